Context: an optimization exercise on an open-source flow, tuned for small area, a short achievable clock period and few clock cycles per item. The choices shown serve that exercise and are no tape-out recipe. Where RTL was checked, it was by simulation tests only, not by an equivalence proof against the original. The runs stand in the order in which they began. Some may have run side by side, so a run need not build on the results above it, and the first need not be the original design. Not every run is shown, and edits may drop behaviour that the tests do not exercise. Function not checked in runs 1 to 6, 8 and 10 to 12: the RTL went through the layout flow alone.

--- flow/run.sh ---
#!/bin/bash
# synth_recipe.tcl (not shown) runs the flow's synth.tcl, then flattens the netlist and writes it again
# the make line also repeats each setting of config.mk as NAME=value (left out here)
make -C /OpenROAD-flow-scripts/flow DESIGN_CONFIG=/design/flow/config.mk WORK_HOME=/design/flow/orfs CLKGATE_MAP_FILE= SYNTH_SCRIPT=/design/flow/synth_recipe.tcl finish
--- flow/config.mk ---
export PLATFORM = sky130hd
export DESIGN_NAME = particle_update_step_unit
export DESIGN_NICKNAME = particle_update_step_unit
export VERILOG_FILES = /design/flow/design.v
export SDC_FILE = /design/flow/constraint.sdc
export NUM_CORES = 4
export LEC_CHECK = 0
export CAP_MARGIN = 20
export CORE_MARGIN = 2
export CORE_UTILIZATION = 40
export SLEW_MARGIN = 20
export SYNTH_MEMORY_MAX_BITS = 16384
--- flow/constraint.sdc ---
create_clock -name core_clock -period 16.0 [get_ports {clk}]
set_input_delay 3.2000 -clock core_clock [delete_from_list [all_inputs] [get_ports {clk}]]
set_output_delay 3.2000 -clock core_clock [all_outputs]
set_load 0.01 [all_outputs]
--- flow/design.v ---
package pus_pkg;
  function automatic logic [33:0] rom_pair(input logic [7:0] m);
    case (m)
      8'd0: rom_pair = {17'h00000, 17'h10000};
      8'd1: rom_pair = {17'h00192, 17'h0ffff};
      8'd2: rom_pair = {17'h00324, 17'h0fffb};
      8'd3: rom_pair = {17'h004b6, 17'h0fff5};
      8'd4: rom_pair = {17'h00648, 17'h0ffec};
      8'd5: rom_pair = {17'h007da, 17'h0ffe1};
      8'd6: rom_pair = {17'h0096c, 17'h0ffd4};
      8'd7: rom_pair = {17'h00afe, 17'h0ffc4};
      8'd8: rom_pair = {17'h00c90, 17'h0ffb1};
      8'd9: rom_pair = {17'h00e21, 17'h0ff9c};
      8'd10: rom_pair = {17'h00fb3, 17'h0ff85};
      8'd11: rom_pair = {17'h01144, 17'h0ff6b};
      8'd12: rom_pair = {17'h012d5, 17'h0ff4e};
      8'd13: rom_pair = {17'h01466, 17'h0ff30};
      8'd14: rom_pair = {17'h015f7, 17'h0ff0e};
      8'd15: rom_pair = {17'h01787, 17'h0feeb};
      8'd16: rom_pair = {17'h01918, 17'h0fec4};
      8'd17: rom_pair = {17'h01aa8, 17'h0fe9c};
      8'd18: rom_pair = {17'h01c38, 17'h0fe71};
      8'd19: rom_pair = {17'h01dc7, 17'h0fe43};
      8'd20: rom_pair = {17'h01f56, 17'h0fe13};
      8'd21: rom_pair = {17'h020e5, 17'h0fde1};
      8'd22: rom_pair = {17'h02274, 17'h0fdac};
      8'd23: rom_pair = {17'h02402, 17'h0fd74};
      8'd24: rom_pair = {17'h02590, 17'h0fd3b};
      8'd25: rom_pair = {17'h0271e, 17'h0fcfe};
      8'd26: rom_pair = {17'h028ab, 17'h0fcc0};
      8'd27: rom_pair = {17'h02a38, 17'h0fc7f};
      8'd28: rom_pair = {17'h02bc4, 17'h0fc3b};
      8'd29: rom_pair = {17'h02d50, 17'h0fbf5};
      8'd30: rom_pair = {17'h02edc, 17'h0fbad};
      8'd31: rom_pair = {17'h03067, 17'h0fb62};
      8'd32: rom_pair = {17'h031f1, 17'h0fb15};
      8'd33: rom_pair = {17'h0337c, 17'h0fac5};
      8'd34: rom_pair = {17'h03505, 17'h0fa73};
      8'd35: rom_pair = {17'h0368e, 17'h0fa1f};
      8'd36: rom_pair = {17'h03817, 17'h0f9c8};
      8'd37: rom_pair = {17'h0399f, 17'h0f96e};
      8'd38: rom_pair = {17'h03b27, 17'h0f913};
      8'd39: rom_pair = {17'h03cae, 17'h0f8b4};
      8'd40: rom_pair = {17'h03e34, 17'h0f854};
      8'd41: rom_pair = {17'h03fba, 17'h0f7f1};
      8'd42: rom_pair = {17'h0413f, 17'h0f78c};
      8'd43: rom_pair = {17'h042c3, 17'h0f724};
      8'd44: rom_pair = {17'h04447, 17'h0f6ba};
      8'd45: rom_pair = {17'h045cb, 17'h0f64e};
      8'd46: rom_pair = {17'h0474d, 17'h0f5df};
      8'd47: rom_pair = {17'h048cf, 17'h0f56e};
      8'd48: rom_pair = {17'h04a50, 17'h0f4fa};
      8'd49: rom_pair = {17'h04bd1, 17'h0f484};
      8'd50: rom_pair = {17'h04d50, 17'h0f40c};
      8'd51: rom_pair = {17'h04ecf, 17'h0f391};
      8'd52: rom_pair = {17'h0504d, 17'h0f314};
      8'd53: rom_pair = {17'h051cb, 17'h0f295};
      8'd54: rom_pair = {17'h05348, 17'h0f213};
      8'd55: rom_pair = {17'h054c3, 17'h0f18f};
      8'd56: rom_pair = {17'h0563e, 17'h0f109};
      8'd57: rom_pair = {17'h057b9, 17'h0f080};
      8'd58: rom_pair = {17'h05932, 17'h0eff5};
      8'd59: rom_pair = {17'h05aaa, 17'h0ef68};
      8'd60: rom_pair = {17'h05c22, 17'h0eed9};
      8'd61: rom_pair = {17'h05d99, 17'h0ee47};
      8'd62: rom_pair = {17'h05f0f, 17'h0edb3};
      8'd63: rom_pair = {17'h06084, 17'h0ed1c};
      8'd64: rom_pair = {17'h061f8, 17'h0ec83};
      8'd65: rom_pair = {17'h0636b, 17'h0ebe8};
      8'd66: rom_pair = {17'h064dd, 17'h0eb4b};
      8'd67: rom_pair = {17'h0664e, 17'h0eaab};
      8'd68: rom_pair = {17'h067be, 17'h0ea0a};
      8'd69: rom_pair = {17'h0692d, 17'h0e966};
      8'd70: rom_pair = {17'h06a9b, 17'h0e8bf};
      8'd71: rom_pair = {17'h06c08, 17'h0e817};
      8'd72: rom_pair = {17'h06d74, 17'h0e76c};
      8'd73: rom_pair = {17'h06edf, 17'h0e6bf};
      8'd74: rom_pair = {17'h07049, 17'h0e610};
      8'd75: rom_pair = {17'h071b2, 17'h0e55e};
      8'd76: rom_pair = {17'h0731a, 17'h0e4aa};
      8'd77: rom_pair = {17'h07480, 17'h0e3f4};
      8'd78: rom_pair = {17'h075e6, 17'h0e33c};
      8'd79: rom_pair = {17'h0774a, 17'h0e282};
      8'd80: rom_pair = {17'h078ad, 17'h0e1c6};
      8'd81: rom_pair = {17'h07a10, 17'h0e107};
      8'd82: rom_pair = {17'h07b70, 17'h0e046};
      8'd83: rom_pair = {17'h07cd0, 17'h0df83};
      8'd84: rom_pair = {17'h07e2f, 17'h0debe};
      8'd85: rom_pair = {17'h07f8c, 17'h0ddf7};
      8'd86: rom_pair = {17'h080e8, 17'h0dd2d};
      8'd87: rom_pair = {17'h08243, 17'h0dc62};
      8'd88: rom_pair = {17'h0839c, 17'h0db94};
      8'd89: rom_pair = {17'h084f5, 17'h0dac4};
      8'd90: rom_pair = {17'h0864c, 17'h0d9f2};
      8'd91: rom_pair = {17'h087a1, 17'h0d91e};
      8'd92: rom_pair = {17'h088f6, 17'h0d848};
      8'd93: rom_pair = {17'h08a49, 17'h0d770};
      8'd94: rom_pair = {17'h08b9a, 17'h0d696};
      8'd95: rom_pair = {17'h08ceb, 17'h0d5ba};
      8'd96: rom_pair = {17'h08e3a, 17'h0d4db};
      8'd97: rom_pair = {17'h08f88, 17'h0d3fb};
      8'd98: rom_pair = {17'h090d4, 17'h0d318};
      8'd99: rom_pair = {17'h0921f, 17'h0d234};
      8'd100: rom_pair = {17'h09368, 17'h0d14d};
      8'd101: rom_pair = {17'h094b0, 17'h0d065};
      8'd102: rom_pair = {17'h095f7, 17'h0cf7a};
      8'd103: rom_pair = {17'h0973c, 17'h0ce8e};
      8'd104: rom_pair = {17'h09880, 17'h0cd9f};
      8'd105: rom_pair = {17'h099c2, 17'h0ccae};
      8'd106: rom_pair = {17'h09b03, 17'h0cbbc};
      8'd107: rom_pair = {17'h09c42, 17'h0cac7};
      8'd108: rom_pair = {17'h09d80, 17'h0c9d1};
      8'd109: rom_pair = {17'h09ebc, 17'h0c8d9};
      8'd110: rom_pair = {17'h09ff7, 17'h0c7de};
      8'd111: rom_pair = {17'h0a130, 17'h0c6e2};
      8'd112: rom_pair = {17'h0a268, 17'h0c5e4};
      8'd113: rom_pair = {17'h0a39e, 17'h0c4e4};
      8'd114: rom_pair = {17'h0a4d2, 17'h0c3e2};
      8'd115: rom_pair = {17'h0a605, 17'h0c2de};
      8'd116: rom_pair = {17'h0a736, 17'h0c1d8};
      8'd117: rom_pair = {17'h0a866, 17'h0c0d1};
      8'd118: rom_pair = {17'h0a994, 17'h0bfc7};
      8'd119: rom_pair = {17'h0aac1, 17'h0bebc};
      8'd120: rom_pair = {17'h0abeb, 17'h0bdaf};
      8'd121: rom_pair = {17'h0ad14, 17'h0bca0};
      8'd122: rom_pair = {17'h0ae3c, 17'h0bb8f};
      8'd123: rom_pair = {17'h0af62, 17'h0ba7d};
      8'd124: rom_pair = {17'h0b086, 17'h0b968};
      8'd125: rom_pair = {17'h0b1a8, 17'h0b852};
      8'd126: rom_pair = {17'h0b2c9, 17'h0b73a};
      8'd127: rom_pair = {17'h0b3e8, 17'h0b620};
      8'd128: rom_pair = {17'h0b505, 17'h0b505};
      default: rom_pair = 34'h0;
    endcase
  endfunction
endpackage
module particle_update_step_unit (
  input  logic               clk,
  input  logic               rst_n,
  input  logic               in_valid,
  output logic               in_stall,
  input  logic signed [31:0] in_pos_x,
  input  logic signed [31:0] in_pos_y,
  input  logic signed [31:0] in_vel_x,
  input  logic signed [31:0] in_vel_y,
  input  logic signed [31:0] in_life_left,
  input  logic signed [31:0] in_gravity_amount,
  input  logic        [15:0] in_gravity_angle,
  input  logic               in_last_of_list,
  output logic               out_valid,
  input  logic               out_stall,
  output logic               out_keep,
  output logic        [12:0] out_slot,
  output logic signed [31:0] out_new_x,
  output logic signed [31:0] out_new_y,
  output logic signed [31:0] out_new_vel_x,
  output logic signed [31:0] out_new_vel_y,
  output logic signed [31:0] out_new_life,
  output logic               out_end_of_list
);
  logic        [7:0]  tab_m;
  logic               tab_sw;
  logic        [33:0] tab_q;
  logic        [16:0] cos_in, sin_in;
  always_comb begin
    tab_m  = 8'(({1'b0, (in_gravity_angle[13] ? ~in_gravity_angle[12:5]
                                               :  in_gravity_angle[12:5])} + 9'd1) >> 1);
    tab_sw = in_gravity_angle[13] ^ in_gravity_angle[14];
    tab_q  = pus_pkg::rom_pair(tab_m);
    sin_in = tab_sw ? tab_q[16:0]  : tab_q[33:17];
    cos_in = tab_sw ? tab_q[33:17] : tab_q[16:0];
  end
  logic               v1;
  logic signed [31:0] px1, py1, vx1, vy1, life1, amt1;
  logic        [16:0] cmag1, smag1;
  logic               cneg1, sneg1;
  logic               last1;
  logic               ov, sv;       
  logic               en_out;
  logic               move;         
  assign in_stall = v1 && sv;
  assign en_out   = !ov || !out_stall;
  assign move     = v1 && !sv;
  always_ff @(posedge clk) begin
    if (!rst_n) begin
      v1 <= 1'b0;
    end else if (!in_stall) begin
      v1 <= in_valid;
    end
  end
  always_ff @(posedge clk) begin
    if (!in_stall) begin
      px1   <= in_pos_x;
      py1   <= in_pos_y;
      vx1   <= in_vel_x;
      vy1   <= in_vel_y;
      life1 <= in_life_left;
      amt1  <= in_gravity_amount;
      cmag1 <= cos_in;
      smag1 <= sin_in;
      cneg1 <= in_gravity_angle[15] ^ in_gravity_angle[14];
      sneg1 <= in_gravity_angle[15];
      last1 <= in_last_of_list;
    end
  end
  logic signed [32:0] life_d;
  logic signed [31:0] life_n;
  logic               keep;
  logic        [12:0] cnt;
  logic               nx, ny;        
  logic signed [49:0] acc_x, acc_y;
  logic signed [33:0] rx, ry;
  logic signed [31:0] sx, sy;
  logic               r_keep, r_last;
  logic        [12:0] r_slot;
  logic signed [31:0] r_x, r_y, r_vx, r_vy, r_life;
  always_comb begin
    life_d = 33'(life1) - 33'sd65536;
    life_n = (life_d[32] != life_d[31]) ? 32'sh80000000 : life_d[31:0];
    keep   = (life1 > 32'sd65536);
    nx = cneg1;
    ny = !sneg1;
    acc_x = (50'(vx1) <<< 16) + 50'sd32768
          + 50'($signed(nx ? ~amt1 : amt1)) * 50'($signed({1'b0, cmag1}))
          + (nx ? 50'(cmag1) : 50'd0);
    acc_y = (50'(vy1) <<< 16) + 50'sd32767
          + 50'($signed(ny ? ~amt1 : amt1)) * 50'($signed({1'b0, smag1}))
          + (ny ? 50'(smag1) : 50'd0);
    rx = acc_x[49:16];
    ry = acc_y[49:16];
    sx = (rx[33:31] == 3'b000 || rx[33:31] == 3'b111) ? rx[31:0]
       : (rx[33] ? 32'sh80000000 : 32'sh7FFFFFFF);
    sy = (ry[33:31] == 3'b000 || ry[33:31] == 3'b111) ? ry[31:0]
       : (ry[33] ? 32'sh80000000 : 32'sh7FFFFFFF);
    r_keep = keep;
    r_last = last1;
    r_life = life_n;
    r_slot = keep ? cnt : 13'd0;
    r_x    = keep ? px1 + vx1 : 32'sd0;
    r_y    = keep ? py1 + vy1 : 32'sd0;
    r_vx   = keep ? sx : 32'sd0;
    r_vy   = keep ? sy : 32'sd0;
  end
  always_ff @(posedge clk) begin
    if (!rst_n) begin
      cnt <= '0;
    end else if (move) begin
      if (last1)     cnt <= '0;
      else if (keep) cnt <= cnt + 13'd1;
    end
  end
  logic               o_keep, o_last;
  logic        [12:0] o_slot;
  logic signed [31:0] o_x, o_y, o_vx, o_vy, o_life;
  logic               k_keep, k_last;
  logic        [12:0] k_slot;
  logic signed [31:0] k_x, k_y, k_vx, k_vy, k_life;
  always_ff @(posedge clk) begin
    if (!rst_n) begin
      ov <= 1'b0;
      sv <= 1'b0;
    end else begin
      if (en_out) begin
        ov <= sv || v1;
        sv <= 1'b0;
      end else if (!sv) begin
        sv <= v1;
      end
    end
  end
  always_ff @(posedge clk) begin
    if (en_out) begin
      if (sv) begin
        o_keep <= k_keep; o_slot <= k_slot; o_x <= k_x; o_y <= k_y;
        o_vx <= k_vx; o_vy <= k_vy; o_life <= k_life; o_last <= k_last;
      end else begin
        o_keep <= r_keep; o_slot <= r_slot; o_x <= r_x; o_y <= r_y;
        o_vx <= r_vx; o_vy <= r_vy; o_life <= r_life; o_last <= r_last;
      end
    end
  end
  always_ff @(posedge clk) begin
    if (!en_out && !sv) begin
      k_keep <= r_keep; k_slot <= r_slot; k_x <= r_x; k_y <= r_y;
      k_vx <= r_vx; k_vy <= r_vy; k_life <= r_life; k_last <= r_last;
    end
  end
  assign out_valid       = ov;
  assign out_keep        = o_keep;
  assign out_slot        = o_slot;
  assign out_new_x       = o_x;
  assign out_new_y       = o_y;
  assign out_new_vel_x   = o_vx;
  assign out_new_vel_y   = o_vy;
  assign out_new_life    = o_life;
  assign out_end_of_list = o_last;
endmodule
==> results of run 1 <==
-- worst max path at each step --
stage | start | to | depth (start not counted)
floorplan | out_stall | k_keep | 2
global placement | cneg1 | o_vx[2] | 27
detailed placement | cneg1 | o_vx[16] | 27
CTS | cneg1 | o_vx[16] | 27
global route | cneg1 | o_vx[16] | 29
finish | cneg1 | o_vx[16] | 27
-- worst reg2reg max path, cell delays in order, from the launching register on --
cell,delay (ns)
edfxtp_1,0.32
buf_4,0.58
xor2_1,0.25
buf_4,0.24
nand2_1,0.17
fa_1,0.73
inv_1,0.14
fa_1,0.84
inv_1,0.23
fa_1,0.53
inv_1,0.05
fa_1,0.54
inv_1,0.06
fa_1,0.47
inv_1,0.05
fa_1,0.43
ha_1,0.33
ha_1,0.36
a21o_1,0.19
a21o_1,0.18
a21oi_1,0.22
o221ai_1,0.21
o311ai_0,0.71
nor4_2,0.08
o21ai_2,0.13
buf_4,0.31
or2_1,0.80
o21ai_0,0.22
-- synth_stat cells (16+ instances only) --
cell type	n
a211oi_1	29
a21o_1	76
a21oi_1	269
a311oi_1	21
a31oi_1	28
and2_1	551
and3_1	17
buf_2	43
clkbuf_1	282
dfxtp_1	16
edfxtp_1	579
fa_1	1147
ha_1	401
inv_1	1268
mux2_2	59
nand2_1	896
nand2b_1	27
nand3_1	80
nand4_1	19
nor2_1	302
nor2b_1	41
nor3_1	58
o211ai_1	67
o21a_1	16
o21ai_0	145
o21bai_1	29
o22ai_1	18
o31ai_1	67
xnor2_1	146
xor2_1	95
-- state kept, by name (all words and copies together) (netlist names), 17 cells and up --
name,count
amt1,32
cmag1,17
k_life,32
k_vx,32
k_vy,32
k_x,32
k_y,32
life1,32
o_life,32
o_vx,32
o_vy,32
o_x,32
o_y,32
px1,32
py1,32
smag1,17
vx1,32
vy1,32
-- through the flow --
stage,hold WS [ns],utilization [%]
floorplan,0.4663,-
finish,0.5078,45.33
global placement,0.4817,44.03
detailed placement,0.5085,44.04
CTS,0.4993,45.30
global route,0.5209,45.32
-- per-layer routing --
layer	share of wire, %	routed length, µm
met4	5.2	11460
met3	6.1	13520
met5	0	0
met1	41	91000
met2	48	106100
-- cell families after synthesis --
| family | count (synthesis) | synth area share, % |
|---|---|---|
| buffers and inverters | 1614 | 8.700 |
| AO/OA/AOI/OAI | 909 | 8.464 |
| flip-flops | 595 | 25.06 |
| multiplexers | 79 | 1.312 |
| AND/OR/NAND/NOR | 2053 | 13.82 |
| XOR/XNOR | 243 | 3.034 |
| adder cells (fa/ha/maj) | 1548 | 39.61 |
-- cell type report --
class	instances	share of cell area, %
inverters	1270	5.985
repair buffers	529	6.249
well taps	2340	3.676
diodes	9	0.02828
multi-input cells	4832	59.05
flip-flops and latches	595	22.24
clock buffers	86	2.312
clock inverters	39	0.4681
-- cells in the final DEF (no fill, tap or decap), drive strengths merged, types with 28 or more instances in the layout --
cell type      count
clkinv            28
and2             551
mux2              59
o21bai            29
o21ai            168
nor2             303
a21o              76
xor2              96
a21oi            270
xnor2            147
ha               401
clkbuf            86
buf              145
a31oi             28
clkdlybuf4s50    384
fa              1147
a211oi            29
nand3             80
edfxtp           579
nor3              59
nand2            896
o211ai            68
inv             1277
o31ai             70
nor2b             41
==> results.sh, run 1 <==
export IMPL_core_area_um2=175700
export IMPL_fill_cells=16620
export IMPL_synth_area_top_cells="fa_1 (33%), edfxtp_1 (25%), ha_1 (7.1%)"
export IMPL_slew_limit_headroom_pct=28.16
export IMPL_dr_pass1_iters=8
export IMPL_drc=0
export IMPL_num_rows=154
export IMPL_grt_pass1_wl_mm=337.7
export IMPL_synth_edff_count=579
export IMPL_avgSynthCellArea_um2=10.03
export IMPL_whs_path_depth=2
export IMPL_rsz0062_at_grt="false"
export IMPL_placed_area_um2=77390
export IMPL_grt_use_met3_pct=3.448
export IMPL_setup_viol=0
export IMPL_die_y_um=424.3
export IMPL_vias=51570
export IMPL_ant_nets=0
export IMPL_numCtsBuffers=69
export IMPL_setup_ws_ns=6.315
export IMPL_min_path_type="reg -> reg"
export IMPL_cts_setup_buffers=0
export IMPL_worstMarginPinSlew_ns=1.078
export IMPL_die_area_um2=180000
export IMPL_cts_root_buf="clkbuf_16"
export IMPL_wl_mm=222.1
export IMPL_clk_latency_ns=0.69
export IMPL_grt_overflow=0
export IMPL_async_reset_ff_share_pct=0
export IMPL_grtUsageMet1_pct=32.46
export IMPL_r2r_end="o_vx[16]"
export IMPL_drt_initial_drc_count=3870
export IMPL_path_buf_inv=8
export IMPL_drv_slew=0
export IMPL_synth_top_flop_cell="edfxtp_1"
export IMPL_hold_buffers=0
export IMPL_top_usage_layer="met2"
export IMPL_grtUsageMet2_pct=40.99
export IMPL_vias_per_cell=5.317
export IMPL_reg2reg_setup_slack_ns=6.31
export IMPL_r2r_start="cneg1"
export IMPL_track_usage_pct=24.84
export IMPL_ys_ff_latch=595
export IMPL_ys_warn_count=1
export IMPL_outcome="timing/DRC/antenna clean"
export IMPL_final_nets=9058
export IMPL_place_gp_congestion=0.9925
export IMPL_layout_area_seq_um2=17710
export IMPL_ff2ff_path_depth=27
export IMPL_skew_ns=0.05330
export IMPL_seq_area_frac_synth_pct=25.06
export IMPL_critPathArrivalTime_ns=10.07
export IMPL_period_needed_ns=9.686
export IMPL_cap_violations=0
export IMPL_cts_sinks=595
export IMPL_yosysTopAreaCellShare_pct=32.50
export IMPL_path_common_cell="fa_1"
export IMPL_critPathLaunchType="flop"
export IMPL_hold_start="k_y[3]"
export IMPL_die_x_um=424.3
export IMPL_place_inst=9565
export IMPL_hold_viol=0
export IMPL_critical_path_top_delay_family="adder cells"
export IMPL_max_stage_delay_ns=0.84
export IMPL_post_drt_wl_per_cell_um=22.89
export IMPL_multi_input_area_um2=47030
export IMPL_finalNonFillerCells=9700
export IMPL_yosys_area_top_type="fa_1"
export IMPL_synth_cells=7041
export IMPL_crit_type="reg -> reg"
export IMPL_cp_data_required_time_ns=16.38
export IMPL_design_area_um2=79650
export IMPL_fin_crit_sh_pct=60.53
export IMPL_cts_buffer_depth=3
export IMPL_htreeDepth=3
export IMPL_netlist_area_um2=70650
export IMPL_dp_slack_ns=6.245
export IMPL_port_buffers=384
export IMPL_cp_max_fo=49
export IMPL_min_to="o_y[3]"
export IMPL_synth_distinct_cells=98
export IMPL_cts_tree="built"
export IMPL_end_kind="flop"
export IMPL_max_freq_mhz=103.2
export IMPL_grt_pass1_vias=54280
export IMPL_drive_above_1_share_pct=5.169
export IMPL_cts_resized=0
export IMPL_initial_core_util_pct=40.20
export IMPL_area_growth_pct=12.75
export IMPL_setup_tns_final_ns=0
export IMPL_antenna_found_initial=16
export IMPL_dp_final_hpwl_mm=167.0
export IMPL_clkTransAtPathRegs_ns=0.06
export IMPL_ios=390
export IMPL_grt_start_max_net_pins=161
export IMPL_crit_slowest_cell="fa_1"
Power of run 1 is left out: the tool's default activity adds up to more than one toggle a clock period on the data nets, which glitch-free logic cannot reach.
==> run 2: changes to the inputs <==
--- a/flow/config.mk
+++ b/flow/config.mk
@@ -6,7 +6,9 @@
 export NUM_CORES = 4
 export LEC_CHECK = 0
+export ABC_CLOCK_PERIOD_IN_PS = 4000
 export CAP_MARGIN = 20
 export CORE_MARGIN = 2
 export CORE_UTILIZATION = 40
+export SETUP_SLACK_MARGIN = 5
 export SLEW_MARGIN = 20
 export SYNTH_MEMORY_MAX_BITS = 16384
==> results.sh, run 2 <==
export IMPL_outcome="timing/DRC/antenna clean"
export IMPL_dp_final_hpwl_mm=168.8
export IMPL_grt_pass1_vias=53970
export IMPL_place_inst=9566
export IMPL_vias_per_cell=5.315
export IMPL_htreeDepth=3
export IMPL_area_growth_pct=12.64
export IMPL_synth_most_common_cell="inv_1"
export IMPL_setup_tns_final_ns=0
export IMPL_post_route_util_pct=45.28
export IMPL_synth_distinct_cells=98
export IMPL_finalNonFillerCells=9699
export IMPL_ff2ff_path_depth=27
export IMPL_wl_mm=222.8
export IMPL_synth_top_flop_cell="edfxtp_1"
export IMPL_clkTransAtPathRegs_ns=0.06
export IMPL_hold_viol=0
export IMPL_mostFrequentLayoutCells="inv_1 (1268), fa_1 (1147), nand2_1 (893), edfxtp_1 (579), and2_1 (551)"
export IMPL_place_gp_congestion=1.012
export IMPL_hold_start="cnt[6]"
export IMPL_seq_area_frac_synth_pct=25.06
export IMPL_cap_violations=0
export IMPL_max_freq_mhz=100.0
export IMPL_worstMarginPinSlew_ns=1.146
export IMPL_critPathLaunchType="flop"
export IMPL_cts_setup_buffers=0
export IMPL_cts_root_buf="clkbuf_16"
export IMPL_skew_ns=0.02558
export IMPL_cp_max_fo=49
export IMPL_clk_latency_ns=0.67
export IMPL_ios=390
export IMPL_cts_buffer_depth=3
export IMPL_cts_resized=0
export IMPL_die_y_um=424.3
export IMPL_core_area_um2=175700
export IMPL_avgSynthCellArea_um2=10.03
export IMPL_grt_overflow=0
export IMPL_netlist_area_um2=70650
export IMPL_ys_warn_count=1
export IMPL_setup_viol=0
export IMPL_cp_data_required_time_ns=16.34
export IMPL_hold_buffers=0
export IMPL_synth_cells=7041
export IMPL_antenna_found_initial=18
export IMPL_track_usage_pct=24.85
export IMPL_period_needed_ns=9.999
export IMPL_grt_start_max_net_pins=89
export IMPL_grt_pass1_wl_mm=338.0
export IMPL_die_area_um2=180000
export IMPL_drc=0
export IMPL_port_buffers=384
export IMPL_min_to="cnt[6]"
export IMPL_dr_pass1_iters=5
export IMPL_synth_edff_count=579
export IMPL_numCtsBuffers=68
export IMPL_slew_limit_headroom_pct=21.61
export IMPL_drv_slew=0
export IMPL_drive_above_1_share_pct=5.144
export IMPL_cts_sinks=595
export IMPL_r2r_start="cneg1"
export IMPL_final_nets=9059
export IMPL_drt_initial_drc_count=3750
export IMPL_fin_crit_sh_pct=62.49
export IMPL_initial_core_util_pct=40.20
export IMPL_crit_type="reg -> reg"
export IMPL_rsz0062_at_grt="false"
export IMPL_synth_area_top_cells="fa_1 (33%), edfxtp_1 (25%), ha_1 (7.1%)"
export IMPL_cts_tree="built"
export IMPL_yosys_area_top_type="fa_1"
export IMPL_synth_common_cells="inv_1 (1268), fa_1 (1147), nand2_1 (896)"
export IMPL_num_rows=154
export IMPL_vias=51550
export IMPL_min_path_type="reg -> reg"
export IMPL_final_common_cell="inv_1"
export IMPL_reg2reg_setup_slack_ns=6.00
export IMPL_end_kind="flop"
export IMPL_r2r_end="o_vx[8]"
export IMPL_die_x_um=424.3
export IMPL_post_drt_wl_per_cell_um=22.97
export IMPL_critPathArrivalTime_ns=10.34
export IMPL_whs_path_depth=2
export IMPL_async_reset_ff_share_pct=0
export IMPL_yosysTopAreaCellShare_pct=32.50
export IMPL_ant_nets=0
export IMPL_ys_ff_latch=595
run 2: cell counts after synthesis:
No cell type changed its count.
run 2: per-layer routing:
metal  up-vias  global-route usage (%)  share of wire [%]
met5         -                       0              0.017
met4         6                   11.79                5.2
met1     26570                   33.14                 42
met3       337                   3.033                5.6
li1      22910                       -                  -
met2      1727                   40.38                 47
run 2: kinds of logic after synthesis:
kind of cell,after synthesis,synth area share (%)
and+or+nand+nor,2053,13.82
buffers and inverters,1614,8.700
adders and majority gates,1548,39.61
AOI/OAI and AO/OA,909,8.464
DFF,595,25.06
xor gates and xnor gates,243,3.034
muxes,79,1.312
run 2: how the worst max path moves through the flow:
stage          cells past startpoint   from        to
3_3_place_gp                      27  cneg1   o_vx[8]
2_1_floorplan                      4     sv  in_stall
6_report                          27  cneg1   o_vx[8]
5_1_grt                           27  cneg1   o_vx[8]
3_5_place_dp                      27  cneg1   o_vx[8]
4_1_cts                           27  cneg1   o_vx[8]
run 2: critical path, cell delays in order, from the launching register on:
cell and delay (ns):
edfxtp_1 0.33, buf_4 0.63, xor2_1 0.20, buf_4 0.27, nand2_1 0.18, fa_1 0.72, inv_1 0.13, fa_1 0.86
inv_1 0.26, fa_1 0.53, inv_1 0.05, fa_1 0.53, inv_1 0.05, fa_1 0.50, inv_1 0.06, fa_1 0.43
ha_1 0.32, ha_1 0.37, a21o_1 0.19, a21o_1 0.18, a21oi_1 0.21, o221ai_1 0.21, o311ai_0 0.77, nor4_2 0.07
o21ai_2 0.13, buf_4 0.33, or2_1 0.82, o21ai_0 0.26
run 2: final cells by class:
class                      instances  area [µm²]
inverter                        1270        4767
sequential                       595       17710
multi-input combinational       4832       47020
clock buffer                      87        1824
timing repair buffer             531        4975
fill                           16700       96150
tap                             2340        2928
antenna                           11       27.53
clock inverter                    33       317.8
run 2: through the flow:
stage          hold slack (ns)  setup WS, ns  area, µm²
2_1_floorplan           0.4663         6.633      70660
3_3_place_gp            0.4833         6.250      77350
3_5_place_dp            0.4927         6.029      77350
4_1_cts                 0.5021         6.013      79490
5_1_grt                 0.5291         5.310      79570
6_report                0.5099         6.001      79570
Power of run 2 is left out for the same reason.
==> run 3: changes to the inputs <==
--- a/flow/design.v
+++ b/flow/design.v
@@ -204,4 +204,29 @@
     end
   end
+  function automatic logic [49:0] booth_macc(input logic [31:0] a,
+                                             input logic [16:0] m,
+                                             input logic        neg,
+                                             input logic [31:0] v,
+                                             input logic [15:0] c);
+    logic [19:0] mm;
+    logic [33:0] a1, a2, b;
+    logic        one, two, ng;
+    logic [49:0] acc, k;
+    mm  = {2'b00, m, 1'b0};
+    a1  = {{2{a[31]}}, a};
+    a2  = {a[31], a, 1'b0};
+    acc = {~v[31], v[30:0], 16'd0} + 50'(c);
+    k   = 50'd1 << 47;
+    for (int i = 0; i < 9; i++) begin
+      one = mm[2*i+1] ^ mm[2*i];
+      two = (mm[2*i+2] & ~mm[2*i+1] & ~mm[2*i]) | (~mm[2*i+2] & mm[2*i+1] & mm[2*i]);
+      ng  = mm[2*i+2] ^ neg;
+      b   = ({34{one}} & a1) | ({34{two}} & a2);
+      b   = b ^ {34{ng}};
+      acc = acc + (50'({~b[33], b[32:0]}) << (2*i)) + (50'(ng) << (2*i));
+      k   = k + (50'd1 << (33 + 2*i));
+    end
+    booth_macc = acc - k;
+  endfunction
   logic signed [32:0] life_d;
   logic signed [31:0] life_n;
@@ -221,10 +246,6 @@
     nx = cneg1;
     ny = !sneg1;
-    acc_x = (50'(vx1) <<< 16) + 50'sd32768
-          + 50'($signed(nx ? ~amt1 : amt1)) * 50'($signed({1'b0, cmag1}))
-          + (nx ? 50'(cmag1) : 50'd0);
-    acc_y = (50'(vy1) <<< 16) + 50'sd32767
-          + 50'($signed(ny ? ~amt1 : amt1)) * 50'($signed({1'b0, smag1}))
-          + (ny ? 50'(smag1) : 50'd0);
+    acc_x = booth_macc(amt1, cmag1, nx, vx1, 16'd32768);
+    acc_y = booth_macc(amt1, smag1, ny, vy1, 16'd32767);
     rx = acc_x[49:16];
     ry = acc_y[49:16];
==> flow/flow/run.sh (new file) <==
#!/bin/bash
# Standard ORFS layout (standard.sh, unchanged synthesis and steps),
# with repair_timing aiming for setup slack of 11.5 ns at the design's
# period instead of 0, so that the layout's achieved period is pushed down.
set -euo pipefail
bash standard.sh SETUP_SLACK_MARGIN=11.5 finish > make_finish.log 2>&1
==> flow/standard.sh (new file) <==
#!/bin/bash
# synth_recipe.tcl (not shown) runs the flow's synth.tcl, then flattens the netlist and writes it again
# the make line also repeats each setting of config.mk as NAME=value (left out here)
make -C /OpenROAD-flow-scripts/flow DESIGN_CONFIG=/design/flow/config.mk WORK_HOME=/design/flow/orfs CLKGATE_MAP_FILE= SYNTH_SCRIPT=/design/flow/synth_recipe.tcl "${@:-finish}"
--- a/flow/config.mk
+++ b/flow/config.mk
@@ -6,9 +6,7 @@
 export NUM_CORES = 4
 export LEC_CHECK = 0
-export ABC_CLOCK_PERIOD_IN_PS = 4000
 export CAP_MARGIN = 20
 export CORE_MARGIN = 2
 export CORE_UTILIZATION = 40
-export SETUP_SLACK_MARGIN = 5
 export SLEW_MARGIN = 20
 export SYNTH_MEMORY_MAX_BITS = 16384
removed: flow/run.sh
==> results.sh, run 3 <==
export IMPL_outcome="timing/DRC/antenna clean"
export IMPL_synth_xor_area_share_pct=11.97
export IMPL_vias_per_cell=6.054
export IMPL_ios=390
export IMPL_synth_area_top_cells="edfxtp_1 (29%), fa_1 (17%), xnor2_1 (8.3%)"
export IMPL_drv_slew=0
export IMPL_antenna_found_initial=10
export IMPL_synth_compound_area_share_pct=17.92
export IMPL_numCtsBuffers=69
export IMPL_critPathLaunchType="flop"
export IMPL_initial_core_util_pct=40.20
export IMPL_synth_most_common_cell="edfxtp_1"
export IMPL_synth_comb_area_leader="adder cells"
export IMPL_async_reset_ff_share_pct=0
export IMPL_place_inst=8128
export IMPL_cap_violations=0
export IMPL_cts_buffer_depth=3
export IMPL_whs_path_depth=2
export IMPL_netlist_area_um2=60130
export IMPL_fin_crit_sh_pct=46.45
export IMPL_synth_top_flop_cell="edfxtp_1"
export IMPL_vias=53290
export IMPL_worstMarginPinSlew_ns=0.9293
export IMPL_wl_mm=235.9
export IMPL_drc=0
export IMPL_hold_viol=0
export IMPL_mostFrequentLayoutCells="edfxtp_1 (579), inv_1 (539), xnor2_1 (519), fa_1 (464), a22oi_1 (457)"
export IMPL_port_buffers=384
export IMPL_synth_edff_count=579
export IMPL_setup_tns_final_ns=0
export IMPL_yosysTopAreaCellShare_pct=28.91
export IMPL_hold_buffers=0
export IMPL_slew_limit_headroom_pct=38.05
export IMPL_synth_area_mux_share_pct=1.652
export IMPL_crit_type="reg -> reg"
export IMPL_synth_distinct_cells=85
export IMPL_finalNonFillerCells=8803
export IMPL_core_area_um2=149600
export IMPL_cts_sinks=595
export IMPL_die_x_um=391.7
export IMPL_ant_nets=0
export IMPL_grt_overflow=0
export IMPL_drt_initial_drc_count=6227
export IMPL_grt_start_max_net_pins=77
export IMPL_setup_viol=0
export IMPL_rsz0062_at_grt="true"
export IMPL_track_usage_pct=29.77
export IMPL_avgSynthCellArea_um2=9.831
export IMPL_skew_ns=0.03268
export IMPL_grt_pass1_wl_mm=344.8
export IMPL_synth_fa_ha_area_share_pct=24.08
export IMPL_grt_pass1_vias=53370
export IMPL_clkTransAtPathRegs_ns=0.06
export IMPL_cts_tree="built"
export IMPL_fill_cells=13160
export IMPL_min_path_type="reg -> reg"
export IMPL_period_needed_ns=7.432
export IMPL_final_nets=7801
export IMPL_die_area_um2=153500
export IMPL_clk_latency_ns=0.70
export IMPL_cts_root_buf="clkbuf_16"
export IMPL_final_common_cell="edfxtp_1"
export IMPL_num_rows=142
export IMPL_place_gp_congestion=0.9419
export IMPL_htreeDepth=3
export IMPL_critPathArrivalTime_ns=7.85
export IMPL_dr_pass1_iters=6
export IMPL_dp_final_hpwl_mm=140.3
export IMPL_max_freq_mhz=134.6
export IMPL_die_y_um=391.7
export IMPL_ys_ff_latch=595
export IMPL_end_kind="flop"
export IMPL_cp_max_fo=8
export IMPL_seq_area_frac_synth_pct=29.45
export IMPL_synth_common_cells="edfxtp_1 (579), inv_1 (569), xnor2_1 (567)"
export IMPL_synth_cells=6117
export IMPL_post_drt_wl_per_cell_um=26.80
export IMPL_ys_warn_count=1
export IMPL_cp_data_required_time_ns=16.42
export IMPL_drive_above_1_share_pct=25.04
export IMPL_ff2ff_path_depth=27
export IMPL_yosys_area_top_type="edfxtp_1"
export IMPL_synth_simple_area_share_pct=8.104
export IMPL_area_growth_pct=32.20
## run 3: cell types whose count changed after synthesis, sizes merged, moves of 420 or more
cell / previous run / this run
xnor2: 147 / 567
nand2: 896 / 359
fa: 1147 / 499
and2: 551 / 35
inv: 1269 / 581
a22oi: 4 / 507
## run 3: final cells by class
| type | count | area, µm² | area share (%) |
|---|---|---|---|
| inverter | 583 | 2349 | 2.954 |
| timing repair buffer | 1015 | 10910 | 13.73 |
| timing repair inverter | 3 | 28.78 | 0.03620 |
| tap | 2016 | 2522 | 3.173 |
| multi-input combinational | 4463 | 43740 | 55.03 |
| sequential | 595 | 17720 | 22.29 |
| clock inverter | 41 | 436.7 | 0.5493 |
| clock buffer | 81 | 1772 | 2.229 |
| antenna | 6 | 15.01 | 0.01889 |
## run 3: cells by family after synthesis
kind of cell	count (synthesis)
AO/OA/AOI/OAI	1608
flip-flops	595
multiplexers	87
adder cells (fa/ha/maj)	858
AND/OR/NAND/NOR	1065
buffers and inverters	1082
XOR/XNOR	822
## run 3: metal layers
| layer | track usage, % | share of wire, % | vias up |
|---|---|---|---|
| met1 | 38.84 | 39 | 26520 |
| met5 | 0 | 0.067 | - |
| met3 | 7.025 | 11 | 832 |
| met2 | 46.37 | 45 | 3161 |
| li1 | - | - | 22760 |
| met4 | 14.55 | 5.8 | 12 |
## run 3: path summary, 6_finish.rpt
check / slack [ns] / from / to
hold / removal: 0.50 / cnt[6] / cnt[6]
hold reg to reg: 0.50 / cnt[6] / cnt[6]
setup reg to reg: 8.57 / smag1[5] / o_vy[13]
setup / recovery: 8.57 / smag1[5] / o_vy[13]
## run 3: stage by stage
step | hold WS, ns | util (%) | instance area, µm² | setup WS, ns
after global placement | 0.4673 | 44.67 | 66830 | 6.468
after detailed placement | 0.4885 | 44.67 | 66830 | 6.406
final | 0.4958 | 53.14 | 79500 | 8.568
after CTS | 0.4993 | 51.67 | 77300 | 8.784
after global routing | 0.5338 | 53.13 | 79490 | 8.468
after floorplan | 0.4581 | - | 61760 | 8.989
## run 3: timing repair
item                                    4_1_cts  5_1_grt
endpoints found under the setup margin      632      361
gates cloned                                 69       10
pin swaps                                   269      208
gates resized for setup                    1506      287
setup buffers                               365      101
## run 3: worst max-delay path: stages, from the launching register on
cell and delay (ns):
edfxtp_1 0.46, buf_6 0.17, xor2_4 0.28, buf_12 0.19
buf_12 0.13, a22oi_2 0.09, xnor2_1 0.22, fa_1 0.47
fa_1 0.59, fa_1 0.45, fa_1 0.53, inv_2 0.05
fa_1 0.59, inv_2 0.06, ha_4 0.28, buf_12 0.11
nand4_1 0.13, nor3_2 0.29, inv_1 0.11, a2111oi_4 0.31
buf_4 0.22, nor2_4 0.05, o311a_4 0.37, or3_4 0.47
buf_12 0.17, buf_16 0.15, a21oi_4 0.15, o21ai_1 0.07
Power of run 3 is left out for the same reason.
==> run 4: changes to the inputs <==
==> flow/flow/run.sh (replaced) <==
#!/bin/bash
# Standard ORFS layout (standard.sh, unchanged synthesis and steps),
# with repair_timing aiming for setup slack of 10 ns at the design's
# period instead of 0, so that the layout's achieved period is pushed down.
set -euo pipefail
bash standard.sh SETUP_SLACK_MARGIN=10 finish > make_finish.log 2>&1
==> results.sh, run 4 <==
export IMPL_hold_buffers=0
export IMPL_synth_most_common_cell="edfxtp_1"
export IMPL_min_path_type="reg -> reg"
export IMPL_grt_pass1_vias=52300
export IMPL_clk_latency_ns=0.70
export IMPL_synth_area_top_cells="edfxtp_1 (29%), fa_1 (17%), xnor2_1 (8.3%)"
export IMPL_avgSynthCellArea_um2=9.831
export IMPL_synth_common_cells="edfxtp_1 (579), inv_1 (569), xnor2_1 (567)"
export IMPL_cp_data_required_time_ns=16.38
export IMPL_die_y_um=391.7
export IMPL_num_rows=142
export IMPL_numCtsBuffers=70
export IMPL_async_reset_ff_share_pct=0
export IMPL_crit_type="reg -> reg"
export IMPL_outcome="timing/DRC/antenna clean"
export IMPL_seq_area_frac_synth_pct=29.45
export IMPL_grt_pass1_wl_mm=337.3
export IMPL_die_x_um=391.7
export IMPL_post_drt_wl_per_cell_um=26.43
export IMPL_core_area_um2=149600
export IMPL_drive_above_1_share_pct=19.45
export IMPL_synth_distinct_cells=85
export IMPL_setup_viol=0
export IMPL_yosys_area_top_type="edfxtp_1"
export IMPL_ios=390
export IMPL_die_area_um2=153500
export IMPL_final_nets=7697
export IMPL_htreeDepth=3
export IMPL_cts_sinks=595
export IMPL_hold_viol=0
export IMPL_max_stage_delay_ns=0.53
export IMPL_dp_final_hpwl_mm=140.8
export IMPL_drv_slew=0
export IMPL_mostFrequentLayoutCells="edfxtp_1 (579), inv_1 (548), xnor2_1 (508), a22oi_1 (476), fa_1 (470)"
export IMPL_vias=52180
export IMPL_post_route_util_pct=51.90
export IMPL_cts_buffer_depth=3
export IMPL_area_growth_pct=29.13
export IMPL_synth_top_flop_cell="edfxtp_1"
export IMPL_drc=0
export IMPL_design_area_um2=77650
export IMPL_ant_nets=0
export IMPL_critPathArrivalTime_ns=7.79
export IMPL_final_common_cell="edfxtp_1"
export IMPL_setup_tns_final_ns=0
export IMPL_skew_ns=0.04631
export IMPL_max_freq_mhz=135.1
export IMPL_fill_cells=13270
export IMPL_end_kind="flop"
export IMPL_cap_violations=0
export IMPL_slew_limit_headroom_pct=30.27
export IMPL_antenna_found_initial=10
export IMPL_vias_per_cell=5.997
export IMPL_critPathLaunchType="flop"
export IMPL_netlist_area_um2=60130
export IMPL_cts_tree="built"
export IMPL_period_needed_ns=7.401
export IMPL_port_buffers=384
export IMPL_worstMarginPinSlew_ns=1.046
export IMPL_ys_warn_count=1
export IMPL_synth_cells=6117
export IMPL_fin_crit_sh_pct=46.26
export IMPL_place_gp_congestion=0.9265
export IMPL_initial_core_util_pct=40.20
export IMPL_clkTransAtPathRegs_ns=0.06
export IMPL_wl_mm=229.9
export IMPL_track_usage_pct=29.09
export IMPL_grt_start_max_net_pins=93
export IMPL_dr_pass1_iters=9
export IMPL_grt_overflow=0
export IMPL_crit_slowest_cell="fa_1"
export IMPL_placed_area_um2=66870
export IMPL_ys_ff_latch=595
export IMPL_rsz0062_at_grt="true"
export IMPL_yosysTopAreaCellShare_pct=28.91
export IMPL_synth_edff_count=579
export IMPL_drt_initial_drc_count=5681
export IMPL_cts_root_buf="clkbuf_16"
export IMPL_cp_max_fo=13
run 4: cell counts after synthesis:
Identical to the previous run, type by type.
run 4: layout make-up:
class / count / area (µm²) / area share [%]
Antenna cell: 5 / 12.51 / 0.01611
Clock buffer: 85 / 1849 / 2.382
Clock inverter: 41 / 352.8 / 0.4544
Inverter: 583 / 2344 / 3.018
Multi-Input combinational cell: 4460 / 42540 / 54.79
Sequential cell: 595 / 17710 / 22.81
Tap cell: 2016 / 2522 / 3.249
Timing Repair Buffer: 910 / 10250 / 13.21
Timing Repair inverter: 6 / 57.56 / 0.07412
run 4: kinds of logic after synthesis:
family                     synth area share (%)
DFF                                       29.45
buffers and inverters                     6.827
and+or+nand+nor                           8.104
muxes                                     1.652
xor gates and xnor gates                  11.97
adders and majority gates                 24.08
AOI/OAI and AO/OA                         17.92
run 4: path summary, 6_finish.rpt:
| check | from | endpoint | slack, ns | cells past startpoint |
|---|---|---|---|---|
| min reg2reg | cnt[6] | cnt[6] | 0.48 | 2 |
| max | smag1[9] | o_vy[30] | 8.60 | 27 |
| max reg2reg | smag1[9] | o_vy[30] | 8.60 | 27 |
| min | cnt[6] | cnt[6] | 0.48 | 2 |
run 4: per-layer routing:
| layer | track usage, % | up-vias | share of wire [%] |
|---|---|---|---|
| met2 | 45.44 | 3041 | 45 |
| met1 | 37.48 | 25790 | 39 |
| li1 | - | 22580 | - |
| met5 | 0 | - | 0.035 |
| met3 | 8.021 | 758 | 11 |
| met4 | 13.22 | 14 | 5.3 |
run 4: critical path: cells and delay by family (launching register included):
family	cells	cell delay (ns)
AOI/OAI and AO/OA	7	1.46
xor gates and xnor gates	1	0.31
adders and majority gates	6	2.59
buffers and inverters	9	1.33
DFF	1	0.47
and+or+nand+nor	4	0.94
run 4: metrics by stage:
stage	cells	worst slack, ns	hold WS, ns
after floorplan	6117	8.989	0.4581
after global placement	8131	6.450	0.4700
after detailed placement	8133	6.384	0.4765
after CTS	8614	8.818	0.4858
after global routing	8696	8.524	0.5297
final	8701	8.599	0.4832
run 4: timing repair:
item | CTS | global route
setup endpoints to repair | 266 | 156
pin swaps | 201 | 139
gates resized for setup | 629 | 203
gates cloned | 59 | 5
setup buffers | 296 | 77
Power of run 4 is left out for the same reason.
==> run 5: changes to the inputs <==
--- a/flow/design.v
+++ b/flow/design.v
@@ -159,20 +159,68 @@
   output logic               out_end_of_list
 );
-  logic        [7:0]  tab_m;
+  function automatic logic [29:0] booth8_enc(input logic [16:0] m,
+                                             input logic        neg);
+    logic [19:0] mm;
+    logic [2:0]  t;
+    logic [23:0] sel;
+    logic [5:0]  ng;
+    mm = {2'b00, m, 1'b0};
+    for (int i = 0; i < 6; i++) begin
+      t = mm[3*i +: 3] ^ {3{mm[3*i+3]}};
+      sel[4*i]   = !t[2] && (t[1] ^ t[0]);
+      sel[4*i+1] = (!t[2] && t[1] && t[0]) || (t[2] && !t[1] && !t[0]);
+      sel[4*i+2] = t[2] && (t[1] ^ t[0]);
+      sel[4*i+3] = t[2] && t[1] && t[0];
+      ng[i] = mm[3*i+3] ^ neg;
+    end
+    booth8_enc = {ng, sel};
+  endfunction
+  function automatic logic [49:0] booth8_macc(input logic [31:0] a,
+                                              input logic [33:0] a3,
+                                              input logic [29:0] bd,
+                                              input logic [31:0] v,
+                                              input logic [15:0] c);
+    logic [34:0] m1, m2, m3, m4, b;
+    logic [49:0] acc, k;
+    m1  = {{3{a[31]}}, a};
+    m2  = {{2{a[31]}}, a, 1'b0};
+    m3  = {a3[33], a3};
+    m4  = {a[31], a, 2'b00};
+    acc = {~v[31], v[30:0], 16'd0} + 50'(c);
+    k   = 50'd1 << 47;
+    for (int i = 0; i < 6; i++) begin
+      b   = ({35{bd[4*i]}} & m1) | ({35{bd[4*i+1]}} & m2)
+          | ({35{bd[4*i+2]}} & m3) | ({35{bd[4*i+3]}} & m4);
+      b   = b ^ {35{bd[24+i]}};
+      acc = acc + (50'({~b[34], b[33:0]}) << (3*i)) + (50'(bd[24+i]) << (3*i));
+      k   = k + (50'd1 << (34 + 3*i));
+    end
+    booth8_macc = acc - k;
+  endfunction
+  logic        [7:0]  tab_f, tab_m;
   logic               tab_sw;
   logic        [33:0] tab_q;
   logic        [16:0] cos_in, sin_in;
+  logic signed [33:0] amt3_in;
   always_comb begin
-    tab_m  = 8'(({1'b0, (in_gravity_angle[13] ? ~in_gravity_angle[12:5]
-                                               :  in_gravity_angle[12:5])} + 9'd1) >> 1);
+    tab_f  = in_gravity_angle[13] ? ~in_gravity_angle[12:5] : in_gravity_angle[12:5];
+    tab_m[0] = tab_f[1] ^ tab_f[0];
+    tab_m[1] = tab_f[2] ^ (&tab_f[1:0]);
+    tab_m[2] = tab_f[3] ^ (&tab_f[2:0]);
+    tab_m[3] = tab_f[4] ^ (&tab_f[3:0]);
+    tab_m[4] = tab_f[5] ^ (&tab_f[4:0]);
+    tab_m[5] = tab_f[6] ^ (&tab_f[5:0]);
+    tab_m[6] = tab_f[7] ^ (&tab_f[6:0]);
+    tab_m[7] = &tab_f[7:0];
     tab_sw = in_gravity_angle[13] ^ in_gravity_angle[14];
     tab_q  = pus_pkg::rom_pair(tab_m);
     sin_in = tab_sw ? tab_q[16:0]  : tab_q[33:17];
     cos_in = tab_sw ? tab_q[33:17] : tab_q[16:0];
+    amt3_in = 34'(in_gravity_amount) + (34'(in_gravity_amount) <<< 1);
   end
   logic               v1;
   logic signed [31:0] px1, py1, vx1, vy1, life1, amt1;
-  logic        [16:0] cmag1, smag1;
-  logic               cneg1, sneg1;
+  logic signed [33:0] amt31;
+  logic        [29:0] cbd1, sbd1;    
   logic               last1;
   logic               ov, sv;       
@@ -197,41 +245,14 @@
       life1 <= in_life_left;
       amt1  <= in_gravity_amount;
-      cmag1 <= cos_in;
-      smag1 <= sin_in;
-      cneg1 <= in_gravity_angle[15] ^ in_gravity_angle[14];
-      sneg1 <= in_gravity_angle[15];
+      amt31 <= amt3_in;
+      cbd1  <= booth8_enc(cos_in, in_gravity_angle[15] ^ in_gravity_angle[14]);
+      sbd1  <= booth8_enc(sin_in, !in_gravity_angle[15]);
       last1 <= in_last_of_list;
     end
   end
-  function automatic logic [49:0] booth_macc(input logic [31:0] a,
-                                             input logic [16:0] m,
-                                             input logic        neg,
-                                             input logic [31:0] v,
-                                             input logic [15:0] c);
-    logic [19:0] mm;
-    logic [33:0] a1, a2, b;
-    logic        one, two, ng;
-    logic [49:0] acc, k;
-    mm  = {2'b00, m, 1'b0};
-    a1  = {{2{a[31]}}, a};
-    a2  = {a[31], a, 1'b0};
-    acc = {~v[31], v[30:0], 16'd0} + 50'(c);
-    k   = 50'd1 << 47;
-    for (int i = 0; i < 9; i++) begin
-      one = mm[2*i+1] ^ mm[2*i];
-      two = (mm[2*i+2] & ~mm[2*i+1] & ~mm[2*i]) | (~mm[2*i+2] & mm[2*i+1] & mm[2*i]);
-      ng  = mm[2*i+2] ^ neg;
-      b   = ({34{one}} & a1) | ({34{two}} & a2);
-      b   = b ^ {34{ng}};
-      acc = acc + (50'({~b[33], b[32:0]}) << (2*i)) + (50'(ng) << (2*i));
-      k   = k + (50'd1 << (33 + 2*i));
-    end
-    booth_macc = acc - k;
-  endfunction
   logic signed [32:0] life_d;
   logic signed [31:0] life_n;
   logic               keep;
   logic        [12:0] cnt;
-  logic               nx, ny;        
   logic signed [49:0] acc_x, acc_y;
   logic signed [33:0] rx, ry;
@@ -244,8 +265,6 @@
     life_n = (life_d[32] != life_d[31]) ? 32'sh80000000 : life_d[31:0];
     keep   = (life1 > 32'sd65536);
-    nx = cneg1;
-    ny = !sneg1;
-    acc_x = booth_macc(amt1, cmag1, nx, vx1, 16'd32768);
-    acc_y = booth_macc(amt1, smag1, ny, vy1, 16'd32767);
+    acc_x = booth8_macc(amt1, amt31, cbd1, vx1, 16'd32768);
+    acc_y = booth8_macc(amt1, amt31, sbd1, vy1, 16'd32767);
     rx = acc_x[49:16];
     ry = acc_y[49:16];
==> flow/flow/run.sh (replaced) <==
#!/bin/bash
# Standard ORFS layout (standard.sh, unchanged synthesis and steps),
# with repair_timing aiming for setup slack of 9 ns at the design's
# period instead of 0, so that the layout's achieved period is pushed down.
set -euo pipefail
bash standard.sh SETUP_SLACK_MARGIN=9 finish > make_finish.log 2>&1
==> results.sh, run 5 <==
export IMPL_seq_area_frac_synth_pct=32.67
export IMPL_crit_slowest_cell="o21ai_0"
export IMPL_synth_most_common_cell="edfxtp_1"
export IMPL_fin_crit_sh_pct=43.50
export IMPL_avgSynthCellArea_um2=9.977
export IMPL_cp_max_fo=43
export IMPL_clkTransAtPathRegs_ns=0.06
export IMPL_grt_start_max_net_pins=104
export IMPL_synth_area_mux_share_pct=1.992
export IMPL_synth_common_cells="edfxtp_1 (635), clkbuf_1 (462), xnor2_1 (447)"
export IMPL_grt_use_met3_pct=5.955
export IMPL_design_area_um2=69380
export IMPL_rsz0062_at_grt="true"
export IMPL_mostFrequentLayoutCells="edfxtp_1 (635), xnor2_1 (445), inv_1 (437), clkdlybuf4s50_1 (383), a22o_1 (361)"
export IMPL_max_freq_mhz=143.7
export IMPL_synth_edff_count=635
export IMPL_end_kind="flop"
export IMPL_synth_simple_area_share_pct=8.675
export IMPL_drt_initial_drc_count=5699
export IMPL_synth_area_top_cells="edfxtp_1 (32%), fa_1 (10%), ha_1 (7.6%)"
export IMPL_ios=390
export IMPL_hold_buffers=0
export IMPL_top_usage_layer="met2"
export IMPL_grt_pass1_vias=49130
export IMPL_cts_tree="built"
export IMPL_htreeDepth=3
export IMPL_drive_above_1_share_pct=10.59
export IMPL_cts_buffer_depth=3
export IMPL_placed_area_um2=64670
export IMPL_grt_pass1_wl_mm=315.6
export IMPL_synth_fa_ha_area_share_pct=18.03
export IMPL_synth_comb_area_leader="compound AO/OA/AOI/OAI gates"
export IMPL_vias=51040
export IMPL_crit_type="in -> reg"
export IMPL_area_growth_pct=16.89
export IMPL_dp_final_hpwl_mm=141.8
export IMPL_outcome="timing/DRC/antenna clean"
export IMPL_max_stage_delay_ns=0.54
export IMPL_min_path_type="reg -> reg"
export IMPL_synth_xor_area_share_pct=9.174
export IMPL_ys_ff_latch=651
export IMPL_netlist_area_um2=59350
export IMPL_synth_cells=5949
export IMPL_synth_compound_area_share_pct=22.81
export IMPL_yosys_area_top_type="edfxtp_1"
export IMPL_ys_warn_count=1
export IMPL_grtUsageMet1_pct=35.82
export IMPL_ant_nets=0
export IMPL_r2r_start="sbd1[0]"
export IMPL_vias_per_cell=6.324
export IMPL_track_usage_pct=27.06
export IMPL_yosysTopAreaCellShare_pct=32.13
export IMPL_die_x_um=389.2
export IMPL_hold_start="k_vy[24]"
export IMPL_clk_latency_ns=0.69
export IMPL_post_drt_wl_per_cell_um=26.25
export IMPL_final_nets=6958
export IMPL_critPathLaunchType="input pin"
export IMPL_cap_violations=0
export IMPL_final_common_cell="edfxtp_1"
export IMPL_drv_slew=0
export IMPL_cp_data_required_time_ns=16.44
export IMPL_die_y_um=389.2
export IMPL_synth_distinct_cells=111
export IMPL_setup_tns_final_ns=0
export IMPL_place_gp_congestion=0.9625
export IMPL_antenna_found_initial=8
export IMPL_grt_overflow=0
export IMPL_drc=0
export IMPL_largest_register="amt31"
export IMPL_port_buffers=384
export IMPL_synth_top_flop_cell="edfxtp_1"
export IMPL_wl_mm=211.8
export IMPL_critPathArrivalTime_ns=7.40
export IMPL_crit_start="in_gravity_angle[6]"
export IMPL_die_area_um2=151500
export IMPL_cts_sinks=651
export IMPL_dr_pass1_iters=8
export IMPL_skew_ns=0.05468
export IMPL_core_area_um2=147500
export IMPL_worstMarginPinSlew_ns=0.9547
export IMPL_period_needed_ns=6.960
export IMPL_largest_reg_flops=34
export IMPL_async_reset_ff_share_pct=0
export IMPL_num_rows=141
export IMPL_numCtsBuffers=74
export IMPL_hold_viol=0
export IMPL_cp_cell_sequence="clkdlybuf4s50_1 > xor2_2 > ha_4 > inv_1 > nor2_2 > ha_4 > clkinv_1 > buf_6 > nor2_1 > o21ai_0 > and3_1 > a32oi_1 > a21oi_1 > o21ai_0 > mux2i_1 > xnor2_1 > nor2b_1"
export IMPL_cts_root_buf="clkbuf_16"
export IMPL_initial_core_util_pct=40.24
export IMPL_slew_limit_headroom_pct=35.90
export IMPL_grtUsageMet2_pct=41.81
export IMPL_setup_viol=0
-- run 5: cell types whose count changed after synthesis, sizes merged, moves of 53 or more --
cell,before,now
a221oi,17,370
a22o,5,361
a22oi,507,20
clkbuf,411,464
edfxtp,579,635
fa,499,307
inv,581,443
xnor2,567,448
xor2,255,162
-- run 5: repair_timing --
item	CTS	global route
gates cloned	8	5
setup buffers	60	27
endpoints found under the setup margin	179	172
pin swaps	7	32
gates resized for setup	98	180
-- run 5: routing by layer --
layer	up-vias	part of all wire, %
li1	22310	-
met1	24940	40
met2	3049	44
met3	737	10
met4	10	5.6
met5	-	0.023
-- run 5: logic make-up after synthesis --
logic type / Yosys count
multiplexers: 105
AO/OA/AOI/OAI: 1805
flip-flops: 651
other: 1
XOR/XNOR: 614
buffers and inverters: 1025
adder cells (fa/ha/maj): 672
AND/OR/NAND/NOR: 1076
-- run 5: final timing paths --
path	end	slack [ns]	cells past startpoint
setup / recovery	sbd1[2]	9.04	17
hold / removal	o_vy[24]	0.51	2
hold reg to reg	o_vy[24]	0.51	2
setup reg to reg	o_vy[8]	9.17	23
-- run 5: cell type report --
type | count | area (µm²)
inverter | 444 | 1688
clock inverter | 44 | 520.5
timing repair buffer | 625 | 6270
tap | 1930 | 2415
multi-input combinational | 4281 | 37140
clock buffer | 92 | 1941
fill | 13720 | 78110
antenna | 4 | 10.01
sequential | 651 | 19390
-- run 5: critical path, delay by kind of cell --
kind | cells | cell delay (ns)
compound gates | 4 | 0.93
simple gates | 4 | 0.81
mux | 1 | 0.32
fa+ha+maj | 2 | 0.71
buf+inv | 4 | 1.02
xor+xnor | 2 | 0.41
-- run 5: per-stage QoR --
stage,hold slack (ns),setup WS (ns),util (%),std cells
after global routing,0.5221,8.942,47.04,8068
after floorplan,0.4663,8.989,-,5950
after detailed placement,0.5017,6.191,43.85,7831
after global placement,0.4894,6.165,43.85,7831
after CTS,0.5085,8.947,46.31,8035
final,0.5051,9.040,47.04,8071
Power of run 5 is left out for the same reason.
==> run 6: changes to the inputs <==
==> flow/flow/run.sh (replaced) <==
#!/bin/bash
# Standard ORFS layout (standard.sh, unchanged synthesis and steps),
# with repair_timing aiming for setup slack of 11 ns at the design's
# period instead of 0, so that the layout's achieved period is pushed down.
set -euo pipefail
bash standard.sh SETUP_SLACK_MARGIN=11 finish > make_finish.log 2>&1
==> results.sh, run 6 <==
export IMPL_min_path_type="reg -> reg"
export IMPL_dp_final_hpwl_mm=144.2
export IMPL_ant_nets=0
export IMPL_netlist_area_um2=59350
export IMPL_die_x_um=389.2
export IMPL_place_inst=7830
export IMPL_worstMarginPinSlew_ns=1.004
export IMPL_drv_slew=0
export IMPL_core_area_um2=147500
export IMPL_yosysTopAreaCellShare_pct=32.13
export IMPL_grt_start_max_net_pins=89
export IMPL_crit_type="reg -> reg"
export IMPL_critPathLaunchType="flop"
export IMPL_synth_distinct_cells=111
export IMPL_layout_area_seq_um2=19400
export IMPL_die_y_um=389.2
export IMPL_cts_buffer_depth=3
export IMPL_ff2ff_path_depth=28
export IMPL_period_needed_ns=6.572
export IMPL_synth_area_top_cells="edfxtp_1 (32%), fa_1 (10%), ha_1 (7.6%)"
export IMPL_synth_cells=5949
export IMPL_num_rows=141
export IMPL_cts_root_buf="clkbuf_16"
export IMPL_cts_sinks=651
export IMPL_cp_data_required_time_ns=16.42
export IMPL_skew_ns=0.04546
export IMPL_dp_slack_ns=6.303
export IMPL_fin_crit_sh_pct=41.08
export IMPL_grt_pass1_wl_mm=350.2
export IMPL_slew_limit_headroom_pct=33.09
export IMPL_ys_warn_count=1
export IMPL_antenna_found_initial=11
export IMPL_async_reset_ff_share_pct=0
export IMPL_yosys_area_top_type="edfxtp_1"
export IMPL_grt_pass1_vias=53510
export IMPL_drive_above_1_share_pct=25.84
export IMPL_rsz0062_at_grt="true"
export IMPL_largest_register="amt31"
export IMPL_initial_core_util_pct=40.24
export IMPL_numCtsBuffers=76
export IMPL_largest_reg_flops=34
export IMPL_max_freq_mhz=152.2
export IMPL_design_area_um2=79400
export IMPL_seq_area_frac_synth_pct=32.67
export IMPL_grtUsageMet1_pct=39.19
export IMPL_track_usage_pct=30.42
export IMPL_setup_viol=0
export IMPL_cts_tree="built"
export IMPL_wl_mm=239.0
export IMPL_ys_ff_latch=651
export IMPL_synth_edff_count=635
export IMPL_hold_viol=0
export IMPL_post_drt_wl_per_cell_um=28.13
export IMPL_critical_path_top_delay_family="adder cells"
export IMPL_setup_tns_final_ns=0
export IMPL_port_buffers=384
export IMPL_path_buf_inv=9
export IMPL_synth_most_common_cell="edfxtp_1"
export IMPL_synth_common_cells="edfxtp_1 (635), clkbuf_1 (462), xnor2_1 (447)"
export IMPL_synth_top_flop_cell="edfxtp_1"
export IMPL_final_common_cell="edfxtp_1"
export IMPL_htreeDepth=3
export IMPL_mostFrequentLayoutCells="edfxtp_1 (635), xnor2_1 (428), inv_1 (419), buf_4 (366), a22o_1 (361)"
export IMPL_grtUsageMet2_pct=47.05
export IMPL_setup_ws_ns=9.428
export IMPL_area_growth_pct=33.77
export IMPL_ios=390
export IMPL_avgSynthCellArea_um2=9.977
export IMPL_top_usage_layer="met2"
export IMPL_cp_num_cells=28
export IMPL_critPathArrivalTime_ns=7.00
export IMPL_final_nets=7382
export IMPL_vias_per_cell=6.411
export IMPL_clk_latency_ns=0.69
export IMPL_drc=0
export IMPL_placed_area_um2=65250
export IMPL_max_stage_delay_ns=0.62
export IMPL_outcome="timing/DRC/antenna clean"
export IMPL_cp_max_fo=15
export IMPL_dr_pass1_iters=6
export IMPL_crit_slowest_cell="fa_2"
export IMPL_vias=54460
export IMPL_clkTransAtPathRegs_ns=0.06
export IMPL_whs_path_depth=2
export IMPL_grt_use_met3_pct=7.933
export IMPL_finalNonFillerCells=8494
export IMPL_multi_input_area_um2=41880
export IMPL_hold_buffers=0
export IMPL_fill_cells=12570
export IMPL_cap_violations=0
export IMPL_place_gp_congestion=0.9387
export IMPL_drt_initial_drc_count=5897
export IMPL_end_kind="flop"
export IMPL_die_area_um2=151500
export IMPL_grt_overflow=0
-- run 6: cell counts after synthesis --
No cell type changed its count.
-- run 6: kinds of logic (layout without fill, tap and decap cells) --
family	after synthesis	count (layout)	synth area share [%]
multiplexers	105	107	1.992
buffers and inverters	1025	1618	6.642
flip-flops	651	651	32.67
other	1	7	0.006318
AO/OA/AOI/OAI	1805	1807	22.81
adder cells (fa/ha/maj)	672	672	18.03
AND/OR/NAND/NOR	1076	1086	8.675
XOR/XNOR	614	616	9.174
-- run 6: worst paths after layout --
kind | from | to | slack (ns)
worst max-delay path | cbd1[1] | k_vx[12] | 9.43
worst min-delay path | k_y[24] | o_y[24] | 0.51
worst min register to register | k_y[24] | o_y[24] | 0.51
worst max register to register | cbd1[1] | k_vx[12] | 9.43
-- run 6: repair_timing --
item | CTS | global route
cloned | 58 | 5
setup buffers | 383 | 77
gates resized for setup | 1121 | 294
pin swaps | 369 | 217
endpoints found under the setup margin | 272 | 225
-- run 6: worst min-delay path: stages (launching register included) --
cell and delay (ns):
edfxtp_1 0.31, nand2_1 0.04, o21ai_0 0.06
-- run 6: cell type report --
cell class	count	share of cell area (%)
Sequential cell	651	24.43
Clock buffer	87	2.447
Tap cell	1930	3.041
Clock inverter	49	0.7486
Inverter	444	2.165
Multi-Input combinational cell	4290	52.75
Antenna cell	5	0.01576
Timing Repair Buffer	1038	14.41
-- run 6: stage by stage --
stage               hold slack [ns]  utilization [%]
finish                       0.5098            53.83
global route                 0.5336            53.82
CTS                          0.5096            52.39
detailed placement           0.4995            44.24
global placement             0.4843            44.24
floorplan                    0.4663                -
-- run 6: layer usage --
| layer | routed length (µm) | vias up | share of wire (%) |
|---|---|---|---|
| li1 | - | 23250 | - |
| met1 | 91620 | 26810 | 38 |
| met2 | 105600 | 3457 | 44 |
| met3 | 26510 | 923 | 11 |
| met4 | 15150 | 14 | 6.3 |
| met5 | 102 | - | 0.043 |
Power of run 6 is left out for the same reason.
==> run 7: changes to the inputs <==
--- a/flow/design.v
+++ b/flow/design.v
@@ -134,4 +134,1034 @@
     endcase
   endfunction
+  function automatic logic [99:0] mac_x(input logic [31:0] a,
+                                           input logic [33:0] a3,
+                                           input logic [29:0] bd,
+                                           input logic [31:0] v);
+    logic [34:0] m1, m2, m3, m4, b;
+    logic [34:0] r0, r1, r2, r3, r4, r5;
+    logic [31:0] vb;
+    logic [365:0] t;
+    logic [49:0] s, cy;
+    m1 = {{3{a[31]}}, a};
+    m2 = {{2{a[31]}}, a, 1'b0};
+    m3 = {a3[33], a3};
+    m4 = {a[31], a, 2'b00};
+    b = ({35{bd[0]}} & m1) | ({35{bd[1]}} & m2) | ({35{bd[2]}} & m3) | ({35{bd[3]}} & m4);
+    b = b ^ {35{bd[24]}};
+    r0 = {~b[34], b[33:0]};
+    b = ({35{bd[4]}} & m1) | ({35{bd[5]}} & m2) | ({35{bd[6]}} & m3) | ({35{bd[7]}} & m4);
+    b = b ^ {35{bd[25]}};
+    r1 = {~b[34], b[33:0]};
+    b = ({35{bd[8]}} & m1) | ({35{bd[9]}} & m2) | ({35{bd[10]}} & m3) | ({35{bd[11]}} & m4);
+    b = b ^ {35{bd[26]}};
+    r2 = {~b[34], b[33:0]};
+    b = ({35{bd[12]}} & m1) | ({35{bd[13]}} & m2) | ({35{bd[14]}} & m3) | ({35{bd[15]}} & m4);
+    b = b ^ {35{bd[27]}};
+    r3 = {~b[34], b[33:0]};
+    b = ({35{bd[16]}} & m1) | ({35{bd[17]}} & m2) | ({35{bd[18]}} & m3) | ({35{bd[19]}} & m4);
+    b = b ^ {35{bd[28]}};
+    r4 = {~b[34], b[33:0]};
+    b = ({35{bd[20]}} & m1) | ({35{bd[21]}} & m2) | ({35{bd[22]}} & m3) | ({35{bd[23]}} & m4);
+    b = b ^ {35{bd[29]}};
+    r5 = {~b[34], b[33:0]};
+    vb = {~v[31], v[30:0]};
+    t[0] = r0[15] ^ r1[12] ^ r2[9];
+    t[1] = (r0[15] & r1[12]) | (r2[9] & (r0[15] ^ r1[12]));
+    t[2] = r0[16] ^ r1[13] ^ r2[10];
+    t[3] = (r0[16] & r1[13]) | (r2[10] & (r0[16] ^ r1[13]));
+    t[4] = r0[17] ^ r1[14] ^ r2[11];
+    t[5] = (r0[17] & r1[14]) | (r2[11] & (r0[17] ^ r1[14]));
+    t[6] = r0[18] ^ r1[15] ^ r2[12];
+    t[7] = (r0[18] & r1[15]) | (r2[12] & (r0[18] ^ r1[15]));
+    t[8] = r0[19] ^ r1[16] ^ r2[13];
+    t[9] = (r0[19] & r1[16]) | (r2[13] & (r0[19] ^ r1[16]));
+    t[10] = r0[20] ^ r1[17] ^ r2[14];
+    t[11] = (r0[20] & r1[17]) | (r2[14] & (r0[20] ^ r1[17]));
+    t[12] = r0[21] ^ r1[18] ^ r2[15];
+    t[13] = (r0[21] & r1[18]) | (r2[15] & (r0[21] ^ r1[18]));
+    t[14] = r0[22] ^ r1[19] ^ r2[16];
+    t[15] = (r0[22] & r1[19]) | (r2[16] & (r0[22] ^ r1[19]));
+    t[16] = r0[23] ^ r1[20] ^ r2[17];
+    t[17] = (r0[23] & r1[20]) | (r2[17] & (r0[23] ^ r1[20]));
+    t[18] = r0[24] ^ r1[21] ^ r2[18];
+    t[19] = (r0[24] & r1[21]) | (r2[18] & (r0[24] ^ r1[21]));
+    t[20] = r0[25] ^ r1[22] ^ r2[19];
+    t[21] = (r0[25] & r1[22]) | (r2[19] & (r0[25] ^ r1[22]));
+    t[22] = r0[26] ^ r1[23] ^ r2[20];
+    t[23] = (r0[26] & r1[23]) | (r2[20] & (r0[26] ^ r1[23]));
+    t[24] = r0[27] ^ r1[24] ^ r2[21];
+    t[25] = (r0[27] & r1[24]) | (r2[21] & (r0[27] ^ r1[24]));
+    t[26] = r0[28] ^ r1[25] ^ r2[22];
+    t[27] = (r0[28] & r1[25]) | (r2[22] & (r0[28] ^ r1[25]));
+    t[28] = r0[29] ^ r1[26] ^ r2[23];
+    t[29] = (r0[29] & r1[26]) | (r2[23] & (r0[29] ^ r1[26]));
+    t[30] = r0[30] ^ r1[27] ^ r2[24];
+    t[31] = (r0[30] & r1[27]) | (r2[24] & (r0[30] ^ r1[27]));
+    t[32] = r0[31] ^ r1[28] ^ r2[25];
+    t[33] = (r0[31] & r1[28]) | (r2[25] & (r0[31] ^ r1[28]));
+    t[34] = r0[32] ^ r1[29] ^ r2[26];
+    t[35] = (r0[32] & r1[29]) | (r2[26] & (r0[32] ^ r1[29]));
+    t[36] = r0[33] ^ r1[30] ^ r2[27];
+    t[37] = (r0[33] & r1[30]) | (r2[27] & (r0[33] ^ r1[30]));
+    t[38] = r0[34] ^ r1[31] ^ r2[28];
+    t[39] = (r0[34] & r1[31]) | (r2[28] & (r0[34] ^ r1[31]));
+    t[40] = r3[25] ^ r4[22];
+    t[41] = r3[25] & r4[22];
+    t[42] = r1[32] ^ r2[29] ^ r3[26];
+    t[43] = (r1[32] & r2[29]) | (r3[26] & (r1[32] ^ r2[29]));
+    t[44] = r4[23] ^ r5[20];
+    t[45] = r4[23] & r5[20];
+    t[46] = r1[33] ^ r2[30] ^ r3[27];
+    t[47] = (r1[33] & r2[30]) | (r3[27] & (r1[33] ^ r2[30]));
+    t[48] = r4[24] ^ r5[21];
+    t[49] = r4[24] & r5[21];
+    t[50] = r1[34] ^ r2[31] ^ r3[28];
+    t[51] = (r1[34] & r2[31]) | (r3[28] & (r1[34] ^ r2[31]));
+    t[52] = r2[32] ^ r3[29];
+    t[53] = r2[32] & r3[29];
+    t[54] = r2[33] ^ r3[30];
+    t[55] = r2[33] & r3[30];
+    t[56] = r0[9] ^ r1[6];
+    t[57] = r0[9] & r1[6];
+    t[58] = r0[10] ^ r1[7];
+    t[59] = r0[10] & r1[7];
+    t[60] = r0[11] ^ r1[8];
+    t[61] = r0[11] & r1[8];
+    t[62] = r0[12] ^ r1[9] ^ r2[6];
+    t[63] = (r0[12] & r1[9]) | (r2[6] & (r0[12] ^ r1[9]));
+    t[64] = r3[3] ^ r4[0];
+    t[65] = r3[3] & r4[0];
+    t[66] = r0[13] ^ r1[10] ^ r2[7];
+    t[67] = (r0[13] & r1[10]) | (r2[7] & (r0[13] ^ r1[10]));
+    t[68] = r3[4] ^ r4[1];
+    t[69] = r3[4] & r4[1];
+    t[70] = r0[14] ^ r1[11] ^ r2[8];
+    t[71] = (r0[14] & r1[11]) | (r2[8] & (r0[14] ^ r1[11]));
+    t[72] = r3[5] ^ r4[2];
+    t[73] = r3[5] & r4[2];
+    t[74] = r3[6] ^ r4[3] ^ r5[0];
+    t[75] = (r3[6] & r4[3]) | (r5[0] & (r3[6] ^ r4[3]));
+    t[76] = bd[29] ^ 1'b1 ^ t[0];
+    t[77] = (bd[29] & 1'b1) | (t[0] & (bd[29] ^ 1'b1));
+    t[78] = r3[7] ^ r4[4] ^ r5[1];
+    t[79] = (r3[7] & r4[4]) | (r5[1] & (r3[7] ^ r4[4]));
+    t[80] = vb[0] ^ t[1] ^ t[2];
+    t[81] = (vb[0] & t[1]) | (t[2] & (vb[0] ^ t[1]));
+    t[82] = r3[8] ^ r4[5] ^ r5[2];
+    t[83] = (r3[8] & r4[5]) | (r5[2] & (r3[8] ^ r4[5]));
+    t[84] = vb[1] ^ t[3] ^ t[4];
+    t[85] = (vb[1] & t[3]) | (t[4] & (vb[1] ^ t[3]));
+    t[86] = r3[9] ^ r4[6] ^ r5[3];
+    t[87] = (r3[9] & r4[6]) | (r5[3] & (r3[9] ^ r4[6]));
+    t[88] = vb[2] ^ t[5] ^ t[6];
+    t[89] = (vb[2] & t[5]) | (t[6] & (vb[2] ^ t[5]));
+    t[90] = r3[10] ^ r4[7] ^ r5[4];
+    t[91] = (r3[10] & r4[7]) | (r5[4] & (r3[10] ^ r4[7]));
+    t[92] = vb[3] ^ t[7] ^ t[8];
+    t[93] = (vb[3] & t[7]) | (t[8] & (vb[3] ^ t[7]));
+    t[94] = r3[11] ^ r4[8] ^ r5[5];
+    t[95] = (r3[11] & r4[8]) | (r5[5] & (r3[11] ^ r4[8]));
+    t[96] = vb[4] ^ t[9] ^ t[10];
+    t[97] = (vb[4] & t[9]) | (t[10] & (vb[4] ^ t[9]));
+    t[98] = r3[12] ^ r4[9] ^ r5[6];
+    t[99] = (r3[12] & r4[9]) | (r5[6] & (r3[12] ^ r4[9]));
+    t[100] = vb[5] ^ t[11] ^ t[12];
+    t[101] = (vb[5] & t[11]) | (t[12] & (vb[5] ^ t[11]));
+    t[102] = r3[13] ^ r4[10] ^ r5[7];
+    t[103] = (r3[13] & r4[10]) | (r5[7] & (r3[13] ^ r4[10]));
+    t[104] = vb[6] ^ t[13] ^ t[14];
+    t[105] = (vb[6] & t[13]) | (t[14] & (vb[6] ^ t[13]));
+    t[106] = r3[14] ^ r4[11] ^ r5[8];
+    t[107] = (r3[14] & r4[11]) | (r5[8] & (r3[14] ^ r4[11]));
+    t[108] = vb[7] ^ t[15] ^ t[16];
+    t[109] = (vb[7] & t[15]) | (t[16] & (vb[7] ^ t[15]));
+    t[110] = r3[15] ^ r4[12] ^ r5[9];
+    t[111] = (r3[15] & r4[12]) | (r5[9] & (r3[15] ^ r4[12]));
+    t[112] = vb[8] ^ t[17] ^ t[18];
+    t[113] = (vb[8] & t[17]) | (t[18] & (vb[8] ^ t[17]));
+    t[114] = r3[16] ^ r4[13] ^ r5[10];
+    t[115] = (r3[16] & r4[13]) | (r5[10] & (r3[16] ^ r4[13]));
+    t[116] = vb[9] ^ t[19] ^ t[20];
+    t[117] = (vb[9] & t[19]) | (t[20] & (vb[9] ^ t[19]));
+    t[118] = r3[17] ^ r4[14] ^ r5[11];
+    t[119] = (r3[17] & r4[14]) | (r5[11] & (r3[17] ^ r4[14]));
+    t[120] = vb[10] ^ t[21] ^ t[22];
+    t[121] = (vb[10] & t[21]) | (t[22] & (vb[10] ^ t[21]));
+    t[122] = r3[18] ^ r4[15] ^ r5[12];
+    t[123] = (r3[18] & r4[15]) | (r5[12] & (r3[18] ^ r4[15]));
+    t[124] = vb[11] ^ t[23] ^ t[24];
+    t[125] = (vb[11] & t[23]) | (t[24] & (vb[11] ^ t[23]));
+    t[126] = r3[19] ^ r4[16] ^ r5[13];
+    t[127] = (r3[19] & r4[16]) | (r5[13] & (r3[19] ^ r4[16]));
+    t[128] = vb[12] ^ t[25] ^ t[26];
+    t[129] = (vb[12] & t[25]) | (t[26] & (vb[12] ^ t[25]));
+    t[130] = r3[20] ^ r4[17] ^ r5[14];
+    t[131] = (r3[20] & r4[17]) | (r5[14] & (r3[20] ^ r4[17]));
+    t[132] = vb[13] ^ t[27] ^ t[28];
+    t[133] = (vb[13] & t[27]) | (t[28] & (vb[13] ^ t[27]));
+    t[134] = r3[21] ^ r4[18] ^ r5[15];
+    t[135] = (r3[21] & r4[18]) | (r5[15] & (r3[21] ^ r4[18]));
+    t[136] = vb[14] ^ t[29] ^ t[30];
+    t[137] = (vb[14] & t[29]) | (t[30] & (vb[14] ^ t[29]));
+    t[138] = r3[22] ^ r4[19] ^ r5[16];
+    t[139] = (r3[22] & r4[19]) | (r5[16] & (r3[22] ^ r4[19]));
+    t[140] = vb[15] ^ t[31] ^ t[32];
+    t[141] = (vb[15] & t[31]) | (t[32] & (vb[15] ^ t[31]));
+    t[142] = r3[23] ^ r4[20] ^ r5[17];
+    t[143] = (r3[23] & r4[20]) | (r5[17] & (r3[23] ^ r4[20]));
+    t[144] = vb[16] ^ t[33] ^ t[34];
+    t[145] = (vb[16] & t[33]) | (t[34] & (vb[16] ^ t[33]));
+    t[146] = r3[24] ^ r4[21] ^ r5[18];
+    t[147] = (r3[24] & r4[21]) | (r5[18] & (r3[24] ^ r4[21]));
+    t[148] = vb[17] ^ t[35] ^ t[36];
+    t[149] = (vb[17] & t[35]) | (t[36] & (vb[17] ^ t[35]));
+    t[150] = r5[19] ^ vb[18] ^ 1'b1;
+    t[151] = (r5[19] & vb[18]) | (1'b1 & (r5[19] ^ vb[18]));
+    t[152] = t[37] ^ t[38] ^ t[40];
+    t[153] = (t[37] & t[38]) | (t[40] & (t[37] ^ t[38]));
+    t[154] = vb[19] ^ 1'b1 ^ t[39];
+    t[155] = (vb[19] & 1'b1) | (t[39] & (vb[19] ^ 1'b1));
+    t[156] = t[41] ^ t[42] ^ t[44];
+    t[157] = (t[41] & t[42]) | (t[44] & (t[41] ^ t[42]));
+    t[158] = vb[20] ^ 1'b1 ^ t[43];
+    t[159] = (vb[20] & 1'b1) | (t[43] & (vb[20] ^ 1'b1));
+    t[160] = t[45] ^ t[46] ^ t[48];
+    t[161] = (t[45] & t[46]) | (t[48] & (t[45] ^ t[46]));
+    t[162] = r4[25] ^ r5[22] ^ vb[21];
+    t[163] = (r4[25] & r5[22]) | (vb[21] & (r4[25] ^ r5[22]));
+    t[164] = t[47] ^ t[49] ^ t[50];
+    t[165] = (t[47] & t[49]) | (t[50] & (t[47] ^ t[49]));
+    t[166] = r4[26] ^ r5[23] ^ vb[22];
+    t[167] = (r4[26] & r5[23]) | (vb[22] & (r4[26] ^ r5[23]));
+    t[168] = 1'b1 ^ t[51] ^ t[52];
+    t[169] = (1'b1 & t[51]) | (t[52] & (1'b1 ^ t[51]));
+    t[170] = r4[27] ^ r5[24] ^ vb[23];
+    t[171] = (r4[27] & r5[24]) | (vb[23] & (r4[27] ^ r5[24]));
+    t[172] = 1'b1 ^ t[53] ^ t[54];
+    t[173] = (1'b1 & t[53]) | (t[54] & (1'b1 ^ t[53]));
+    t[174] = r2[34] ^ r3[31] ^ r4[28];
+    t[175] = (r2[34] & r3[31]) | (r4[28] & (r2[34] ^ r3[31]));
+    t[176] = r5[25] ^ vb[24] ^ t[55];
+    t[177] = (r5[25] & vb[24]) | (t[55] & (r5[25] ^ vb[24]));
+    t[178] = r3[32] ^ r4[29] ^ r5[26];
+    t[179] = (r3[32] & r4[29]) | (r5[26] & (r3[32] ^ r4[29]));
+    t[180] = vb[25] ^ 1'b1;
+    t[181] = vb[25] & 1'b1;
+    t[182] = r3[33] ^ r4[30] ^ r5[27];
+    t[183] = (r3[33] & r4[30]) | (r5[27] & (r3[33] ^ r4[30]));
+    t[184] = vb[26] ^ 1'b1;
+    t[185] = vb[26] & 1'b1;
+    t[186] = r3[34] ^ r4[31] ^ r5[28];
+    t[187] = (r3[34] & r4[31]) | (r5[28] & (r3[34] ^ r4[31]));
+    t[188] = r4[32] ^ r5[29];
+    t[189] = r4[32] & r5[29];
+    t[190] = r4[33] ^ r5[30];
+    t[191] = r4[33] & r5[30];
+    t[192] = r0[6] ^ r1[3];
+    t[193] = r0[6] & r1[3];
+    t[194] = r0[7] ^ r1[4];
+    t[195] = r0[7] & r1[4];
+    t[196] = r0[8] ^ r1[5];
+    t[197] = r0[8] & r1[5];
+    t[198] = r2[3] ^ r3[0] ^ bd[27];
+    t[199] = (r2[3] & r3[0]) | (bd[27] & (r2[3] ^ r3[0]));
+    t[200] = r2[4] ^ r3[1] ^ t[57];
+    t[201] = (r2[4] & r3[1]) | (t[57] & (r2[4] ^ r3[1]));
+    t[202] = r2[5] ^ r3[2] ^ t[59];
+    t[203] = (r2[5] & r3[2]) | (t[59] & (r2[5] ^ r3[2]));
+    t[204] = bd[28] ^ t[61] ^ t[62];
+    t[205] = (bd[28] & t[61]) | (t[62] & (bd[28] ^ t[61]));
+    t[206] = t[63] ^ t[65] ^ t[66];
+    t[207] = (t[63] & t[65]) | (t[66] & (t[63] ^ t[65]));
+    t[208] = t[67] ^ t[69] ^ t[70];
+    t[209] = (t[67] & t[69]) | (t[70] & (t[67] ^ t[69]));
+    t[210] = t[71] ^ t[73] ^ t[74];
+    t[211] = (t[71] & t[73]) | (t[74] & (t[71] ^ t[73]));
+    t[212] = t[75] ^ t[77] ^ t[78];
+    t[213] = (t[75] & t[77]) | (t[78] & (t[75] ^ t[77]));
+    t[214] = t[79] ^ t[81] ^ t[82];
+    t[215] = (t[79] & t[81]) | (t[82] & (t[79] ^ t[81]));
+    t[216] = t[83] ^ t[85] ^ t[86];
+    t[217] = (t[83] & t[85]) | (t[86] & (t[83] ^ t[85]));
+    t[218] = t[87] ^ t[89] ^ t[90];
+    t[219] = (t[87] & t[89]) | (t[90] & (t[87] ^ t[89]));
+    t[220] = t[91] ^ t[93] ^ t[94];
+    t[221] = (t[91] & t[93]) | (t[94] & (t[91] ^ t[93]));
+    t[222] = t[95] ^ t[97] ^ t[98];
+    t[223] = (t[95] & t[97]) | (t[98] & (t[95] ^ t[97]));
+    t[224] = t[99] ^ t[101] ^ t[102];
+    t[225] = (t[99] & t[101]) | (t[102] & (t[99] ^ t[101]));
+    t[226] = t[103] ^ t[105] ^ t[106];
+    t[227] = (t[103] & t[105]) | (t[106] & (t[103] ^ t[105]));
+    t[228] = t[107] ^ t[109] ^ t[110];
+    t[229] = (t[107] & t[109]) | (t[110] & (t[107] ^ t[109]));
+    t[230] = t[111] ^ t[113] ^ t[114];
+    t[231] = (t[111] & t[113]) | (t[114] & (t[111] ^ t[113]));
+    t[232] = t[115] ^ t[117] ^ t[118];
+    t[233] = (t[115] & t[117]) | (t[118] & (t[115] ^ t[117]));
+    t[234] = t[119] ^ t[121] ^ t[122];
+    t[235] = (t[119] & t[121]) | (t[122] & (t[119] ^ t[121]));
+    t[236] = t[123] ^ t[125] ^ t[126];
+    t[237] = (t[123] & t[125]) | (t[126] & (t[123] ^ t[125]));
+    t[238] = t[127] ^ t[129] ^ t[130];
+    t[239] = (t[127] & t[129]) | (t[130] & (t[127] ^ t[129]));
+    t[240] = t[131] ^ t[133] ^ t[134];
+    t[241] = (t[131] & t[133]) | (t[134] & (t[131] ^ t[133]));
+    t[242] = t[135] ^ t[137] ^ t[138];
+    t[243] = (t[135] & t[137]) | (t[138] & (t[135] ^ t[137]));
+    t[244] = t[139] ^ t[141] ^ t[142];
+    t[245] = (t[139] & t[141]) | (t[142] & (t[139] ^ t[141]));
+    t[246] = t[143] ^ t[145] ^ t[146];
+    t[247] = (t[143] & t[145]) | (t[146] & (t[143] ^ t[145]));
+    t[248] = t[147] ^ t[149] ^ t[150];
+    t[249] = (t[147] & t[149]) | (t[150] & (t[147] ^ t[149]));
+    t[250] = t[151] ^ t[153] ^ t[154];
+    t[251] = (t[151] & t[153]) | (t[154] & (t[151] ^ t[153]));
+    t[252] = t[155] ^ t[157] ^ t[158];
+    t[253] = (t[155] & t[157]) | (t[158] & (t[155] ^ t[157]));
+    t[254] = t[159] ^ t[161] ^ t[162];
+    t[255] = (t[159] & t[161]) | (t[162] & (t[159] ^ t[161]));
+    t[256] = t[163] ^ t[165] ^ t[166];
+    t[257] = (t[163] & t[165]) | (t[166] & (t[163] ^ t[165]));
+    t[258] = t[167] ^ t[169] ^ t[170];
+    t[259] = (t[167] & t[169]) | (t[170] & (t[167] ^ t[169]));
+    t[260] = t[171] ^ t[173] ^ t[174];
+    t[261] = (t[171] & t[173]) | (t[174] & (t[171] ^ t[173]));
+    t[262] = t[175] ^ t[177] ^ t[178];
+    t[263] = (t[175] & t[177]) | (t[178] & (t[175] ^ t[177]));
+    t[264] = t[179] ^ t[181] ^ t[182];
+    t[265] = (t[179] & t[181]) | (t[182] & (t[179] ^ t[181]));
+    t[266] = vb[27] ^ t[183] ^ t[185];
+    t[267] = (vb[27] & t[183]) | (t[185] & (vb[27] ^ t[183]));
+    t[268] = vb[28] ^ 1'b1 ^ t[187];
+    t[269] = (vb[28] & 1'b1) | (t[187] & (vb[28] ^ 1'b1));
+    t[270] = vb[29] ^ 1'b1 ^ t[189];
+    t[271] = (vb[29] & 1'b1) | (t[189] & (vb[29] ^ 1'b1));
+    t[272] = r4[34] ^ r5[31] ^ vb[30];
+    t[273] = (r4[34] & r5[31]) | (vb[30] & (r4[34] ^ r5[31]));
+    t[274] = r0[3] ^ r1[0];
+    t[275] = r0[3] & r1[0];
+    t[276] = r0[4] ^ r1[1];
+    t[277] = r0[4] & r1[1];
+    t[278] = r0[5] ^ r1[2];
+    t[279] = r0[5] & r1[2];
+    t[280] = r2[0] ^ bd[26] ^ t[192];
+    t[281] = (r2[0] & bd[26]) | (t[192] & (r2[0] ^ bd[26]));
+    t[282] = r2[1] ^ t[193] ^ t[194];
+    t[283] = (r2[1] & t[193]) | (t[194] & (r2[1] ^ t[193]));
+    t[284] = r2[2] ^ t[195] ^ t[196];
+    t[285] = (r2[2] & t[195]) | (t[196] & (r2[2] ^ t[195]));
+    t[286] = t[56] ^ t[197] ^ t[198];
+    t[287] = (t[56] & t[197]) | (t[198] & (t[56] ^ t[197]));
+    t[288] = t[58] ^ t[199] ^ t[200];
+    t[289] = (t[58] & t[199]) | (t[200] & (t[58] ^ t[199]));
+    t[290] = t[60] ^ t[201] ^ t[202];
+    t[291] = (t[60] & t[201]) | (t[202] & (t[60] ^ t[201]));
+    t[292] = t[64] ^ t[203] ^ t[204];
+    t[293] = (t[64] & t[203]) | (t[204] & (t[64] ^ t[203]));
+    t[294] = t[68] ^ t[205] ^ t[206];
+    t[295] = (t[68] & t[205]) | (t[206] & (t[68] ^ t[205]));
+    t[296] = t[72] ^ t[207] ^ t[208];
+    t[297] = (t[72] & t[207]) | (t[208] & (t[72] ^ t[207]));
+    t[298] = t[76] ^ t[209] ^ t[210];
+    t[299] = (t[76] & t[209]) | (t[210] & (t[76] ^ t[209]));
+    t[300] = t[80] ^ t[211] ^ t[212];
+    t[301] = (t[80] & t[211]) | (t[212] & (t[80] ^ t[211]));
+    t[302] = t[84] ^ t[213] ^ t[214];
+    t[303] = (t[84] & t[213]) | (t[214] & (t[84] ^ t[213]));
+    t[304] = t[88] ^ t[215] ^ t[216];
+    t[305] = (t[88] & t[215]) | (t[216] & (t[88] ^ t[215]));
+    t[306] = t[92] ^ t[217] ^ t[218];
+    t[307] = (t[92] & t[217]) | (t[218] & (t[92] ^ t[217]));
+    t[308] = t[96] ^ t[219] ^ t[220];
+    t[309] = (t[96] & t[219]) | (t[220] & (t[96] ^ t[219]));
+    t[310] = t[100] ^ t[221] ^ t[222];
+    t[311] = (t[100] & t[221]) | (t[222] & (t[100] ^ t[221]));
+    t[312] = t[104] ^ t[223] ^ t[224];
+    t[313] = (t[104] & t[223]) | (t[224] & (t[104] ^ t[223]));
+    t[314] = t[108] ^ t[225] ^ t[226];
+    t[315] = (t[108] & t[225]) | (t[226] & (t[108] ^ t[225]));
+    t[316] = t[112] ^ t[227] ^ t[228];
+    t[317] = (t[112] & t[227]) | (t[228] & (t[112] ^ t[227]));
+    t[318] = t[116] ^ t[229] ^ t[230];
+    t[319] = (t[116] & t[229]) | (t[230] & (t[116] ^ t[229]));
+    t[320] = t[120] ^ t[231] ^ t[232];
+    t[321] = (t[120] & t[231]) | (t[232] & (t[120] ^ t[231]));
+    t[322] = t[124] ^ t[233] ^ t[234];
+    t[323] = (t[124] & t[233]) | (t[234] & (t[124] ^ t[233]));
+    t[324] = t[128] ^ t[235] ^ t[236];
+    t[325] = (t[128] & t[235]) | (t[236] & (t[128] ^ t[235]));
+    t[326] = t[132] ^ t[237] ^ t[238];
+    t[327] = (t[132] & t[237]) | (t[238] & (t[132] ^ t[237]));
+    t[328] = t[136] ^ t[239] ^ t[240];
+    t[329] = (t[136] & t[239]) | (t[240] & (t[136] ^ t[239]));
+    t[330] = t[140] ^ t[241] ^ t[242];
+    t[331] = (t[140] & t[241]) | (t[242] & (t[140] ^ t[241]));
+    t[332] = t[144] ^ t[243] ^ t[244];
+    t[333] = (t[144] & t[243]) | (t[244] & (t[144] ^ t[243]));
+    t[334] = t[148] ^ t[245] ^ t[246];
+    t[335] = (t[148] & t[245]) | (t[246] & (t[148] ^ t[245]));
+    t[336] = t[152] ^ t[247] ^ t[248];
+    t[337] = (t[152] & t[247]) | (t[248] & (t[152] ^ t[247]));
+    t[338] = t[156] ^ t[249] ^ t[250];
+    t[339] = (t[156] & t[249]) | (t[250] & (t[156] ^ t[249]));
+    t[340] = t[160] ^ t[251] ^ t[252];
+    t[341] = (t[160] & t[251]) | (t[252] & (t[160] ^ t[251]));
+    t[342] = t[164] ^ t[253] ^ t[254];
+    t[343] = (t[164] & t[253]) | (t[254] & (t[164] ^ t[253]));
+    t[344] = t[168] ^ t[255] ^ t[256];
+    t[345] = (t[168] & t[255]) | (t[256] & (t[168] ^ t[255]));
+    t[346] = t[172] ^ t[257] ^ t[258];
+    t[347] = (t[172] & t[257]) | (t[258] & (t[172] ^ t[257]));
+    t[348] = t[176] ^ t[259] ^ t[260];
+    t[349] = (t[176] & t[259]) | (t[260] & (t[176] ^ t[259]));
+    t[350] = t[180] ^ t[261] ^ t[262];
+    t[351] = (t[180] & t[261]) | (t[262] & (t[180] ^ t[261]));
+    t[352] = t[184] ^ t[263] ^ t[264];
+    t[353] = (t[184] & t[263]) | (t[264] & (t[184] ^ t[263]));
+    t[354] = t[186] ^ t[265] ^ t[266];
+    t[355] = (t[186] & t[265]) | (t[266] & (t[186] ^ t[265]));
+    t[356] = t[188] ^ t[267] ^ t[268];
+    t[357] = (t[188] & t[267]) | (t[268] & (t[188] ^ t[267]));
+    t[358] = t[190] ^ t[269] ^ t[270];
+    t[359] = (t[190] & t[269]) | (t[270] & (t[190] ^ t[269]));
+    t[360] = t[191] ^ t[271] ^ t[272];
+    t[361] = (t[191] & t[271]) | (t[272] & (t[191] ^ t[271]));
+    t[362] = r5[32] ^ vb[31] ^ t[273];
+    t[363] = (r5[32] & vb[31]) | (t[273] & (r5[32] ^ vb[31]));
+    t[364] = r5[33] ^ 1'b1;
+    t[365] = r5[33] & 1'b1;
+    s[0] = r0[0];
+    cy[0] = bd[24];
+    s[1] = r0[1];
+    cy[1] = 1'b0;
+    s[2] = r0[2];
+    cy[2] = 1'b0;
+    s[3] = bd[25];
+    cy[3] = t[274];
+    s[4] = t[275];
+    cy[4] = t[276];
+    s[5] = t[277];
+    cy[5] = t[278];
+    s[6] = t[279];
+    cy[6] = t[280];
+    s[7] = t[281];
+    cy[7] = t[282];
+    s[8] = t[283];
+    cy[8] = t[284];
+    s[9] = t[285];
+    cy[9] = t[286];
+    s[10] = t[287];
+    cy[10] = t[288];
+    s[11] = t[289];
+    cy[11] = t[290];
+    s[12] = t[291];
+    cy[12] = t[292];
+    s[13] = t[293];
+    cy[13] = t[294];
+    s[14] = t[295];
+    cy[14] = t[296];
+    s[15] = t[297];
+    cy[15] = t[298];
+    s[16] = t[299];
+    cy[16] = t[300];
+    s[17] = t[301];
+    cy[17] = t[302];
+    s[18] = t[303];
+    cy[18] = t[304];
+    s[19] = t[305];
+    cy[19] = t[306];
+    s[20] = t[307];
+    cy[20] = t[308];
+    s[21] = t[309];
+    cy[21] = t[310];
+    s[22] = t[311];
+    cy[22] = t[312];
+    s[23] = t[313];
+    cy[23] = t[314];
+    s[24] = t[315];
+    cy[24] = t[316];
+    s[25] = t[317];
+    cy[25] = t[318];
+    s[26] = t[319];
+    cy[26] = t[320];
+    s[27] = t[321];
+    cy[27] = t[322];
+    s[28] = t[323];
+    cy[28] = t[324];
+    s[29] = t[325];
+    cy[29] = t[326];
+    s[30] = t[327];
+    cy[30] = t[328];
+    s[31] = t[329];
+    cy[31] = t[330];
+    s[32] = t[331];
+    cy[32] = t[332];
+    s[33] = t[333];
+    cy[33] = t[334];
+    s[34] = t[335];
+    cy[34] = t[336];
+    s[35] = t[337];
+    cy[35] = t[338];
+    s[36] = t[339];
+    cy[36] = t[340];
+    s[37] = t[341];
+    cy[37] = t[342];
+    s[38] = t[343];
+    cy[38] = t[344];
+    s[39] = t[345];
+    cy[39] = t[346];
+    s[40] = t[347];
+    cy[40] = t[348];
+    s[41] = t[349];
+    cy[41] = t[350];
+    s[42] = t[351];
+    cy[42] = t[352];
+    s[43] = t[353];
+    cy[43] = t[354];
+    s[44] = t[355];
+    cy[44] = t[356];
+    s[45] = t[357];
+    cy[45] = t[358];
+    s[46] = t[359];
+    cy[46] = t[360];
+    s[47] = t[361];
+    cy[47] = t[362];
+    s[48] = t[363];
+    cy[48] = t[364];
+    s[49] = r5[34];
+    cy[49] = t[365];
+    mac_x = {cy, s};
+  endfunction
+  function automatic logic [99:0] mac_y(input logic [31:0] a,
+                                           input logic [33:0] a3,
+                                           input logic [29:0] bd,
+                                           input logic [31:0] v);
+    logic [34:0] m1, m2, m3, m4, b;
+    logic [34:0] r0, r1, r2, r3, r4, r5;
+    logic [31:0] vb;
+    logic [395:0] t;
+    logic [49:0] s, cy;
+    m1 = {{3{a[31]}}, a};
+    m2 = {{2{a[31]}}, a, 1'b0};
+    m3 = {a3[33], a3};
+    m4 = {a[31], a, 2'b00};
+    b = ({35{bd[0]}} & m1) | ({35{bd[1]}} & m2) | ({35{bd[2]}} & m3) | ({35{bd[3]}} & m4);
+    b = b ^ {35{bd[24]}};
+    r0 = {~b[34], b[33:0]};
+    b = ({35{bd[4]}} & m1) | ({35{bd[5]}} & m2) | ({35{bd[6]}} & m3) | ({35{bd[7]}} & m4);
+    b = b ^ {35{bd[25]}};
+    r1 = {~b[34], b[33:0]};
+    b = ({35{bd[8]}} & m1) | ({35{bd[9]}} & m2) | ({35{bd[10]}} & m3) | ({35{bd[11]}} & m4);
+    b = b ^ {35{bd[26]}};
+    r2 = {~b[34], b[33:0]};
+    b = ({35{bd[12]}} & m1) | ({35{bd[13]}} & m2) | ({35{bd[14]}} & m3) | ({35{bd[15]}} & m4);
+    b = b ^ {35{bd[27]}};
+    r3 = {~b[34], b[33:0]};
+    b = ({35{bd[16]}} & m1) | ({35{bd[17]}} & m2) | ({35{bd[18]}} & m3) | ({35{bd[19]}} & m4);
+    b = b ^ {35{bd[28]}};
+    r4 = {~b[34], b[33:0]};
+    b = ({35{bd[20]}} & m1) | ({35{bd[21]}} & m2) | ({35{bd[22]}} & m3) | ({35{bd[23]}} & m4);
+    b = b ^ {35{bd[29]}};
+    r5 = {~b[34], b[33:0]};
+    vb = {~v[31], v[30:0]};
+    t[0] = r0[12] ^ r1[9];
+    t[1] = r0[12] & r1[9];
+    t[2] = r0[13] ^ r1[10];
+    t[3] = r0[13] & r1[10];
+    t[4] = r0[14] ^ r1[11];
+    t[5] = r0[14] & r1[11];
+    t[6] = r0[15] ^ r1[12] ^ r2[9];
+    t[7] = (r0[15] & r1[12]) | (r2[9] & (r0[15] ^ r1[12]));
+    t[8] = r0[16] ^ r1[13] ^ r2[10];
+    t[9] = (r0[16] & r1[13]) | (r2[10] & (r0[16] ^ r1[13]));
+    t[10] = r0[17] ^ r1[14] ^ r2[11];
+    t[11] = (r0[17] & r1[14]) | (r2[11] & (r0[17] ^ r1[14]));
+    t[12] = r0[18] ^ r1[15] ^ r2[12];
+    t[13] = (r0[18] & r1[15]) | (r2[12] & (r0[18] ^ r1[15]));
+    t[14] = r0[19] ^ r1[16] ^ r2[13];
+    t[15] = (r0[19] & r1[16]) | (r2[13] & (r0[19] ^ r1[16]));
+    t[16] = r0[20] ^ r1[17] ^ r2[14];
+    t[17] = (r0[20] & r1[17]) | (r2[14] & (r0[20] ^ r1[17]));
+    t[18] = r0[21] ^ r1[18] ^ r2[15];
+    t[19] = (r0[21] & r1[18]) | (r2[15] & (r0[21] ^ r1[18]));
+    t[20] = r0[22] ^ r1[19] ^ r2[16];
+    t[21] = (r0[22] & r1[19]) | (r2[16] & (r0[22] ^ r1[19]));
+    t[22] = r0[23] ^ r1[20] ^ r2[17];
+    t[23] = (r0[23] & r1[20]) | (r2[17] & (r0[23] ^ r1[20]));
+    t[24] = r0[24] ^ r1[21] ^ r2[18];
+    t[25] = (r0[24] & r1[21]) | (r2[18] & (r0[24] ^ r1[21]));
+    t[26] = r0[25] ^ r1[22] ^ r2[19];
+    t[27] = (r0[25] & r1[22]) | (r2[19] & (r0[25] ^ r1[22]));
+    t[28] = r0[26] ^ r1[23] ^ r2[20];
+    t[29] = (r0[26] & r1[23]) | (r2[20] & (r0[26] ^ r1[23]));
+    t[30] = r0[27] ^ r1[24] ^ r2[21];
+    t[31] = (r0[27] & r1[24]) | (r2[21] & (r0[27] ^ r1[24]));
+    t[32] = r0[28] ^ r1[25] ^ r2[22];
+    t[33] = (r0[28] & r1[25]) | (r2[22] & (r0[28] ^ r1[25]));
+    t[34] = r0[29] ^ r1[26] ^ r2[23];
+    t[35] = (r0[29] & r1[26]) | (r2[23] & (r0[29] ^ r1[26]));
+    t[36] = r0[30] ^ r1[27] ^ r2[24];
+    t[37] = (r0[30] & r1[27]) | (r2[24] & (r0[30] ^ r1[27]));
+    t[38] = r0[31] ^ r1[28] ^ r2[25];
+    t[39] = (r0[31] & r1[28]) | (r2[25] & (r0[31] ^ r1[28]));
+    t[40] = r0[32] ^ r1[29] ^ r2[26];
+    t[41] = (r0[32] & r1[29]) | (r2[26] & (r0[32] ^ r1[29]));
+    t[42] = r0[33] ^ r1[30] ^ r2[27];
+    t[43] = (r0[33] & r1[30]) | (r2[27] & (r0[33] ^ r1[30]));
+    t[44] = r0[34] ^ r1[31] ^ r2[28];
+    t[45] = (r0[34] & r1[31]) | (r2[28] & (r0[34] ^ r1[31]));
+    t[46] = r3[25] ^ r4[22];
+    t[47] = r3[25] & r4[22];
+    t[48] = r1[32] ^ r2[29] ^ r3[26];
+    t[49] = (r1[32] & r2[29]) | (r3[26] & (r1[32] ^ r2[29]));
+    t[50] = r4[23] ^ r5[20];
+    t[51] = r4[23] & r5[20];
+    t[52] = r1[33] ^ r2[30] ^ r3[27];
+    t[53] = (r1[33] & r2[30]) | (r3[27] & (r1[33] ^ r2[30]));
+    t[54] = r4[24] ^ r5[21];
+    t[55] = r4[24] & r5[21];
+    t[56] = r1[34] ^ r2[31] ^ r3[28];
+    t[57] = (r1[34] & r2[31]) | (r3[28] & (r1[34] ^ r2[31]));
+    t[58] = r2[32] ^ r3[29];
+    t[59] = r2[32] & r3[29];
+    t[60] = r2[33] ^ r3[30];
+    t[61] = r2[33] & r3[30];
+    t[62] = r0[6] ^ r1[3];
+    t[63] = r0[6] & r1[3];
+    t[64] = r0[7] ^ r1[4];
+    t[65] = r0[7] & r1[4];
+    t[66] = r0[8] ^ r1[5];
+    t[67] = r0[8] & r1[5];
+    t[68] = r0[9] ^ r1[6] ^ r2[3];
+    t[69] = (r0[9] & r1[6]) | (r2[3] & (r0[9] ^ r1[6]));
+    t[70] = r3[0] ^ bd[27];
+    t[71] = r3[0] & bd[27];
+    t[72] = r0[10] ^ r1[7] ^ r2[4];
+    t[73] = (r0[10] & r1[7]) | (r2[4] & (r0[10] ^ r1[7]));
+    t[74] = r3[1] ^ 1'b1;
+    t[75] = r3[1] & 1'b1;
+    t[76] = r0[11] ^ r1[8] ^ r2[5];
+    t[77] = (r0[11] & r1[8]) | (r2[5] & (r0[11] ^ r1[8]));
+    t[78] = r3[2] ^ 1'b1;
+    t[79] = r3[2] & 1'b1;
+    t[80] = r2[6] ^ r3[3] ^ r4[0];
+    t[81] = (r2[6] & r3[3]) | (r4[0] & (r2[6] ^ r3[3]));
+    t[82] = bd[28] ^ 1'b1 ^ t[0];
+    t[83] = (bd[28] & 1'b1) | (t[0] & (bd[28] ^ 1'b1));
+    t[84] = r2[7] ^ r3[4] ^ r4[1];
+    t[85] = (r2[7] & r3[4]) | (r4[1] & (r2[7] ^ r3[4]));
+    t[86] = 1'b1 ^ t[1] ^ t[2];
+    t[87] = (1'b1 & t[1]) | (t[2] & (1'b1 ^ t[1]));
+    t[88] = r2[8] ^ r3[5] ^ r4[2];
+    t[89] = (r2[8] & r3[5]) | (r4[2] & (r2[8] ^ r3[5]));
+    t[90] = 1'b1 ^ t[3] ^ t[4];
+    t[91] = (1'b1 & t[3]) | (t[4] & (1'b1 ^ t[3]));
+    t[92] = r3[6] ^ r4[3] ^ r5[0];
+    t[93] = (r3[6] & r4[3]) | (r5[0] & (r3[6] ^ r4[3]));
+    t[94] = bd[29] ^ t[5] ^ t[6];
+    t[95] = (bd[29] & t[5]) | (t[6] & (bd[29] ^ t[5]));
+    t[96] = r3[7] ^ r4[4] ^ r5[1];
+    t[97] = (r3[7] & r4[4]) | (r5[1] & (r3[7] ^ r4[4]));
+    t[98] = vb[0] ^ t[7] ^ t[8];
+    t[99] = (vb[0] & t[7]) | (t[8] & (vb[0] ^ t[7]));
+    t[100] = r3[8] ^ r4[5] ^ r5[2];
+    t[101] = (r3[8] & r4[5]) | (r5[2] & (r3[8] ^ r4[5]));
+    t[102] = vb[1] ^ t[9] ^ t[10];
+    t[103] = (vb[1] & t[9]) | (t[10] & (vb[1] ^ t[9]));
+    t[104] = r3[9] ^ r4[6] ^ r5[3];
+    t[105] = (r3[9] & r4[6]) | (r5[3] & (r3[9] ^ r4[6]));
+    t[106] = vb[2] ^ t[11] ^ t[12];
+    t[107] = (vb[2] & t[11]) | (t[12] & (vb[2] ^ t[11]));
+    t[108] = r3[10] ^ r4[7] ^ r5[4];
+    t[109] = (r3[10] & r4[7]) | (r5[4] & (r3[10] ^ r4[7]));
+    t[110] = vb[3] ^ t[13] ^ t[14];
+    t[111] = (vb[3] & t[13]) | (t[14] & (vb[3] ^ t[13]));
+    t[112] = r3[11] ^ r4[8] ^ r5[5];
+    t[113] = (r3[11] & r4[8]) | (r5[5] & (r3[11] ^ r4[8]));
+    t[114] = vb[4] ^ t[15] ^ t[16];
+    t[115] = (vb[4] & t[15]) | (t[16] & (vb[4] ^ t[15]));
+    t[116] = r3[12] ^ r4[9] ^ r5[6];
+    t[117] = (r3[12] & r4[9]) | (r5[6] & (r3[12] ^ r4[9]));
+    t[118] = vb[5] ^ t[17] ^ t[18];
+    t[119] = (vb[5] & t[17]) | (t[18] & (vb[5] ^ t[17]));
+    t[120] = r3[13] ^ r4[10] ^ r5[7];
+    t[121] = (r3[13] & r4[10]) | (r5[7] & (r3[13] ^ r4[10]));
+    t[122] = vb[6] ^ t[19] ^ t[20];
+    t[123] = (vb[6] & t[19]) | (t[20] & (vb[6] ^ t[19]));
+    t[124] = r3[14] ^ r4[11] ^ r5[8];
+    t[125] = (r3[14] & r4[11]) | (r5[8] & (r3[14] ^ r4[11]));
+    t[126] = vb[7] ^ t[21] ^ t[22];
+    t[127] = (vb[7] & t[21]) | (t[22] & (vb[7] ^ t[21]));
+    t[128] = r3[15] ^ r4[12] ^ r5[9];
+    t[129] = (r3[15] & r4[12]) | (r5[9] & (r3[15] ^ r4[12]));
+    t[130] = vb[8] ^ t[23] ^ t[24];
+    t[131] = (vb[8] & t[23]) | (t[24] & (vb[8] ^ t[23]));
+    t[132] = r3[16] ^ r4[13] ^ r5[10];
+    t[133] = (r3[16] & r4[13]) | (r5[10] & (r3[16] ^ r4[13]));
+    t[134] = vb[9] ^ t[25] ^ t[26];
+    t[135] = (vb[9] & t[25]) | (t[26] & (vb[9] ^ t[25]));
+    t[136] = r3[17] ^ r4[14] ^ r5[11];
+    t[137] = (r3[17] & r4[14]) | (r5[11] & (r3[17] ^ r4[14]));
+    t[138] = vb[10] ^ t[27] ^ t[28];
+    t[139] = (vb[10] & t[27]) | (t[28] & (vb[10] ^ t[27]));
+    t[140] = r3[18] ^ r4[15] ^ r5[12];
+    t[141] = (r3[18] & r4[15]) | (r5[12] & (r3[18] ^ r4[15]));
+    t[142] = vb[11] ^ t[29] ^ t[30];
+    t[143] = (vb[11] & t[29]) | (t[30] & (vb[11] ^ t[29]));
+    t[144] = r3[19] ^ r4[16] ^ r5[13];
+    t[145] = (r3[19] & r4[16]) | (r5[13] & (r3[19] ^ r4[16]));
+    t[146] = vb[12] ^ t[31] ^ t[32];
+    t[147] = (vb[12] & t[31]) | (t[32] & (vb[12] ^ t[31]));
+    t[148] = r3[20] ^ r4[17] ^ r5[14];
+    t[149] = (r3[20] & r4[17]) | (r5[14] & (r3[20] ^ r4[17]));
+    t[150] = vb[13] ^ t[33] ^ t[34];
+    t[151] = (vb[13] & t[33]) | (t[34] & (vb[13] ^ t[33]));
+    t[152] = r3[21] ^ r4[18] ^ r5[15];
+    t[153] = (r3[21] & r4[18]) | (r5[15] & (r3[21] ^ r4[18]));
+    t[154] = vb[14] ^ t[35] ^ t[36];
+    t[155] = (vb[14] & t[35]) | (t[36] & (vb[14] ^ t[35]));
+    t[156] = r3[22] ^ r4[19] ^ r5[16];
+    t[157] = (r3[22] & r4[19]) | (r5[16] & (r3[22] ^ r4[19]));
+    t[158] = vb[15] ^ t[37] ^ t[38];
+    t[159] = (vb[15] & t[37]) | (t[38] & (vb[15] ^ t[37]));
+    t[160] = r3[23] ^ r4[20] ^ r5[17];
+    t[161] = (r3[23] & r4[20]) | (r5[17] & (r3[23] ^ r4[20]));
+    t[162] = vb[16] ^ t[39] ^ t[40];
+    t[163] = (vb[16] & t[39]) | (t[40] & (vb[16] ^ t[39]));
+    t[164] = r3[24] ^ r4[21] ^ r5[18];
+    t[165] = (r3[24] & r4[21]) | (r5[18] & (r3[24] ^ r4[21]));
+    t[166] = vb[17] ^ t[41] ^ t[42];
+    t[167] = (vb[17] & t[41]) | (t[42] & (vb[17] ^ t[41]));
+    t[168] = r5[19] ^ vb[18] ^ 1'b1;
+    t[169] = (r5[19] & vb[18]) | (1'b1 & (r5[19] ^ vb[18]));
+    t[170] = t[43] ^ t[44] ^ t[46];
+    t[171] = (t[43] & t[44]) | (t[46] & (t[43] ^ t[44]));
+    t[172] = vb[19] ^ 1'b1 ^ t[45];
+    t[173] = (vb[19] & 1'b1) | (t[45] & (vb[19] ^ 1'b1));
+    t[174] = t[47] ^ t[48] ^ t[50];
+    t[175] = (t[47] & t[48]) | (t[50] & (t[47] ^ t[48]));
+    t[176] = vb[20] ^ 1'b1 ^ t[49];
+    t[177] = (vb[20] & 1'b1) | (t[49] & (vb[20] ^ 1'b1));
+    t[178] = t[51] ^ t[52] ^ t[54];
+    t[179] = (t[51] & t[52]) | (t[54] & (t[51] ^ t[52]));
+    t[180] = r4[25] ^ r5[22] ^ vb[21];
+    t[181] = (r4[25] & r5[22]) | (vb[21] & (r4[25] ^ r5[22]));
+    t[182] = t[53] ^ t[55] ^ t[56];
+    t[183] = (t[53] & t[55]) | (t[56] & (t[53] ^ t[55]));
+    t[184] = r4[26] ^ r5[23] ^ vb[22];
+    t[185] = (r4[26] & r5[23]) | (vb[22] & (r4[26] ^ r5[23]));
+    t[186] = 1'b1 ^ t[57] ^ t[58];
+    t[187] = (1'b1 & t[57]) | (t[58] & (1'b1 ^ t[57]));
+    t[188] = r4[27] ^ r5[24] ^ vb[23];
+    t[189] = (r4[27] & r5[24]) | (vb[23] & (r4[27] ^ r5[24]));
+    t[190] = 1'b1 ^ t[59] ^ t[60];
+    t[191] = (1'b1 & t[59]) | (t[60] & (1'b1 ^ t[59]));
+    t[192] = r2[34] ^ r3[31] ^ r4[28];
+    t[193] = (r2[34] & r3[31]) | (r4[28] & (r2[34] ^ r3[31]));
+    t[194] = r5[25] ^ vb[24] ^ t[61];
+    t[195] = (r5[25] & vb[24]) | (t[61] & (r5[25] ^ vb[24]));
+    t[196] = r3[32] ^ r4[29] ^ r5[26];
+    t[197] = (r3[32] & r4[29]) | (r5[26] & (r3[32] ^ r4[29]));
+    t[198] = vb[25] ^ 1'b1;
+    t[199] = vb[25] & 1'b1;
+    t[200] = r3[33] ^ r4[30] ^ r5[27];
+    t[201] = (r3[33] & r4[30]) | (r5[27] & (r3[33] ^ r4[30]));
+    t[202] = vb[26] ^ 1'b1;
+    t[203] = vb[26] & 1'b1;
+    t[204] = r3[34] ^ r4[31] ^ r5[28];
+    t[205] = (r3[34] & r4[31]) | (r5[28] & (r3[34] ^ r4[31]));
+    t[206] = r4[32] ^ r5[29];
+    t[207] = r4[32] & r5[29];
+    t[208] = r4[33] ^ r5[30];
+    t[209] = r4[33] & r5[30];
+    t[210] = r0[3] ^ r1[0];
+    t[211] = r0[3] & r1[0];
+    t[212] = r0[4] ^ r1[1];
+    t[213] = r0[4] & r1[1];
+    t[214] = r0[5] ^ r1[2];
+    t[215] = r0[5] & r1[2];
+    t[216] = r2[0] ^ bd[26] ^ 1'b1;
+    t[217] = (r2[0] & bd[26]) | (1'b1 & (r2[0] ^ bd[26]));
+    t[218] = r2[1] ^ 1'b1 ^ t[63];
+    t[219] = (r2[1] & 1'b1) | (t[63] & (r2[1] ^ 1'b1));
+    t[220] = r2[2] ^ 1'b1 ^ t[65];
+    t[221] = (r2[2] & 1'b1) | (t[65] & (r2[2] ^ 1'b1));
+    t[222] = 1'b1 ^ t[67] ^ t[68];
+    t[223] = (1'b1 & t[67]) | (t[68] & (1'b1 ^ t[67]));
+    t[224] = t[69] ^ t[71] ^ t[72];
+    t[225] = (t[69] & t[71]) | (t[72] & (t[69] ^ t[71]));
+    t[226] = t[73] ^ t[75] ^ t[76];
+    t[227] = (t[73] & t[75]) | (t[76] & (t[73] ^ t[75]));
+    t[228] = t[77] ^ t[79] ^ t[80];
+    t[229] = (t[77] & t[79]) | (t[80] & (t[77] ^ t[79]));
+    t[230] = t[81] ^ t[83] ^ t[84];
+    t[231] = (t[81] & t[83]) | (t[84] & (t[81] ^ t[83]));
+    t[232] = t[85] ^ t[87] ^ t[88];
+    t[233] = (t[85] & t[87]) | (t[88] & (t[85] ^ t[87]));
+    t[234] = t[89] ^ t[91] ^ t[92];
+    t[235] = (t[89] & t[91]) | (t[92] & (t[89] ^ t[91]));
+    t[236] = t[93] ^ t[95] ^ t[96];
+    t[237] = (t[93] & t[95]) | (t[96] & (t[93] ^ t[95]));
+    t[238] = t[97] ^ t[99] ^ t[100];
+    t[239] = (t[97] & t[99]) | (t[100] & (t[97] ^ t[99]));
+    t[240] = t[101] ^ t[103] ^ t[104];
+    t[241] = (t[101] & t[103]) | (t[104] & (t[101] ^ t[103]));
+    t[242] = t[105] ^ t[107] ^ t[108];
+    t[243] = (t[105] & t[107]) | (t[108] & (t[105] ^ t[107]));
+    t[244] = t[109] ^ t[111] ^ t[112];
+    t[245] = (t[109] & t[111]) | (t[112] & (t[109] ^ t[111]));
+    t[246] = t[113] ^ t[115] ^ t[116];
+    t[247] = (t[113] & t[115]) | (t[116] & (t[113] ^ t[115]));
+    t[248] = t[117] ^ t[119] ^ t[120];
+    t[249] = (t[117] & t[119]) | (t[120] & (t[117] ^ t[119]));
+    t[250] = t[121] ^ t[123] ^ t[124];
+    t[251] = (t[121] & t[123]) | (t[124] & (t[121] ^ t[123]));
+    t[252] = t[125] ^ t[127] ^ t[128];
+    t[253] = (t[125] & t[127]) | (t[128] & (t[125] ^ t[127]));
+    t[254] = t[129] ^ t[131] ^ t[132];
+    t[255] = (t[129] & t[131]) | (t[132] & (t[129] ^ t[131]));
+    t[256] = t[133] ^ t[135] ^ t[136];
+    t[257] = (t[133] & t[135]) | (t[136] & (t[133] ^ t[135]));
+    t[258] = t[137] ^ t[139] ^ t[140];
+    t[259] = (t[137] & t[139]) | (t[140] & (t[137] ^ t[139]));
+    t[260] = t[141] ^ t[143] ^ t[144];
+    t[261] = (t[141] & t[143]) | (t[144] & (t[141] ^ t[143]));
+    t[262] = t[145] ^ t[147] ^ t[148];
+    t[263] = (t[145] & t[147]) | (t[148] & (t[145] ^ t[147]));
+    t[264] = t[149] ^ t[151] ^ t[152];
+    t[265] = (t[149] & t[151]) | (t[152] & (t[149] ^ t[151]));
+    t[266] = t[153] ^ t[155] ^ t[156];
+    t[267] = (t[153] & t[155]) | (t[156] & (t[153] ^ t[155]));
+    t[268] = t[157] ^ t[159] ^ t[160];
+    t[269] = (t[157] & t[159]) | (t[160] & (t[157] ^ t[159]));
+    t[270] = t[161] ^ t[163] ^ t[164];
+    t[271] = (t[161] & t[163]) | (t[164] & (t[161] ^ t[163]));
+    t[272] = t[165] ^ t[167] ^ t[168];
+    t[273] = (t[165] & t[167]) | (t[168] & (t[165] ^ t[167]));
+    t[274] = t[169] ^ t[171] ^ t[172];
+    t[275] = (t[169] & t[171]) | (t[172] & (t[169] ^ t[171]));
+    t[276] = t[173] ^ t[175] ^ t[176];
+    t[277] = (t[173] & t[175]) | (t[176] & (t[173] ^ t[175]));
+    t[278] = t[177] ^ t[179] ^ t[180];
+    t[279] = (t[177] & t[179]) | (t[180] & (t[177] ^ t[179]));
+    t[280] = t[181] ^ t[183] ^ t[184];
+    t[281] = (t[181] & t[183]) | (t[184] & (t[181] ^ t[183]));
+    t[282] = t[185] ^ t[187] ^ t[188];
+    t[283] = (t[185] & t[187]) | (t[188] & (t[185] ^ t[187]));
+    t[284] = t[189] ^ t[191] ^ t[192];
+    t[285] = (t[189] & t[191]) | (t[192] & (t[189] ^ t[191]));
+    t[286] = t[193] ^ t[195] ^ t[196];
+    t[287] = (t[193] & t[195]) | (t[196] & (t[193] ^ t[195]));
+    t[288] = t[197] ^ t[199] ^ t[200];
+    t[289] = (t[197] & t[199]) | (t[200] & (t[197] ^ t[199]));
+    t[290] = vb[27] ^ t[201] ^ t[203];
+    t[291] = (vb[27] & t[201]) | (t[203] & (vb[27] ^ t[201]));
+    t[292] = vb[28] ^ 1'b1 ^ t[205];
+    t[293] = (vb[28] & 1'b1) | (t[205] & (vb[28] ^ 1'b1));
+    t[294] = vb[29] ^ 1'b1 ^ t[207];
+    t[295] = (vb[29] & 1'b1) | (t[207] & (vb[29] ^ 1'b1));
+    t[296] = r4[34] ^ r5[31] ^ vb[30];
+    t[297] = (r4[34] & r5[31]) | (vb[30] & (r4[34] ^ r5[31]));
+    t[298] = r0[0] ^ bd[24];
+    t[299] = r0[0] & bd[24];
+    t[300] = r0[1] ^ 1'b1;
+    t[301] = r0[1] & 1'b1;
+    t[302] = r0[2] ^ 1'b1;
+    t[303] = r0[2] & 1'b1;
+    t[304] = bd[25] ^ 1'b1 ^ t[210];
+    t[305] = (bd[25] & 1'b1) | (t[210] & (bd[25] ^ 1'b1));
+    t[306] = 1'b1 ^ t[211] ^ t[212];
+    t[307] = (1'b1 & t[211]) | (t[212] & (1'b1 ^ t[211]));
+    t[308] = 1'b1 ^ t[213] ^ t[214];
+    t[309] = (1'b1 & t[213]) | (t[214] & (1'b1 ^ t[213]));
+    t[310] = t[62] ^ t[215] ^ t[216];
+    t[311] = (t[62] & t[215]) | (t[216] & (t[62] ^ t[215]));
+    t[312] = t[64] ^ t[217] ^ t[218];
+    t[313] = (t[64] & t[217]) | (t[218] & (t[64] ^ t[217]));
+    t[314] = t[66] ^ t[219] ^ t[220];
+    t[315] = (t[66] & t[219]) | (t[220] & (t[66] ^ t[219]));
+    t[316] = t[70] ^ t[221] ^ t[222];
+    t[317] = (t[70] & t[221]) | (t[222] & (t[70] ^ t[221]));
+    t[318] = t[74] ^ t[223] ^ t[224];
+    t[319] = (t[74] & t[223]) | (t[224] & (t[74] ^ t[223]));
+    t[320] = t[78] ^ t[225] ^ t[226];
+    t[321] = (t[78] & t[225]) | (t[226] & (t[78] ^ t[225]));
+    t[322] = t[82] ^ t[227] ^ t[228];
+    t[323] = (t[82] & t[227]) | (t[228] & (t[82] ^ t[227]));
+    t[324] = t[86] ^ t[229] ^ t[230];
+    t[325] = (t[86] & t[229]) | (t[230] & (t[86] ^ t[229]));
+    t[326] = t[90] ^ t[231] ^ t[232];
+    t[327] = (t[90] & t[231]) | (t[232] & (t[90] ^ t[231]));
+    t[328] = t[94] ^ t[233] ^ t[234];
+    t[329] = (t[94] & t[233]) | (t[234] & (t[94] ^ t[233]));
+    t[330] = t[98] ^ t[235] ^ t[236];
+    t[331] = (t[98] & t[235]) | (t[236] & (t[98] ^ t[235]));
+    t[332] = t[102] ^ t[237] ^ t[238];
+    t[333] = (t[102] & t[237]) | (t[238] & (t[102] ^ t[237]));
+    t[334] = t[106] ^ t[239] ^ t[240];
+    t[335] = (t[106] & t[239]) | (t[240] & (t[106] ^ t[239]));
+    t[336] = t[110] ^ t[241] ^ t[242];
+    t[337] = (t[110] & t[241]) | (t[242] & (t[110] ^ t[241]));
+    t[338] = t[114] ^ t[243] ^ t[244];
+    t[339] = (t[114] & t[243]) | (t[244] & (t[114] ^ t[243]));
+    t[340] = t[118] ^ t[245] ^ t[246];
+    t[341] = (t[118] & t[245]) | (t[246] & (t[118] ^ t[245]));
+    t[342] = t[122] ^ t[247] ^ t[248];
+    t[343] = (t[122] & t[247]) | (t[248] & (t[122] ^ t[247]));
+    t[344] = t[126] ^ t[249] ^ t[250];
+    t[345] = (t[126] & t[249]) | (t[250] & (t[126] ^ t[249]));
+    t[346] = t[130] ^ t[251] ^ t[252];
+    t[347] = (t[130] & t[251]) | (t[252] & (t[130] ^ t[251]));
+    t[348] = t[134] ^ t[253] ^ t[254];
+    t[349] = (t[134] & t[253]) | (t[254] & (t[134] ^ t[253]));
+    t[350] = t[138] ^ t[255] ^ t[256];
+    t[351] = (t[138] & t[255]) | (t[256] & (t[138] ^ t[255]));
+    t[352] = t[142] ^ t[257] ^ t[258];
+    t[353] = (t[142] & t[257]) | (t[258] & (t[142] ^ t[257]));
+    t[354] = t[146] ^ t[259] ^ t[260];
+    t[355] = (t[146] & t[259]) | (t[260] & (t[146] ^ t[259]));
+    t[356] = t[150] ^ t[261] ^ t[262];
+    t[357] = (t[150] & t[261]) | (t[262] & (t[150] ^ t[261]));
+    t[358] = t[154] ^ t[263] ^ t[264];
+    t[359] = (t[154] & t[263]) | (t[264] & (t[154] ^ t[263]));
+    t[360] = t[158] ^ t[265] ^ t[266];
+    t[361] = (t[158] & t[265]) | (t[266] & (t[158] ^ t[265]));
+    t[362] = t[162] ^ t[267] ^ t[268];
+    t[363] = (t[162] & t[267]) | (t[268] & (t[162] ^ t[267]));
+    t[364] = t[166] ^ t[269] ^ t[270];
+    t[365] = (t[166] & t[269]) | (t[270] & (t[166] ^ t[269]));
+    t[366] = t[170] ^ t[271] ^ t[272];
+    t[367] = (t[170] & t[271]) | (t[272] & (t[170] ^ t[271]));
+    t[368] = t[174] ^ t[273] ^ t[274];
+    t[369] = (t[174] & t[273]) | (t[274] & (t[174] ^ t[273]));
+    t[370] = t[178] ^ t[275] ^ t[276];
+    t[371] = (t[178] & t[275]) | (t[276] & (t[178] ^ t[275]));
+    t[372] = t[182] ^ t[277] ^ t[278];
+    t[373] = (t[182] & t[277]) | (t[278] & (t[182] ^ t[277]));
+    t[374] = t[186] ^ t[279] ^ t[280];
+    t[375] = (t[186] & t[279]) | (t[280] & (t[186] ^ t[279]));
+    t[376] = t[190] ^ t[281] ^ t[282];
+    t[377] = (t[190] & t[281]) | (t[282] & (t[190] ^ t[281]));
+    t[378] = t[194] ^ t[283] ^ t[284];
+    t[379] = (t[194] & t[283]) | (t[284] & (t[194] ^ t[283]));
+    t[380] = t[198] ^ t[285] ^ t[286];
+    t[381] = (t[198] & t[285]) | (t[286] & (t[198] ^ t[285]));
+    t[382] = t[202] ^ t[287] ^ t[288];
+    t[383] = (t[202] & t[287]) | (t[288] & (t[202] ^ t[287]));
+    t[384] = t[204] ^ t[289] ^ t[290];
+    t[385] = (t[204] & t[289]) | (t[290] & (t[204] ^ t[289]));
+    t[386] = t[206] ^ t[291] ^ t[292];
+    t[387] = (t[206] & t[291]) | (t[292] & (t[206] ^ t[291]));
+    t[388] = t[208] ^ t[293] ^ t[294];
+    t[389] = (t[208] & t[293]) | (t[294] & (t[208] ^ t[293]));
+    t[390] = t[209] ^ t[295] ^ t[296];
+    t[391] = (t[209] & t[295]) | (t[296] & (t[209] ^ t[295]));
+    t[392] = r5[32] ^ vb[31] ^ t[297];
+    t[393] = (r5[32] & vb[31]) | (t[297] & (r5[32] ^ vb[31]));
+    t[394] = r5[33] ^ 1'b1;
+    t[395] = r5[33] & 1'b1;
+    s[0] = 1'b1;
+    cy[0] = t[298];
+    s[1] = t[299];
+    cy[1] = t[300];
+    s[2] = t[301];
+    cy[2] = t[302];
+    s[3] = t[303];
+    cy[3] = t[304];
+    s[4] = t[305];
+    cy[4] = t[306];
+    s[5] = t[307];
+    cy[5] = t[308];
+    s[6] = t[309];
+    cy[6] = t[310];
+    s[7] = t[311];
+    cy[7] = t[312];
+    s[8] = t[313];
+    cy[8] = t[314];
+    s[9] = t[315];
+    cy[9] = t[316];
+    s[10] = t[317];
+    cy[10] = t[318];
+    s[11] = t[319];
+    cy[11] = t[320];
+    s[12] = t[321];
+    cy[12] = t[322];
+    s[13] = t[323];
+    cy[13] = t[324];
+    s[14] = t[325];
+    cy[14] = t[326];
+    s[15] = t[327];
+    cy[15] = t[328];
+    s[16] = t[329];
+    cy[16] = t[330];
+    s[17] = t[331];
+    cy[17] = t[332];
+    s[18] = t[333];
+    cy[18] = t[334];
+    s[19] = t[335];
+    cy[19] = t[336];
+    s[20] = t[337];
+    cy[20] = t[338];
+    s[21] = t[339];
+    cy[21] = t[340];
+    s[22] = t[341];
+    cy[22] = t[342];
+    s[23] = t[343];
+    cy[23] = t[344];
+    s[24] = t[345];
+    cy[24] = t[346];
+    s[25] = t[347];
+    cy[25] = t[348];
+    s[26] = t[349];
+    cy[26] = t[350];
+    s[27] = t[351];
+    cy[27] = t[352];
+    s[28] = t[353];
+    cy[28] = t[354];
+    s[29] = t[355];
+    cy[29] = t[356];
+    s[30] = t[357];
+    cy[30] = t[358];
+    s[31] = t[359];
+    cy[31] = t[360];
+    s[32] = t[361];
+    cy[32] = t[362];
+    s[33] = t[363];
+    cy[33] = t[364];
+    s[34] = t[365];
+    cy[34] = t[366];
+    s[35] = t[367];
+    cy[35] = t[368];
+    s[36] = t[369];
+    cy[36] = t[370];
+    s[37] = t[371];
+    cy[37] = t[372];
+    s[38] = t[373];
+    cy[38] = t[374];
+    s[39] = t[375];
+    cy[39] = t[376];
+    s[40] = t[377];
+    cy[40] = t[378];
+    s[41] = t[379];
+    cy[41] = t[380];
+    s[42] = t[381];
+    cy[42] = t[382];
+    s[43] = t[383];
+    cy[43] = t[384];
+    s[44] = t[385];
+    cy[44] = t[386];
+    s[45] = t[387];
+    cy[45] = t[388];
+    s[46] = t[389];
+    cy[46] = t[390];
+    s[47] = t[391];
+    cy[47] = t[392];
+    s[48] = t[393];
+    cy[48] = t[394];
+    s[49] = r5[34];
+    cy[49] = t[395];
+    mac_y = {cy, s};
+  endfunction
 endpackage
 module particle_update_step_unit (
@@ -176,33 +1206,15 @@
     booth8_enc = {ng, sel};
   endfunction
-  function automatic logic [49:0] booth8_macc(input logic [31:0] a,
-                                              input logic [33:0] a3,
-                                              input logic [29:0] bd,
-                                              input logic [31:0] v,
-                                              input logic [15:0] c);
-    logic [34:0] m1, m2, m3, m4, b;
-    logic [49:0] acc, k;
-    m1  = {{3{a[31]}}, a};
-    m2  = {{2{a[31]}}, a, 1'b0};
-    m3  = {a3[33], a3};
-    m4  = {a[31], a, 2'b00};
-    acc = {~v[31], v[30:0], 16'd0} + 50'(c);
-    k   = 50'd1 << 47;
-    for (int i = 0; i < 6; i++) begin
-      b   = ({35{bd[4*i]}} & m1) | ({35{bd[4*i+1]}} & m2)
-          | ({35{bd[4*i+2]}} & m3) | ({35{bd[4*i+3]}} & m4);
-      b   = b ^ {35{bd[24+i]}};
-      acc = acc + (50'({~b[34], b[33:0]}) << (3*i)) + (50'(bd[24+i]) << (3*i));
-      k   = k + (50'd1 << (34 + 3*i));
-    end
-    booth8_macc = acc - k;
-  endfunction
+  logic               v1, v2, ov, sv;    
+  logic               ld1, ld2, en_out, adv2;
+  assign en_out   = !ov || !out_stall;
+  assign adv2     = v2 && !sv;
+  assign ld2      = !v2 || !sv;
+  assign ld1      = !v1 || ld2;
+  assign in_stall = !ld1;
   logic        [7:0]  tab_f, tab_m;
-  logic               tab_sw;
-  logic        [33:0] tab_q;
-  logic        [16:0] cos_in, sin_in;
   logic signed [33:0] amt3_in;
   always_comb begin
-    tab_f  = in_gravity_angle[13] ? ~in_gravity_angle[12:5] : in_gravity_angle[12:5];
+    tab_f = in_gravity_angle[13] ? ~in_gravity_angle[12:5] : in_gravity_angle[12:5];
     tab_m[0] = tab_f[1] ^ tab_f[0];
     tab_m[1] = tab_f[2] ^ (&tab_f[1:0]);
@@ -213,30 +1225,19 @@
     tab_m[6] = tab_f[7] ^ (&tab_f[6:0]);
     tab_m[7] = &tab_f[7:0];
-    tab_sw = in_gravity_angle[13] ^ in_gravity_angle[14];
-    tab_q  = pus_pkg::rom_pair(tab_m);
-    sin_in = tab_sw ? tab_q[16:0]  : tab_q[33:17];
-    cos_in = tab_sw ? tab_q[33:17] : tab_q[16:0];
     amt3_in = 34'(in_gravity_amount) + (34'(in_gravity_amount) <<< 1);
   end
-  logic               v1;
   logic signed [31:0] px1, py1, vx1, vy1, life1, amt1;
   logic signed [33:0] amt31;
-  logic        [29:0] cbd1, sbd1;    
-  logic               last1;
-  logic               ov, sv;       
-  logic               en_out;
-  logic               move;         
-  assign in_stall = v1 && sv;
-  assign en_out   = !ov || !out_stall;
-  assign move     = v1 && !sv;
+  logic        [33:0] tab1;           
+  logic               sw1, cneg1, sneg1, last1;
   always_ff @(posedge clk) begin
     if (!rst_n) begin
       v1 <= 1'b0;
-    end else if (!in_stall) begin
+    end else if (ld1) begin
       v1 <= in_valid;
     end
   end
   always_ff @(posedge clk) begin
-    if (!in_stall) begin
+    if (ld1) begin
       px1   <= in_pos_x;
       py1   <= in_pos_y;
@@ -246,14 +1247,51 @@
       amt1  <= in_gravity_amount;
       amt31 <= amt3_in;
-      cbd1  <= booth8_enc(cos_in, in_gravity_angle[15] ^ in_gravity_angle[14]);
-      sbd1  <= booth8_enc(sin_in, !in_gravity_angle[15]);
+      tab1  <= pus_pkg::rom_pair(tab_m);
+      sw1   <= in_gravity_angle[13] ^ in_gravity_angle[14];
+      cneg1 <= in_gravity_angle[15] ^ in_gravity_angle[14];
+      sneg1 <= in_gravity_angle[15];
       last1 <= in_last_of_list;
     end
   end
+  logic        [16:0] cmag, smag;
+  logic        [99:0] cs_x, cs_y;
+  logic        [16:0] low_x, low_y;
   logic signed [32:0] life_d;
-  logic signed [31:0] life_n;
-  logic               keep;
+  logic signed [31:0] x2, y2, life2;
+  logic        [33:0] xs2, xc2, ys2, yc2;   
+  logic               xci2, yci2;           
+  logic               keep2, last2;
+  always_comb begin
+    smag   = sw1 ? tab1[16:0]  : tab1[33:17];
+    cmag   = sw1 ? tab1[33:17] : tab1[16:0];
+    cs_x   = pus_pkg::mac_x(amt1, amt31, booth8_enc(cmag, cneg1), vx1);
+    cs_y   = pus_pkg::mac_y(amt1, amt31, booth8_enc(smag, !sneg1), vy1);
+    low_x  = {1'b0, cs_x[15:0]} + {1'b0, cs_x[65:50]};
+    low_y  = {1'b0, cs_y[15:0]} + {1'b0, cs_y[65:50]};
+    life_d = 33'(life1) - 33'sd65536;
+  end
+  always_ff @(posedge clk) begin
+    if (!rst_n) begin
+      v2 <= 1'b0;
+    end else if (ld2) begin
+      v2 <= v1;
+    end
+  end
+  always_ff @(posedge clk) begin
+    if (ld2) begin
+      x2    <= px1 + vx1;
+      y2    <= py1 + vy1;
+      life2 <= (life_d[32] != life_d[31]) ? 32'sh80000000 : life_d[31:0];
+      keep2 <= (life1 > 32'sd65536);
+      last2 <= last1;
+      xs2   <= cs_x[49:16];
+      xc2   <= cs_x[99:66];
+      xci2  <= low_x[16];
+      ys2   <= cs_y[49:16];
+      yc2   <= cs_y[99:66];
+      yci2  <= low_y[16];
+    end
+  end
   logic        [12:0] cnt;
-  logic signed [49:0] acc_x, acc_y;
   logic signed [33:0] rx, ry;
   logic signed [31:0] sx, sy;
@@ -262,30 +1300,25 @@
   logic signed [31:0] r_x, r_y, r_vx, r_vy, r_life;
   always_comb begin
-    life_d = 33'(life1) - 33'sd65536;
-    life_n = (life_d[32] != life_d[31]) ? 32'sh80000000 : life_d[31:0];
-    keep   = (life1 > 32'sd65536);
-    acc_x = booth8_macc(amt1, amt31, cbd1, vx1, 16'd32768);
-    acc_y = booth8_macc(amt1, amt31, sbd1, vy1, 16'd32767);
-    rx = acc_x[49:16];
-    ry = acc_y[49:16];
+    rx = xs2 + xc2 + 34'(xci2);
+    ry = ys2 + yc2 + 34'(yci2);
     sx = (rx[33:31] == 3'b000 || rx[33:31] == 3'b111) ? rx[31:0]
        : (rx[33] ? 32'sh80000000 : 32'sh7FFFFFFF);
     sy = (ry[33:31] == 3'b000 || ry[33:31] == 3'b111) ? ry[31:0]
        : (ry[33] ? 32'sh80000000 : 32'sh7FFFFFFF);
-    r_keep = keep;
-    r_last = last1;
-    r_life = life_n;
-    r_slot = keep ? cnt : 13'd0;
-    r_x    = keep ? px1 + vx1 : 32'sd0;
-    r_y    = keep ? py1 + vy1 : 32'sd0;
-    r_vx   = keep ? sx : 32'sd0;
-    r_vy   = keep ? sy : 32'sd0;
+    r_keep = keep2;
+    r_last = last2;
+    r_life = life2;
+    r_slot = keep2 ? cnt : 13'd0;
+    r_x    = keep2 ? x2 : 32'sd0;
+    r_y    = keep2 ? y2 : 32'sd0;
+    r_vx   = keep2 ? sx : 32'sd0;
+    r_vy   = keep2 ? sy : 32'sd0;
   end
   always_ff @(posedge clk) begin
     if (!rst_n) begin
       cnt <= '0;
-    end else if (move) begin
-      if (last1)     cnt <= '0;
-      else if (keep) cnt <= cnt + 13'd1;
+    end else if (adv2) begin
+      if (last2)      cnt <= '0;
+      else if (keep2) cnt <= cnt + 13'd1;
     end
   end
@@ -302,8 +1335,8 @@
     end else begin
       if (en_out) begin
-        ov <= sv || v1;
+        ov <= sv || v2;
         sv <= 1'b0;
       end else if (!sv) begin
-        sv <= v1;
+        sv <= v2;
       end
     end
==> flow/flow/run.sh (replaced) <==
#!/bin/bash
# Standard ORFS layout (standard.sh, unchanged synthesis and steps),
# with repair_timing aiming for setup slack of 11.5 ns at the design's
# period instead of 0, so that the layout's achieved period is pushed down.
set -euo pipefail
bash standard.sh SETUP_SLACK_MARGIN=11.5 finish > make_finish.log 2>&1
==> results.sh, run 7 <==
export IMPL_num_rows=149
export IMPL_synth_cells=6239
export IMPL_fin_crit_sh_pct=34.29
export IMPL_seq_area_frac_synth_pct=38.93
export IMPL_ys_ff_latch=862
export IMPL_clkTransAtPathRegs_ns=0.06
export IMPL_synth_area_top_cells="edfxtp_1 (38%), fa_1 (9.5%), mux2_2 (6.9%)"
export IMPL_avgSynthCellArea_um2=10.59
export IMPL_reg2reg_setup_slack_ns=10.59
export IMPL_hold_start="last1"
export IMPL_ant_nets=0
export IMPL_drive_above_1_share_pct=29.67
export IMPL_drv_slew=0
export IMPL_max_freq_mhz=182.3
export IMPL_r2r_end="xci2"
export IMPL_rsz0062_at_grt="true"
export IMPL_largestRegisters="amt31 (34), xc2 (34), yc2 (34)"
export IMPL_place_gp_congestion=0.9340
export IMPL_yosys_area_top_type="edfxtp_1"
export IMPL_grt_overflow=0
export IMPL_min_path_type="reg -> reg"
export IMPL_cts_buffer_depth=3
export IMPL_synth_distinct_cells=92
export IMPL_grt_start_max_net_pins=108
export IMPL_mostFrequentLayoutCells="edfxtp_1 (845), xnor2_1 (413), inv_1 (402), mux2_2 (385), nand2_1 (363)"
export IMPL_ff2ff_path_depth=21
export IMPL_critPathArrivalTime_ns=5.97
export IMPL_initial_core_util_pct=40.17
export IMPL_r2r_start="sw1"
export IMPL_antenna_found_initial=6
export IMPL_final_nets=7577
export IMPL_vias=55230
export IMPL_synth_edff_count=845
export IMPL_post_drt_wl_per_cell_um=26.33
export IMPL_cts_sinks=862
export IMPL_async_reset_ff_share_pct=0
export IMPL_dr_pass1_iters=15
export IMPL_ys_warn_count=1
export IMPL_cap_violations=0
export IMPL_synth_most_common_cell="edfxtp_1"
export IMPL_worstMarginPinSlew_ns=1.208
export IMPL_end_kind="flop"
export IMPL_die_y_um=410.4
export IMPL_setup_tns_final_ns=0
export IMPL_area_growth_pct=27.23
export IMPL_yosysTopAreaCellShare_pct=38.42
export IMPL_grt_pass1_vias=53850
export IMPL_final_common_cell="edfxtp_1"
export IMPL_synth_common_cells="edfxtp_1 (845), clkbuf_1 (498), inv_1 (457)"
export IMPL_wl_mm=238.2
export IMPL_cp_max_fo=8
export IMPL_period_needed_ns=5.487
export IMPL_port_buffers=384
export IMPL_critPathLaunchType="input pin"
export IMPL_htreeDepth=3
export IMPL_fin_hold_ws_ns=0.4211
export IMPL_skew_ns=0.03656
export IMPL_ios=390
export IMPL_die_area_um2=168400
export IMPL_vias_per_cell=6.106
export IMPL_hold_viol=0
export IMPL_die_x_um=410.4
export IMPL_synth_top_flop_cell="edfxtp_1"
export IMPL_drc=0
export IMPL_grt_pass1_wl_mm=349.5
export IMPL_setup_viol=0
export IMPL_crit_type="in -> reg"
export IMPL_core_area_um2=164400
export IMPL_clk_latency_ns=0.73
export IMPL_outcome="timing/DRC/antenna clean"
export IMPL_netlist_area_um2=66050
export IMPL_drt_initial_drc_count=8316
export IMPL_dp_final_hpwl_mm=147.7
export IMPL_cp_data_required_time_ns=16.48
export IMPL_track_usage_pct=27.20
export IMPL_slew_limit_headroom_pct=19.44
export IMPL_whs_path_depth=0
export IMPL_min_to="last2"
export IMPL_numCtsBuffers=90
export IMPL_cts_tree="built"
export IMPL_cts_root_buf="clkbuf_16"
-- run 7: through the flow --
stage	area, µm²	instances	utilization, %	worst slack (ns)
3_3_place_gp	72440	8419	44.06	7.433
5_1_grt	84040	9046	51.11	10.42
3_5_place_dp	72440	8419	44.06	7.406
2_1_floorplan	66690	6239	-	8.989
6_report	84040	9046	51.11	10.51
4_1_cts	81700	8929	49.69	10.47
-- run 7: worst max path at each step --
stage	cells past startpoint	slack, ns	start	endpoint
after floorplan	2	8.99	out_stall	k_keep
after global placement	15	7.43	in_gravity_angle[13]	tab1[2]
after detailed placement	15	7.41	in_gravity_angle[13]	tab1[2]
after CTS	21	10.47	sw1	yci2
after global routing	22	10.42	sw1	yci2
final	16	10.51	in_gravity_angle[13]	tab1[3]
-- run 7: cells by family (layout without fill, tap and decap cells) --
logic type	count (synthesis)	in the layout	share of synthesized area, %
AOI/OAI and AO/OA	1509	1509	16.51
xor gates and xnor gates	594	597	7.922
adders and majority gates	580	580	14.56
buffers and inverters	1010	1617	5.829
DFF	862	862	38.93
muxes	444	446	7.513
other	0	1	0
and+or+nand+nor	1240	1245	8.740
-- run 7: layer usage --
metal  vias up  routed length (µm)  GRT usage (%)
li1      24130                   -              -
met1     26610               90880          34.50
met2      3455              106300          43.32
met3      1036               23400          5.310
met4         6               17580          15.61
met5         -                  54              0
-- run 7: worst max-delay path, cell delays in order --
cell      delay [ns]
buf_16          0.13
xor2_2          0.16
ha_4            0.18
ha_4            0.15
xor3_2          0.30
clkinv_4        0.15
buf_12          0.16
buf_16          0.15
buf_12          0.14
nor2_4          0.29
buf_4           0.18
nor2_1          0.04
o32a_1          0.15
nor2_1          0.12
a31oi_2         0.10
a311oi_4        0.38
-- run 7: final cells by class --
class / instances / area (µm²)
multi-input combinational: 4377 / 40560
tap: 2189 / 2739
fill: 14470 / 80390
clock inverter: 63 / 688.2
antenna: 1 / 2.502
sequential: 862 / 25730
timing repair buffer: 991 / 10260
clock buffer: 101 / 2303
inverter: 462 / 1765
-- run 7: what timing repair did --
item / 4_1_cts / 5_1_grt
resized for setup: 1666 / 335
endpoints found under the setup margin: 666 / 359
hold endpoints to repair: 0 / 0
setup buffers: 294 / 105
hold buffers: 0 / 0
gates cloned: 52 / 11
pin swaps: 450 / 300
Testbench counts for the RTL of run 7, summed over its fixed seeds: cycles 24,024, items 24,000.
Power of run 7 is left out for the same reason.
==> run 8: changes to the inputs <==
--- a/flow/design.v
+++ b/flow/design.v
@@ -1206,13 +1206,14 @@
     booth8_enc = {ng, sel};
   endfunction
-  logic               v1, v2, ov, sv;    
-  logic               ld1, ld2, en_out, adv2;
+  logic               v0, v1, v2, ov, sv;    
+  logic               ld0, ld1, ld2, en_out, adv2;
   assign en_out   = !ov || !out_stall;
   assign adv2     = v2 && !sv;
   assign ld2      = !v2 || !sv;
   assign ld1      = !v1 || ld2;
-  assign in_stall = !ld1;
+  assign ld0      = !v0 || ld1;
+  assign in_stall = !ld0;
   logic        [7:0]  tab_f, tab_m;
-  logic signed [33:0] amt3_in;
+  logic signed [32:0] life_d;
   always_comb begin
     tab_f = in_gravity_angle[13] ? ~in_gravity_angle[12:5] : in_gravity_angle[12:5];
@@ -1225,49 +1226,72 @@
     tab_m[6] = tab_f[7] ^ (&tab_f[6:0]);
     tab_m[7] = &tab_f[7:0];
-    amt3_in = 34'(in_gravity_amount) + (34'(in_gravity_amount) <<< 1);
+    life_d = 33'(in_life_left) - 33'sd65536;
   end
-  logic signed [31:0] px1, py1, vx1, vy1, life1, amt1;
+  logic signed [31:0] px0, py0, vx0, vy0, life0, amt0;
+  logic        [7:0]  m0;
+  logic               keep0, sw0, cneg0, sneg0, last0;
+  always_ff @(posedge clk) begin
+    if (!rst_n) begin
+      v0 <= 1'b0;
+    end else if (ld0) begin
+      v0 <= in_valid;
+    end
+  end
+  always_ff @(posedge clk) begin
+    if (ld0) begin
+      px0   <= in_pos_x;
+      py0   <= in_pos_y;
+      vx0   <= in_vel_x;
+      vy0   <= in_vel_y;
+      life0 <= (life_d[32] != life_d[31]) ? 32'sh80000000 : life_d[31:0];
+      keep0 <= (in_life_left > 32'sd65536);
+      amt0  <= in_gravity_amount;
+      m0    <= tab_m;
+      sw0   <= in_gravity_angle[13] ^ in_gravity_angle[14];
+      cneg0 <= in_gravity_angle[15] ^ in_gravity_angle[14];
+      sneg0 <= in_gravity_angle[15];
+      last0 <= in_last_of_list;
+    end
+  end
+  logic        [33:0] tab_q;
+  logic        [16:0] cmag, smag;
+  always_comb begin
+    tab_q = pus_pkg::rom_pair(m0);
+    smag  = sw0 ? tab_q[16:0]  : tab_q[33:17];
+    cmag  = sw0 ? tab_q[33:17] : tab_q[16:0];
+  end
+  logic signed [31:0] x1, y1, vx1, vy1, life1, amt1;
   logic signed [33:0] amt31;
-  logic        [33:0] tab1;           
-  logic               sw1, cneg1, sneg1, last1;
+  logic        [29:0] cbd1, sbd1;    
+  logic               keep1, last1;
   always_ff @(posedge clk) begin
     if (!rst_n) begin
       v1 <= 1'b0;
     end else if (ld1) begin
-      v1 <= in_valid;
+      v1 <= v0;
     end
   end
   always_ff @(posedge clk) begin
     if (ld1) begin
-      px1   <= in_pos_x;
-      py1   <= in_pos_y;
-      vx1   <= in_vel_x;
-      vy1   <= in_vel_y;
-      life1 <= in_life_left;
-      amt1  <= in_gravity_amount;
-      amt31 <= amt3_in;
-      tab1  <= pus_pkg::rom_pair(tab_m);
-      sw1   <= in_gravity_angle[13] ^ in_gravity_angle[14];
-      cneg1 <= in_gravity_angle[15] ^ in_gravity_angle[14];
-      sneg1 <= in_gravity_angle[15];
-      last1 <= in_last_of_list;
+      x1    <= px0 + vx0;
+      y1    <= py0 + vy0;
+      vx1   <= vx0;
+      vy1   <= vy0;
+      life1 <= life0;
+      keep1 <= keep0;
+      amt1  <= amt0;
+      amt31 <= 34'(amt0) + (34'(amt0) <<< 1);
+      cbd1  <= booth8_enc(cmag, cneg0);
+      sbd1  <= booth8_enc(smag, !sneg0);
+      last1 <= last0;
     end
   end
-  logic        [16:0] cmag, smag;
   logic        [99:0] cs_x, cs_y;
-  logic        [16:0] low_x, low_y;
-  logic signed [32:0] life_d;
   logic signed [31:0] x2, y2, life2;
-  logic        [33:0] xs2, xc2, ys2, yc2;   
-  logic               xci2, yci2;           
+  logic        [49:0] xs2, xc2, ys2, yc2;   
   logic               keep2, last2;
   always_comb begin
-    smag   = sw1 ? tab1[16:0]  : tab1[33:17];
-    cmag   = sw1 ? tab1[33:17] : tab1[16:0];
-    cs_x   = pus_pkg::mac_x(amt1, amt31, booth8_enc(cmag, cneg1), vx1);
-    cs_y   = pus_pkg::mac_y(amt1, amt31, booth8_enc(smag, !sneg1), vy1);
-    low_x  = {1'b0, cs_x[15:0]} + {1'b0, cs_x[65:50]};
-    low_y  = {1'b0, cs_y[15:0]} + {1'b0, cs_y[65:50]};
-    life_d = 33'(life1) - 33'sd65536;
+    cs_x  = pus_pkg::mac_x(amt1, amt31, cbd1, vx1);
+    cs_y  = pus_pkg::mac_y(amt1, amt31, sbd1, vy1);
   end
   always_ff @(posedge clk) begin
@@ -1280,18 +1304,17 @@
   always_ff @(posedge clk) begin
     if (ld2) begin
-      x2    <= px1 + vx1;
-      y2    <= py1 + vy1;
-      life2 <= (life_d[32] != life_d[31]) ? 32'sh80000000 : life_d[31:0];
-      keep2 <= (life1 > 32'sd65536);
+      x2    <= x1;
+      y2    <= y1;
+      life2 <= life1;
+      keep2 <= keep1;
       last2 <= last1;
-      xs2   <= cs_x[49:16];
-      xc2   <= cs_x[99:66];
-      xci2  <= low_x[16];
-      ys2   <= cs_y[49:16];
-      yc2   <= cs_y[99:66];
-      yci2  <= low_y[16];
+      xs2   <= cs_x[49:0];
+      xc2   <= cs_x[99:50];
+      ys2   <= cs_y[49:0];
+      yc2   <= cs_y[99:50];
     end
   end
   logic        [12:0] cnt;
+  logic        [49:0] ax, ay;
   logic signed [33:0] rx, ry;
   logic signed [31:0] sx, sy;
@@ -1300,6 +1323,8 @@
   logic signed [31:0] r_x, r_y, r_vx, r_vy, r_life;
   always_comb begin
-    rx = xs2 + xc2 + 34'(xci2);
-    ry = ys2 + yc2 + 34'(yci2);
+    ax = xs2 + xc2;
+    ay = ys2 + yc2;
+    rx = ax[49:16];
+    ry = ay[49:16];
     sx = (rx[33:31] == 3'b000 || rx[33:31] == 3'b111) ? rx[31:0]
        : (rx[33] ? 32'sh80000000 : 32'sh7FFFFFFF);
==> flow/flow/run.sh (replaced) <==
#!/bin/bash
# Standard ORFS layout (standard.sh, unchanged synthesis and steps),
# with repair_timing aiming for setup slack of 11.4 ns at the design's
# period instead of 0, so that the layout's achieved period is pushed down.
set -euo pipefail
bash standard.sh SETUP_SLACK_MARGIN=11.4 finish > make_finish.log 2>&1
==> results.sh, run 8 <==
export IMPL_initial_core_util_pct=40.30
export IMPL_vias_per_cell=5.991
export IMPL_fin_crit_sh_pct=33.84
export IMPL_r2r_start="sbd1[25]"
export IMPL_critPathArrivalTime_ns=6.11
export IMPL_place_gp_congestion=0.9241
export IMPL_cp_max_fo=8
export IMPL_hold_buffers=0
export IMPL_wl_mm=236.7
export IMPL_grt_overflow=0
export IMPL_synth_area_top_cells="edfxtp_1 (46%), fa_1 (8.4%), xnor2_1 (5.0%)"
export IMPL_crit_start="in_gravity_angle[5]"
export IMPL_crit_type="in -> reg"
export IMPL_worstMarginPinSlew_ns=1.061
export IMPL_critical_path_top_delay_family="simple AND/OR/NAND/NOR gates"
export IMPL_track_usage_pct=24.39
export IMPL_seq_area_frac_synth_pct=47.43
export IMPL_ys_ff_latch=1185
export IMPL_synth_distinct_cells=95
export IMPL_grt_pass1_wl_mm=348.7
export IMPL_largest_reg_flops=50
export IMPL_avgSynthCellArea_um2=11.61
export IMPL_numCtsBuffers=131
export IMPL_antenna_found_initial=11
export IMPL_cp_cell_sequence="buf_6 > xor2_1 > ha_2 > ha_4 > xnor2_4 > xnor2_2 > nand2_2 > and2_4 > inv_12 > buf_16 > nor2_4 > buf_6 > nor2_4 > o22ai_2 > a211oi_2 > o21ai_1 > o311a_1 > nor3_4"
export IMPL_netlist_area_um2=73950
export IMPL_synth_cells=6372
export IMPL_die_area_um2=188300
export IMPL_area_growth_pct=18.05
export IMPL_dr_pass1_iters=8
export IMPL_max_stage_delay_ns=0.30
export IMPL_grt_start_max_net_pins=140
export IMPL_clk_latency_ns=0.80
export IMPL_largest_register="yc2"
export IMPL_ios=390
export IMPL_final_common_cell="edfxtp_1"
export IMPL_die_y_um=434.0
export IMPL_max_freq_mhz=184.7
export IMPL_num_rows=157
export IMPL_period_needed_ns=5.415
export IMPL_post_route_util_pct=47.58
export IMPL_core_area_um2=183500
export IMPL_min_path_type="reg -> reg"
export IMPL_synth_most_common_cell="edfxtp_1"
export IMPL_setup_viol=0
export IMPL_post_drt_wl_per_cell_um=25.73
export IMPL_synth_top_flop_cell="edfxtp_1"
export IMPL_setup_tns_final_ns=0
export IMPL_critPathLaunchType="input pin"
export IMPL_ys_warn_count=1
export IMPL_ant_nets=0
export IMPL_cts_root_buf="clkbuf_16"
export IMPL_synth_edff_count=1134
export IMPL_grt_pass1_vias=53640
export IMPL_synth_common_cells="edfxtp_1 (1134), clkbuf_1 (448), xnor2_1 (426)"
export IMPL_dp_final_hpwl_mm=153.7
export IMPL_outcome="timing/DRC/antenna clean"
export IMPL_drt_initial_drc_count=6556
export IMPL_cp_data_required_time_ns=16.70
export IMPL_path_buf_inv=4
export IMPL_clkTransAtPathRegs_ns=0.06
export IMPL_end_kind="flop"
export IMPL_drc=0
export IMPL_yosysTopAreaCellShare_pct=46.05
export IMPL_rsz0062_at_grt="true"
export IMPL_async_reset_ff_share_pct=0
export IMPL_skew_ns=0.05368
export IMPL_port_buffers=384
export IMPL_yosys_area_top_type="edfxtp_1"
export IMPL_vias=55110
export IMPL_fin_hold_ws_ns=0.4039
export IMPL_largestRegisters="yc2 (50), xs2 (49)"
export IMPL_hold_start="x1[18]"
export IMPL_slew_limit_headroom_pct=29.25
export IMPL_htreeDepth=4
export IMPL_drive_above_1_share_pct=16.35
export IMPL_cts_tree="built"
export IMPL_drv_slew=0
export IMPL_crit_slowest_cell="nor2_4"
export IMPL_cts_buffer_depth=3
export IMPL_die_x_um=434.0
export IMPL_mostFrequentLayoutCells="edfxtp_1 (1134), xnor2_1 (421), inv_1 (409), a221oi_1 (368), a22o_1 (360)"
export IMPL_hold_viol=0
export IMPL_final_nets=7420
export IMPL_cap_violations=0
export IMPL_cts_sinks=1185
[run 8: cell types whose count changed after synthesis, moves of 64 or more]
cell      previous run  this run
edfxtp_1           845      1134
a22o_1               4       360
a221oi_1            79       372
buf_1               20        98
a22oi_1             93        19
mux2_2             404       117
a222oi_1           276        12
nand2_1            406       282
nor2_1             349       285
[run 8: stage by stage]
stage	std cells	cell area [µm²]	worst slack, ns
after floorplan	6372	74010	4.980
after global placement	8777	79790	7.349
after detailed placement	8777	79790	7.328
after CTS	9144	86320	10.78
after global routing	9197	87290	10.60
final	9199	87300	10.58
[run 8: worst register-to-register path, cell delays in order (launching register included)]
cell and delay [ns]:
edfxtp_1 0.95, inv_2 0.56, xnor2_1 0.37, fa_1 0.53, inv_1 0.05, fa_1 0.46, fa_1 0.53, inv_1 0.06
fa_1 0.53, inv_1 0.04
[run 8: kinds of logic (layout without fill, tap and decap cells)]
| logic type | count (synthesis) | in the layout | share of synthesized area, % |
|---|---|---|---|
| buffers and inverters | 1008 | 1356 | 5.271 |
| adder cells (fa/ha/maj) | 579 | 579 | 12.94 |
| other | 0 | 7 | 0 |
| flip-flops | 1185 | 1185 | 47.43 |
| AND/OR/NAND/NOR | 1024 | 1031 | 6.644 |
| AO/OA/AOI/OAI | 1801 | 1802 | 18.05 |
| XOR/XNOR | 627 | 627 | 7.436 |
| multiplexers | 148 | 148 | 2.225 |
[run 8: worst paths after layout]
check             slack, ns       end  cells after the start
hold reg to reg        0.40    x2[18]                      0
setup reg to reg      11.63   yc2[37]                      9
hold / removal         0.40    x2[18]                      0
setup / recovery      10.58  tab_q[6]                     18
[run 8: what timing repair did]
item | CTS | global route
setup buffers | 105 | 41
resized for setup | 1113 | 127
pin swaps | 83 | 87
gates cloned | 29 | 7
setup endpoints to repair | 510 | 351
[run 8: cell type report]
| class | count | area (µm²) |
|---|---|---|
| Antenna cell | 7 | 17.52 |
| Clock buffer | 159 | 3436 |
| Clock inverter | 74 | 949.7 |
| Fill cell | 16620 | 96170 |
| Inverter | 420 | 1600 |
| Multi-Input combinational cell | 4187 | 36550 |
| Sequential cell | 1185 | 35090 |
| Tap cell | 2464 | 3083 |
| Timing Repair Buffer | 701 | 6565 |
| Timing Repair inverter | 2 | 16.27 |
[run 8: metal layers]
layer,up-vias,share of wire [%],GRT usage [%]
li1,24220,-,-
met1,27210,40,32.26
met2,3013,46,38.85
met3,668,9.0,5.122
met4,8,4.4,10.18
met5,-,0.022,0
Power of run 8 is not shown: the default activity estimate is doubtful for this run.
==> run 9: changes to the inputs <==
==> flow/design.v: back to that of run 7 <==
==> flow/flow/run.sh (replaced) <==
#!/bin/bash
# Standard ORFS layout (standard.sh, unchanged synthesis and steps),
# with repair_timing aiming for setup slack of 10.5 ns at the design's
# period instead of 0, so that the layout's achieved period is pushed down.
set -euo pipefail
bash standard.sh SETUP_SLACK_MARGIN=10.5 finish > make_finish.log 2>&1
==> results.sh, run 9 <==
export IMPL_die_y_um=410.4
export IMPL_worstMarginPinSlew_ns=1.137
export IMPL_max_freq_mhz=181.4
export IMPL_rsz0062_at_grt="true"
export IMPL_drt_initial_drc_count=7341
export IMPL_drc=0
export IMPL_grt_start_max_net_pins=137
export IMPL_drive_above_1_share_pct=18.73
export IMPL_outcome="timing/DRC/antenna clean"
export IMPL_mostFrequentLayoutCells="edfxtp_1 (845), inv_1 (450), xnor2_1 (418), mux2_2 (400), nand2_1 (375)"
export IMPL_grt_pass1_wl_mm=336.9
export IMPL_initial_core_util_pct=40.17
export IMPL_ant_nets=0
export IMPL_synth_distinct_cells=92
export IMPL_min_path_type="reg -> reg"
export IMPL_yosys_area_top_type="edfxtp_1"
export IMPL_fin_crit_sh_pct=34.45
export IMPL_ys_ff_latch=862
export IMPL_slew_limit_headroom_pct=24.15
export IMPL_final_common_cell="edfxtp_1"
export IMPL_cp_max_fo=9
export IMPL_die_area_um2=168400
export IMPL_cap_violations=0
export IMPL_synth_edff_count=845
export IMPL_netlist_area_um2=66050
export IMPL_yosysTopAreaCellShare_pct=38.42
export IMPL_end_kind="flop"
export IMPL_cp_data_required_time_ns=16.44
export IMPL_critPathLaunchType="input pin"
export IMPL_dp_final_hpwl_mm=149.9
export IMPL_vias_per_cell=6.035
export IMPL_avgSynthCellArea_um2=10.59
export IMPL_ys_warn_count=1
export IMPL_numCtsBuffers=91
export IMPL_grt_pass1_vias=51640
export IMPL_synth_top_flop_cell="edfxtp_1"
export IMPL_place_gp_congestion=0.9324
export IMPL_clkTransAtPathRegs_ns=0.06
export IMPL_vias=53070
export IMPL_setup_tns_final_ns=0
export IMPL_area_growth_pct=20.76
export IMPL_multi_input_area_um2=38720
export IMPL_final_nets=7319
export IMPL_skew_ns=0.03616
export IMPL_seq_area_frac_synth_pct=38.93
export IMPL_async_reset_ff_share_pct=0
export IMPL_port_buffers=384
export IMPL_cts_buffer_depth=3
export IMPL_cts_tree="built"
export IMPL_grt_overflow=0
export IMPL_dr_pass1_iters=14
export IMPL_largestRegisters="amt31 (34), xc2 (34), yc2 (34)"
export IMPL_track_usage_pct=26.21
export IMPL_num_rows=149
export IMPL_layout_area_seq_um2=25720
export IMPL_crit_type="in -> reg"
export IMPL_synth_most_common_cell="edfxtp_1"
export IMPL_cts_root_buf="clkbuf_16"
export IMPL_post_drt_wl_per_cell_um=25.94
export IMPL_drv_slew=0
export IMPL_synth_common_cells="edfxtp_1 (845), clkbuf_1 (498), inv_1 (457)"
export IMPL_critPathArrivalTime_ns=5.95
export IMPL_setup_viol=0
export IMPL_period_needed_ns=5.512
export IMPL_hold_viol=0
export IMPL_synth_area_top_cells="edfxtp_1 (38%), fa_1 (9.5%), mux2_2 (6.9%)"
export IMPL_clk_latency_ns=0.72
export IMPL_die_x_um=410.4
export IMPL_antenna_found_initial=2
export IMPL_cts_sinks=862
export IMPL_ios=390
export IMPL_htreeDepth=3
export IMPL_fill_cells=14940
export IMPL_post_route_util_pct=48.51
export IMPL_synth_cells=6239
export IMPL_hold_buffers=0
export IMPL_wl_mm=228.1
export IMPL_core_area_um2=164400
[run 9: cell count changes after synthesis, sizes merged, moves of 37 or more]
cell	previous run	this run
a22o	360	4
a221oi	373	80
edfxtp	1134	845
mux2	118	404
a222oi	12	276
nand2	283	407
buf	138	50
a22oi	19	93
nor2	285	349
clkbuf	450	498
xor2	201	157
inv	417	460
a211oi	78	41
[run 9: final cells by class]
type	instances	area share, %
antenna	1	0.003137
multi-input combinational	4373	48.54
clock inverter	53	0.7671
timing repair buffer	734	9.732
timing repair inverter	2	0.01725
inverter	462	2.216
sequential	862	32.25
clock buffer	118	3.046
tap	2189	3.434
[run 9: layer usage]
| layer | global-route usage (%) | vias up | wire [µm] |
|---|---|---|---|
| met5 | 0 | - | 13 |
| met4 | 13.24 | 2 | 13630 |
| met3 | 4.418 | 700 | 20320 |
| met2 | 42.35 | 3016 | 104600 |
| met1 | 33.87 | 25800 | 89540 |
| li1 | - | 23560 | - |
[run 9: stage by stage]
| step | instance area [µm²] | std cells | hold slack [ns] | setup WS (ns) |
|---|---|---|---|---|
| floorplan | 66690 | 6239 | 0.4003 | 8.989 |
| global placement | 72390 | 8409 | 0.4034 | 7.108 |
| detailed placement | 72390 | 8409 | 0.4119 | 7.126 |
| CTS | 78430 | 8731 | 0.4260 | 10.41 |
| global route | 79760 | 8793 | 0.4400 | 10.27 |
| finish | 79760 | 8794 | 0.4314 | 10.49 |
[run 9: worst paths after layout]
kind	startpoint	endpoint	slack, ns	depth (start not counted)
setup / recovery	in_gravity_angle[13]	tab1[0]	10.49	16
hold / removal	last1	last2	0.43	0
setup reg to reg	sw1	xci2	10.50	18
hold reg to reg	last1	last2	0.43	0
[run 9: cell families after synthesis]
kind of cell | count (synthesis) | synth area share (%)
XOR/XNOR | 594 | 7.922
AND/OR/NAND/NOR | 1240 | 8.740
adder cells (fa/ha/maj) | 580 | 14.56
buffers and inverters | 1010 | 5.829
AO/OA/AOI/OAI | 1509 | 16.51
flip-flops | 862 | 38.93
multiplexers | 444 | 7.513
[run 9: timing repair]
item,4_1_cts,5_1_grt
setup endpoints to repair,191,45
setup buffers,123,54
pin swaps,49,61
endpoints found under the hold margin,0,0
gates resized for setup,312,158
cloned,28,7
[run 9: critical path, stage by stage]
cell and delay, ns:
buf_16 0.13, xor2_4 0.18, ha_4 0.18, ha_4 0.16, xor3_4 0.29, buf_12 0.14, buf_12 0.14, buf_8 0.18
nand2_2 0.13, and3_1 0.23, a311oi_4 0.28, a211oi_2 0.07, a311oi_2 0.25, a211oi_2 0.07, a31oi_2 0.21, nand2_1 0.08
Testbench counts for the RTL of run 9, summed over its fixed seeds: cycles 24,024, items 24,000.
Power of run 9 is left out: the tool's default activity adds up to more than one toggle a clock period on the data nets, which glitch-free logic cannot reach.
==> run 10: changes to the inputs <==
--- a/flow/design.v
+++ b/flow/design.v
@@ -1,136 +1,41 @@
 package pus_pkg;
-  function automatic logic [33:0] rom_pair(input logic [7:0] m);
-    case (m)
-      8'd0: rom_pair = {17'h00000, 17'h10000};
-      8'd1: rom_pair = {17'h00192, 17'h0ffff};
-      8'd2: rom_pair = {17'h00324, 17'h0fffb};
-      8'd3: rom_pair = {17'h004b6, 17'h0fff5};
-      8'd4: rom_pair = {17'h00648, 17'h0ffec};
-      8'd5: rom_pair = {17'h007da, 17'h0ffe1};
-      8'd6: rom_pair = {17'h0096c, 17'h0ffd4};
-      8'd7: rom_pair = {17'h00afe, 17'h0ffc4};
-      8'd8: rom_pair = {17'h00c90, 17'h0ffb1};
-      8'd9: rom_pair = {17'h00e21, 17'h0ff9c};
-      8'd10: rom_pair = {17'h00fb3, 17'h0ff85};
-      8'd11: rom_pair = {17'h01144, 17'h0ff6b};
-      8'd12: rom_pair = {17'h012d5, 17'h0ff4e};
-      8'd13: rom_pair = {17'h01466, 17'h0ff30};
-      8'd14: rom_pair = {17'h015f7, 17'h0ff0e};
-      8'd15: rom_pair = {17'h01787, 17'h0feeb};
-      8'd16: rom_pair = {17'h01918, 17'h0fec4};
-      8'd17: rom_pair = {17'h01aa8, 17'h0fe9c};
-      8'd18: rom_pair = {17'h01c38, 17'h0fe71};
-      8'd19: rom_pair = {17'h01dc7, 17'h0fe43};
-      8'd20: rom_pair = {17'h01f56, 17'h0fe13};
-      8'd21: rom_pair = {17'h020e5, 17'h0fde1};
-      8'd22: rom_pair = {17'h02274, 17'h0fdac};
-      8'd23: rom_pair = {17'h02402, 17'h0fd74};
-      8'd24: rom_pair = {17'h02590, 17'h0fd3b};
-      8'd25: rom_pair = {17'h0271e, 17'h0fcfe};
-      8'd26: rom_pair = {17'h028ab, 17'h0fcc0};
-      8'd27: rom_pair = {17'h02a38, 17'h0fc7f};
-      8'd28: rom_pair = {17'h02bc4, 17'h0fc3b};
-      8'd29: rom_pair = {17'h02d50, 17'h0fbf5};
-      8'd30: rom_pair = {17'h02edc, 17'h0fbad};
-      8'd31: rom_pair = {17'h03067, 17'h0fb62};
-      8'd32: rom_pair = {17'h031f1, 17'h0fb15};
-      8'd33: rom_pair = {17'h0337c, 17'h0fac5};
-      8'd34: rom_pair = {17'h03505, 17'h0fa73};
-      8'd35: rom_pair = {17'h0368e, 17'h0fa1f};
-      8'd36: rom_pair = {17'h03817, 17'h0f9c8};
-      8'd37: rom_pair = {17'h0399f, 17'h0f96e};
-      8'd38: rom_pair = {17'h03b27, 17'h0f913};
-      8'd39: rom_pair = {17'h03cae, 17'h0f8b4};
-      8'd40: rom_pair = {17'h03e34, 17'h0f854};
-      8'd41: rom_pair = {17'h03fba, 17'h0f7f1};
-      8'd42: rom_pair = {17'h0413f, 17'h0f78c};
-      8'd43: rom_pair = {17'h042c3, 17'h0f724};
-      8'd44: rom_pair = {17'h04447, 17'h0f6ba};
-      8'd45: rom_pair = {17'h045cb, 17'h0f64e};
-      8'd46: rom_pair = {17'h0474d, 17'h0f5df};
-      8'd47: rom_pair = {17'h048cf, 17'h0f56e};
-      8'd48: rom_pair = {17'h04a50, 17'h0f4fa};
-      8'd49: rom_pair = {17'h04bd1, 17'h0f484};
-      8'd50: rom_pair = {17'h04d50, 17'h0f40c};
-      8'd51: rom_pair = {17'h04ecf, 17'h0f391};
-      8'd52: rom_pair = {17'h0504d, 17'h0f314};
-      8'd53: rom_pair = {17'h051cb, 17'h0f295};
-      8'd54: rom_pair = {17'h05348, 17'h0f213};
-      8'd55: rom_pair = {17'h054c3, 17'h0f18f};
-      8'd56: rom_pair = {17'h0563e, 17'h0f109};
-      8'd57: rom_pair = {17'h057b9, 17'h0f080};
-      8'd58: rom_pair = {17'h05932, 17'h0eff5};
-      8'd59: rom_pair = {17'h05aaa, 17'h0ef68};
-      8'd60: rom_pair = {17'h05c22, 17'h0eed9};
-      8'd61: rom_pair = {17'h05d99, 17'h0ee47};
-      8'd62: rom_pair = {17'h05f0f, 17'h0edb3};
-      8'd63: rom_pair = {17'h06084, 17'h0ed1c};
-      8'd64: rom_pair = {17'h061f8, 17'h0ec83};
-      8'd65: rom_pair = {17'h0636b, 17'h0ebe8};
-      8'd66: rom_pair = {17'h064dd, 17'h0eb4b};
-      8'd67: rom_pair = {17'h0664e, 17'h0eaab};
-      8'd68: rom_pair = {17'h067be, 17'h0ea0a};
-      8'd69: rom_pair = {17'h0692d, 17'h0e966};
-      8'd70: rom_pair = {17'h06a9b, 17'h0e8bf};
-      8'd71: rom_pair = {17'h06c08, 17'h0e817};
-      8'd72: rom_pair = {17'h06d74, 17'h0e76c};
-      8'd73: rom_pair = {17'h06edf, 17'h0e6bf};
-      8'd74: rom_pair = {17'h07049, 17'h0e610};
-      8'd75: rom_pair = {17'h071b2, 17'h0e55e};
-      8'd76: rom_pair = {17'h0731a, 17'h0e4aa};
-      8'd77: rom_pair = {17'h07480, 17'h0e3f4};
-      8'd78: rom_pair = {17'h075e6, 17'h0e33c};
-      8'd79: rom_pair = {17'h0774a, 17'h0e282};
-      8'd80: rom_pair = {17'h078ad, 17'h0e1c6};
-      8'd81: rom_pair = {17'h07a10, 17'h0e107};
-      8'd82: rom_pair = {17'h07b70, 17'h0e046};
-      8'd83: rom_pair = {17'h07cd0, 17'h0df83};
-      8'd84: rom_pair = {17'h07e2f, 17'h0debe};
-      8'd85: rom_pair = {17'h07f8c, 17'h0ddf7};
-      8'd86: rom_pair = {17'h080e8, 17'h0dd2d};
-      8'd87: rom_pair = {17'h08243, 17'h0dc62};
-      8'd88: rom_pair = {17'h0839c, 17'h0db94};
-      8'd89: rom_pair = {17'h084f5, 17'h0dac4};
-      8'd90: rom_pair = {17'h0864c, 17'h0d9f2};
-      8'd91: rom_pair = {17'h087a1, 17'h0d91e};
-      8'd92: rom_pair = {17'h088f6, 17'h0d848};
-      8'd93: rom_pair = {17'h08a49, 17'h0d770};
-      8'd94: rom_pair = {17'h08b9a, 17'h0d696};
-      8'd95: rom_pair = {17'h08ceb, 17'h0d5ba};
-      8'd96: rom_pair = {17'h08e3a, 17'h0d4db};
-      8'd97: rom_pair = {17'h08f88, 17'h0d3fb};
-      8'd98: rom_pair = {17'h090d4, 17'h0d318};
-      8'd99: rom_pair = {17'h0921f, 17'h0d234};
-      8'd100: rom_pair = {17'h09368, 17'h0d14d};
-      8'd101: rom_pair = {17'h094b0, 17'h0d065};
-      8'd102: rom_pair = {17'h095f7, 17'h0cf7a};
-      8'd103: rom_pair = {17'h0973c, 17'h0ce8e};
-      8'd104: rom_pair = {17'h09880, 17'h0cd9f};
-      8'd105: rom_pair = {17'h099c2, 17'h0ccae};
-      8'd106: rom_pair = {17'h09b03, 17'h0cbbc};
-      8'd107: rom_pair = {17'h09c42, 17'h0cac7};
-      8'd108: rom_pair = {17'h09d80, 17'h0c9d1};
-      8'd109: rom_pair = {17'h09ebc, 17'h0c8d9};
-      8'd110: rom_pair = {17'h09ff7, 17'h0c7de};
-      8'd111: rom_pair = {17'h0a130, 17'h0c6e2};
-      8'd112: rom_pair = {17'h0a268, 17'h0c5e4};
-      8'd113: rom_pair = {17'h0a39e, 17'h0c4e4};
-      8'd114: rom_pair = {17'h0a4d2, 17'h0c3e2};
-      8'd115: rom_pair = {17'h0a605, 17'h0c2de};
-      8'd116: rom_pair = {17'h0a736, 17'h0c1d8};
-      8'd117: rom_pair = {17'h0a866, 17'h0c0d1};
-      8'd118: rom_pair = {17'h0a994, 17'h0bfc7};
-      8'd119: rom_pair = {17'h0aac1, 17'h0bebc};
-      8'd120: rom_pair = {17'h0abeb, 17'h0bdaf};
-      8'd121: rom_pair = {17'h0ad14, 17'h0bca0};
-      8'd122: rom_pair = {17'h0ae3c, 17'h0bb8f};
-      8'd123: rom_pair = {17'h0af62, 17'h0ba7d};
-      8'd124: rom_pair = {17'h0b086, 17'h0b968};
-      8'd125: rom_pair = {17'h0b1a8, 17'h0b852};
-      8'd126: rom_pair = {17'h0b2c9, 17'h0b73a};
-      8'd127: rom_pair = {17'h0b3e8, 17'h0b620};
-      8'd128: rom_pair = {17'h0b505, 17'h0b505};
-      default: rom_pair = 34'h0;
-    endcase
+  function automatic logic [33:0] rom_pair_dec(input logic [8:0]  h,
+                                               input logic [15:0] l);
+    logic [33:0] r;
+    r[0] = (h[0] & (l[1] | l[2] | l[3] | l[5] | l[8] | l[10] | l[11] | l[15])) | (h[1] & (l[2] | l[3] | l[4] | l[5] | l[8] | l[11] | l[12] | l[13] | l[14])) | (h[2] & (l[0] | l[1] | l[2] | l[3] | l[6] | l[9] | l[14])) | (h[3] & (l[3] | l[5] | l[6] | l[7] | l[8] | l[10] | l[12] | l[13] | l[14])) | (h[4] & (l[0] | l[2] | l[3] | l[6] | l[7] | l[9])) | (h[5] & (l[1] | l[3] | l[5] | l[6])) | (h[6] & (l[0] | l[1] | l[4] | l[5] | l[8] | l[11] | l[12] | l[13])) | (h[7] & (l[5] | l[6] | l[8] | l[10] | l[11])) | h[8];
+    r[1] = (h[0] & (l[1] | l[2] | l[11] | l[12] | l[14] | l[15])) | (h[1] & (l[3] | l[4] | l[8] | l[9] | l[11] | l[12] | l[15])) | (h[2] & (l[2] | l[3] | l[5] | l[6] | l[12] | l[13] | l[14] | l[15])) | (h[3] & (l[0] | l[6] | l[7] | l[13] | l[14])) | (h[4] & (l[0] | l[2] | l[3] | l[4] | l[5] | l[6] | l[7] | l[9] | l[11] | l[12] | l[15])) | (h[5] & (l[0] | l[1] | l[2] | l[3] | l[4] | l[5] | l[7] | l[10] | l[11] | l[14] | l[15])) | (h[6] & (l[0] | l[1] | l[6] | l[7] | l[8] | l[9] | l[11] | l[14] | l[15])) | (h[7] & (l[2] | l[3] | l[6] | l[8] | l[10] | l[13] | l[14]));
+    r[2] = (h[0] & (l[1] | l[3] | l[4] | l[6] | l[7] | l[9] | l[10] | l[12] | l[14])) | (h[1] & (l[0] | l[1] | l[6] | l[7] | l[9] | l[11] | l[13] | l[14])) | (h[2] & (l[0] | l[1] | l[3] | l[5] | l[7] | l[8] | l[10] | l[11] | l[13] | l[14] | l[15])) | (h[3] & (l[1] | l[2] | l[4] | l[5] | l[7] | l[10] | l[13] | l[15])) | (h[4] & (l[5] | l[6] | l[7] | l[8] | l[9] | l[11] | l[13] | l[14])) | (h[5] & (l[0] | l[1] | l[2] | l[4] | l[5] | l[6] | l[8] | l[9] | l[11] | l[14])) | (h[6] & (l[3] | l[4] | l[5] | l[7] | l[8] | l[9] | l[10] | l[11] | l[14])) | (h[7] & (l[0] | l[1] | l[3] | l[6] | l[7] | l[8] | l[10] | l[11])) | h[8];
+    r[3] = (h[0] & (l[1] | l[2] | l[4] | l[9] | l[11] | l[12] | l[14] | l[15])) | (h[1] & (l[1] | l[6] | l[8] | l[9] | l[11] | l[12] | l[14])) | (h[2] & (l[3] | l[4] | l[5] | l[10] | l[12] | l[13] | l[14] | l[15])) | (h[3] & (l[0] | l[2] | l[7] | l[8] | l[11] | l[12] | l[15])) | (h[4] & (l[1] | l[2] | l[3] | l[4] | l[6] | l[8] | l[9] | l[11] | l[12] | l[14])) | (h[5] & (l[4] | l[6] | l[11] | l[12] | l[15])) | (h[6] & (l[0] | l[1] | l[2] | l[4] | l[6] | l[7] | l[8] | l[9] | l[10] | l[13] | l[14])) | (h[7] & (l[3] | l[4] | l[7] | l[8] | l[10] | l[11] | l[12] | l[14]));
+    r[4] = (h[0] & (l[1] | l[2] | l[3] | l[6] | l[8] | l[9] | l[13])) | (h[1] & (l[1] | l[2] | l[4] | l[7] | l[8] | l[9] | l[11] | l[12] | l[13])) | (h[2] & (l[0] | l[2] | l[3] | l[6] | l[7] | l[8] | l[9] | l[12] | l[14])) | (h[3] & (l[0] | l[3] | l[4] | l[5] | l[6] | l[10] | l[12] | l[14] | l[15])) | (h[4] & (l[6] | l[7] | l[9] | l[10] | l[11] | l[13] | l[14])) | (h[5] & (l[4] | l[5] | l[8] | l[10] | l[11] | l[13] | l[14] | l[15])) | (h[6] & (l[0] | l[1] | l[2] | l[3] | l[6] | l[8] | l[10] | l[12] | l[13] | l[14])) | (h[7] & (l[3] | l[4] | l[5] | l[7] | l[11] | l[13] | l[14]));
+    r[5] = (h[0] & (l[1] | l[2] | l[3] | l[4] | l[5] | l[8] | l[11] | l[13] | l[15])) | (h[1] & (l[2] | l[5] | l[6] | l[7] | l[8] | l[9] | l[11] | l[12] | l[13] | l[14] | l[15])) | (h[2] & (l[2] | l[5] | l[7] | l[9] | l[11] | l[12] | l[15])) | (h[3] & (l[0] | l[10] | l[11] | l[14])) | (h[4] & (l[1] | l[3] | l[5] | l[6] | l[8] | l[9] | l[12] | l[13] | l[14])) | (h[5] & (l[4] | l[5] | l[6] | l[7] | l[10] | l[13] | l[15])) | (h[6] & (l[1] | l[3] | l[5] | l[6] | l[9] | l[10] | l[15])) | (h[7] & (l[0] | l[1] | l[2] | l[7] | l[8] | l[9] | l[11] | l[12] | l[14] | l[15]));
+    r[6] = (h[0] & (l[1] | l[2] | l[3] | l[4] | l[5] | l[6] | l[7] | l[11] | l[12] | l[15])) | (h[1] & (l[0] | l[2] | l[3] | l[5] | l[7] | l[9] | l[10] | l[11] | l[13] | l[15])) | (h[2] & (l[1] | l[2] | l[4] | l[5] | l[8] | l[9] | l[13] | l[14] | l[15])) | (h[3] & (l[0] | l[10] | l[11] | l[12] | l[13])) | (h[4] & (l[1] | l[2] | l[5] | l[8] | l[11] | l[13])) | (h[5] & (l[0] | l[2] | l[5] | l[7] | l[9] | l[10] | l[12] | l[13])) | (h[6] & (l[0] | l[1] | l[4] | l[5] | l[6] | l[11] | l[12] | l[13] | l[14] | l[15])) | (h[7] & (l[0] | l[1] | l[2] | l[3] | l[4] | l[5] | l[6] | l[11] | l[12] | l[13]));
+    r[7] = (h[0] & (l[1] | l[2] | l[3] | l[4] | l[5] | l[6] | l[7] | l[8] | l[9] | l[10] | l[15])) | (h[1] & (l[0] | l[1] | l[5] | l[6] | l[9] | l[10] | l[13] | l[14])) | (h[2] & (l[1] | l[4] | l[7] | l[9] | l[10] | l[12] | l[14])) | (h[3] & (l[0] | l[1] | l[3] | l[5] | l[7] | l[9] | l[10] | l[12] | l[14])) | (h[4] & (l[0] | l[1] | l[3] | l[6] | l[9] | l[12] | l[13] | l[15])) | (h[5] & (l[0] | l[3] | l[4] | l[5] | l[8] | l[9] | l[10] | l[14] | l[15])) | (h[6] & (l[0] | l[1] | l[7] | l[8] | l[9] | l[10] | l[11] | l[12] | l[13] | l[14] | l[15])) | (h[7] & (l[0] | l[1] | l[2] | l[3] | l[4] | l[5] | l[6] | l[7] | l[8] | l[9] | l[10]));
+    r[8] = (h[0] & (l[1] | l[2] | l[3] | l[4] | l[5] | l[6] | l[7] | l[8] | l[9] | l[10] | l[11] | l[12] | l[13] | l[14])) | (h[1] & (l[5] | l[6] | l[7] | l[8] | l[13] | l[14] | l[15])) | (h[2] & (l[0] | l[4] | l[5] | l[6] | l[9] | l[10] | l[11] | l[14] | l[15])) | (h[3] & (l[3] | l[4] | l[7] | l[8] | l[10] | l[11] | l[14] | l[15])) | (h[4] & (l[1] | l[2] | l[5] | l[8] | l[11] | l[13] | l[14])) | (h[5] & (l[0] | l[1] | l[3] | l[5] | l[6] | l[8] | l[10] | l[11] | l[13] | l[15])) | (h[6] & (l[1] | l[2] | l[4] | l[6] | l[8] | l[10] | l[12] | l[14])) | (h[7] & (l[0] | l[2] | l[4] | l[6] | l[8] | l[10] | l[12] | l[14])) | h[8];
+    r[9] = (h[0] & (l[1] | l[2] | l[3] | l[4] | l[5] | l[6] | l[7] | l[8] | l[9] | l[10] | l[11] | l[12] | l[13] | l[14] | l[15])) | (h[1] & (l[0] | l[1] | l[2] | l[3] | l[4] | l[13] | l[14] | l[15])) | (h[2] & (l[0] | l[1] | l[2] | l[3] | l[9] | l[10] | l[11] | l[12] | l[13])) | (h[3] & (l[3] | l[4] | l[5] | l[6] | l[10] | l[11] | l[12] | l[13])) | (h[4] & (l[1] | l[2] | l[3] | l[4] | l[8] | l[9] | l[10] | l[13] | l[14] | l[15])) | (h[5] & (l[3] | l[4] | l[8] | l[9] | l[13] | l[14])) | (h[6] & (l[1] | l[2] | l[3] | l[6] | l[7] | l[10] | l[11] | l[14] | l[15])) | (h[7] & (l[2] | l[3] | l[6] | l[7] | l[10] | l[11] | l[14] | l[15]));
+    r[10] = (h[0] & (l[1] | l[2] | l[3] | l[4] | l[5] | l[6] | l[7] | l[8] | l[9] | l[10] | l[11] | l[12] | l[13] | l[14] | l[15])) | (h[1] & (l[0] | l[1] | l[2] | l[3] | l[4] | l[5] | l[6] | l[7] | l[8] | l[9] | l[10] | l[11] | l[12])) | (h[2] & (l[9] | l[10] | l[11] | l[12] | l[13] | l[14] | l[15])) | (h[3] & (l[0] | l[1] | l[2] | l[10] | l[11] | l[12] | l[13] | l[14] | l[15])) | (h[4] & (l[0] | l[8] | l[9] | l[10] | l[11] | l[12])) | (h[5] & (l[3] | l[4] | l[5] | l[6] | l[7] | l[13] | l[14] | l[15])) | (h[6] & (l[0] | l[6] | l[7] | l[8] | l[9] | l[14] | l[15])) | (h[7] & (l[0] | l[1] | l[6] | l[7] | l[8] | l[9] | l[14] | l[15])) | h[8];
+    r[11] = (h[0] & (l[1] | l[2] | l[3] | l[4] | l[5] | l[6] | l[7] | l[8] | l[9] | l[10] | l[11] | l[12] | l[13] | l[14] | l[15])) | h[1] | (h[2] & (l[0] | l[1] | l[2] | l[3] | l[4] | l[5] | l[6] | l[7] | l[8])) | (h[3] & (l[10] | l[11] | l[12] | l[13] | l[14] | l[15])) | (h[4] & (l[0] | l[1] | l[2] | l[3] | l[4] | l[5] | l[6] | l[7])) | (h[5] & (l[3] | l[4] | l[5] | l[6] | l[7] | l[8] | l[9] | l[10] | l[11] | l[12])) | (h[6] & (l[6] | l[7] | l[8] | l[9] | l[10] | l[11] | l[12] | l[13])) | (h[7] & (l[6] | l[7] | l[8] | l[9] | l[10] | l[11] | l[12] | l[13]));
+    r[12] = (h[0] & (l[1] | l[2] | l[3] | l[4] | l[5] | l[6] | l[7] | l[8] | l[9] | l[10] | l[11] | l[12] | l[13] | l[14] | l[15])) | h[1] | h[2] | (h[3] & (l[0] | l[1] | l[2] | l[3] | l[4] | l[5] | l[6] | l[7] | l[8] | l[9])) | (h[5] & (l[3] | l[4] | l[5] | l[6] | l[7] | l[8] | l[9] | l[10] | l[11] | l[12] | l[13] | l[14] | l[15])) | (h[6] & (l[0] | l[1] | l[2] | l[3] | l[4] | l[5])) | (h[7] & (l[6] | l[7] | l[8] | l[9] | l[10] | l[11] | l[12] | l[13] | l[14] | l[15])) | h[8];
+    r[13] = (h[0] & (l[1] | l[2] | l[3] | l[4] | l[5] | l[6] | l[7] | l[8] | l[9] | l[10] | l[11] | l[12] | l[13] | l[14] | l[15])) | h[1] | h[2] | h[3] | h[4] | (h[5] & (l[0] | l[1] | l[2])) | (h[7] & (l[6] | l[7] | l[8] | l[9] | l[10] | l[11] | l[12] | l[13] | l[14] | l[15])) | h[8];
+    r[14] = (h[0] & (l[1] | l[2] | l[3] | l[4] | l[5] | l[6] | l[7] | l[8] | l[9] | l[10] | l[11] | l[12] | l[13] | l[14] | l[15])) | h[1] | h[2] | h[3] | h[4] | h[5] | h[6] | (h[7] & (l[0] | l[1] | l[2] | l[3] | l[4] | l[5]));
+    r[15] = (h[0] & (l[1] | l[2] | l[3] | l[4] | l[5] | l[6] | l[7] | l[8] | l[9] | l[10] | l[11] | l[12] | l[13] | l[14] | l[15])) | h[1] | h[2] | h[3] | h[4] | h[5] | h[6] | h[7] | h[8];
+    r[16] = (h[0] & (l[0]));
+    r[17] = (h[0] & (l[9] | l[10] | l[12] | l[14] | l[15])) | (h[1] & (l[3] | l[5] | l[10] | l[15])) | (h[2] & (l[0] | l[2] | l[4] | l[5] | l[6] | l[10] | l[11] | l[12] | l[13] | l[14] | l[15])) | (h[3] & (l[1] | l[3] | l[4] | l[5] | l[7] | l[9] | l[13] | l[14])) | (h[4] & (l[1] | l[2] | l[5] | l[6] | l[9] | l[10])) | (h[5] & (l[0] | l[4] | l[7] | l[9] | l[11] | l[13] | l[15])) | (h[6] & (l[3] | l[6] | l[10] | l[14])) | (h[7] & (l[3] | l[7] | l[8] | l[14])) | h[8];
+    r[18] = (h[0] & (l[1] | l[3] | l[5] | l[7] | l[10] | l[13] | l[14] | l[15])) | (h[1] & (l[3] | l[4] | l[7] | l[9] | l[10] | l[15])) | (h[2] & (l[3] | l[4] | l[5] | l[6] | l[7] | l[9] | l[10] | l[11] | l[12] | l[13] | l[15])) | (h[3] & (l[3] | l[5] | l[7] | l[8] | l[10] | l[11] | l[12] | l[14])) | (h[4] & (l[1] | l[3] | l[4] | l[6] | l[9] | l[11] | l[12] | l[14] | l[15])) | (h[5] & (l[4] | l[7] | l[12] | l[14] | l[15])) | (h[6] & (l[0] | l[3] | l[6] | l[9] | l[10] | l[11] | l[14])) | (h[7] & (l[1] | l[2] | l[4] | l[5] | l[8] | l[11] | l[12]));
+    r[19] = (h[0] & (l[2] | l[3] | l[6] | l[7] | l[11] | l[12] | l[13] | l[14] | l[15])) | (h[1] & (l[3] | l[4] | l[5] | l[6] | l[9] | l[12] | l[14] | l[15])) | (h[2] & (l[1] | l[2] | l[3] | l[4] | l[5] | l[6] | l[7] | l[8] | l[10] | l[12] | l[14] | l[15])) | (h[3] & (l[3] | l[4] | l[8] | l[14] | l[15])) | (h[4] & (l[2] | l[3] | l[4] | l[5] | l[8] | l[9] | l[14])) | (h[5] & (l[0] | l[4] | l[5] | l[8] | l[9] | l[10] | l[12])) | (h[6] & (l[2] | l[3] | l[6] | l[7] | l[13] | l[14])) | (h[7] & (l[1] | l[3] | l[4] | l[5] | l[6] | l[9] | l[10] | l[12])) | h[8];
+    r[20] = (h[0] & (l[4] | l[5] | l[6] | l[7])) | (h[1] & (l[0] | l[1] | l[2] | l[9] | l[10] | l[11] | l[14])) | (h[2] & (l[1] | l[3] | l[5] | l[7] | l[9] | l[10] | l[13] | l[14] | l[15])) | (h[3] & (l[3] | l[4] | l[5] | l[6] | l[8] | l[9] | l[11] | l[13] | l[14])) | (h[4] & (l[0] | l[1] | l[2] | l[3] | l[4] | l[5] | l[6] | l[7] | l[9] | l[10] | l[12] | l[15])) | (h[5] & (l[0] | l[4] | l[5] | l[6] | l[8] | l[10] | l[13] | l[14] | l[15])) | (h[6] & (l[0] | l[1] | l[3] | l[4] | l[7] | l[13])) | (h[7] & (l[0] | l[1] | l[8] | l[10] | l[13] | l[14] | l[15]));
+    r[21] = (h[0] & (l[1] | l[3] | l[5] | l[7] | l[8] | l[10] | l[12] | l[14])) | (h[1] & (l[0] | l[2] | l[4] | l[6] | l[8] | l[9] | l[11] | l[13] | l[14])) | (h[2] & (l[0] | l[1] | l[4] | l[5] | l[8] | l[9] | l[10])) | (h[3] & (l[0] | l[1] | l[2] | l[8] | l[9] | l[10] | l[13])) | (h[4] & (l[0] | l[2] | l[4] | l[6] | l[8] | l[9] | l[11] | l[12])) | (h[5] & (l[1] | l[2] | l[3] | l[8] | l[9] | l[12] | l[14])) | (h[6] & (l[0] | l[2] | l[3] | l[5] | l[6] | l[7] | l[13] | l[14] | l[15])) | (h[7] & (l[1] | l[2] | l[4] | l[6] | l[9] | l[10]));
+    r[22] = (h[0] & (l[2] | l[3] | l[6] | l[7] | l[9] | l[10] | l[13] | l[14])) | (h[1] & (l[1] | l[2] | l[5] | l[6] | l[10] | l[11] | l[15])) | (h[2] & (l[0] | l[1] | l[6] | l[7] | l[8] | l[9] | l[10])) | (h[3] & (l[8] | l[9] | l[10] | l[11] | l[12])) | (h[4] & (l[0] | l[1] | l[4] | l[5] | l[8] | l[11] | l[14])) | (h[5] & (l[0] | l[2] | l[4] | l[6] | l[9] | l[11] | l[12] | l[15])) | (h[6] & (l[0] | l[4] | l[5] | l[6] | l[7] | l[13] | l[14] | l[15])) | (h[7] & (l[0] | l[4] | l[5] | l[8] | l[10] | l[11] | l[13] | l[15]));
+    r[23] = (h[0] & (l[4] | l[5] | l[6] | l[7] | l[11] | l[12] | l[13] | l[14])) | (h[1] & (l[3] | l[4] | l[5] | l[6] | l[12] | l[13] | l[14] | l[15])) | (h[2] & (l[0] | l[1] | l[11] | l[12] | l[13] | l[14] | l[15])) | (h[3] & (l[0] | l[1] | l[2] | l[3] | l[4] | l[5] | l[6] | l[7])) | (h[4] & (l[0] | l[1] | l[2] | l[3] | l[8] | l[9] | l[10] | l[14] | l[15])) | (h[5] & (l[2] | l[3] | l[6] | l[7] | l[9] | l[10] | l[12] | l[13] | l[15])) | (h[6] & (l[2] | l[4] | l[6] | l[9] | l[11] | l[14])) | (h[7] & (l[0] | l[2] | l[5] | l[7] | l[8] | l[11] | l[14] | l[15]));
+    r[24] = (h[0] & (l[1] | l[3] | l[5] | l[7] | l[8] | l[10] | l[12] | l[14] | l[15])) | (h[1] & (l[1] | l[3] | l[5] | l[8] | l[10] | l[12] | l[14])) | (h[2] & (l[0] | l[3] | l[5] | l[7] | l[9] | l[11] | l[13] | l[15])) | (h[3] & (l[1] | l[3] | l[5] | l[7] | l[9] | l[11] | l[13] | l[15])) | (h[4] & (l[0] | l[2] | l[4] | l[6] | l[9] | l[11] | l[13] | l[14])) | (h[5] & (l[0] | l[3] | l[5] | l[6] | l[8] | l[9] | l[11] | l[12] | l[14] | l[15])) | (h[6] & (l[1] | l[2] | l[5] | l[6] | l[8] | l[9] | l[12] | l[13] | l[14])) | (h[7] & (l[1] | l[2] | l[6] | l[7] | l[8] | l[12] | l[13] | l[14] | l[15]));
+    r[25] = (h[0] & (l[1] | l[2] | l[5] | l[6] | l[10] | l[11] | l[14] | l[15])) | (h[1] & (l[0] | l[3] | l[4] | l[8] | l[9] | l[12] | l[13])) | (h[2] & (l[0] | l[1] | l[2] | l[5] | l[6] | l[9] | l[10] | l[13] | l[14])) | (h[3] & (l[1] | l[2] | l[5] | l[6] | l[9] | l[10] | l[13] | l[14])) | (h[4] & (l[0] | l[1] | l[4] | l[5] | l[8] | l[11] | l[12] | l[14] | l[15])) | (h[5] & (l[2] | l[5] | l[8] | l[11] | l[14])) | (h[6] & (l[1] | l[4] | l[6] | l[7] | l[9] | l[10] | l[12] | l[14] | l[15])) | (h[7] & (l[1] | l[4] | l[6] | l[8] | l[9] | l[11] | l[13] | l[15])) | h[8];
+    r[26] = (h[0] & (l[2] | l[4] | l[5] | l[7] | l[9] | l[10] | l[12] | l[15])) | (h[1] & (l[1] | l[4] | l[6] | l[9] | l[11] | l[12] | l[14])) | (h[2] & (l[1] | l[3] | l[6] | l[8] | l[9] | l[11] | l[14])) | (h[3] & (l[0] | l[1] | l[3] | l[6] | l[8] | l[9] | l[11] | l[14])) | (h[4] & (l[1] | l[3] | l[4] | l[6] | l[9] | l[12] | l[15])) | (h[5] & (l[1] | l[2] | l[4] | l[5] | l[7] | l[8] | l[10] | l[11] | l[13] | l[14])) | (h[6] & (l[0] | l[1] | l[3] | l[4] | l[7] | l[10] | l[13] | l[14])) | (h[7] & (l[0] | l[1] | l[3] | l[4] | l[7] | l[8] | l[10] | l[11] | l[14] | l[15]));
+    r[27] = (h[0] & (l[3] | l[4] | l[5] | l[8] | l[9] | l[10] | l[13] | l[14] | l[15])) | (h[1] & (l[2] | l[3] | l[4] | l[7] | l[8] | l[9] | l[13] | l[14])) | (h[2] & (l[2] | l[3] | l[7] | l[8] | l[9] | l[12] | l[13] | l[14])) | (h[3] & (l[2] | l[3] | l[7] | l[8] | l[9] | l[12] | l[13] | l[14])) | (h[4] & (l[2] | l[3] | l[4] | l[7] | l[8] | l[9] | l[13] | l[14] | l[15])) | (h[5] & (l[3] | l[4] | l[5] | l[9] | l[10] | l[11] | l[15])) | (h[6] & (l[0] | l[1] | l[5] | l[6] | l[7] | l[11] | l[12] | l[13] | l[14])) | (h[7] & (l[2] | l[3] | l[4] | l[9] | l[10] | l[11])) | h[8];
+    r[28] = (h[0] & (l[6] | l[7] | l[8] | l[9] | l[10])) | (h[1] & (l[0] | l[1] | l[2] | l[3] | l[4] | l[10] | l[11] | l[12] | l[13] | l[14])) | (h[2] & (l[4] | l[5] | l[6] | l[7] | l[8] | l[9] | l[15])) | (h[3] & (l[0] | l[1] | l[2] | l[3] | l[10] | l[11] | l[12] | l[13] | l[14])) | (h[4] & (l[5] | l[6] | l[7] | l[8] | l[9])) | (h[5] & (l[0] | l[1] | l[2] | l[3] | l[4] | l[5] | l[12] | l[13] | l[14] | l[15])) | (h[6] & (l[0] | l[1] | l[8] | l[9] | l[10] | l[11] | l[12] | l[13] | l[14])) | (h[7] & (l[5] | l[6] | l[7] | l[8] | l[9] | l[10] | l[11]));
+    r[29] = (h[0] & (l[11] | l[12] | l[13] | l[14] | l[15])) | (h[1] & (l[0] | l[1] | l[2] | l[3] | l[4] | l[15])) | (h[2] & (l[0] | l[1] | l[2] | l[3] | l[4] | l[5] | l[6] | l[7] | l[8] | l[9])) | (h[3] & (l[4] | l[5] | l[6] | l[7] | l[8] | l[9] | l[10] | l[11] | l[12] | l[13] | l[14])) | (h[4] & (l[10] | l[11] | l[12] | l[13] | l[14] | l[15])) | (h[5] & (l[0] | l[1] | l[2] | l[3] | l[4] | l[5])) | (h[6] & (l[2] | l[3] | l[4] | l[5] | l[6] | l[7] | l[8] | l[9] | l[10] | l[11] | l[12] | l[13] | l[14])) | (h[7] & (l[12] | l[13] | l[14] | l[15])) | h[8];
+    r[30] = (h[1] & (l[5] | l[6] | l[7] | l[8] | l[9] | l[10] | l[11] | l[12] | l[13] | l[14] | l[15])) | (h[2] & (l[0] | l[1] | l[2] | l[3] | l[4] | l[5] | l[6] | l[7] | l[8] | l[9])) | (h[3] & (l[15])) | h[4] | (h[5] & (l[0] | l[1] | l[2] | l[3] | l[4] | l[5])) | (h[6] & (l[15])) | h[7] | h[8];
+    r[31] = (h[2] & (l[10] | l[11] | l[12] | l[13] | l[14] | l[15])) | h[3] | h[4] | (h[5] & (l[0] | l[1] | l[2] | l[3] | l[4] | l[5]));
+    r[32] = (h[5] & (l[6] | l[7] | l[8] | l[9] | l[10] | l[11] | l[12] | l[13] | l[14] | l[15])) | h[6] | h[7] | h[8];
+    r[33] = 1'b0;
+    rom_pair_dec = r;
   endfunction
   function automatic logic [99:0] mac_x(input logic [31:0] a,
@@ -1206,13 +1111,14 @@
     booth8_enc = {ng, sel};
   endfunction
-  logic               v1, v2, ov, sv;    
-  logic               ld1, ld2, en_out, adv2;
+  logic               v0, v1, v2, ov, sv;    
+  logic               ld0, ld1, ld2, en_out, adv2;
   assign en_out   = !ov || !out_stall;
   assign adv2     = v2 && !sv;
   assign ld2      = !v2 || !sv;
   assign ld1      = !v1 || ld2;
-  assign in_stall = !ld1;
+  assign ld0      = !v0 || ld1;
+  assign in_stall = !ld0;
   logic        [7:0]  tab_f, tab_m;
-  logic signed [33:0] amt3_in;
+  logic signed [32:0] life_d;
   always_comb begin
     tab_f = in_gravity_angle[13] ? ~in_gravity_angle[12:5] : in_gravity_angle[12:5];
@@ -1225,49 +1131,74 @@
     tab_m[6] = tab_f[7] ^ (&tab_f[6:0]);
     tab_m[7] = &tab_f[7:0];
-    amt3_in = 34'(in_gravity_amount) + (34'(in_gravity_amount) <<< 1);
+    life_d = 33'(in_life_left) - 33'sd65536;
   end
-  logic signed [31:0] px1, py1, vx1, vy1, life1, amt1;
+  logic signed [31:0] px0, py0, vx0, vy0, life0, amt0;
+  logic        [8:0]  h0;             
+  logic        [15:0] l0;             
+  logic               keep0, sw0, cneg0, sneg0, last0;
+  always_ff @(posedge clk) begin
+    if (!rst_n) begin
+      v0 <= 1'b0;
+    end else if (ld0) begin
+      v0 <= in_valid;
+    end
+  end
+  always_ff @(posedge clk) begin
+    if (ld0) begin
+      px0   <= in_pos_x;
+      py0   <= in_pos_y;
+      vx0   <= in_vel_x;
+      vy0   <= in_vel_y;
+      life0 <= (life_d[32] != life_d[31]) ? 32'sh80000000 : life_d[31:0];
+      keep0 <= (in_life_left > 32'sd65536);
+      amt0  <= in_gravity_amount;
+      for (int i = 0; i < 9; i++)  h0[i] <= (tab_m[7:4] == 4'(i));
+      for (int i = 0; i < 16; i++) l0[i] <= (tab_m[3:0] == 4'(i));
+      sw0   <= in_gravity_angle[13] ^ in_gravity_angle[14];
+      cneg0 <= in_gravity_angle[15] ^ in_gravity_angle[14];
+      sneg0 <= in_gravity_angle[15];
+      last0 <= in_last_of_list;
+    end
+  end
+  logic        [33:0] tab_q;
+  logic        [16:0] cmag, smag;
+  always_comb begin
+    tab_q = pus_pkg::rom_pair_dec(h0, l0);
+    smag  = sw0 ? tab_q[16:0]  : tab_q[33:17];
+    cmag  = sw0 ? tab_q[33:17] : tab_q[16:0];
+  end
+  logic signed [31:0] x1, y1, vx1, vy1, life1, amt1;
   logic signed [33:0] amt31;
-  logic        [33:0] tab1;           
-  logic               sw1, cneg1, sneg1, last1;
+  logic        [29:0] cbd1, sbd1;    
+  logic               keep1, last1;
   always_ff @(posedge clk) begin
     if (!rst_n) begin
       v1 <= 1'b0;
     end else if (ld1) begin
-      v1 <= in_valid;
+      v1 <= v0;
     end
   end
   always_ff @(posedge clk) begin
     if (ld1) begin
-      px1   <= in_pos_x;
-      py1   <= in_pos_y;
-      vx1   <= in_vel_x;
-      vy1   <= in_vel_y;
-      life1 <= in_life_left;
-      amt1  <= in_gravity_amount;
-      amt31 <= amt3_in;
-      tab1  <= pus_pkg::rom_pair(tab_m);
-      sw1   <= in_gravity_angle[13] ^ in_gravity_angle[14];
-      cneg1 <= in_gravity_angle[15] ^ in_gravity_angle[14];
-      sneg1 <= in_gravity_angle[15];
-      last1 <= in_last_of_list;
+      x1    <= px0 + vx0;
+      y1    <= py0 + vy0;
+      vx1   <= vx0;
+      vy1   <= vy0;
+      life1 <= life0;
+      keep1 <= keep0;
+      amt1  <= amt0;
+      amt31 <= 34'(amt0) + (34'(amt0) <<< 1);
+      cbd1  <= booth8_enc(cmag, cneg0);
+      sbd1  <= booth8_enc(smag, !sneg0);
+      last1 <= last0;
     end
   end
-  logic        [16:0] cmag, smag;
   logic        [99:0] cs_x, cs_y;
-  logic        [16:0] low_x, low_y;
-  logic signed [32:0] life_d;
   logic signed [31:0] x2, y2, life2;
-  logic        [33:0] xs2, xc2, ys2, yc2;   
-  logic               xci2, yci2;           
+  logic        [49:0] xs2, xc2, ys2, yc2;   
   logic               keep2, last2;
   always_comb begin
-    smag   = sw1 ? tab1[16:0]  : tab1[33:17];
-    cmag   = sw1 ? tab1[33:17] : tab1[16:0];
-    cs_x   = pus_pkg::mac_x(amt1, amt31, booth8_enc(cmag, cneg1), vx1);
-    cs_y   = pus_pkg::mac_y(amt1, amt31, booth8_enc(smag, !sneg1), vy1);
-    low_x  = {1'b0, cs_x[15:0]} + {1'b0, cs_x[65:50]};
-    low_y  = {1'b0, cs_y[15:0]} + {1'b0, cs_y[65:50]};
-    life_d = 33'(life1) - 33'sd65536;
+    cs_x  = pus_pkg::mac_x(amt1, amt31, cbd1, vx1);
+    cs_y  = pus_pkg::mac_y(amt1, amt31, sbd1, vy1);
   end
   always_ff @(posedge clk) begin
@@ -1280,18 +1211,17 @@
   always_ff @(posedge clk) begin
     if (ld2) begin
-      x2    <= px1 + vx1;
-      y2    <= py1 + vy1;
-      life2 <= (life_d[32] != life_d[31]) ? 32'sh80000000 : life_d[31:0];
-      keep2 <= (life1 > 32'sd65536);
+      x2    <= x1;
+      y2    <= y1;
+      life2 <= life1;
+      keep2 <= keep1;
       last2 <= last1;
-      xs2   <= cs_x[49:16];
-      xc2   <= cs_x[99:66];
-      xci2  <= low_x[16];
-      ys2   <= cs_y[49:16];
-      yc2   <= cs_y[99:66];
-      yci2  <= low_y[16];
+      xs2   <= cs_x[49:0];
+      xc2   <= cs_x[99:50];
+      ys2   <= cs_y[49:0];
+      yc2   <= cs_y[99:50];
     end
   end
   logic        [12:0] cnt;
+  logic        [49:0] ax, ay;
   logic signed [33:0] rx, ry;
   logic signed [31:0] sx, sy;
@@ -1300,6 +1230,8 @@
   logic signed [31:0] r_x, r_y, r_vx, r_vy, r_life;
   always_comb begin
-    rx = xs2 + xc2 + 34'(xci2);
-    ry = ys2 + yc2 + 34'(yci2);
+    ax = xs2 + xc2;
+    ay = ys2 + yc2;
+    rx = ax[49:16];
+    ry = ay[49:16];
     sx = (rx[33:31] == 3'b000 || rx[33:31] == 3'b111) ? rx[31:0]
        : (rx[33] ? 32'sh80000000 : 32'sh7FFFFFFF);
==> flow/flow/run.sh (replaced) <==
#!/bin/bash
# Standard ORFS layout (standard.sh, unchanged synthesis and steps),
# with repair_timing aiming for setup slack of 11 ns at the design's
# period instead of 0, so that the layout's achieved period is pushed down.
set -euo pipefail
bash standard.sh SETUP_SLACK_MARGIN=11 finish > make_finish.log 2>&1
==> results.sh, run 10 <==
export IMPL_outcome="timing/DRC/antenna clean"
export IMPL_worstMarginPinSlew_ns=1.129
export IMPL_htreeDepth=4
export IMPL_final_nets=7012
export IMPL_reg2reg_setup_slack_ns=11.25
export IMPL_end_kind="output port"
export IMPL_min_path_type="reg -> reg"
export IMPL_clkTransAtPathRegs_ns=0.06
export IMPL_place_gp_congestion=0.9170
export IMPL_ant_nets=0
export IMPL_drt_initial_drc_count=6083
export IMPL_cp_cell_sequence="clkdlybuf4s50_1"
export IMPL_min_to="y2[21]"
export IMPL_post_drt_wl_per_cell_um=24.43
export IMPL_hold_viol=0
export IMPL_synth_cells=6080
export IMPL_cts_buffer_depth=3
export IMPL_r2r_start="l0[2]"
export IMPL_largestRegisters="yc2 (50), xs2 (49)"
export IMPL_seq_area_frac_synth_pct=48.34
export IMPL_wl_mm=212.7
export IMPL_track_usage_pct=22.57
export IMPL_synth_top_flop_cell="edfxtp_1"
export IMPL_setup_tns_final_ns=0
export IMPL_rsz0062_at_grt="false"
export IMPL_initial_core_util_pct=40.36
export IMPL_max_freq_mhz=202.4
export IMPL_netlist_area_um2=72250
export IMPL_cts_tree="built"
export IMPL_cap_violations=0
export IMPL_die_x_um=429.0
export IMPL_mostFrequentLayoutCells="edfxtp_1 (1151), inv_1 (413), xnor2_1 (373), a22o_1 (371), a221oi_1 (363)"
export IMPL_ys_warn_count=1
export IMPL_synth_distinct_cells=89
export IMPL_yosys_area_top_type="edfxtp_1"
export IMPL_crit_slowest_cell="clkdlybuf4s50_1"
export IMPL_final_common_cell="edfxtp_1"
export IMPL_whs_path_depth=0
export IMPL_grt_pass1_vias=49980
export IMPL_critPathArrivalTime_ns=1.74
export IMPL_die_y_um=429.0
export IMPL_numCtsBuffers=135
export IMPL_slew_limit_headroom_pct=22.55
export IMPL_core_area_um2=179000
export IMPL_avgSynthCellArea_um2=11.88
export IMPL_dp_final_hpwl_mm=143.4
export IMPL_critical_path_top_delay_family="buffers and inverters"
export IMPL_grt_start_max_net_pins=132
export IMPL_drc=0
export IMPL_ff2ff_path_depth=10
export IMPL_synth_area_top_cells="edfxtp_1 (48%), fa_1 (8.6%), xnor2_1 (4.5%)"
export IMPL_drv_slew=0
export IMPL_vias=51360
export IMPL_area_growth_pct=14.51
export IMPL_synth_edff_count=1151
export IMPL_fin_hold_ws_ns=0.4068
export IMPL_cts_sinks=1169
export IMPL_num_rows=155
export IMPL_setup_viol=0
export IMPL_grt_pass1_wl_mm=320.6
export IMPL_port_buffers=384
export IMPL_drive_above_1_share_pct=8.903
export IMPL_clk_latency_ns=0.81
export IMPL_r2r_end="sbd1[5]"
export IMPL_layout_area_seq_um2=34940
export IMPL_synth_common_cells="edfxtp_1 (1151), clkbuf_1 (430), inv_1 (415)"
export IMPL_hold_start="y1[21]"
export IMPL_vias_per_cell=5.900
export IMPL_max_stage_delay_ns=0.57
export IMPL_largest_reg_flops=50
export IMPL_yosysTopAreaCellShare_pct=47.84
export IMPL_period_needed_ns=4.941
export IMPL_grt_overflow=0
export IMPL_ios=390
export IMPL_ys_ff_latch=1169
export IMPL_cp_data_required_time_ns=12.80
export IMPL_hold_buffers=0
export IMPL_die_area_um2=184000
export IMPL_cp_max_fo=1
export IMPL_antenna_found_initial=3
export IMPL_multi_input_area_um2=33920
export IMPL_fin_crit_sh_pct=30.88
export IMPL_fill_cells=16190
export IMPL_dr_pass1_iters=6
export IMPL_crit_start="o_x[15]"
export IMPL_crit_type="reg -> out"
export IMPL_synth_most_common_cell="edfxtp_1"
export IMPL_largest_register="yc2"
export IMPL_async_reset_ff_share_pct=0
export IMPL_skew_ns=0.05610
export IMPL_cts_root_buf="clkbuf_16"
export IMPL_critPathLaunchType="flop"
export IMPL_path_buf_inv=1
[run 10: worst max path at each step]
stage | cells past startpoint | slack (ns) | to
5_1_grt | 1 | 11.00 | out_new_vel_y[6]
3_3_place_gp | 5 | 9.73 | k_x[16]
6_report | 1 | 11.06 | out_new_x[15]
3_5_place_dp | 5 | 9.66 | k_x[16]
4_1_cts | 1 | 11.00 | out_new_vel_y[6]
2_1_floorplan | 2 | 8.99 | k_keep
[run 10: final cells by class]
cell class | instances | area share [%]
Antenna cell | 3 | 0.009074
Tap cell | 2355 | 3.562
Multi-Input combinational cell | 3969 | 41.00
Clock buffer | 171 | 4.297
Inverter | 420 | 1.913
Sequential cell | 1169 | 42.23
Timing Repair Buffer | 539 | 6.107
Clock inverter | 78 | 0.8862
[run 10: timing repair]
item / CTS / global route
setup buffers: 7 / 0
gates cloned: 3 / 1
gates resized for setup: 29 / 9
pin swaps: 2 / 0
setup endpoints to repair: 85 / 111
[run 10: per-stage QoR]
step                      cell area [µm²]  setup slack [ns]  std cells  util [%]
final                               82730             11.06       8704     46.22
after global routing                82730             11.00       8702     46.22
after CTS                           82680             11.00       8699     46.19
after detailed placement            78290             9.655       8440     43.74
after global placement              78290             9.727       8440     43.74
after floorplan                     72380             8.989       6080         -
[run 10: per-layer routing]
| metal | GRT usage (%) | up-vias | wire length (µm) |
|---|---|---|---|
| li1 | - | 22920 | - |
| met1 | 31.41 | 25330 | 91060 |
| met2 | 34.50 | 2627 | 94740 |
| met3 | 5.538 | 479 | 20190 |
| met4 | 7.403 | 2 | 6654 |
| met5 | 0 | - | 13 |
[run 10: kinds of logic after synthesis]
kind of cell    synth area share [%]
compound gates                 16.22
flops                          48.34
simple gates                   7.562
buf+inv                        4.954
xor+xnor                       7.479
fa+ha+maj                      13.01
mux                            2.445
Power of run 10 is not shown: the default activity estimate is doubtful for this run.
==> run 11: changes to the inputs <==
==> flow/flow/run.sh (replaced) <==
#!/bin/bash
# Standard ORFS layout (standard.sh, unchanged synthesis and steps),
# with repair_timing aiming for setup slack of 11.5 ns at the design's
# period instead of 0, so that the layout's achieved period is pushed down.
set -euo pipefail
bash standard.sh SETUP_SLACK_MARGIN=11.5 finish > make_finish.log 2>&1
--- a/flow/config.mk
+++ b/flow/config.mk
@@ -8,5 +8,6 @@
 export CAP_MARGIN = 20
 export CORE_MARGIN = 2
-export CORE_UTILIZATION = 40
+export CORE_UTILIZATION = 60
+export PLACE_DENSITY = 0.72
 export SLEW_MARGIN = 20
 export SYNTH_MEMORY_MAX_BITS = 16384
==> results.sh, run 11 <==
export IMPL_cts_sinks=1169
export IMPL_vias=52560
export IMPL_track_usage_pct=35.03
export IMPL_synth_area_top_cells="edfxtp_1 (48%), fa_1 (8.6%), xnor2_1 (4.5%)"
export IMPL_hold_start="life1[19]"
export IMPL_fill_cells=8767
export IMPL_port_buffers=384
export IMPL_yosysTopAreaCellShare_pct=47.84
export IMPL_rsz0062_at_grt="true"
export IMPL_mostFrequentLayoutCells="edfxtp_1 (1151), inv_1 (412), xnor2_1 (371), a22o_1 (371), a221oi_1 (361)"
export IMPL_hold_viol=0
export IMPL_setup_tns_final_ns=0
export IMPL_synth_most_common_cell="edfxtp_1"
export IMPL_netlist_area_um2=72250
export IMPL_cp_data_required_time_ns=12.80
export IMPL_whs_path_depth=0
export IMPL_ys_warn_count=1
export IMPL_clk_latency_ns=0.77
export IMPL_min_to="life2[19]"
export IMPL_largestRegisters="yc2 (50), xs2 (49)"
export IMPL_drc=0
export IMPL_yosys_area_top_type="edfxtp_1"
export IMPL_final_nets=7013
export IMPL_wl_mm=218.0
export IMPL_min_path_type="reg -> reg"
export IMPL_critPathArrivalTime_ns=1.56
export IMPL_cp_max_fo=2
export IMPL_drv_slew=0
export IMPL_post_drt_wl_per_cell_um=27.41
export IMPL_grt_overflow=0
export IMPL_avgSynthCellArea_um2=11.88
export IMPL_reg2reg_setup_slack_ns=11.63
export IMPL_synth_common_cells="edfxtp_1 (1151), clkbuf_1 (430), inv_1 (415)"
export IMPL_place_gp_congestion=0.9289
export IMPL_synth_edff_count=1151
export IMPL_antenna_found_initial=8
export IMPL_largest_register="yc2"
export IMPL_synth_distinct_cells=89
export IMPL_worstMarginPinSlew_ns=1.221
export IMPL_dr_pass1_iters=10
export IMPL_dp_final_hpwl_mm=145.1
export IMPL_grt_pass1_wl_mm=323.5
export IMPL_grt_start_max_net_pins=84
export IMPL_drt_initial_drc_count=6155
export IMPL_cts_buffer_depth=3
export IMPL_area_growth_pct=12.42
export IMPL_synth_cells=6080
export IMPL_r2r_start="l0[2]"
export IMPL_async_reset_ff_share_pct=0
export IMPL_clkTransAtPathRegs_ns=0.06
export IMPL_cts_root_buf="clkbuf_16"
export IMPL_cts_tree="built"
export IMPL_critPathLaunchType="flop"
export IMPL_ios=390
export IMPL_die_x_um=351.0
export IMPL_drive_above_1_share_pct=12.20
export IMPL_cap_violations=0
export IMPL_seq_area_frac_synth_pct=48.34
export IMPL_numCtsBuffers=120
export IMPL_skew_ns=0.06294
export IMPL_initial_core_util_pct=60.38
export IMPL_ant_nets=0
export IMPL_largest_reg_flops=50
export IMPL_slew_limit_headroom_pct=18.62
export IMPL_final_common_cell="edfxtp_1"
export IMPL_core_area_um2=119700
export IMPL_die_area_um2=123200
export IMPL_r2r_end="sbd1[5]"
export IMPL_max_freq_mhz=210.2
export IMPL_vias_per_cell=6.610
export IMPL_period_needed_ns=4.758
export IMPL_end_kind="output port"
export IMPL_fin_crit_sh_pct=29.74
export IMPL_ff2ff_path_depth=10
export IMPL_outcome="timing/DRC/antenna clean"
export IMPL_ys_ff_latch=1169
export IMPL_synth_top_flop_cell="edfxtp_1"
export IMPL_grt_pass1_vias=51080
export IMPL_crit_type="reg -> out"
export IMPL_die_y_um=351.0
export IMPL_htreeDepth=3
export IMPL_setup_viol=0
export IMPL_num_rows=127
[run 11: cell counts after synthesis]
No cell type changed its count.
[run 11: how the worst max path moves through the flow]
stage / startpoint / endpoint / slack, ns / depth (start not counted)
after floorplan: out_stall / k_keep / 8.99 / 2
after global placement: out_stall / k_x[12] / 9.49 / 4
after detailed placement: out_stall / k_x[13] / 9.45 / 4
after CTS: sv / in_stall / 11.20 / 4
after global routing: sv / in_stall / 11.19 / 4
final: sv / in_stall / 11.24 / 4
[run 11: stage by stage]
step           utilization [%]  setup slack [ns]  hold WS [ns]  cells  instance area (µm²)
2_1_floorplan                -             8.989        0.4003   6080                72390
3_3_place_gp             64.54             9.486        0.4003   7681                77220
3_5_place_dp             64.55             9.455        0.4045   7682                77230
4_1_cts                  67.57             11.20        0.4127   7937                80850
5_1_grt                  67.88             11.19        0.4192   7951                81220
6_report                 67.88             11.24        0.4151   7951                81220
[run 11: routing by layer]
metal / global-route usage [%] / vias to the layer above / part of all wire [%]
met1: 45.01 / 25660 / 38
met5: 0.1962 / - / 0.041
met4: 17.26 / 12 / 5.6
li1: - / 22930 / -
met2: 55.21 / 3209 / 46
met3: 9.259 / 758 / 11
[run 11: cell type report]
| type | count | area (µm²) | area share, % |
|---|---|---|---|
| clock buffer | 145 | 3137 | 3.862 |
| inverter | 420 | 1585 | 1.952 |
| tap | 1612 | 2017 | 2.483 |
| antenna | 2 | 5.005 | 0.006162 |
| timing repair buffer | 549 | 4518 | 5.562 |
| sequential | 1169 | 34940 | 43.02 |
| multi-input combinational | 3975 | 34160 | 42.05 |
| clock inverter | 79 | 864.6 | 1.064 |
[run 11: cells by family after synthesis]
| kind of cell | count (synthesis) | synth area share, % |
|---|---|---|
| AO/OA/AOI/OAI | 1547 | 16.22 |
| XOR/XNOR | 617 | 7.479 |
| adder cells (fa/ha/maj) | 565 | 13.01 |
| buffers and inverters | 946 | 4.954 |
| flip-flops | 1169 | 48.34 |
| multiplexers | 157 | 2.445 |
| AND/OR/NAND/NOR | 1079 | 7.562 |
[run 11: repair_timing]
| action | CTS | global route |
|---|---|---|
| hold buffers | 0 | 0 |
| pin swaps | 10 | 8 |
| setup endpoints to repair | 655 | 508 |
| setup buffers | 21 | 11 |
| gates cloned | 10 | 1 |
| resized for setup | 774 | 80 |
[run 11: critical path: stages, from the launching register on]
cell and delay, ns:
dfxtp_4 0.35, and3_4 0.23, nand2_8 0.06, inv_4 0.07, buf_6 0.09
Power of run 11 is not shown: the default activity estimate is doubtful for this run.
==> run 12: changes to the inputs <==
--- a/flow/design.v
+++ b/flow/design.v
@@ -1196,9 +1196,13 @@
   logic        [99:0] cs_x, cs_y;
   logic signed [31:0] x2, y2, life2;
-  logic        [49:0] xs2, xc2, ys2, yc2;   
+  logic        [16:0] low_x, low_y;
+  logic        [33:0] xs2, xc2, ys2, yc2;   
+  logic               xci2, yci2;           
   logic               keep2, last2;
   always_comb begin
     cs_x  = pus_pkg::mac_x(amt1, amt31, cbd1, vx1);
     cs_y  = pus_pkg::mac_y(amt1, amt31, sbd1, vy1);
+    low_x = {1'b0, cs_x[15:0]} + {1'b0, cs_x[65:50]};
+    low_y = {1'b0, cs_y[15:0]} + {1'b0, cs_y[65:50]};
   end
   always_ff @(posedge clk) begin
@@ -1216,12 +1220,13 @@
       keep2 <= keep1;
       last2 <= last1;
-      xs2   <= cs_x[49:0];
-      xc2   <= cs_x[99:50];
-      ys2   <= cs_y[49:0];
-      yc2   <= cs_y[99:50];
+      xs2   <= cs_x[49:16];
+      xc2   <= cs_x[99:66];
+      xci2  <= low_x[16];
+      ys2   <= cs_y[49:16];
+      yc2   <= cs_y[99:66];
+      yci2  <= low_y[16];
     end
   end
   logic        [12:0] cnt;
-  logic        [49:0] ax, ay;
   logic signed [33:0] rx, ry;
   logic signed [31:0] sx, sy;
@@ -1230,8 +1235,6 @@
   logic signed [31:0] r_x, r_y, r_vx, r_vy, r_life;
   always_comb begin
-    ax = xs2 + xc2;
-    ay = ys2 + yc2;
-    rx = ax[49:16];
-    ry = ay[49:16];
+    rx = xs2 + xc2 + 34'(xci2);
+    ry = ys2 + yc2 + 34'(yci2);
     sx = (rx[33:31] == 3'b000 || rx[33:31] == 3'b111) ? rx[31:0]
        : (rx[33] ? 32'sh80000000 : 32'sh7FFFFFFF);
@@ -1286,5 +1289,5 @@
   end
   always_ff @(posedge clk) begin
-    if (!en_out && !sv) begin
+    if (!sv) begin
       k_keep <= r_keep; k_slot <= r_slot; k_x <= r_x; k_y <= r_y;
       k_vx <= r_vx; k_vy <= r_vy; k_life <= r_life; k_last <= r_last;
==> results.sh, run 12 <==
export IMPL_critPathArrivalTime_ns=5.24
export IMPL_cp_max_fo=8
export IMPL_final_nets=6694
export IMPL_crit_type="in -> reg"
export IMPL_seq_area_frac_synth_pct=46.75
export IMPL_cp_data_required_time_ns=16.47
export IMPL_slew_limit_headroom_pct=11.92
export IMPL_async_reset_ff_share_pct=0
export IMPL_antenna_found_initial=9
export IMPL_numCtsBuffers=111
export IMPL_place_gp_congestion=0.9809
export IMPL_largestRegisters="amt31 (34), xc2 (34), yc2 (34)"
export IMPL_yosys_area_top_type="edfxtp_1"
export IMPL_ys_warn_count=1
export IMPL_synth_top_flop_cell="edfxtp_1"
export IMPL_synth_cells=5742
export IMPL_hold_viol=0
export IMPL_ant_nets=0
export IMPL_min_path_type="reg -> reg"
export IMPL_vias_per_cell=6.653
export IMPL_hold_start="life1[19]"
export IMPL_dr_pass1_iters=8
export IMPL_netlist_area_um2=67170
export IMPL_grt_pass1_vias=48480
export IMPL_cts_buffer_depth=3
export IMPL_vias=49960
export IMPL_cts_sinks=1110
export IMPL_initial_core_util_pct=60.61
export IMPL_dp_final_hpwl_mm=137.2
export IMPL_min_to="life2[19]"
export IMPL_htreeDepth=3
export IMPL_wl_mm=207.2
export IMPL_grt_overflow=0
export IMPL_rsz0062_at_grt="true"
export IMPL_drv_slew=0
export IMPL_ys_ff_latch=1110
export IMPL_setup_viol=0
export IMPL_ios=390
export IMPL_yosysTopAreaCellShare_pct=41.00
export IMPL_synth_distinct_cells=84
export IMPL_grt_start_max_net_pins=86
export IMPL_reg2reg_setup_slack_ns=11.54
export IMPL_final_common_cell="edfxtp_1"
export IMPL_outcome="timing/DRC/antenna clean"
export IMPL_synth_most_common_cell="edfxtp_1"
export IMPL_synth_edff_count=917
export IMPL_setup_tns_final_ns=0
export IMPL_end_kind="flop"
export IMPL_fin_crit_sh_pct=29.79
export IMPL_drt_initial_drc_count=6544
export IMPL_grt_pass1_wl_mm=307.0
export IMPL_avgSynthCellArea_um2=11.70
export IMPL_core_area_um2=110800
export IMPL_whs_path_depth=0
export IMPL_period_needed_ns=4.767
export IMPL_synth_common_cells="edfxtp_1 (917), inv_1 (434), a22o_1 (427)"
export IMPL_ff2ff_path_depth=10
export IMPL_critPathLaunchType="input pin"
export IMPL_skew_ns=0.1140
export IMPL_worstMarginPinSlew_ns=1.321
export IMPL_drive_above_1_share_pct=11.86
export IMPL_die_y_um=338.6
export IMPL_max_freq_mhz=209.8
export IMPL_mostFrequentLayoutCells="edfxtp_1 (917), inv_1 (431), a22o_1 (427), xnor2_1 (412), a221oi_1 (363)"
export IMPL_r2r_start="amt31[15]"
export IMPL_clkTransAtPathRegs_ns=0.06
export IMPL_track_usage_pct=35.20
export IMPL_num_rows=122
export IMPL_area_growth_pct=13.17
export IMPL_hold_buffers=0
export IMPL_cts_root_buf="clkbuf_16"
export IMPL_drc=0
export IMPL_port_buffers=384
export IMPL_cap_violations=0
export IMPL_clk_latency_ns=0.75
export IMPL_synth_area_top_cells="edfxtp_1 (41%), fa_1 (9.4%), dfxtp_1 (5.8%)"
export IMPL_r2r_end="yci2"
export IMPL_post_drt_wl_per_cell_um=27.59
export IMPL_die_x_um=338.6
export IMPL_cts_tree="built"
export IMPL_die_area_um2=114600
[run 12: changes by cell type in the layout (fill, tap and decap cells not counted), sizes merged, moves of 30 or more]
cell    change
and2       -96
o21ai      -30
xnor2      +39
mux2       -88
nand2      -37
xor2       -32
a221o      +60
edfxtp    -234
dfxtp     +175
a22o       +56
nor2       -65
[run 12: timing repair]
action                     4_1_cts  5_1_grt
setup buffers                   12       38
gates resized for setup        813       66
setup endpoints to repair      435      332
gates cloned                     6        4
pin swaps                       12       22
[run 12: worst max path at each step]
stage                      to  slack (ns)  cells past startpoint        startpoint
floorplan            amt1[10]       10.66                      3                sv
global placement    life0[26]        9.95                      8  in_life_left[21]
detailed placement  life0[25]        9.91                      8  in_life_left[21]
CTS                 life0[10]       11.21                      8  in_life_left[22]
global route        life0[29]       11.23                      9  in_life_left[19]
finish              life0[29]       11.23                      9  in_life_left[19]
[run 12: layout make-up]
cell class,count,area (µm²)
Fill cell,8217,34810
Multi-Input combinational cell,3687,32680
Sequential cell,1110,31420
Timing Repair Buffer,563,4513
Clock buffer,154,3166
Tap cell,1488,1862
Inverter,441,1667
Clock inverter,57,684.4
Antenna cell,9,22.52
[run 12: worst max-delay path, cell delays in order]
cell    delay (ns)
buf_8         0.10
or4_4         0.52
or3_4         0.37
or2_4         0.28
nor2_4        0.13
xor2_4        0.19
buf_6         0.13
and2_4        0.28
nor2_2        0.05
[run 12: cell families after synthesis]
kind of cell,synth area share (%)
compound gates,18.56
flops,46.75
buf+inv,5.361
simple gates,5.967
xor+xnor,8.137
fa+ha+maj,14.07
mux,1.151
[run 12: through the flow]
step	setup WS (ns)	area, µm²	hold slack, ns	utilization, %	instances
6_report	11.23	76010	0.3993	68.59	7509
5_1_grt	11.23	76010	0.4084	68.59	7507
4_1_cts	11.21	75450	0.4072	68.08	7458
3_5_place_dp	9.914	72100	0.4045	65.06	7229
3_3_place_gp	9.949	72090	0.4006	65.05	7229
2_1_floorplan	10.66	67370	0.4003	-	5742
[run 12: routing by layer]
layer | global-route usage, % | share of wire [%] | vias up
met5 | 0 | 0 | -
met4 | 17.32 | 5.7 | 0
met3 | 9.573 | 12 | 739
met2 | 53.04 | 44 | 3233
met1 | 47.26 | 38 | 24250
li1 | - | - | 21730
Power of run 12 is not shown: the default activity estimate is doubtful for this run.
==> run 13: changes to the inputs <==
--- a/flow/design.v
+++ b/flow/design.v
@@ -1118,7 +1118,15 @@
   assign ld1      = !v1 || ld2;
   assign ld0      = !v0 || ld1;
-  assign in_stall = !ld0;
+  logic in_stall_r;
+  assign in_stall = in_stall_r;
+  always_ff @(posedge clk) begin
+    if (!rst_n) begin
+      in_stall_r <= 1'b0;
+    end else begin
+      in_stall_r <= (ld0 ? in_valid : v0) && (ld1 ? v0 : v1) && (ld2 ? v1 : v2)
+                    && (en_out ? 1'b0 : (sv || v2));
+    end
+  end
   logic        [7:0]  tab_f, tab_m;
-  logic signed [32:0] life_d;
   always_comb begin
     tab_f = in_gravity_angle[13] ? ~in_gravity_angle[12:5] : in_gravity_angle[12:5];
@@ -1131,10 +1139,9 @@
     tab_m[6] = tab_f[7] ^ (&tab_f[6:0]);
     tab_m[7] = &tab_f[7:0];
-    life_d = 33'(in_life_left) - 33'sd65536;
   end
   logic signed [31:0] px0, py0, vx0, vy0, life0, amt0;
   logic        [8:0]  h0;             
   logic        [15:0] l0;             
-  logic               keep0, sw0, cneg0, sneg0, last0;
+  logic               sw0, cneg0, sneg0, last0;
   always_ff @(posedge clk) begin
     if (!rst_n) begin
@@ -1150,6 +1157,5 @@
       vx0   <= in_vel_x;
       vy0   <= in_vel_y;
-      life0 <= (life_d[32] != life_d[31]) ? 32'sh80000000 : life_d[31:0];
-      keep0 <= (in_life_left > 32'sd65536);
+      life0 <= in_life_left;
       amt0  <= in_gravity_amount;
       for (int i = 0; i < 9; i++)  h0[i] <= (tab_m[7:4] == 4'(i));
@@ -1162,7 +1168,9 @@
   end
   logic        [33:0] tab_q;
+  logic signed [32:0] life_d;
   logic        [16:0] cmag, smag;
   always_comb begin
-    tab_q = pus_pkg::rom_pair_dec(h0, l0);
+    tab_q  = pus_pkg::rom_pair_dec(h0, l0);
+    life_d = 33'(life0) - 33'sd65536;
     smag  = sw0 ? tab_q[16:0]  : tab_q[33:17];
     cmag  = sw0 ? tab_q[33:17] : tab_q[16:0];
@@ -1185,6 +1193,6 @@
       vx1   <= vx0;
       vy1   <= vy0;
-      life1 <= life0;
-      keep1 <= keep0;
+      life1 <= (life_d[32] != life_d[31]) ? 32'sh80000000 : life_d[31:0];
+      keep1 <= (life0 > 32'sd65536);
       amt1  <= amt0;
       amt31 <= 34'(amt0) + (34'(amt0) <<< 1);
==> flow/flow/run.sh (replaced) <==
#!/bin/bash
# Standard ORFS layout (standard.sh, unchanged synthesis and steps),
# with repair_timing aiming for setup slack of 11.6 ns at the design's
# period instead of 0, so that the layout's achieved period is pushed down.
set -euo pipefail
bash standard.sh SETUP_SLACK_MARGIN=11.6 finish > make_finish.log 2>&1
--- a/flow/config.mk
+++ b/flow/config.mk
@@ -8,6 +8,6 @@
 export CAP_MARGIN = 20
 export CORE_MARGIN = 2
-export CORE_UTILIZATION = 60
-export PLACE_DENSITY = 0.72
+export CORE_UTILIZATION = 70
+export PLACE_DENSITY = 0.8
 export SLEW_MARGIN = 20
 export SYNTH_MEMORY_MAX_BITS = 16384
==> results.sh, run 13 <==
export IMPL_outcome="timing/DRC/antenna clean"
export IMPL_ant_nets=0
export IMPL_drc=0
export IMPL_ios=390
export IMPL_yosys_area_top_type="edfxtp_1"
export IMPL_avgSynthCellArea_um2=11.63
export IMPL_critical_path_top_delay_family="flip-flops"
export IMPL_cp_max_fo=1
export IMPL_numCtsBuffers=106
export IMPL_mostFrequentLayoutCells="edfxtp_1 (916), inv_1 (435), a22o_1 (427), xnor2_1 (403), a221oi_1 (357)"
export IMPL_grt_start_max_net_pins=99
export IMPL_cp_data_required_time_ns=12.80
export IMPL_cp_num_cells=1
export IMPL_netlist_area_um2=67880
export IMPL_seq_area_frac_synth_pct=46.24
export IMPL_clk_latency_ns=0.74
export IMPL_ys_ff_latch=1110
export IMPL_crit_slowest_cell="edfxtp_1"
export IMPL_max_stage_delay_ns=0.50
export IMPL_num_rows=114
export IMPL_antenna_found_initial=17
export IMPL_drv_slew=0
export IMPL_cts_root_buf="clkbuf_16"
export IMPL_vias_per_cell=7.171
export IMPL_synth_most_common_cell="edfxtp_1"
export IMPL_cts_sinks=1110
export IMPL_drt_initial_drc_count=7974
export IMPL_synth_top_flop_cell="edfxtp_1"
export IMPL_cts_tree="built"
export IMPL_grt_overflow=0
export IMPL_place_gp_congestion=0.9954
export IMPL_synth_area_top_cells="edfxtp_1 (41%), fa_1 (9.3%), dfxtp_1 (5.7%)"
export IMPL_final_common_cell="edfxtp_1"
export IMPL_path_buf_inv=1
export IMPL_hold_viol=0
export IMPL_area_growth_pct=12.36
export IMPL_async_reset_ff_share_pct=0
export IMPL_grt_pass1_wl_mm=316.2
export IMPL_core_area_um2=96420
export IMPL_largestRegisters="amt31 (34), xc2 (34), yc2 (34)"
export IMPL_htreeDepth=3
export IMPL_setup_viol=0
export IMPL_critPathArrivalTime_ns=1.43
export IMPL_die_x_um=315.4
export IMPL_critPathLaunchType="flop"
export IMPL_port_buffers=384
export IMPL_hold_buffers=0
export IMPL_rsz0062_at_grt="true"
export IMPL_synth_distinct_cells=102
export IMPL_crit_type="reg -> out"
export IMPL_whs_path_depth=0
export IMPL_cap_violations=0
export IMPL_min_path_type="reg -> reg"
export IMPL_dr_pass1_iters=12
export IMPL_grt_pass1_vias=50920
export IMPL_fill_cells=5606
export IMPL_die_area_um2=99480
export IMPL_ys_warn_count=1
export IMPL_worstMarginPinSlew_ns=1.303
export IMPL_post_drt_wl_per_cell_um=29.29
export IMPL_die_y_um=315.4
export IMPL_end_kind="output port"
export IMPL_skew_ns=0.07150
export IMPL_yosysTopAreaCellShare_pct=40.52
export IMPL_post_route_util_pct=79.10
export IMPL_synth_common_cells="edfxtp_1 (916), inv_1 (438), clkbuf_1 (433)"
export IMPL_ff2ff_path_depth=11
export IMPL_cts_buffer_depth=3
export IMPL_slew_limit_headroom_pct=12.93
export IMPL_synth_cells=5837
export IMPL_synth_edff_count=916
export IMPL_vias=52790
export IMPL_max_freq_mhz=216.1
export IMPL_fin_crit_sh_pct=28.93
export IMPL_wl_mm=215.6
export IMPL_dp_final_hpwl_mm=140.0
export IMPL_clkTransAtPathRegs_ns=0.08
export IMPL_period_needed_ns=4.628
export IMPL_cp_cell_sequence="buf_2"
export IMPL_final_nets=6761
export IMPL_drive_above_1_share_pct=11.46
export IMPL_setup_tns_final_ns=0
export IMPL_track_usage_pct=42.08
export IMPL_initial_core_util_pct=70.40
==> run 13: layer usage <==
metal	vias to the layer above	GRT usage (%)	wire length, µm
met5	-	0	79
met4	12	26.48	17300
met3	1015	11.94	28180
met2	4338	64.80	97190
met1	25420	52.84	72890
li1	22010	-	-
==> run 13: path summary, 6_finish.rpt <==
| check | slack [ns] | startpoint | end |
|---|---|---|---|
| max | 11.37 | o_y[3] | out_new_y[3] |
| min | 0.39 | y1[31] | y2[31] |
| max reg2reg | 11.68 | amt31[8] | yci2 |
| min reg2reg | 0.39 | y1[31] | y2[31] |
==> run 13: layout make-up <==
| cell class | count | area, µm² | share of cell area [%] |
|---|---|---|---|
| multi-input combinational | 3771 | 33130 | 43.43 |
| sequential | 1110 | 31400 | 41.17 |
| timing repair buffer | 546 | 4649 | 6.096 |
| clock buffer | 126 | 2884 | 3.781 |
| inverter | 445 | 1680 | 2.203 |
| tap | 1276 | 1597 | 2.093 |
| clock inverter | 72 | 893.4 | 1.171 |
| antenna | 15 | 37.54 | 0.04921 |
| timing repair inverter | 1 | 5.005 | 0.006562 |
==> run 13: cells by family after synthesis <==
logic type | share of synthesized area [%]
xor+xnor | 7.985
mux | 1.097
flops | 46.24
compound gates | 18.79
buf+inv | 5.395
fa+ha+maj | 13.94
simple gates | 6.556
==> run 13: through the flow <==
step	hold slack, ns	setup slack [ns]	instance area [µm²]	cells
after floorplan	0.4003	10.68	68060	5837
after global placement	0.4001	10.32	72510	7117
after detailed placement	0.4045	10.18	72540	7119
after CTS	0.3969	11.39	75870	7337
after global routing	0.4151	11.35	76260	7355
final	0.3904	11.37	76270	7362
==> run 13: timing repair <==
action                     in CTS  in global routing
setup buffers                  18                  4
pin swaps                       5                  3
gates resized for setup       813                 55
setup endpoints to repair     405                306
gates cloned                    2                  3
Testbench counts for the RTL of run 13, summed over its fixed seeds: cycles 24,032, items 24,000.
Power of run 13 is not shown: the default activity estimate is doubtful for this run.
==> run 14: changes to the inputs <==
--- a/flow/config.mk
+++ b/flow/config.mk
@@ -8,6 +8,6 @@
 export CAP_MARGIN = 20
 export CORE_MARGIN = 2
-export CORE_UTILIZATION = 70
-export PLACE_DENSITY = 0.8
+export CORE_UTILIZATION = 60
+export PLACE_DENSITY = 0.72
 export SLEW_MARGIN = 20
 export SYNTH_MEMORY_MAX_BITS = 16384
==> results.sh, run 14 <==
export IMPL_outcome="timing/DRC/antenna clean"
export IMPL_end_kind="output port"
export IMPL_ys_ff_latch=1110
export IMPL_htreeDepth=3
export IMPL_fill_cells=8374
export IMPL_max_stage_delay_ns=0.47
export IMPL_ys_warn_count=1
export IMPL_synth_common_cells="edfxtp_1 (916), inv_1 (438), clkbuf_1 (433)"
export IMPL_cts_tree="built"
export IMPL_ff2ff_path_depth=13
export IMPL_clk_latency_ns=0.76
export IMPL_reg2reg_setup_slack_ns=11.68
export IMPL_die_area_um2=115800
export IMPL_die_x_um=340.4
export IMPL_cp_data_required_time_ns=12.80
export IMPL_numCtsBuffers=110
export IMPL_cp_cell_sequence="buf_2"
export IMPL_grt_start_max_net_pins=96
export IMPL_track_usage_pct=33.88
export IMPL_critical_path_top_delay_family="flip-flops"
export IMPL_path_buf_inv=1
export IMPL_synth_distinct_cells=102
export IMPL_fin_crit_sh_pct=28.73
export IMPL_wl_mm=199.2
export IMPL_core_area_um2=112300
export IMPL_avgSynthCellArea_um2=11.63
export IMPL_die_y_um=340.4
export IMPL_grt_pass1_wl_mm=300.8
export IMPL_grt_overflow=0
export IMPL_cts_buffer_depth=3
export IMPL_synth_top_flop_cell="edfxtp_1"
export IMPL_skew_ns=0.1088
export IMPL_vias=49870
export IMPL_rsz0062_at_grt="true"
export IMPL_area_growth_pct=12.22
export IMPL_r2r_end="xci2"
export IMPL_multi_input_area_um2=33070
export IMPL_grt_pass1_vias=48280
export IMPL_cts_root_buf="clkbuf_16"
export IMPL_clkTransAtPathRegs_ns=0.06
export IMPL_drive_above_1_share_pct=11.29
export IMPL_async_reset_ff_share_pct=0
export IMPL_worstMarginPinSlew_ns=1.083
export IMPL_cap_violations=0
export IMPL_layout_area_seq_um2=31400
export IMPL_setup_tns_final_ns=0
export IMPL_dp_final_hpwl_mm=138.1
export IMPL_initial_core_util_pct=60.42
export IMPL_ant_nets=0
export IMPL_hold_start="y1[30]"
export IMPL_port_buffers=384
export IMPL_final_common_cell="edfxtp_1"
export IMPL_synth_area_top_cells="edfxtp_1 (41%), fa_1 (9.3%), dfxtp_1 (5.7%)"
export IMPL_slew_limit_headroom_pct=27.83
export IMPL_drv_slew=0
export IMPL_critPathArrivalTime_ns=1.40
export IMPL_drt_initial_drc_count=6270
export IMPL_ios=390
export IMPL_hold_viol=0
export IMPL_seq_area_frac_synth_pct=46.24
export IMPL_min_path_type="reg -> reg"
export IMPL_yosys_area_top_type="edfxtp_1"
export IMPL_final_nets=6760
export IMPL_synth_edff_count=916
export IMPL_place_gp_congestion=0.9800
export IMPL_vias_per_cell=6.581
export IMPL_critPathLaunchType="flop"
export IMPL_setup_viol=0
export IMPL_largestRegisters="amt31 (34), xc2 (34), yc2 (34)"
export IMPL_antenna_found_initial=4
export IMPL_post_drt_wl_per_cell_um=26.28
export IMPL_post_route_util_pct=67.81
export IMPL_yosysTopAreaCellShare_pct=40.52
export IMPL_netlist_area_um2=67880
export IMPL_whs_path_depth=0
export IMPL_mostFrequentLayoutCells="edfxtp_1 (916), inv_1 (435), a22o_1 (427), xnor2_1 (404), a221oi_1 (361)"
export IMPL_num_rows=123
export IMPL_period_needed_ns=4.597
export IMPL_r2r_start="amt31[10]"
export IMPL_cts_sinks=1110
export IMPL_synth_cells=5837
export IMPL_drc=0
export IMPL_min_to="y2[30]"
export IMPL_dr_pass1_iters=8
export IMPL_crit_type="reg -> out"
export IMPL_max_freq_mhz=217.5
export IMPL_synth_most_common_cell="edfxtp_1"
export IMPL_cp_max_fo=1
export IMPL_crit_slowest_cell="edfxtp_1"
[run 14: routing by layer]
| metal | part of all wire [%] | track usage, % | vias up | wire length (µm) |
|---|---|---|---|---|
| met5 | 0.014 | 0 | - | 27 |
| met4 | 5.9 | 16.58 | 4 | 11660 |
| met3 | 10 | 7.942 | 614 | 20880 |
| li1 | - | - | 22000 | - |
| met2 | 45 | 53.09 | 2906 | 90260 |
| met1 | 38 | 44.55 | 24350 | 76350 |
[run 14: per-stage QoR]
stage	setup WS, ns	std cells	hold slack (ns)	instance area (µm²)
2_1_floorplan	10.68	5837	0.4003	68060
3_3_place_gp	10.26	7349	0.4005	72850
3_5_place_dp	10.23	7349	0.4045	72850
4_1_cts	11.36	7567	0.3817	76000
5_1_grt	11.39	7577	0.3808	76180
6_report	11.40	7578	0.3802	76180
[run 14: logic make-up (layout without fill, tap and decap cells)]
group / after synthesis / count (layout) / share of synthesized area [%]
flip-flops: 1110 / 1110 / 46.24
AND/OR/NAND/NOR: 877 / 881 / 6.556
AO/OA/AOI/OAI: 1637 / 1637 / 18.79
multiplexers: 67 / 67 / 1.097
other: 0 / 1 / 0
adder cells (fa/ha/maj): 568 / 568 / 13.94
buffers and inverters: 960 / 1196 / 5.395
XOR/XNOR: 618 / 618 / 7.985
[run 14: worst max-delay path by stage]
| stage | start | end | slack, ns | depth (start not counted) |
|---|---|---|---|---|
| final | o_y[19] | out_new_y[19] | 11.40 | 1 |
| after global routing | o_y[19] | out_new_y[19] | 11.39 | 1 |
| after CTS | o_y[19] | out_new_y[19] | 11.36 | 1 |
| after detailed placement | out_stall | o_x[12] | 10.23 | 3 |
| after global placement | out_stall | o_x[12] | 10.26 | 3 |
| after floorplan | sv | amt1[10] | 10.68 | 3 |
[run 14: repair_timing]
action                     CTS  global route
hold buffers                 0             0
setup buffers                7             7
gates resized for setup    808            27
setup endpoints to repair  318           299
pin swaps                    7             4
gates cloned                 2             2
[run 14: layout make-up]
class | instances | area share, %
inverter | 445 | 2.203
multi-input combinational | 3771 | 43.41
tap | 1500 | 2.464
clock buffer | 143 | 3.993
antenna | 1 | 0.003285
clock inverter | 66 | 0.8804
sequential | 1110 | 41.22
timing repair buffer | 542 | 5.826
Power of run 14 is not shown: the default activity estimate is doubtful for this run.
==> run 15: changes to the inputs <==
--- a/flow/config.mk
+++ b/flow/config.mk
@@ -9,4 +9,5 @@
 export CORE_MARGIN = 2
 export CORE_UTILIZATION = 60
+export GPL_ROUTABILITY_DRIVEN = 0
 export PLACE_DENSITY = 0.72
 export SLEW_MARGIN = 20
==> results.sh, run 15 <==
export IMPL_outcome="timing/DRC/antenna clean"
export IMPL_critical_path_top_delay_family="flip-flops"
export IMPL_critPathArrivalTime_ns=1.35
export IMPL_track_usage_pct=33.06
export IMPL_synth_most_common_cell="edfxtp_1"
export IMPL_min_path_type="reg -> reg"
export IMPL_drv_slew=0
export IMPL_synth_common_cells="edfxtp_1 (916), inv_1 (438), clkbuf_1 (433)"
export IMPL_seq_area_frac_synth_pct=46.24
export IMPL_crit_type="reg -> out"
export IMPL_cts_tree="built"
export IMPL_cts_root_buf="clkbuf_16"
export IMPL_drive_above_1_share_pct=12.17
export IMPL_yosysTopAreaCellShare_pct=40.52
export IMPL_grt_overflow=0
export IMPL_hold_buffers=0
export IMPL_path_buf_inv=1
export IMPL_fin_crit_sh_pct=28.46
export IMPL_cts_buffer_depth=3
export IMPL_grt_pass1_vias=48650
export IMPL_mostFrequentLayoutCells="edfxtp_1 (916), inv_1 (435), a22o_1 (427), xnor2_1 (403), a221oi_1 (355)"
export IMPL_vias=50480
export IMPL_slew_limit_headroom_pct=20.01
export IMPL_core_area_um2=112300
export IMPL_rsz0062_at_grt="true"
export IMPL_multi_input_area_um2=33150
export IMPL_ys_ff_latch=1110
export IMPL_setup_tns_final_ns=0
export IMPL_clk_latency_ns=0.74
export IMPL_setup_viol=0
export IMPL_cp_cell_sequence="buf_6"
export IMPL_ios=390
export IMPL_netlist_area_um2=67880
export IMPL_fill_cells=8227
export IMPL_die_x_um=340.4
export IMPL_synth_top_flop_cell="edfxtp_1"
export IMPL_port_buffers=384
export IMPL_grt_pass1_wl_mm=295.2
export IMPL_skew_ns=0.09479
export IMPL_post_drt_wl_per_cell_um=25.71
export IMPL_final_common_cell="edfxtp_1"
export IMPL_dp_final_hpwl_mm=131.2
export IMPL_die_area_um2=115800
export IMPL_max_stage_delay_ns=0.46
export IMPL_clkTransAtPathRegs_ns=0.06
export IMPL_grt_start_max_net_pins=177
export IMPL_async_reset_ff_share_pct=0
export IMPL_critPathLaunchType="flop"
export IMPL_ant_nets=0
export IMPL_cts_sinks=1110
export IMPL_drt_initial_drc_count=7456
export IMPL_avgSynthCellArea_um2=11.63
export IMPL_initial_core_util_pct=60.42
export IMPL_numCtsBuffers=113
export IMPL_end_kind="output port"
export IMPL_max_freq_mhz=219.6
export IMPL_yosys_area_top_type="edfxtp_1"
export IMPL_num_rows=123
export IMPL_largestRegisters="amt31 (34), xc2 (34), yc2 (34)"
export IMPL_hold_viol=0
export IMPL_synth_cells=5837
export IMPL_cap_violations=0
export IMPL_vias_per_cell=6.620
export IMPL_synth_area_top_cells="edfxtp_1 (41%), fa_1 (9.3%), dfxtp_1 (5.7%)"
export IMPL_crit_slowest_cell="edfxtp_1"
export IMPL_synth_edff_count=916
export IMPL_die_y_um=340.4
export IMPL_dr_pass1_iters=17
export IMPL_period_needed_ns=4.554
export IMPL_drc=0
export IMPL_cp_max_fo=1
export IMPL_area_growth_pct=13.43
export IMPL_worstMarginPinSlew_ns=1.200
export IMPL_layout_area_seq_um2=31400
export IMPL_antenna_found_initial=3
export IMPL_ys_warn_count=1
export IMPL_htreeDepth=3
export IMPL_wl_mm=196.1
export IMPL_synth_distinct_cells=102
export IMPL_final_nets=6803
export IMPL_cp_data_required_time_ns=12.80
-- run 15: cell counts after synthesis --
No cell type changed its count.
-- run 15: kinds of logic after synthesis --
| group | Yosys count | share of synthesized area [%] |
|---|---|---|
| DFF | 1110 | 46.24 |
| adders and majority gates | 568 | 13.94 |
| xor gates and xnor gates | 618 | 7.985 |
| and+or+nand+nor | 877 | 6.556 |
| AOI/OAI and AO/OA | 1637 | 18.79 |
| muxes | 67 | 1.097 |
| buffers and inverters | 960 | 5.395 |
-- run 15: metal layers --
metal  global-route usage [%]  share of wire, %  vias up
met3                    9.277                12      896
met4                    17.43               6.7        4
met1                    42.97                37    24220
met2                    50.64                44     3272
met5                        0             0.035        -
li1                         -                 -    22080
-- run 15: metrics by stage --
step / worst slack [ns] / instance area (µm²) / util, % / std cells / hold WS (ns)
2_1_floorplan: 10.68 / 68060 / - / 5837 / 0.4003
3_3_place_gp: 10.30 / 72800 / 64.80 / 7341 / 0.4001
3_5_place_dp: 10.26 / 72800 / 64.80 / 7341 / 0.4045
4_1_cts: 11.39 / 76320 / 67.94 / 7586 / 0.3895
5_1_grt: 11.40 / 76990 / 68.53 / 7623 / 0.4010
6_report: 11.45 / 77000 / 68.54 / 7625 / 0.4004
-- run 15: repair_timing --
| item | CTS | global route |
|---|---|---|
| setup endpoints to repair | 270 | 268 |
| gates cloned | 3 | 8 |
| setup buffers | 28 | 28 |
| gates resized for setup | 793 | 64 |
| pin swaps | 4 | 9 |
-- run 15: path summary, 6_finish.rpt --
kind                                       to  startpoint  cells after the start  slack (ns)
worst max-delay path            out_new_y[19]     o_y[19]                      1       11.45
worst min-delay path                   x2[29]      x1[29]                      0        0.40
worst max register to register           yci2    sbd1[11]                     13       11.69
worst min register to register         x2[29]      x1[29]                      0        0.40
-- run 15: layout make-up --
class | instances | area share [%]
antenna | 3 | 0.009750
clock buffer | 142 | 3.905
clock inverter | 72 | 1.227
inverter | 445 | 2.179
multi-input combinational | 3771 | 43.05
sequential | 1110 | 40.78
tap | 1500 | 2.437
timing repair buffer | 582 | 6.409
Power of run 15 is not shown: the default activity estimate is doubtful for this run.
==> run 16: changes to the inputs <==
==> flow/flow/run.sh (replaced) <==
#!/bin/bash
# Standard ORFS layout (standard.sh, unchanged synthesis and steps),
# with repair_timing aiming for setup slack of 11.45 ns at the design's
# period instead of 0, so that the layout's achieved period is pushed down.
set -euo pipefail
bash standard.sh SETUP_SLACK_MARGIN=11.45 finish > make_finish.log 2>&1
--- a/flow/config.mk
+++ b/flow/config.mk
@@ -9,5 +9,4 @@
 export CORE_MARGIN = 2
 export CORE_UTILIZATION = 60
-export GPL_ROUTABILITY_DRIVEN = 0
 export PLACE_DENSITY = 0.72
 export SLEW_MARGIN = 20
==> results.sh, run 16 <==
export IMPL_track_usage_pct=33.58
export IMPL_die_area_um2=115800
export IMPL_avgSynthCellArea_um2=11.63
export IMPL_num_rows=123
export IMPL_slew_limit_headroom_pct=26.60
export IMPL_path_buf_inv=1
export IMPL_vias_per_cell=6.533
export IMPL_final_common_cell="edfxtp_1"
export IMPL_yosys_area_top_type="edfxtp_1"
export IMPL_synth_distinct_cells=102
export IMPL_post_drt_wl_per_cell_um=26.01
export IMPL_crit_slowest_cell="edfxtp_1"
export IMPL_crit_type="reg -> out"
export IMPL_period_needed_ns=4.539
export IMPL_hold_buffers=0
export IMPL_skew_ns=0.05143
export IMPL_seq_area_frac_synth_pct=46.24
export IMPL_dp_final_hpwl_mm=137.6
export IMPL_largestRegisters="amt31 (34), xc2 (34), yc2 (34)"
export IMPL_drv_slew=0
export IMPL_critPathArrivalTime_ns=1.34
export IMPL_synth_cells=5837
export IMPL_die_y_um=340.4
export IMPL_dr_pass1_iters=8
export IMPL_grt_pass1_wl_mm=298.7
export IMPL_ff2ff_path_depth=12
export IMPL_core_area_um2=112300
export IMPL_end_kind="output port"
export IMPL_htreeDepth=3
export IMPL_fin_crit_sh_pct=28.37
export IMPL_initial_core_util_pct=60.42
export IMPL_finalNonFillerCells=7580
export IMPL_cts_tree="built"
export IMPL_setup_tns_final_ns=0
export IMPL_final_nets=6757
export IMPL_area_growth_pct=12.43
export IMPL_rsz0062_at_grt="true"
export IMPL_cp_num_cells=1
export IMPL_cap_violations=0
export IMPL_cp_cell_sequence="buf_6"
export IMPL_whs_path_depth=0
export IMPL_grt_overflow=0
export IMPL_yosysTopAreaCellShare_pct=40.52
export IMPL_synth_most_common_cell="edfxtp_1"
export IMPL_cts_sinks=1110
export IMPL_setup_viol=0
export IMPL_cp_max_fo=1
export IMPL_place_inst=7347
export IMPL_cts_root_buf="clkbuf_16"
export IMPL_synth_edff_count=916
export IMPL_hold_viol=0
export IMPL_min_path_type="reg -> reg"
export IMPL_mostFrequentLayoutCells="edfxtp_1 (916), inv_1 (435), a22o_1 (427), xnor2_1 (404), a221oi_1 (363)"
export IMPL_die_x_um=340.4
export IMPL_drive_above_1_share_pct=10.57
export IMPL_ys_ff_latch=1110
export IMPL_synth_top_flop_cell="edfxtp_1"
export IMPL_antenna_found_initial=5
export IMPL_synth_area_top_cells="edfxtp_1 (41%), fa_1 (9.3%), dfxtp_1 (5.7%)"
export IMPL_outcome="timing/DRC/antenna clean"
export IMPL_critical_path_top_delay_family="flip-flops"
export IMPL_port_buffers=384
export IMPL_cp_data_required_time_ns=12.80
export IMPL_wl_mm=197.1
export IMPL_vias=49520
export IMPL_max_stage_delay_ns=0.44
export IMPL_netlist_area_um2=67880
export IMPL_critPathLaunchType="flop"
export IMPL_ant_nets=0
export IMPL_drt_initial_drc_count=5969
export IMPL_design_area_um2=76320
export IMPL_drc=0
export IMPL_ios=390
export IMPL_clk_latency_ns=0.72
export IMPL_synth_common_cells="edfxtp_1 (916), inv_1 (438), clkbuf_1 (433)"
export IMPL_placed_area_um2=72830
export IMPL_cts_buffer_depth=3
export IMPL_grt_start_max_net_pins=97
export IMPL_max_freq_mhz=220.3
export IMPL_place_gp_congestion=0.9582
export IMPL_worstMarginPinSlew_ns=1.101
export IMPL_clkTransAtPathRegs_ns=0.07
export IMPL_numCtsBuffers=112
export IMPL_grt_pass1_vias=48120
export IMPL_async_reset_ff_share_pct=0
export IMPL_ys_warn_count=1
[run 16: cell count changes in the layout (fill, tap and decap cells not counted), sizes merged, moves of 3 or more]
cell and delta:
buf -92, inv +3, clkbuf +7, clkdlybuf4s50 +5, clkinv -8, clkdlybuf4s15 +46
[run 16: path summary, 6_finish.rpt]
kind	start	to	slack, ns
hold reg to reg	x1[5]	x2[5]	0.39
hold / removal	x1[5]	x2[5]	0.39
setup / recovery	o_y[19]	out_new_y[19]	11.46
setup reg to reg	cbd1[0]	xci2	11.58
[run 16: repair_timing]
item,CTS,global route
gates cloned,1,1
setup buffers,3,11
endpoints found under the hold margin,0,0
pin swaps,2,4
gates resized for setup,607,34
endpoints found under the setup margin,270,143
[run 16: routing by layer]
metal	routed length [µm]	up-vias	share of wire, %	GRT usage, %
met5	28	-	0.014	0
met4	11310	4	5.7	16.84
met3	20270	548	10	7.283
met2	89140	2859	45	52.00
met1	76400	24120	39	44.96
li1	-	21990	-	-
[run 16: metrics by stage]
stage | utilization [%] | setup WS (ns) | hold slack (ns)
after floorplan | - | 10.66 | 0.4003
after global placement | 64.83 | 10.30 | 0.4007
after detailed placement | 64.83 | 10.23 | 0.4045
after CTS | 67.90 | 11.27 | 0.4025
after global routing | 67.93 | 11.44 | 0.4120
final | 67.93 | 11.46 | 0.3944
[run 16: layout make-up]
| cell class | instances | area, µm² |
|---|---|---|
| Fill cell | 8313 | 36020 |
| Multi-Input combinational cell | 3769 | 33040 |
| Sequential cell | 1110 | 31400 |
| Timing Repair Buffer | 539 | 4390 |
| Clock buffer | 148 | 3079 |
| Tap cell | 1500 | 1877 |
| Inverter | 445 | 1680 |
| Clock inverter | 64 | 843.3 |
| Antenna cell | 5 | 12.51 |
[run 16: logic make-up (layout without fill, tap and decap cells)]
kind of cell               count (synthesis)  count (layout)  synth area share (%)
other                                      0               5                     0
muxes                                     67              67                 1.097
and+or+nand+nor                          877             879                 6.556
buffers and inverters                    960            1196                 5.395
DFF                                     1110            1110                 46.24
adders and majority gates                568             568                 13.94
AOI/OAI and AO/OA                       1637            1637                 18.79
xor gates and xnor gates                 618             618                 7.985
Power of run 16 is not shown: the default activity estimate is doubtful for this run.
==> run 17: changes to the inputs <==
--- a/flow/config.mk
+++ b/flow/config.mk
@@ -6,8 +6,8 @@
 export NUM_CORES = 4
 export LEC_CHECK = 0
-export CAP_MARGIN = 20
+export CAP_MARGIN = 5
 export CORE_MARGIN = 2
 export CORE_UTILIZATION = 60
 export PLACE_DENSITY = 0.72
-export SLEW_MARGIN = 20
+export SLEW_MARGIN = 5
 export SYNTH_MEMORY_MAX_BITS = 16384
==> results.sh, run 17 <==
export IMPL_async_reset_ff_share_pct=0
export IMPL_die_area_um2=115800
export IMPL_design_area_um2=76320
export IMPL_ys_ff_latch=1110
export IMPL_grt_start_max_net_pins=97
export IMPL_netlist_area_um2=67880
export IMPL_min_path_type="reg -> reg"
export IMPL_place_gp_congestion=0.9582
export IMPL_grt_pass1_vias=48120
export IMPL_hold_viol=0
export IMPL_crit_type="reg -> out"
export IMPL_die_x_um=340.4
export IMPL_initial_core_util_pct=60.42
export IMPL_core_area_um2=112300
export IMPL_drt_initial_drc_count=5969
export IMPL_placed_area_um2=72830
export IMPL_final_nets=6757
export IMPL_cts_root_buf="clkbuf_16"
export IMPL_ff2ff_path_depth=12
export IMPL_synth_edff_count=916
export IMPL_cp_max_fo=1
export IMPL_setup_viol=0
export IMPL_cap_violations=0
export IMPL_port_buffers=384
export IMPL_setup_tns_final_ns=0
export IMPL_final_common_cell="edfxtp_1"
export IMPL_cts_tree="built"
export IMPL_mostFrequentLayoutCells="edfxtp_1 (916), inv_1 (435), a22o_1 (427), xnor2_1 (404), a221oi_1 (363)"
export IMPL_post_drt_wl_per_cell_um=26.01
export IMPL_drv_slew=0
export IMPL_drive_above_1_share_pct=10.57
export IMPL_hold_start="x1[5]"
export IMPL_critPathLaunchType="flop"
export IMPL_cp_data_required_time_ns=12.80
export IMPL_die_y_um=340.4
export IMPL_seq_area_frac_synth_pct=46.24
export IMPL_ant_nets=0
export IMPL_antenna_found_initial=5
export IMPL_num_rows=123
export IMPL_r2r_end="xci2"
export IMPL_slew_limit_headroom_pct=26.60
export IMPL_cts_sinks=1110
export IMPL_synth_distinct_cells=102
export IMPL_cts_buffer_depth=3
export IMPL_r2r_start="cbd1[0]"
export IMPL_grt_pass1_wl_mm=298.7
export IMPL_cp_cell_sequence="buf_6"
export IMPL_min_to="x2[5]"
export IMPL_yosys_area_top_type="edfxtp_1"
export IMPL_dr_pass1_iters=8
export IMPL_dp_final_hpwl_mm=137.6
export IMPL_vias_per_cell=6.533
export IMPL_skew_ns=0.05143
export IMPL_largestRegisters="amt31 (34), xc2 (34), yc2 (34)"
export IMPL_hold_buffers=0
export IMPL_synth_common_cells="edfxtp_1 (916), inv_1 (438), clkbuf_1 (433)"
export IMPL_clkTransAtPathRegs_ns=0.07
export IMPL_critPathArrivalTime_ns=1.34
export IMPL_ys_warn_count=1
export IMPL_max_stage_delay_ns=0.44
export IMPL_cp_num_cells=1
export IMPL_period_needed_ns=4.539
export IMPL_synth_top_flop_cell="edfxtp_1"
export IMPL_crit_start="o_y[19]"
export IMPL_whs_path_depth=0
export IMPL_area_growth_pct=12.43
export IMPL_fin_crit_sh_pct=28.37
export IMPL_worstMarginPinSlew_ns=1.101
export IMPL_path_buf_inv=1
export IMPL_max_freq_mhz=220.3
export IMPL_track_usage_pct=33.58
export IMPL_yosysTopAreaCellShare_pct=40.52
export IMPL_drc=0
export IMPL_rsz0062_at_grt="true"
export IMPL_vias=49520
export IMPL_end_kind="output port"
export IMPL_fill_cells=8313
export IMPL_outcome="timing/DRC/antenna clean"
export IMPL_ios=390
export IMPL_grt_overflow=0
export IMPL_numCtsBuffers=112
export IMPL_reg2reg_setup_slack_ns=11.58
export IMPL_avgSynthCellArea_um2=11.63
export IMPL_critical_path_top_delay_family="flip-flops"
export IMPL_wl_mm=197.1
export IMPL_synth_cells=5837
export IMPL_synth_area_top_cells="edfxtp_1 (41%), fa_1 (9.3%), dfxtp_1 (5.7%)"
export IMPL_clk_latency_ns=0.72
export IMPL_htreeDepth=3
export IMPL_crit_slowest_cell="edfxtp_1"
export IMPL_synth_most_common_cell="edfxtp_1"
[run 17: how the worst max path moves through the flow]
stage	endpoint	slack, ns
after floorplan	amt1[10]	10.66
after global placement	h0[8]	10.30
after detailed placement	h0[8]	10.23
after CTS	out_new_vel_x[1]	11.27
after global routing	out_new_life[30]	11.44
final	out_new_y[19]	11.46
[run 17: per-layer routing]
metal | global-route usage [%] | up-vias | wire length, µm
met2 | 52.00 | 2859 | 89140
met3 | 7.283 | 548 | 20270
met5 | 0 | - | 28
met4 | 16.84 | 4 | 11310
met1 | 44.96 | 24120 | 76400
li1 | - | 21990 | -
[run 17: logic make-up after synthesis]
| kind of cell | after synthesis | share of synthesized area, % |
|---|---|---|
| simple gates | 877 | 6.556 |
| buf+inv | 960 | 5.395 |
| flops | 1110 | 46.24 |
| mux | 67 | 1.097 |
| compound gates | 1637 | 18.79 |
| fa+ha+maj | 568 | 13.94 |
| xor+xnor | 618 | 7.985 |
[run 17: final cells by class]
type	instances	area [µm²]	share of cell area, %
Antenna cell	5	12.51	0.01639
Clock buffer	148	3079	4.035
Clock inverter	64	843.3	1.105
Inverter	445	1680	2.202
Multi-Input combinational cell	3769	33040	43.29
Sequential cell	1110	31400	41.14
Tap cell	1500	1877	2.459
Timing Repair Buffer	539	4390	5.753
[run 17: what timing repair did]
| item | CTS | global route |
|---|---|---|
| resized for setup | 607 | 34 |
| pin swaps | 2 | 4 |
| setup buffers | 3 | 11 |
| setup endpoints to repair | 270 | 143 |
| gates cloned | 1 | 1 |
| endpoints found under the hold margin | 0 | 0 |
[run 17: stage by stage]
| stage | std cells | util, % | setup WS, ns | hold slack [ns] |
|---|---|---|---|---|
| after floorplan | 5837 | - | 10.66 | 0.4003 |
| after global placement | 7347 | 64.83 | 10.30 | 0.4007 |
| after detailed placement | 7347 | 64.83 | 10.23 | 0.4045 |
| after CTS | 7563 | 67.90 | 11.27 | 0.4025 |
| after global routing | 7578 | 67.93 | 11.44 | 0.4120 |
| final | 7580 | 67.93 | 11.46 | 0.3944 |
Power of run 17 is not shown: the default activity estimate is doubtful for this run.

## port drivers added, routing unchanged
No port has a modelled driver above. Below, the same layouts with a new extraction and two added sets of constraints. Step 1 assumes that a clkbuf_16 drives the clock port and a buf_2 every other input. Step 2 times the ports against the registers' clock, not the clock port: input delays grow and output delays shrink by t, the midpoint of the rising clock arrivals with the driver on. a / b / c = no drivers / after step 1 / after step 2; a / b = the first two.
run | shift t [ns] | setup slack, ns | worst setup path at the end
run 1 | 0.742 | 6.314 / 6.314 / 6.314 | register to register
run 2 | 0.721 | 6.001 / 6.001 / 6.001 | register to register
run 3 | 0.758 | 8.568 / 8.568 / 8.568 | register to register
run 4 | 0.764 | 8.599 / 8.599 / 8.599 | register to register
run 5 | 0.740 | 9.040 / 9.089 / 8.349 | input to register
run 6 | 0.756 | 9.428 / 9.428 / 8.917 | input to register
run 7 | 0.786 | 10.513 / 10.534 / 9.748 | input to register
run 8 | 0.857 | 10.585 / 10.606 / 9.749 | input to register
run 9 | 0.782 | 10.488 / 10.492 / 9.710 | input to register
run 10 | 0.859 | 11.059 / 10.985 / 10.287 | input to register
run 11 | 0.813 | 11.242 / 11.165 / 10.778 | input to register
run 12 | 0.768 | 11.233 / 11.198 / 10.503 | input to register
run 13 | 0.786 | 11.372 / 11.293 / 10.893 | input to register
run 14 | 0.781 | 11.403 / 11.326 / 10.964 | input to register
run 15 | 0.769 | 11.446 / 11.369 / 11.001 | input to register
run 16 | 0.781 | 11.461 / 11.386 / 10.826 | input to register
run 17 | 0.781 | 11.461 / 11.386 / 10.826 | input to register
After both steps setup and hold are still met in every run listed. For run 8, which loses most, drivers alone change the setup slack by +0.021 ns; drivers and shift together by -0.836 ns.
